From an optimization exercise on the open Yosys and OpenROAD flow, aimed at small area and a short achievable clock period; shortcuts taken in it are not production practice.
Where RTL was checked, it was by simulation tests only, not by an equivalence proof against the original.
The runs stand in the order in which they began. Some may have run side by side, so a run need not build on the results above it, and the first need not be the original design.
Not every run is shown, and edits may drop behaviour that the tests do not exercise.
The RTL of run 7 was laid out without a check of its function.
No activity file was given, so power comes from the tool's default toggle rates.

File: flow/design.v
package acw_pkg;
	typedef logic [31:0] addr_t;
	typedef logic [31:0] data_t;
	typedef logic [31:0] region_addr_t;
	typedef logic [7:0] reg_idx_t;
	typedef enum logic [1:0] {
		mode_off   = 2'd0,
		mode_tor   = 2'd1,
		mode_napot = 2'd3
	} region_mode_e;
	typedef enum logic [1:0] {
		st_idle        = 2'd0,
		st_block_start = 2'd1,
		st_block_idle  = 2'd2,
		st_block_err   = 2'd3
	} block_state_e;
	localparam reg_idx_t reg_go_idle     = 8'd0;
	localparam reg_idx_t reg_denied_addr = 8'd1;
	localparam reg_idx_t reg_denied_type = 8'd2;
	localparam reg_idx_t reg_state       = 8'd3;
	localparam reg_idx_t reg_intr_state  = 8'd4;
	localparam reg_idx_t reg_intr_enable = 8'd5;
	localparam int NUM_CTRL_REGS = 6;
	localparam int CFG_READ_BIT  = 0;
	localparam int CFG_WRITE_BIT = 1;
	localparam int CFG_MODE_LSB  = 3;
	localparam int CFG_MODE_MSB  = 4;
endpackage
`timescale 1ns/1ps
module acw_csr_bank #(
	parameter int          NUM_REGIONS = 8,
	parameter logic [21:0] BASE_ADDR   = 22'h0
) (
	input  logic                                    clk,
	input  logic                                    rst,
	input  logic                                    cpu_req_i,
	input  logic                                    cpu_write_i,
	input  acw_pkg::addr_t                          cpu_addr_i,
	input  acw_pkg::data_t                          cpu_wdata_i,
	output logic                                    cpu_rsp_valid_o,
	output acw_pkg::data_t                          cpu_rsp_rdata_o,
	output logic                                    cpu_rsp_err_o,
	output logic [NUM_REGIONS-1:0][7:0]             region_cfg_o,
	output acw_pkg::region_addr_t [NUM_REGIONS-1:0] region_addr_o,
	input  logic                                    deny_i,
	input  acw_pkg::addr_t                          denied_addr_i,
	input  logic                                    denied_write_i,
	input  acw_pkg::block_state_e                   state_i,
	output logic                                    go_idle_o,
	output logic                                    irq_o
);
	localparam int NUM_CFG_WORDS = NUM_REGIONS / 4;
	localparam int CFG_BASE      = acw_pkg::NUM_CTRL_REGS;
	localparam int ADDR_BASE     = CFG_BASE + NUM_CFG_WORDS;
	localparam int NUM_MAPPED    = ADDR_BASE + NUM_REGIONS;
	acw_pkg::reg_idx_t idx;
	logic base_hit;
	logic read_only;
	logic req_err;
	logic wr_en;
	logic [NUM_CFG_WORDS-1:0] cfg_sel;
	logic [NUM_REGIONS-1:0] addr_sel;
	acw_pkg::data_t rdata_d;
	logic [NUM_REGIONS-1:0][7:0] cfg_q;
	acw_pkg::region_addr_t [NUM_REGIONS-1:0] addr_q;
	acw_pkg::addr_t denied_addr_q;
	logic denied_write_q;
	logic intr_state_q;
	logic intr_enable_q;
	logic go_idle_q;
	logic rsp_valid_q;
	logic rsp_err_q;
	acw_pkg::data_t rsp_rdata_q;
	always_comb begin
		idx = cpu_addr_i[9:2];
		base_hit = (cpu_addr_i[31:10] == BASE_ADDR);
		read_only = (idx == acw_pkg::reg_denied_addr) || (idx == acw_pkg::reg_denied_type) ||
			(idx == acw_pkg::reg_state);
		req_err = !base_hit || (cpu_addr_i[1:0] != 2'b00) || (int'(idx) >= NUM_MAPPED) ||
			(cpu_write_i && read_only) || (!cpu_write_i && (idx == acw_pkg::reg_go_idle));
		wr_en = cpu_req_i && cpu_write_i && !req_err;
		for (int k = 0; k < NUM_CFG_WORDS; k++) begin
			cfg_sel[k] = (int'(idx) == CFG_BASE + k);
		end
		for (int i = 0; i < NUM_REGIONS; i++) begin
			addr_sel[i] = (int'(idx) == ADDR_BASE + i);
		end
	end
	always_comb begin
		case (idx)
			acw_pkg::reg_denied_addr: rdata_d = denied_addr_q;
			acw_pkg::reg_denied_type: rdata_d = {31'b0, denied_write_q};
			acw_pkg::reg_state:       rdata_d = {30'b0, state_i};
			acw_pkg::reg_intr_state:  rdata_d = {intr_state_q, 31'b0};
			acw_pkg::reg_intr_enable: rdata_d = {intr_enable_q, 31'b0};
			default:                  rdata_d = '0;
		endcase
		for (int k = 0; k < NUM_CFG_WORDS; k++) begin
			if (cfg_sel[k]) begin
				for (int j = 0; j < 4; j++) begin
					rdata_d[8*j +: 8] = cfg_q[4*k+j];
				end
			end
		end
		for (int i = 0; i < NUM_REGIONS; i++) begin
			if (addr_sel[i]) begin
				rdata_d = addr_q[i];
			end
		end
		if (cpu_write_i || req_err) begin
			rdata_d = '0;
		end
	end
	always_ff @(posedge clk, negedge rst) begin
		if (!rst) begin
			cfg_q <= '0;
			addr_q <= '0;
			denied_addr_q <= '0;
			denied_write_q <= 1'b0;
			intr_state_q <= 1'b0;
			intr_enable_q <= 1'b0;
			go_idle_q <= 1'b0;
			rsp_valid_q <= 1'b0;
			rsp_err_q <= 1'b0;
		end else begin
			rsp_valid_q <= cpu_req_i;
			rsp_err_q <= cpu_req_i && req_err;
			go_idle_q <= wr_en && (idx == acw_pkg::reg_go_idle);
			if (wr_en) begin
				for (int k = 0; k < NUM_CFG_WORDS; k++) begin
					if (cfg_sel[k]) begin
						for (int j = 0; j < 4; j++) begin
							cfg_q[4*k+j] <= cpu_wdata_i[8*j +: 8];
						end
					end
				end
				for (int i = 0; i < NUM_REGIONS; i++) begin
					if (addr_sel[i]) begin
						addr_q[i] <= cpu_wdata_i;
					end
				end
				if (idx == acw_pkg::reg_intr_enable) begin
					intr_enable_q <= cpu_wdata_i[31];
				end
			end
			if (deny_i) begin
				intr_state_q <= 1'b1;
			end else if (wr_en && (idx == acw_pkg::reg_intr_state)) begin
				intr_state_q <= 1'b0;
			end
			if (deny_i) begin
				denied_addr_q <= denied_addr_i;
				denied_write_q <= denied_write_i;
			end
		end
	end
	always_ff @(posedge clk) begin
		if (cpu_req_i) begin
			rsp_rdata_q <= rdata_d;
		end
	end
	assign cpu_rsp_valid_o = rsp_valid_q;
	assign cpu_rsp_rdata_o = rsp_rdata_q;
	assign cpu_rsp_err_o = rsp_err_q;
	assign region_cfg_o = cfg_q;
	assign region_addr_o = addr_q;
	assign go_idle_o = go_idle_q;
	assign irq_o = intr_state_q & intr_enable_q;
endmodule
`timescale 1ns/1ps
module acw_region_match (
	input  logic [7:0]            cfg_i,
	input  acw_pkg::region_addr_t addr_reg_i,
	input  acw_pkg::region_addr_t prev_addr_reg_i,
	input  acw_pkg::addr_t        req_addr_i,
	input  logic                  req_write_i,
	output logic                  hit_o,
	output logic                  allow_o
);
	acw_pkg::region_mode_e mode;
	acw_pkg::region_addr_t word_addr;
	acw_pkg::region_addr_t napot_mask;
	logic tor_hit;
	logic napot_hit;
	assign mode = acw_pkg::region_mode_e'(cfg_i[acw_pkg::CFG_MODE_MSB:acw_pkg::CFG_MODE_LSB]);
	assign word_addr = {2'b00, req_addr_i[31:2]};
	assign tor_hit = (word_addr >= prev_addr_reg_i) && (word_addr < addr_reg_i);
	assign napot_mask = ~(addr_reg_i ^ (addr_reg_i + 32'd1));
	assign napot_hit = ((word_addr & napot_mask) == (addr_reg_i & napot_mask));
	always_comb begin
		case (mode)
			acw_pkg::mode_tor:   hit_o = tor_hit;
			acw_pkg::mode_napot: hit_o = napot_hit;
			default:             hit_o = 1'b0;
		endcase
	end
	assign allow_o = req_write_i ? cfg_i[acw_pkg::CFG_WRITE_BIT] : cfg_i[acw_pkg::CFG_READ_BIT];
endmodule
`timescale 1ns/1ps
module acw_perm_resolve #(
	parameter int NUM_REGIONS = 8
) (
	input  logic [NUM_REGIONS-1:0] hit_i,
	input  logic [NUM_REGIONS-1:0] allow_i,
	output logic                   permit_o
);
	logic found;
	always_comb begin
		found = 1'b0;
		permit_o = 1'b0;
		for (int i = 0; i < NUM_REGIONS; i++) begin
			if (hit_i[i] && !found) begin
				found = 1'b1;
				permit_o = allow_i[i];
			end
		end
	end
endmodule
`timescale 1ns/1ps
module acw_block_fsm (
	input  logic                  clk,
	input  logic                  rst,
	input  logic                  host_valid_i,
	input  acw_pkg::addr_t        host_addr_i,
	input  logic                  host_write_i,
	input  acw_pkg::data_t        host_wdata_i,
	output logic                  host_ready_o,
	output logic                  host_rsp_valid_o,
	output acw_pkg::data_t        host_rsp_rdata_o,
	output logic                  host_rsp_err_o,
	input  logic                  host_rsp_ready_i,
	output logic                  dev_valid_o,
	output acw_pkg::addr_t        dev_addr_o,
	output logic                  dev_write_o,
	output acw_pkg::data_t        dev_wdata_o,
	input  logic                  dev_ready_i,
	input  logic                  dev_rsp_valid_i,
	input  acw_pkg::data_t        dev_rsp_rdata_i,
	input  logic                  dev_rsp_err_i,
	output logic                  dev_rsp_ready_o,
	input  logic                  permit_i,
	input  logic                  go_idle_i,
	output logic                  deny_o,
	output acw_pkg::addr_t        denied_addr_o,
	output logic                  denied_write_o,
	output acw_pkg::block_state_e state_o
);
	acw_pkg::block_state_e state_q;
	acw_pkg::block_state_e state_d;
	logic err_rsp;
	always_ff @(posedge clk, negedge rst) begin
		if (!rst) begin
			state_q <= acw_pkg::st_idle;
		end else begin
			state_q <= state_d;
		end
	end
	assign err_rsp = (state_q == acw_pkg::st_block_start) || (state_q == acw_pkg::st_block_idle);
	always_comb begin
		state_d = state_q;
		host_ready_o = 1'b0;
		dev_valid_o = 1'b0;
		deny_o = 1'b0;
		host_rsp_valid_o = dev_rsp_valid_i;
		host_rsp_rdata_o = dev_rsp_rdata_i;
		host_rsp_err_o = dev_rsp_err_i;
		dev_rsp_ready_o = host_rsp_ready_i;
		case (state_q)
			acw_pkg::st_idle: begin
				host_ready_o = dev_ready_i;
				dev_valid_o = host_valid_i && permit_i;
				if (host_valid_i && dev_ready_i && !permit_i) begin
					deny_o = 1'b1;
					state_d = acw_pkg::st_block_start;
				end
			end
			acw_pkg::st_block_start: begin
				if (host_rsp_ready_i && go_idle_i) begin
					state_d = acw_pkg::st_idle;
				end else if (go_idle_i) begin
					state_d = acw_pkg::st_block_idle;
				end else if (host_rsp_ready_i) begin
					state_d = acw_pkg::st_block_err;
				end
			end
			acw_pkg::st_block_idle: begin
				if (host_rsp_ready_i) begin
					state_d = acw_pkg::st_idle;
				end
			end
			default: begin
				if (go_idle_i) begin
					state_d = acw_pkg::st_idle;
				end
			end
		endcase
		if (err_rsp) begin
			host_rsp_valid_o = 1'b1;
			host_rsp_rdata_o = '0;
			host_rsp_err_o = 1'b1;
			dev_rsp_ready_o = 1'b0;
		end
	end
	assign dev_addr_o = host_addr_i;
	assign dev_write_o = host_write_i;
	assign dev_wdata_o = host_wdata_i;
	assign denied_addr_o = host_addr_i;
	assign denied_write_o = host_write_i;
	assign state_o = state_q;
endmodule
`timescale 1ns/1ps
module acw_top #(
	parameter int          NUM_REGIONS = 8,
	parameter logic [21:0] BASE_ADDR   = 22'h0
) (
	input  logic           clk,
	input  logic           rst,
	input  logic           host_valid_i,
	input  acw_pkg::addr_t host_addr_i,
	input  logic           host_write_i,
	input  acw_pkg::data_t host_wdata_i,
	output logic           host_ready_o,
	output logic           host_rsp_valid_o,
	output acw_pkg::data_t host_rsp_rdata_o,
	output logic           host_rsp_err_o,
	input  logic           host_rsp_ready_i,
	output logic           dev_valid_o,
	output acw_pkg::addr_t dev_addr_o,
	output logic           dev_write_o,
	output acw_pkg::data_t dev_wdata_o,
	input  logic           dev_ready_i,
	input  logic           dev_rsp_valid_i,
	input  acw_pkg::data_t dev_rsp_rdata_i,
	input  logic           dev_rsp_err_i,
	output logic           dev_rsp_ready_o,
	input  logic           cpu_req_i,
	input  logic           cpu_write_i,
	input  acw_pkg::addr_t cpu_addr_i,
	input  acw_pkg::data_t cpu_wdata_i,
	output logic           cpu_rsp_valid_o,
	output acw_pkg::data_t cpu_rsp_rdata_o,
	output logic           cpu_rsp_err_o,
	output logic           irq_o
);
	logic [NUM_REGIONS-1:0][7:0] region_cfg;
	acw_pkg::region_addr_t [NUM_REGIONS-1:0] region_addr;
	acw_pkg::region_addr_t [NUM_REGIONS-1:0] prev_addr;
	logic [NUM_REGIONS-1:0] hit;
	logic [NUM_REGIONS-1:0] allow;
	logic permit;
	logic deny;
	acw_pkg::addr_t denied_addr;
	logic denied_write;
	acw_pkg::block_state_e state;
	logic go_idle;
	acw_csr_bank #(
		.NUM_REGIONS(NUM_REGIONS),
		.BASE_ADDR  (BASE_ADDR)
	) csr_bank_inst (
		.clk            (clk),
		.rst            (rst),
		.cpu_req_i      (cpu_req_i),
		.cpu_write_i    (cpu_write_i),
		.cpu_addr_i     (cpu_addr_i),
		.cpu_wdata_i    (cpu_wdata_i),
		.cpu_rsp_valid_o(cpu_rsp_valid_o),
		.cpu_rsp_rdata_o(cpu_rsp_rdata_o),
		.cpu_rsp_err_o  (cpu_rsp_err_o),
		.region_cfg_o   (region_cfg),
		.region_addr_o  (region_addr),
		.deny_i         (deny),
		.denied_addr_i  (denied_addr),
		.denied_write_i (denied_write),
		.state_i        (state),
		.go_idle_o      (go_idle),
		.irq_o          (irq_o)
	);
	assign prev_addr = {region_addr[NUM_REGIONS-2:0], acw_pkg::region_addr_t'(0)};
	for (genvar i = 0; i < NUM_REGIONS; i++) begin : gen_region
		acw_region_match region_match_inst (
			.cfg_i          (region_cfg[i]),
			.addr_reg_i     (region_addr[i]),
			.prev_addr_reg_i(prev_addr[i]),
			.req_addr_i     (host_addr_i),
			.req_write_i    (host_write_i),
			.hit_o          (hit[i]),
			.allow_o        (allow[i])
		);
	end
	acw_perm_resolve #(
		.NUM_REGIONS(NUM_REGIONS)
	) perm_resolve_inst (
		.hit_i   (hit),
		.allow_i (allow),
		.permit_o(permit)
	);
	acw_block_fsm block_fsm_inst (
		.clk             (clk),
		.rst             (rst),
		.host_valid_i    (host_valid_i),
		.host_addr_i     (host_addr_i),
		.host_write_i    (host_write_i),
		.host_wdata_i    (host_wdata_i),
		.host_ready_o    (host_ready_o),
		.host_rsp_valid_o(host_rsp_valid_o),
		.host_rsp_rdata_o(host_rsp_rdata_o),
		.host_rsp_err_o  (host_rsp_err_o),
		.host_rsp_ready_i(host_rsp_ready_i),
		.dev_valid_o     (dev_valid_o),
		.dev_addr_o      (dev_addr_o),
		.dev_write_o     (dev_write_o),
		.dev_wdata_o     (dev_wdata_o),
		.dev_ready_i     (dev_ready_i),
		.dev_rsp_valid_i (dev_rsp_valid_i),
		.dev_rsp_rdata_i (dev_rsp_rdata_i),
		.dev_rsp_err_i   (dev_rsp_err_i),
		.dev_rsp_ready_o (dev_rsp_ready_o),
		.permit_i        (permit),
		.go_idle_i       (go_idle),
		.deny_o          (deny),
		.denied_addr_o   (denied_addr),
		.denied_write_o  (denied_write),
		.state_o         (state)
	);
endmodule
File: flow/run.sh
#!/bin/bash
# synth_recipe.tcl (not shown) runs the flow's synth.tcl, then flattens the netlist and writes it again
# the make line also repeats each setting of config.mk as NAME=value (left out here)
make -C /OpenROAD-flow-scripts/flow DESIGN_CONFIG=/design/flow/config.mk WORK_HOME=/design/flow/orfs CLKGATE_MAP_FILE= SYNTH_SCRIPT=/design/flow/synth_recipe.tcl finish
File: flow/config.mk
export PLATFORM = sky130hd
export DESIGN_NAME = acw_top
export DESIGN_NICKNAME = acw_top
export VERILOG_FILES = /design/flow/design.v
export SDC_FILE = /design/flow/constraint.sdc
export NUM_CORES = 4
export LEC_CHECK = 0
export CAP_MARGIN = 20
export CORE_MARGIN = 2
export CORE_UTILIZATION = 40
export SLEW_MARGIN = 20
File: flow/constraint.sdc
create_clock -name core_clock -period 8.0 [get_ports {clk}]
set_input_delay 1.6000 -clock core_clock [delete_from_list [all_inputs] [get_ports {clk}]]
set_output_delay 1.6000 -clock core_clock [all_outputs]
set_load 0.01 [all_outputs]
==> results of run 1 <==
what timing repair did:
action / 4_1_cts / 5_1_grt
endpoints found under the setup margin: 1 / 1
pin swaps: 4 / 5
setup buffers: 5 / 4
resized for setup: 7 / 6
worst max-delay path: stages (launching register included):
cell      delay (ns)
dfrtp_1         0.52
and4_1          0.32
nand3_1         0.10
or3_1           0.37
nor2_1          0.42
and2_1          0.33
nand3_1         0.13
ha_1            0.32
xor2_1          0.14
nand2_1         0.08
xnor2_1         0.13
nor4_1          0.50
nand4_1         0.16
or4_1           0.48
a211oi_1        0.23
buf_4           0.17
or3_1           0.12
a211oi_2        0.04
buf_4           0.17
o31ai_4         0.27
o211a_1         0.26
clkbuf_2        0.16
logic make-up (layout without fill, tap and decap cells):
kind of cell,Yosys count,in the layout
flip-flops,392,392
multiplexers,368,368
other,0,1
AND/OR/NAND/NOR,998,998
AO/OA/AOI/OAI,490,490
XOR/XNOR,426,426
adder cells (fa/ha/maj),478,478
buffers and inverters,537,782
metal layers:
metal / global-route usage [%] / vias to the layer above / share of wire (%)
met1: 40.5 / 15000 / 41
met2: 48.4 / 1473 / 44
met5: 0 / - / 0
met4: 15.3 / 0 / 5.9
met3: 5.59 / 325 / 9.0
li1: - / 13600 / -
worst paths after layout:
check	cells after the start	slack (ns)	end	startpoint
setup / recovery	21	0.35	dev_valid_o	csr_bank_inst.addr_q[42]
hold / removal	1	0.49	csr_bank_inst.denied_write_q	csr_bank_inst.denied_write_q
setup reg to reg	22	1.42	csr_bank_inst.denied_addr_q[25]	csr_bank_inst.addr_q[161]
hold reg to reg	1	0.49	csr_bank_inst.denied_write_q	csr_bank_inst.denied_write_q
max in group asynchronous	2	5.43	csr_bank_inst.addr_q[121]	rst
min in group asynchronous	1	1.02	csr_bank_inst.addr_q[41]	rst
layout make-up:
type / count / area, um^2
Sequential cell: 392 / 9970
Tap cell: 1144 / 1430
Timing Repair Buffer: 375 / 3570
Clock buffer: 61 / 1350
Clock inverter: 28 / 323
Multi-Input combinational cell: 2760 / 22500
Inverter: 318 / 1190
Fill cell: 8291 / 45100
Antenna cell: 1 / 2.50
per-stage QoR:
| stage | instances | worst slack, ns |
|---|---|---|
| 5_1_grt | 5079 | 0.0233 |
| 3_5_place_dp | 4980 | -0.196 |
| 3_3_place_gp | 4980 | -0.513 |
| 4_1_cts | 5074 | 0.159 |
| 2_1_floorplan | 3689 | 1.35 |
| 6_report | 5079 | 0.349 |
power groups by stage:
stage | logic (W) | registers, W | clock network, W
floorplan | 0.000277 | 0.00206 | 0
global placement | 0.000634 | 0.00205 | 0
detailed placement | 0.000637 | 0.00205 | 0
CTS | 0.000640 | 0.00201 | 0.00239
global route | 0.000693 | 0.00201 | 0.00247
finish | 0.000646 | 0.00201 | 0.00236
flip-flops by register name, indices dropped and copies added (netlist names):
| signal | cells |
|---|---|
| csr_bank_inst.rsp_rdata_q | 32 |
| csr_bank_inst.denied_addr_q | 32 |
| csr_bank_inst.intr_enable_q | 1 |
| csr_bank_inst.rsp_valid_q | 1 |
| csr_bank_inst.cfg_q | 64 |
| block_fsm_inst.state_q | 2 |
| csr_bank_inst.addr_q | 256 |
| csr_bank_inst.rsp_err_q | 1 |
| csr_bank_inst.denied_write_q | 1 |
| csr_bank_inst.intr_state_q | 1 |
| csr_bank_inst.go_idle_q | 1 |
synth_stat cells (all sizes together), types with 6 or more instances:
cell type | count | area (um^2)
and4 | 17 | 149
a21oi | 85 | 425
inv | 318 | 1190
or4 | 6 | 45.0
or3 | 38 | 238
xnor2 | 229 | 2010
a222oi | 45 | 450
ha | 478 | 5980
xor2 | 197 | 1730
nand2b | 8 | 50.1
edfxtp | 32 | 961
mux2i | 8 | 80.1
a22oi | 70 | 526
clkbuf | 83 | 317
nor3 | 54 | 282
nor2 | 161 | 607
a221oi | 21 | 184
nor4 | 41 | 288
and4b | 7 | 70.1
a211oi | 14 | 110
mux2 | 360 | 4050
a31oi | 31 | 194
nand3 | 133 | 671
nand4 | 130 | 820
or2 | 10 | 62.6
buf | 136 | 782
nor3b | 12 | 90.1
nand2 | 274 | 1030
a21o | 38 | 285
dfrtp | 360 | 9010
o2111ai | 7 | 61.3
and3 | 26 | 163
a2111oi | 8 | 70.1
nor4b | 11 | 96.3
o21ai | 100 | 504
nor2b | 44 | 275
o211ai | 11 | 82.6
and2 | 16 | 100
a21boi | 13 | 97.6
o21a | 9 | 67.6
cells in the final DEF, fill, tap and decap left out, types with 10 or more instances in the layout:
master,n
buf_4,120
nor4_1,34
a22oi_1,70
nor4b_1,10
nand4_1,129
clkdlybuf4s50_1,238
nor3b_1,12
a21o_1,38
mux2_1,29
nand3_1,132
a211oi_1,13
or3_1,38
buf_12,13
clkbuf_16,49
edfxtp_1,32
a21oi_1,85
a222oi_1,45
xor2_1,197
and2_1,16
o211ai_1,11
ha_1,478
nor2_1,152
dfrtp_1,358
a31oi_1,31
inv_1,318
and4_1,17
o21ai_0,97
nand2_1,273
mux2_2,331
nor2b_1,44
or2_2,10
xnor2_1,229
a221oi_1,21
and3_1,26
a21boi_0,13
nor3_1,51
==> metrics.cfg, run 1 <==
[outcome]
status=timing/DRC/antenna clean

[job]
max-cap-violations=0

[finish]
final_area_mm2=0.0403
syn2layout_area_growth_pct=16.4
final_nets=4543
drive_gt1_share_pct=15.0
fin_util_pct=47.2

[floorplan]
pin_count=307
initial_core_util_pct=40.5
rows=107
dieHeight_um=298
die_w_um=298
dieArea_mm2=0.0889
coreArea_mm2=0.0854

[synthesis]
synth_mux_area_share_pct=11.9
synth_area_mm2=0.0346
synthFlopType=dfrtp_1
synth_edf_count=32
yosys.area_share.simple_pct=14.8
yosys_warnings=4
synth_xor_area_share_pct=10.8
synthAdderAreaFrac_pct=17.3
syn-num-nets=4337
synth_seq_area_share_pct=28.8
synth_area_per_cell_um2=9.39
synth_compound_area_share_pct=9.81
synth_cell_types=80
ys_async_sr_fraction_pct=91.8
synth_comb_area_leader=adder cells
synth-seq-cells=392
synthCells=3689

[route]
routedWlPerCell_um=27.6
totalWireLength_um=140000
drtPass1Iterations=8
antenna_left=0
drt_iter0_drc=3111
drc=0
vias=30400
vias_per_cell=5.98

[setup_path]
end_kind=output pin
start_kind=flop
cp.required_ns=6.40
cp.arrival_ns=6.05
crit_type=reg2out
cp_max_fo=7

[power_and_ir_drop]
pwr-share-comb_pct=12.9
power_w=0.00503
p_switching_w=0.00137
p_per_area_mw_per_mm2=125
vdd_ir_drop_max_mv=0.117
p_sw_share_pct=27.2
p_leak_nw=17.2
p_seq_share_pct=40.1
power_frac_clock_pct=47.1
intPower_w=0.00366

[sta]
clock-skew-final_ns=0.0372
grt_setup_unrepaired=no
post-route-min-period_ns=7.65
timing.fmax_ghz=0.131
worst_hold_slack_ns=0.489
relSlewSlack_pct=20.4
tightest_slew_ns=1.19
slew_viol_final=0
post-route-period-util_pct=95.6
hold_viol=0
tns_ns=0
setup_viol=0

[cts]
path_clk_slew_ns=0.06
clk_latency_ns=0.62
cts_root_buffer=clkbuf_16
numCtsBuffers=48
htree_levels=2
cts_tree=done
clock_path_buffers=3
cts.sinks=392
cts_hold_buffers=0

[global_routing]
grt_max_degree=117
grt_pass1_vias=29100
grt_overflow_total=0
antenna_found_initial=6
grt_usage_pct=30.8
grt_pass1_wl_um=201000

[place]
hpwlAfterDp_um=109000
postPlaceCellArea_mm2=0.0385
gp_congestion=0.998
port-buffer-count=242

[hold_path]
hold_path_class=reg2reg

==> run 2, diff against run 1 <==
==> flow/design.v (replaced) <==
package acw_pkg;
	typedef logic [31:0] addr_t;
	typedef logic [31:0] data_t;
	typedef logic [31:0] region_addr_t;
	typedef logic [7:0] reg_idx_t;
	typedef enum logic [1:0] {
		mode_off   = 2'd0,
		mode_tor   = 2'd1,
		mode_napot = 2'd3
	} region_mode_e;
	typedef enum logic [1:0] {
		st_idle        = 2'd0,
		st_block_start = 2'd1,
		st_block_idle  = 2'd2,
		st_block_err   = 2'd3
	} block_state_e;
	localparam reg_idx_t reg_go_idle     = 8'd0;
	localparam reg_idx_t reg_denied_addr = 8'd1;
	localparam reg_idx_t reg_denied_type = 8'd2;
	localparam reg_idx_t reg_state       = 8'd3;
	localparam reg_idx_t reg_intr_state  = 8'd4;
	localparam reg_idx_t reg_intr_enable = 8'd5;
	localparam int NUM_CTRL_REGS = 6;
	localparam int CFG_READ_BIT  = 0;
	localparam int CFG_WRITE_BIT = 1;
	localparam int CFG_MODE_LSB  = 3;
	localparam int CFG_MODE_MSB  = 4;
endpackage
`timescale 1ns/1ps
module acw_csr_bank #(
	parameter int          NUM_REGIONS = 8,
	parameter logic [21:0] BASE_ADDR   = 22'h0
) (
	input  logic                                    clk,
	input  logic                                    rst,
	input  logic                                    cpu_req_i,
	input  logic                                    cpu_write_i,
	input  acw_pkg::addr_t                          cpu_addr_i,
	input  acw_pkg::data_t                          cpu_wdata_i,
	output logic                                    cpu_rsp_valid_o,
	output acw_pkg::data_t                          cpu_rsp_rdata_o,
	output logic                                    cpu_rsp_err_o,
	output logic [NUM_REGIONS-1:0][7:0]             region_cfg_o,
	output logic [NUM_REGIONS/4-1:0]                cfg_vld_o,
	output acw_pkg::region_addr_t [NUM_REGIONS-1:0] region_addr_o,
	output logic [NUM_REGIONS-1:0]                  addr_vld_o,
	input  logic                                    deny_i,
	input  acw_pkg::addr_t                          denied_addr_i,
	input  logic                                    denied_write_i,
	input  logic [1:0]                              state_i,
	output logic                                    go_idle_o,
	output logic                                    irq_o
);
	localparam int NUM_CFG_WORDS = NUM_REGIONS / 4;
	localparam int CFG_BASE      = acw_pkg::NUM_CTRL_REGS;
	localparam int ADDR_BASE     = CFG_BASE + NUM_CFG_WORDS;
	localparam int NUM_MAPPED    = ADDR_BASE + NUM_REGIONS;
	acw_pkg::reg_idx_t idx;
	logic base_hit;
	logic read_only;
	logic req_err;
	logic wr_en;
	logic rd_ok;
	logic [NUM_CFG_WORDS-1:0] cfg_sel;
	logic [NUM_REGIONS-1:0] addr_sel;
	acw_pkg::data_t rdata_d;
	logic [NUM_CFG_WORDS-1:0][31:0] cfg_q;
	logic [NUM_CFG_WORDS-1:0] cfg_vld_q;
	acw_pkg::region_addr_t [NUM_REGIONS-1:0] addr_q;
	logic [NUM_REGIONS-1:0] addr_vld_q;
	acw_pkg::addr_t denied_addr_q;
	logic denied_vld_q;
	logic denied_write_q;
	logic intr_state_q;
	logic intr_enable_q;
	logic go_idle_q;
	logic rsp_valid_q;
	logic rsp_err_q;
	acw_pkg::data_t rsp_rdata_q;
	always_comb begin
		idx = cpu_addr_i[9:2];
		base_hit = (cpu_addr_i[31:10] == BASE_ADDR);
		read_only = (idx == acw_pkg::reg_denied_addr) || (idx == acw_pkg::reg_denied_type) ||
			(idx == acw_pkg::reg_state);
		req_err = !base_hit || (cpu_addr_i[1:0] != 2'b00) || (int'(idx) >= NUM_MAPPED) ||
			(cpu_write_i && read_only) || (!cpu_write_i && (idx == acw_pkg::reg_go_idle));
		wr_en = cpu_req_i && cpu_write_i && !req_err;
		rd_ok = !cpu_write_i && !req_err;
		for (int k = 0; k < NUM_CFG_WORDS; k++) begin
			cfg_sel[k] = (int'(idx) == CFG_BASE + k);
		end
		for (int i = 0; i < NUM_REGIONS; i++) begin
			addr_sel[i] = (int'(idx) == ADDR_BASE + i);
		end
	end
	always_comb begin
		rdata_d = '0;
		if (idx == acw_pkg::reg_denied_addr && denied_vld_q) rdata_d = rdata_d | denied_addr_q;
		if (idx == acw_pkg::reg_denied_type) rdata_d[0] = rdata_d[0] | denied_write_q;
		if (idx == acw_pkg::reg_state) rdata_d[1:0] = rdata_d[1:0] | state_i;
		if (idx == acw_pkg::reg_intr_state) rdata_d[31] = rdata_d[31] | intr_state_q;
		if (idx == acw_pkg::reg_intr_enable) rdata_d[31] = rdata_d[31] | intr_enable_q;
		for (int k = 0; k < NUM_CFG_WORDS; k++) begin
			if (cfg_sel[k] && cfg_vld_q[k]) rdata_d = rdata_d | cfg_q[k];
		end
		for (int i = 0; i < NUM_REGIONS; i++) begin
			if (addr_sel[i] && addr_vld_q[i]) rdata_d = rdata_d | addr_q[i];
		end
		if (!rd_ok) rdata_d = '0;
	end
	always_ff @(posedge clk, negedge rst) begin
		if (!rst) begin
			cfg_vld_q <= '0;
			addr_vld_q <= '0;
			denied_vld_q <= 1'b0;
			denied_write_q <= 1'b0;
			intr_state_q <= 1'b0;
			intr_enable_q <= 1'b0;
			go_idle_q <= 1'b0;
			rsp_valid_q <= 1'b0;
			rsp_err_q <= 1'b0;
		end else begin
			rsp_valid_q <= cpu_req_i;
			rsp_err_q <= cpu_req_i && req_err;
			go_idle_q <= wr_en && (idx == acw_pkg::reg_go_idle);
			if (wr_en) begin
				for (int k = 0; k < NUM_CFG_WORDS; k++) begin
					if (cfg_sel[k]) cfg_vld_q[k] <= 1'b1;
				end
				for (int i = 0; i < NUM_REGIONS; i++) begin
					if (addr_sel[i]) addr_vld_q[i] <= 1'b1;
				end
				if (idx == acw_pkg::reg_intr_enable) begin
					intr_enable_q <= cpu_wdata_i[31];
				end
			end
			if (deny_i) begin
				intr_state_q <= 1'b1;
			end else if (wr_en && (idx == acw_pkg::reg_intr_state)) begin
				intr_state_q <= 1'b0;
			end
			if (deny_i) begin
				denied_vld_q <= 1'b1;
				denied_write_q <= denied_write_i;
			end
		end
	end
	always_ff @(posedge clk) begin
		if (wr_en) begin
			for (int k = 0; k < NUM_CFG_WORDS; k++) begin
				if (cfg_sel[k]) cfg_q[k] <= cpu_wdata_i;
			end
			for (int i = 0; i < NUM_REGIONS; i++) begin
				if (addr_sel[i]) addr_q[i] <= cpu_wdata_i;
			end
		end
		if (deny_i) begin
			denied_addr_q <= denied_addr_i;
		end
		rsp_rdata_q <= rdata_d;
	end
	assign cpu_rsp_valid_o = rsp_valid_q;
	assign cpu_rsp_rdata_o = rsp_rdata_q;
	assign cpu_rsp_err_o = rsp_err_q;
	for (genvar r = 0; r < NUM_REGIONS; r++) begin : gen_cfg_out
		assign region_cfg_o[r] = cfg_q[r/4][8*(r%4) +: 8];
	end
	assign cfg_vld_o = cfg_vld_q;
	assign region_addr_o = addr_q;
	assign addr_vld_o = addr_vld_q;
	assign go_idle_o = go_idle_q;
	assign irq_o = intr_state_q & intr_enable_q;
endmodule
`timescale 1ns/1ps
module acw_region_match (
	input  acw_pkg::region_addr_t addr_reg_i,
	input  acw_pkg::addr_t        req_addr_i,
	output logic                  lt_o,
	output logic                  napot_o
);
	acw_pkg::region_addr_t word_addr;
	logic [31:0] ign;
	assign word_addr = {2'b00, req_addr_i[31:2]};
	assign lt_o = word_addr < addr_reg_i;
	always_comb begin
		ign[0] = 1'b1;
		for (int j = 1; j < 32; j++) begin
			ign[j] = ign[j-1] & addr_reg_i[j-1];
		end
	end
	assign napot_o = &(ign | ~(word_addr ^ addr_reg_i));
endmodule
`timescale 1ns/1ps
module acw_perm_resolve #(
	parameter int NUM_REGIONS = 8
) (
	input  logic [NUM_REGIONS-1:0]      lt_i,
	input  logic [NUM_REGIONS-1:0]      napot_i,
	input  logic [NUM_REGIONS-1:0]      addr_vld_i,
	input  logic                        low_zero_i,
	input  logic [NUM_REGIONS-1:0]      tor_en_i,
	input  logic [NUM_REGIONS-1:0]      napot_en_i,
	input  logic [NUM_REGIONS-1:0]      allow_i,
	output logic                        permit_o
);
	logic [NUM_REGIONS-1:0] below;
	logic [NUM_REGIONS-1:0] hit;
	logic found;
	always_comb begin
		for (int i = 0; i < NUM_REGIONS; i++) begin
			below[i] = addr_vld_i[i] & lt_i[i];
		end
		for (int i = 0; i < NUM_REGIONS; i++) begin
			hit[i] = (tor_en_i[i] & below[i] & ((i == 0) ? 1'b1 : ~below[(i == 0) ? 0 : i-1])) |
				(napot_en_i[i] & (addr_vld_i[i] ? napot_i[i] : low_zero_i));
		end
		found = 1'b0;
		permit_o = 1'b0;
		for (int i = 0; i < NUM_REGIONS; i++) begin
			if (hit[i] && !found) begin
				found = 1'b1;
				permit_o = allow_i[i];
			end
		end
	end
endmodule
`timescale 1ns/1ps
module acw_block_fsm (
	input  logic                  clk,
	input  logic                  rst,
	input  logic                  host_valid_i,
	output logic                  host_ready_o,
	output logic                  host_rsp_valid_o,
	output acw_pkg::data_t        host_rsp_rdata_o,
	output logic                  host_rsp_err_o,
	input  logic                  host_rsp_ready_i,
	output logic                  dev_valid_o,
	input  logic                  dev_ready_i,
	input  logic                  dev_rsp_valid_i,
	input  acw_pkg::data_t        dev_rsp_rdata_i,
	input  logic                  dev_rsp_err_i,
	output logic                  dev_rsp_ready_o,
	input  logic                  permit_i,
	input  logic                  go_idle_i,
	output logic                  deny_o,
	output logic [1:0]            state_o
);
	logic [1:0] state_q;
	logic [1:0] state_d;
	logic idle;
	logic err_rsp;
	always_ff @(posedge clk, negedge rst) begin
		if (!rst) begin
			state_q <= 2'd0;
		end else begin
			state_q <= state_d;
		end
	end
	assign idle = (state_q == 2'd0);
	assign err_rsp = state_q[0] ^ state_q[1];
	assign host_ready_o = idle & dev_ready_i;
	assign dev_valid_o = idle & host_valid_i & permit_i;
	assign deny_o = idle & host_valid_i & dev_ready_i & ~permit_i;
	always_comb begin
		state_d = state_q;
		case (state_q)
			2'd0: if (deny_o) state_d = 2'd1;
			2'd1: begin
				if (host_rsp_ready_i && go_idle_i) state_d = 2'd0;
				else if (go_idle_i) state_d = 2'd2;
				else if (host_rsp_ready_i) state_d = 2'd3;
			end
			2'd2: if (host_rsp_ready_i) state_d = 2'd0;
			default: if (go_idle_i) state_d = 2'd0;
		endcase
	end
	assign host_rsp_valid_o = err_rsp | dev_rsp_valid_i;
	assign host_rsp_rdata_o = err_rsp ? 32'd0 : dev_rsp_rdata_i;
	assign host_rsp_err_o = err_rsp | dev_rsp_err_i;
	assign dev_rsp_ready_o = ~err_rsp & host_rsp_ready_i;
	assign state_o = state_q;
endmodule
`timescale 1ns/1ps
module acw_top #(
	parameter int          NUM_REGIONS = 8,
	parameter logic [21:0] BASE_ADDR   = 22'h0
) (
	input  logic           clk,
	input  logic           rst,
	input  logic           host_valid_i,
	input  acw_pkg::addr_t host_addr_i,
	input  logic           host_write_i,
	input  acw_pkg::data_t host_wdata_i,
	output logic           host_ready_o,
	output logic           host_rsp_valid_o,
	output acw_pkg::data_t host_rsp_rdata_o,
	output logic           host_rsp_err_o,
	input  logic           host_rsp_ready_i,
	output logic           dev_valid_o,
	output acw_pkg::addr_t dev_addr_o,
	output logic           dev_write_o,
	output acw_pkg::data_t dev_wdata_o,
	input  logic           dev_ready_i,
	input  logic           dev_rsp_valid_i,
	input  acw_pkg::data_t dev_rsp_rdata_i,
	input  logic           dev_rsp_err_i,
	output logic           dev_rsp_ready_o,
	input  logic           cpu_req_i,
	input  logic           cpu_write_i,
	input  acw_pkg::addr_t cpu_addr_i,
	input  acw_pkg::data_t cpu_wdata_i,
	output logic           cpu_rsp_valid_o,
	output acw_pkg::data_t cpu_rsp_rdata_o,
	output logic           cpu_rsp_err_o,
	output logic           irq_o
);
	logic [NUM_REGIONS-1:0][7:0] region_cfg;
	logic [NUM_REGIONS/4-1:0] cfg_vld;
	acw_pkg::region_addr_t [NUM_REGIONS-1:0] region_addr;
	logic [NUM_REGIONS-1:0] addr_vld;
	logic [NUM_REGIONS-1:0] lt;
	logic [NUM_REGIONS-1:0] napot;
	logic [NUM_REGIONS-1:0] tor_en;
	logic [NUM_REGIONS-1:0] napot_en;
	logic [NUM_REGIONS-1:0] allow;
	logic low_zero;
	logic permit;
	logic deny;
	logic [1:0] state;
	logic go_idle;
	acw_csr_bank #(
		.NUM_REGIONS(NUM_REGIONS),
		.BASE_ADDR  (BASE_ADDR)
	) csr_bank_inst (
		.clk            (clk),
		.rst            (rst),
		.cpu_req_i      (cpu_req_i),
		.cpu_write_i    (cpu_write_i),
		.cpu_addr_i     (cpu_addr_i),
		.cpu_wdata_i    (cpu_wdata_i),
		.cpu_rsp_valid_o(cpu_rsp_valid_o),
		.cpu_rsp_rdata_o(cpu_rsp_rdata_o),
		.cpu_rsp_err_o  (cpu_rsp_err_o),
		.region_cfg_o   (region_cfg),
		.cfg_vld_o      (cfg_vld),
		.region_addr_o  (region_addr),
		.addr_vld_o     (addr_vld),
		.deny_i         (deny),
		.denied_addr_i  (host_addr_i),
		.denied_write_i (host_write_i),
		.state_i        (state),
		.go_idle_o      (go_idle),
		.irq_o          (irq_o)
	);
	for (genvar i = 0; i < NUM_REGIONS; i++) begin : gen_region
		acw_region_match region_match_inst (
			.addr_reg_i(region_addr[i]),
			.req_addr_i(host_addr_i),
			.lt_o      (lt[i]),
			.napot_o   (napot[i])
		);
		assign tor_en[i] = cfg_vld[i/4] &
			(region_cfg[i][acw_pkg::CFG_MODE_MSB:acw_pkg::CFG_MODE_LSB] == acw_pkg::mode_tor);
		assign napot_en[i] = cfg_vld[i/4] &
			(region_cfg[i][acw_pkg::CFG_MODE_MSB:acw_pkg::CFG_MODE_LSB] == acw_pkg::mode_napot);
		assign allow[i] = host_write_i ? region_cfg[i][acw_pkg::CFG_WRITE_BIT] :
			region_cfg[i][acw_pkg::CFG_READ_BIT];
	end
	assign low_zero = (host_addr_i[31:3] == 29'd0);
	acw_perm_resolve #(
		.NUM_REGIONS(NUM_REGIONS)
	) perm_resolve_inst (
		.lt_i      (lt),
		.napot_i   (napot),
		.addr_vld_i(addr_vld),
		.low_zero_i(low_zero),
		.tor_en_i  (tor_en),
		.napot_en_i(napot_en),
		.allow_i   (allow),
		.permit_o  (permit)
	);
	acw_block_fsm block_fsm_inst (
		.clk             (clk),
		.rst             (rst),
		.host_valid_i    (host_valid_i),
		.host_ready_o    (host_ready_o),
		.host_rsp_valid_o(host_rsp_valid_o),
		.host_rsp_rdata_o(host_rsp_rdata_o),
		.host_rsp_err_o  (host_rsp_err_o),
		.host_rsp_ready_i(host_rsp_ready_i),
		.dev_valid_o     (dev_valid_o),
		.dev_ready_i     (dev_ready_i),
		.dev_rsp_valid_i (dev_rsp_valid_i),
		.dev_rsp_rdata_i (dev_rsp_rdata_i),
		.dev_rsp_err_i   (dev_rsp_err_i),
		.dev_rsp_ready_o (dev_rsp_ready_o),
		.permit_i        (permit),
		.go_idle_i       (go_idle),
		.deny_o          (deny),
		.state_o         (state)
	);
	assign dev_addr_o = host_addr_i;
	assign dev_write_o = host_write_i;
	assign dev_wdata_o = host_wdata_i;
endmodule
==> metrics.cfg, run 2 <==
[global_routing]
antenna_found_initial=0  ; -6
grt_pass1_wl_um=146000  ; -27%
grt_overflow_total=0  ; unchanged
grt_usage_pct=32.0  ; +1.2 points
grt_max_degree=36  ; -69%
grt_pass1_vias=21300  ; -27%

[finish]
final_area_mm2=0.0293  ; -27%
syn2layout_area_growth_pct=20.1
drive_gt1_share_pct=7.80  ; -7.3 points
antenna_cells=0  ; -1
final_cells=3398  ; -33%
final_nets=2986  ; -34%
reg_top3=csr_bank_inst.addr_q: 256 flops, csr_bank_inst.cfg_q: 64 flops
final_common_cell=edfxtp_1
largest_reg_flops=256  ; unchanged
top_register=csr_bank_inst.addr_q
final_cell_mix=352 x edfxtp_1, 250 x inv_1, 242 x clkdlybuf4s50_1
fill_cells=5477  ; -34%

[setup_path]
r2r_start=csr_bank_inst.addr_q[33]
cp.required_ns=6.40  ; about the same
crit_type=in2out
start_kind=primary input
crit_path_top_delay_cell=clkdlybuf4s50_1
cp.arrival_ns=6.14  ; +0.09 ns
cp-startpoint=host_addr_i[8]
cp_slowest_stage_delay_ns=0.82  ; +0.30 ns
path_cells=clkdlybuf4s50_1 -> buf_4 -> ha_1 -> nand3_1 -> nor3_1 -> nor2_1 -> a2111oi_0 -> nand4b_1 -> nor3_1 -> nor3_1 -> o21bai_1 -> nand4_1 -> a21oi_1 -> buf_4 -> clkdlybuf4s50_1
cp_common_cell=nor3_1
cp_max_fo=9  ; +2
end_kind=output pin

[floorplan]
dieHeight_um=251  ; -16%
dieArea_mm2=0.0630  ; -29%
coreArea_mm2=0.0604  ; -29%
initial_core_util_pct=40.4  ; -0.095 points
rows=90  ; -16%
pin_count=307  ; unchanged
die_w_um=251  ; -16%

[route]
routedWlPerCell_um=30.2  ; +9.4%
drt_iter0_drc=2720  ; -13%
antenna_left=0  ; unchanged
drc=0  ; unchanged
drtPass1Iterations=6  ; -2
vias=21600  ; -29%
vias_per_cell=6.36  ; +6.5%
totalWireLength_um=102000  ; -27%

[synthesis]
synth_cell_types=85  ; +6.3%
yosys.area.top_type=edfxtp_1
synth_area_mm2=0.0244  ; -30%
yosys_warnings=4  ; unchanged
synth_area_per_cell_um2=10.4  ; +11%
synth_commonest_cells=352 x edfxtp_1, 250 x inv_1, 235 x ha_1
ys_async_sr_fraction_pct=4.71  ; -87 points
synth_area_leaders=edfxtp_1 43%, ha_1 12%, a22oi_1 4.7%, inv_1 3.8%, a21oi_1 3.7%
yosys.area.top_type_share_pct=43.3  ; +17 points
synth-seq-cells=403  ; +2.8%
synth_seq_area_share_pct=47.9  ; +19 points
syn-num-nets=2748  ; -37%
synthFlopType=edfxtp_1
synth_edf_count=352  ; +1000%
synthCells=2343  ; -36%
synth.most_common_cell=edfxtp_1

[sta]
post-route-period-util_pct=96.8  ; +1.1 points
tns_ns=0  ; unchanged
timing.fmax_ghz=0.129  ; -1.1%
tightest_slew_ns=1.07  ; -0.124 ns
clock-skew-final_ns=0.0260  ; -0.0112 ns
relSlewSlack_pct=28.0  ; +7.6 points
setup_viol=0  ; unchanged
grt_setup_unrepaired=no
slew_viol_final=0  ; unchanged
hold_viol=0  ; unchanged
post-route-min-period_ns=7.74  ; +0.0890 ns

[cts]
cts.sinks=403  ; +2.8%
clock_path_buffers=3  ; unchanged
cts_setup_buffers=0  ; -5
clk_latency_ns=0.60  ; -0.02 ns
cts_root_buffer=clkbuf_16
numCtsBuffers=47  ; -2.1%
path_clk_slew_ns=0.06  ; about the same
cts_hold_buffers=0  ; unchanged
ctsResizeCount=0  ; -7
cts_tree=done
htree_levels=2  ; unchanged

[place]
numPlacedInstances=3313  ; -33%
hpwlAfterDp_um=80500  ; -26%
port-buffer-count=242  ; unchanged
gp_congestion=1.05  ; +5.5%
postPlaceCellArea_mm2=0.0277  ; -28%

[hold_path]
hold_path.startpoint=csr_bank_inst.denied_vld_q
hold_path_class=reg2reg

[job]
max-cap-violations=0  ; unchanged

[power_and_ir_drop]
vdd_ir_drop_max_mv=0.139  ; +18%
power_w=0.00521  ; +3.6%
p_leak_nw=11.1  ; -35%
p_per_area_mw_per_mm2=178  ; +42%

[outcome]
status=timing/DRC/antenna clean

-- run 2: changes by cell type after synthesis, moves of 95 or more --
cell | before | now
ha_1 | 478 | 235
edfxtp_1 | 32 | 352
dfrtp_1 | 360 | 19
xnor2_1 | 229 | 0
mux2_2 | 331 | 5
xor2_1 | 197 | 0
nand2_1 | 274 | 136
a21oi_1 | 85 | 180
-- run 2: kinds of logic (layout without fill, tap and decap cells) --
| logic type | after synthesis | after routing | share of synthesized area (%) |
|---|---|---|---|
| AOI/OAI and AO/OA | 660 | 660 | 18.1 |
| muxes | 12 | 12 | 0.538 |
| DFF | 403 | 403 | 47.9 |
| adders and majority gates | 235 | 235 | 12.0 |
| buffers and inverters | 370 | 643 | 6.72 |
| and+or+nand+nor | 663 | 663 | 14.7 |
-- run 2: per-layer routing --
layer	wire length (um)	vias to the layer above	global-route usage, %
met3	10200	236	5.83
met4	5210	0	15.0
met5	0	-	0
met1	41400	10600	43.4
met2	45700	1302	49.6
li1	-	9465	-
-- run 2: area by class of cell --
cell class | instances | area [um^2] | area share [%]
Multi-Input combinational cell | 1570 | 11200 | 38.1
Timing Repair Buffer | 308 | 2940 | 10.0
Tap cell | 782 | 978 | 3.34
Inverter | 251 | 942 | 3.21
Clock inverter | 34 | 409 | 1.40
Sequential cell | 403 | 11700 | 39.9
Clock buffer | 50 | 1200 | 4.09
-- run 2: critical path: cells and delay by family --
| kind | cells | cell delay (ns) |
|---|---|---|
| buffers and inverters | 4 | 1.83 |
| adder cells (fa/ha/maj) | 1 | 0.30 |
| AND/OR/NAND/NOR | 7 | 1.40 |
| AO/OA/AOI/OAI | 3 | 1.00 |
-- run 2: final timing paths --
check	end	slack, ns	depth (start not counted)
worst max-delay path	dev_valid_o	0.26	15
worst min-delay path	csr_bank_inst.denied_vld_q	0.46	1
worst max register to register	csr_bank_inst.denied_addr_q[7]	3.27	12
worst min register to register	csr_bank_inst.denied_vld_q	0.46	1
max in group asynchronous	block_fsm_inst.state_q[0]	5.79	1
min in group asynchronous	csr_bank_inst.addr_vld_q[1]	1.56	1
-- run 2: stage by stage --
stage               setup WS [ns]  hold slack [ns]  util, %
CTS                         0.287            0.463     48.5
global route                0.129            0.499     48.6
finish                      0.260            0.463     48.6
floorplan                    2.28            0.425        -
detailed placement          0.297            0.448     45.9
global placement            0.370            0.444     45.9
-- run 2: report_power, final --
| part | switching [W] | total, W | leakage [nW] | internal, W |
|---|---|---|---|---|
| Combinational | 0.000344 | 0.000623 | 6.69 | 0.000279 |
| Sequential | 0.00000407 | 0.00229 | 3.66 | 0.00229 |
| Clock | 0.000942 | 0.00229 | 0.788 | 0.00135 |
==> run 3, diff against run 2 <==
--- a/flow/config.mk
+++ b/flow/config.mk
@@ -5,7 +5,9 @@
 export SDC_FILE = /design/flow/constraint.sdc
 export NUM_CORES = 4
 export LEC_CHECK = 0
+export ABC_CLOCK_PERIOD_IN_PS = 2500
 export CAP_MARGIN = 20
 export CORE_MARGIN = 2
 export CORE_UTILIZATION = 40
+export SETUP_SLACK_MARGIN = 2.5
 export SLEW_MARGIN = 20
==> metrics.cfg, run 3 <==
[synthesis]
synth_edf_count=352  ; unchanged
synth_cell_types=85  ; unchanged
ys_async_sr_fraction_pct=4.71  ; unchanged
synth_area_leaders=edfxtp_1 43%, ha_1 12%, a22oi_1 4.7%, inv_1 3.8%, a21oi_1 3.7%
synthFlopType=edfxtp_1
yosys_warnings=4  ; unchanged
synth-seq-cells=403  ; unchanged
synth_commonest_cells=352 x edfxtp_1, 250 x inv_1, 235 x ha_1
synth_area_per_cell_um2=10.4  ; unchanged
synthCells=2343  ; unchanged
synth.most_common_cell=edfxtp_1
synth_area_mm2=0.0244  ; unchanged
syn-num-nets=2748  ; unchanged
synth_seq_area_share_pct=47.9  ; unchanged
yosys.area.top_type=edfxtp_1
yosys.area.top_type_share_pct=43.3  ; unchanged

[power_and_ir_drop]
p_switching_w=0.00131  ; +1.2%
p_seq_share_pct=43.7  ; -0.3 points
pwr-share-comb_pct=12.9  ; +0.9 points
intPower_w=0.00393  ; +0.42%
p_leak_nw=11.6  ; +3.9%
p_sw_share_pct=24.9  ; +0.15 points
p_per_area_mw_per_mm2=172  ; -3.3%
power_frac_clock_pct=43.4  ; -0.6 points
vdd_ir_drop_max_mv=0.121  ; -12%

[sta]
relSlewSlack_pct=34.0  ; +6.0 points
hold_viol=0  ; unchanged
tns_ns=0  ; unchanged
clock-skew-final_ns=0.0289  ; +0.00288 ns
post-route-min-period_ns=6.42  ; -1.32 ns
setup_viol=0  ; unchanged
slew_viol_final=0  ; unchanged
worst_hold_slack_ns=0.471  ; +0.00764 ns
timing.fmax_ghz=0.156  ; +21%
tightest_slew_ns=0.990  ; -0.0805 ns
post-route-period-util_pct=80.3  ; -16 points
grt_setup_unrepaired=yes

[floorplan]
dieHeight_um=251  ; unchanged
rows=90  ; unchanged
pin_count=307  ; unchanged
dieArea_mm2=0.0630  ; unchanged
initial_core_util_pct=40.4  ; unchanged
coreArea_mm2=0.0604  ; unchanged
die_w_um=251  ; unchanged

[place]
gp_congestion=1.03  ; -2.5%
port-buffer-count=242  ; unchanged
hpwlAfterDp_um=81200  ; +0.85%
numPlacedInstances=3325  ; +0.36%

[cts]
clock_path_buffers=3  ; unchanged
cts_root_buffer=clkbuf_16
cts_hold_buffers=0  ; unchanged
numCtsBuffers=48  ; +2.1%
path_clk_slew_ns=0.06  ; about the same
clk_latency_ns=0.60  ; about the same
cts_tree=done
cts.sinks=403  ; unchanged
htree_levels=2  ; unchanged

[setup_path]
cp.arrival_ns=4.82  ; -1.32 ns
end_kind=output pin
path_cells=clkdlybuf4s15_2 -> buf_4 -> ha_1 -> a21oi_1 -> nor3_1 -> nand4_1 -> nor3_1 -> o2111ai_1 -> o41ai_1 -> buf_4 -> nor3_1 -> o21bai_1 -> nand4_1 -> a21oi_4 -> buf_6
cp_top_family=compound AO/OA/AOI/OAI gates
crit_path_top_delay_cell=ha_1
path_buf_inv=4  ; unchanged
crit_type=in2out
cp.required_ns=6.40  ; about the same
cp_max_fo=6  ; -3
start_kind=primary input
cp_slowest_stage_delay_ns=0.38  ; -0.44 ns
cp_common_cell=nor3_1

[hold_path]
hold_path_class=reg2reg

[finish]
top_register=csr_bank_inst.addr_q
final_common_cell=edfxtp_1
syn2layout_area_growth_pct=24.9
reg_top3=csr_bank_inst.addr_q: 256 flops, csr_bank_inst.cfg_q: 64 flops
drive_gt1_share_pct=12.9  ; +5.1 points
final_cell_mix=352 x edfxtp_1, 250 x inv_1, 211 x ha_1
antenna_cells=0  ; unchanged
final_cells=3444  ; +1.4%
largest_reg_flops=256  ; unchanged
final_nets=3027  ; +1.4%
fill_cells=5455  ; -0.40%

[route]
antenna_left=0  ; unchanged
vias_per_cell=6.30  ; -1.0%
drc=0  ; unchanged
vias=21700  ; +0.32%
totalWireLength_um=104000  ; +1.9%
drtPass1Iterations=5  ; -1
drt_iter0_drc=2838  ; +4.3%
routedWlPerCell_um=30.3  ; +0.59%

[global_routing]
grt_pass1_wl_um=146000  ; +0.45%
grt_usage_pct=32.2  ; +0.22 points
grt_pass1_vias=21200  ; -0.40%
antenna_found_initial=1  ; +1
grt_overflow_total=0  ; unchanged
grt_max_degree=36  ; unchanged

[outcome]
status=timing/DRC/antenna clean

[job]
max-cap-violations=0  ; unchanged

==> run 3: cell counts after synthesis <==
Identical to the previous run, type by type.
==> run 3: area by class of cell <==
type,count,area [um^2],share of cell area (%)
inverters,251,942,3.09
clock inverters,27,285,0.936
well taps,782,978,3.21
flip-flops and latches,403,11700,38.3
repair buffers,348,3390,11.1
clock buffers,63,1340,4.39
multi-input cells,1570,11900,38.9
==> run 3: final timing paths <==
path / startpoint / end / slack, ns / cells after the start
max: host_addr_i[12] / dev_valid_o / 1.58 / 15
min: csr_bank_inst.denied_vld_q / csr_bank_inst.denied_vld_q / 0.47 / 1
max reg2reg: csr_bank_inst.addr_q[64] / csr_bank_inst.denied_addr_q[7] / 3.04 / 14
min reg2reg: csr_bank_inst.denied_vld_q / csr_bank_inst.denied_vld_q / 0.47 / 1
max in group asynchronous: rst / csr_bank_inst.addr_vld_q[1] / 6.63 / 1
min in group asynchronous: rst / csr_bank_inst.intr_enable_q / 0.99 / 1
==> run 3: cells by family (layout without fill, tap and decap cells) <==
logic type	after synthesis	in the layout	synth area share (%)
compound gates	660	660	18.1
fa+ha+maj	235	235	12.0
mux	12	12	0.538
flops	403	403	47.9
buf+inv	370	689	6.72
simple gates	663	663	14.7
==> run 3: what timing repair did <==
item	CTS	global route
resized for setup	195	44
pin swaps	45	23
setup buffers	22	4
gates cloned	0	0
endpoints found under the setup margin	29	1
==> run 3: worst reg2reg max path: stages, from the launching register on <==
cell      delay, ns
edfxtp_1       0.70
nand3_2        0.26
or4_1          0.72
nor4_2         0.39
nand2_1        0.12
o21ai_0        0.47
nand4_1        0.37
o311ai_4       0.20
nor3b_2        0.22
o31a_1         0.26
buf_4          0.15
buf_4          0.10
nand3_2        0.14
inv_2          0.25
buf_12         0.25
==> run 3: power groups by stage <==
stage	clock network, W	registers [W]	logic, W
floorplan	0	0.00233	0.000275
global placement	0	0.00233	0.000621
detailed placement	0	0.00233	0.000626
CTS	0.00229	0.00229	0.000657
global route	0.00237	0.00229	0.000717
finish	0.00227	0.00229	0.000676
==> run 3: per-layer routing <==
metal  wire length [um]  part of all wire (%)  global-route usage (%)
met5                  0                     0                       0
met4               5200                   5.0                    14.5
met3               9420                   9.0                    6.62
met2              46700                    45                    50.4
met1              43200                    41                    43.1
==> run 3: stage by stage <==
| step | util (%) | total power, W | cell area, um^2 | worst slack, ns |
|---|---|---|---|---|
| floorplan | - | 0.00261 | 24400 | 2.52 |
| global placement | 46.0 | 0.00296 | 27800 | 0.0687 |
| detailed placement | 46.0 | 0.00296 | 27800 | 0.333 |
| CTS | 50.1 | 0.00524 | 30200 | 1.67 |
| global route | 50.5 | 0.00538 | 30500 | 1.57 |
| finish | 50.5 | 0.00524 | 30500 | 1.58 |
==> run 4, diff against run 3 <==
--- a/flow/config.mk
+++ b/flow/config.mk
@@ -5,7 +5,6 @@
 export SDC_FILE = /design/flow/constraint.sdc
 export NUM_CORES = 4
 export LEC_CHECK = 0
-export ABC_CLOCK_PERIOD_IN_PS = 2500
 export CAP_MARGIN = 20
 export CORE_MARGIN = 2
 export CORE_UTILIZATION = 40
==> metrics.cfg, run 4 <==
[outcome]
status=timing/DRC/antenna clean

[route]
routedWlPerCell_um=30.3  ; unchanged
drtPass1Iterations=5  ; unchanged
vias_per_cell=6.30  ; unchanged
antenna_left=0  ; unchanged
vias=21700  ; unchanged
drc=0  ; unchanged
totalWireLength_um=104000  ; unchanged
drt_iter0_drc=2838  ; unchanged

[setup_path]
cp_common_cell=nor3_1
crit_type=in2out
path_cells=clkdlybuf4s15_2 -> buf_4 -> ha_1 -> a21oi_1 -> nor3_1 -> nand4_1 -> nor3_1 -> o2111ai_1 -> o41ai_1 -> buf_4 -> nor3_1 -> o21bai_1 -> nand4_1 -> a21oi_4 -> buf_6
start_kind=primary input
cp.arrival_ns=4.82  ; about the same
end_kind=output pin
path_buf_inv=4  ; unchanged
r2r_slack_ns=3.04  ; about the same
cp.required_ns=6.40  ; about the same
crit_path_top_delay_cell=ha_1
cp_top_family=compound AO/OA/AOI/OAI gates
cp_max_fo=6  ; unchanged
cp_slowest_stage_delay_ns=0.38  ; about the same

[synthesis]
synth_area_mm2=0.0244  ; unchanged
yosys_warnings=4  ; unchanged
synth_seq_area_share_pct=47.9  ; unchanged
synth-seq-cells=403  ; unchanged
synth_area_per_cell_um2=10.4  ; unchanged
synth_commonest_cells=352 x edfxtp_1, 250 x inv_1, 235 x ha_1
yosys.area.top_type_share_pct=43.3  ; unchanged
synth.most_common_cell=edfxtp_1
synth_area_leaders=edfxtp_1 43%, ha_1 12%, a22oi_1 4.7%, inv_1 3.8%, a21oi_1 3.7%
synthCells=2343  ; unchanged
yosys.area.top_type=edfxtp_1
syn-num-nets=2748  ; unchanged
synth_edf_count=352  ; unchanged
ys_async_sr_fraction_pct=4.71  ; unchanged
synthFlopType=edfxtp_1
synth_cell_types=85  ; unchanged

[floorplan]
coreArea_mm2=0.0604  ; unchanged
initial_core_util_pct=40.4  ; unchanged
pin_count=307  ; unchanged
die_w_um=251  ; unchanged
dieHeight_um=251  ; unchanged
rows=90  ; unchanged
dieArea_mm2=0.0630  ; unchanged

[finish]
multi_input_area_mm2=0.0119  ; unchanged
drive_gt1_share_pct=12.9  ; unchanged
top_register=csr_bank_inst.addr_q
fin_util_pct=50.5  ; unchanged
seqCellArea_mm2=0.0117  ; unchanged
antenna_cells=0  ; unchanged
largest_reg_flops=256  ; unchanged
final_cell_mix=352 x edfxtp_1, 250 x inv_1, 211 x ha_1
fill_cells=5455  ; unchanged
final_nets=3027  ; unchanged
final_common_cell=edfxtp_1
reg_top3=csr_bank_inst.addr_q: 256 flops, csr_bank_inst.cfg_q: 64 flops
syn2layout_area_growth_pct=24.9  ; unchanged

[global_routing]
grt_pass1_wl_um=146000  ; unchanged
grt_usage_pct=32.2  ; unchanged
grt_pass1_vias=21200  ; unchanged
grt_overflow_total=0  ; unchanged
grt_max_degree=36  ; unchanged
antenna_found_initial=1  ; unchanged

[sta]
setup_viol=0  ; unchanged
relSlewSlack_pct=34.0  ; unchanged
hold_viol=0  ; unchanged
post-route-min-period_ns=6.42  ; unchanged
timing.fmax_ghz=0.156  ; unchanged
post-route-period-util_pct=80.3  ; unchanged
timing.final.ws_setup_ns=1.58  ; unchanged
clock-skew-final_ns=0.0289  ; unchanged
slew_viol_final=0  ; unchanged
grt_setup_unrepaired=yes
tns_ns=0  ; unchanged
tightest_slew_ns=0.990  ; unchanged

[cts]
cts_root_buffer=clkbuf_16
cts.sinks=403  ; unchanged
htree_levels=2  ; unchanged
numCtsBuffers=48  ; unchanged
clock_path_buffers=3  ; unchanged
clk_latency_ns=0.60  ; about the same
path_clk_slew_ns=0.06  ; about the same
cts_tree=done

[place]
gp_congestion=1.03  ; unchanged
preCtsSetupSlack_ns=0.333  ; unchanged
hpwlAfterDp_um=81200  ; unchanged
port-buffer-count=242  ; unchanged

[job]
max-cap-violations=0  ; unchanged

[power_and_ir_drop]
p_seq_share_pct=43.7  ; about the same
p_leak_nw=11.6  ; unchanged
vdd_ir_drop_max_mv=0.121  ; unchanged
pwr-share-comb_pct=12.9  ; about the same
intPower_w=0.00393  ; unchanged
p_sw_share_pct=24.9  ; unchanged
power_frac_clock_pct=43.4  ; about the same
p_switching_w=0.00131  ; unchanged
p_per_area_mw_per_mm2=172  ; unchanged

[hold_path]
hold_path_class=reg2reg

[run 4: cell counts after synthesis]
Identical to the previous run, type by type.
[run 4: power by group through the flow]
stage	clock network [W]	logic [W]	registers (W)
floorplan	0	0.000275	0.00233
global placement	0	0.000621	0.00233
detailed placement	0	0.000626	0.00233
CTS	0.00229	0.000657	0.00229
global route	0.00237	0.000717	0.00229
finish	0.00227	0.000676	0.00229
[run 4: kinds of logic (layout without fill, tap and decap cells)]
logic type / count (synthesis) / count (layout) / share of synthesized area [%]
mux: 12 / 12 / 0.538
simple gates: 663 / 663 / 14.7
buf+inv: 370 / 689 / 6.72
fa+ha+maj: 235 / 235 / 12.0
flops: 403 / 403 / 47.9
compound gates: 660 / 660 / 18.1
[run 4: worst reg2reg max path, cell delays in order (launching register included)]
cell      delay [ns]
edfxtp_1        0.70
nand3_2         0.26
or4_1           0.72
nor4_2          0.39
nand2_1         0.12
o21ai_0         0.47
nand4_1         0.37
o311ai_4        0.20
nor3b_2         0.22
o31a_1          0.26
buf_4           0.15
buf_4           0.10
nand3_2         0.14
inv_2           0.25
buf_12          0.25
[run 4: worst paths after layout]
check / startpoint / endpoint / depth (start not counted)
worst max-delay path: host_addr_i[12] / dev_valid_o / 15
worst min-delay path: csr_bank_inst.denied_vld_q / csr_bank_inst.denied_vld_q / 1
worst max register to register: csr_bank_inst.addr_q[64] / csr_bank_inst.denied_addr_q[7] / 14
worst min register to register: csr_bank_inst.denied_vld_q / csr_bank_inst.denied_vld_q / 1
max in group asynchronous: rst / csr_bank_inst.addr_vld_q[1] / 1
min in group asynchronous: rst / csr_bank_inst.intr_enable_q / 1
[run 4: area by class of cell]
| cell class | count | share of cell area, % |
|---|---|---|
| Tap cell | 782 | 3.21 |
| Multi-Input combinational cell | 1570 | 38.9 |
| Timing Repair Buffer | 348 | 11.1 |
| Clock buffer | 63 | 4.39 |
| Clock inverter | 27 | 0.936 |
| Sequential cell | 403 | 38.3 |
| Inverter | 251 | 3.09 |
[run 4: metal layers]
| layer | GRT usage, % | part of all wire [%] | vias to the layer above |
|---|---|---|---|
| met1 | 43.1 | 41 | 10800 |
| met3 | 6.62 | 9.0 | 240 |
| met4 | 14.5 | 5.0 | 0 |
| met5 | 0 | 0 | - |
| met2 | 50.4 | 45 | 1090 |
| li1 | - | - | 9551 |
[run 4: timing repair]
item | CTS | global route
pin swaps | 45 | 23
gates resized for setup | 195 | 44
endpoints found under the setup margin | 29 | 1
hold buffers | 0 | 0
setup buffers | 22 | 4
[run 4: stage by stage]
stage               hold WS (ns)  instances  power [W]  area, um^2
global route               0.508       3444    0.00538       30500
global placement           0.441       3325    0.00296       27800
CTS                        0.464       3437    0.00524       30200
finish                     0.471       3444    0.00524       30500
detailed placement         0.445       3325    0.00296       27800
floorplan                  0.425       2343    0.00261       24400
==> run 5, diff against run 4 <==
==> flow/flow/run.sh (new file) <==
#!/bin/bash
# Standard ORFS layout, with small port buffers and a clock tree built from mid-size buffers
# without dummy loads. Each tool's output goes to its own log in this folder (and ORFS's own logs
# under orfs/logs).
set -euo pipefail
export BUFFER_PORTS_ARGS="-buffer_cell sky130_fd_sc_hd__buf_1"
export CTS_ARGS="-sink_clustering_enable -repair_clock_nets -dont_use_dummy_load -buf_list {sky130_fd_sc_hd__clkbuf_4 sky130_fd_sc_hd__clkbuf_8}"
bash standard.sh synth > synth.log 2>&1
bash standard.sh floorplan > floorplan.log 2>&1
bash standard.sh place > place.log 2>&1
bash standard.sh cts > cts.log 2>&1
bash standard.sh finish > finish.log 2>&1
==> flow/standard.sh (new file) <==
#!/bin/bash
# synth_recipe.tcl (not shown) runs the flow's synth.tcl, then flattens the netlist and writes it again
# the make line also repeats each setting of config.mk as NAME=value (left out here)
make -C /OpenROAD-flow-scripts/flow DESIGN_CONFIG=/design/flow/config.mk WORK_HOME=/design/flow/orfs CLKGATE_MAP_FILE= SYNTH_SCRIPT=/design/flow/synth_recipe.tcl "${@:-finish}"
--- a/flow/config.mk
+++ b/flow/config.mk
@@ -8,5 +8,5 @@
 export CAP_MARGIN = 20
 export CORE_MARGIN = 2
 export CORE_UTILIZATION = 40
-export SETUP_SLACK_MARGIN = 2.5
+export SETUP_SLACK_MARGIN = 3.0
 export SLEW_MARGIN = 20
removed: flow/run.sh
==> metrics.cfg, run 5 <==
[cts]
cts_tree=done
htree_levels=3  ; +1
cts_hold_buffers=0  ; unchanged
clock_path_buffers=3  ; unchanged
cts.sinks=403  ; unchanged
path_clk_slew_ns=0.06  ; about the same
cts_root_buffer=clkbuf_8
numCtsBuffers=75  ; +56%
clk_latency_ns=0.68  ; +0.08 ns

[outcome]
status=timing/DRC/antenna clean

[setup_path]
path_cells=buf_8 -> buf_8 -> or4_4 -> nor4_4 -> nand4_4 -> a2111oi_4 -> and3_1 -> nand4_1 -> o311ai_2 -> a2111oi_2 -> o31a_1 -> a21oi_2 -> buf_2
path_buf_inv=3  ; -1
crit_path_top_delay_cell=or4_4
crit_type=in2out
start_kind=primary input
cp.arrival_ns=4.67  ; -0.15 ns
cp_max_fo=5  ; -1
cp.required_ns=6.40  ; about the same
cp_top_family=simple AND/OR/NAND/NOR gates
cp_common_cell=buf_8
cp_slowest_stage_delay_ns=0.49  ; +0.11 ns
end_kind=output pin

[synthesis]
synth.most_common_cell=edfxtp_1
synth_area_mm2=0.0244  ; unchanged
synthCells=2343  ; unchanged
yosys.area.top_type=edfxtp_1
synth_area_leaders=edfxtp_1 43%, ha_1 12%, a22oi_1 4.7%, inv_1 3.8%, a21oi_1 3.7%
yosys.area.top_type_share_pct=43.3  ; unchanged
syn-num-nets=2748  ; unchanged
synth_edf_count=352  ; unchanged
synth_cell_types=85  ; unchanged
synth_area_per_cell_um2=10.4  ; unchanged
yosys_warnings=4  ; unchanged
ys_async_sr_fraction_pct=4.71  ; unchanged
synth_commonest_cells=352 x edfxtp_1, 250 x inv_1, 235 x ha_1
synth-seq-cells=403  ; unchanged
synthFlopType=edfxtp_1
synth_seq_area_share_pct=47.9  ; unchanged

[floorplan]
rows=90  ; unchanged
coreArea_mm2=0.0604  ; unchanged
pin_count=307  ; unchanged
initial_core_util_pct=40.4  ; unchanged
die_w_um=251  ; unchanged
dieHeight_um=251  ; unchanged
dieArea_mm2=0.0630  ; unchanged

[global_routing]
grt_pass1_vias=20900  ; -1.8%
grt_max_degree=36  ; unchanged
grt_pass1_wl_um=142000  ; -2.8%
grt_usage_pct=31.4  ; -0.83 points
grt_overflow_total=0  ; unchanged
antenna_found_initial=1  ; unchanged

[power_and_ir_drop]
p_leak_nw=10.4  ; -9.7%
p_per_area_mw_per_mm2=160  ; -6.9%
vdd_ir_drop_max_mv=0.107  ; -12%

[sta]
worst_hold_slack_ns=0.475  ; +0.00454 ns
grt_setup_unrepaired=yes
relSlewSlack_pct=30.9  ; -3.1 points
post-route-period-util_pct=78.4  ; -1.8 points
setup_viol=0  ; unchanged
slew_viol_final=0  ; unchanged
clock-skew-final_ns=0.0589  ; +0.0299 ns
tns_ns=0  ; unchanged
timing.final.ws_setup_ns=1.73  ; +0.147 ns
post-route-min-period_ns=6.27  ; -0.147 ns
hold_viol=0  ; unchanged
timing.fmax_ghz=0.159  ; +2.3%
tightest_slew_ns=1.03  ; +0.0435 ns

[finish]
reg_top3=csr_bank_inst.addr_q: 256 flops, csr_bank_inst.cfg_q: 64 flops
syn2layout_area_growth_pct=14.2
final_nets=3018  ; -0.30%
top_register=csr_bank_inst.addr_q
final_common_cell=edfxtp_1
final_cell_mix=352 x edfxtp_1, 250 x inv_1, 219 x ha_1
largest_reg_flops=256  ; unchanged
drive_gt1_share_pct=10.9  ; -2.0 points
fin_util_pct=46.2  ; -4.3 points
final_area_mm2=0.0279  ; -8.6%
fill_cells=5648  ; +3.5%

[route]
antenna_left=0  ; unchanged
met3_length_um=8310  ; -12%
met2_length_um=45000  ; -3.4%
highest_layer=met4
vias_per_cell=6.26  ; -0.56%
drt_iter0_drc=2660  ; -6.3%
drtPass1Iterations=5  ; unchanged
drt-met1-wl_um=42700  ; -1.1%
totalWireLength_um=101000  ; -3.8%
vias=21300  ; -2.0%
routedWlPerCell_um=29.6  ; -2.3%
drc=0  ; unchanged

[job]
max-cap-violations=0  ; unchanged

[place]
preCtsSetupSlack_ns=0.938  ; +0.605 ns
gp_congestion=1.06  ; +3.0%
port-buffer-count=242  ; unchanged
postPlaceCellArea_mm2=0.0262  ; -5.7%
hpwlAfterDp_um=78400  ; -3.4%

[hold_path]
hold_path_class=reg2reg

==> run 5: cell counts after synthesis <==
No cell type changed its count.
==> run 5: area by class of cell <==
class | count | area, um^2 | area share [%]
Sequential cell | 403 | 11700 | 41.9
Timing Repair Buffer | 312 | 1610 | 5.76
Multi-Input combinational cell | 1570 | 11600 | 41.7
Inverter | 251 | 950 | 3.41
Clock buffer | 75 | 1030 | 3.70
Antenna cell | 1 | 2.50 | 0.00898
Tap cell | 782 | 978 | 3.51
==> run 5: metal layers <==
metal | vias to the layer above | global-route usage (%)
met3 | 207 | 5.15
met4 | 0 | 13.4
li1 | 9485 | -
met2 | 1121 | 49.0
met5 | - | 0
met1 | 10400 | 43.2
==> run 5: worst register-to-register path, stage by stage, from the launching register on <==
cell and delay [ns]:
edfxtp_1 0.68, nand3_2 0.25, or4_1 0.69, nor4_2 0.39, nand2_1 0.12, o21ai_0 0.35, nand4_1 0.33, o311ai_2 0.20
nor3b_1 0.23, o31a_1 0.26, buf_4 0.16, nand3_2 0.15, inv_8 0.23, buf_4 0.29
==> run 5: final timing paths <==
kind	to	cells past startpoint	start	slack (ns)
max reg2reg	csr_bank_inst.denied_addr_q[8]	13	csr_bank_inst.addr_q[64]	3.38
max in group asynchronous	csr_bank_inst.addr_vld_q[6]	2	rst	6.84
min	csr_bank_inst.denied_vld_q	1	csr_bank_inst.denied_vld_q	0.48
min in group asynchronous	csr_bank_inst.denied_write_q	2	rst	0.90
max	dev_valid_o	13	host_addr_i[26]	1.73
min reg2reg	csr_bank_inst.denied_vld_q	1	csr_bank_inst.denied_vld_q	0.48
==> run 5: cell families after synthesis <==
group,share of synthesized area (%)
buffers and inverters,6.72
adder cells (fa/ha/maj),12.0
flip-flops,47.9
AO/OA/AOI/OAI,18.1
AND/OR/NAND/NOR,14.7
multiplexers,0.538
==> run 5: what timing repair did <==
| action | CTS | global route |
|---|---|---|
| pin swaps | 34 | 7 |
| setup buffers | 18 | 0 |
| setup endpoints to repair | 36 | 16 |
| gates cloned | 0 | 0 |
| gates resized for setup | 125 | 14 |
==> run 5: per-stage QoR <==
step / total power (W) / std cells
2_1_floorplan: 0.00261 / 2343
3_3_place_gp: 0.00281 / 3299
3_5_place_dp: 0.00282 / 3300
4_1_cts: 0.00448 / 3393
5_1_grt: 0.00462 / 3393
6_report: 0.00446 / 3394
==> run 5: power by group <==
group	leakage (nW)	total, W	internal, W	switching, W
Sequential	3.66	0.00229	0.00229	0.00000394
Combinational	6.25	0.000521	0.000175	0.000346
Clock	0.539	0.00164	0.000822	0.000821
==> run 6, diff against run 5 <==
==> flow/run.sh (new file) <==
#!/bin/bash
# synth_recipe.tcl (not shown) runs the flow's synth.tcl, then flattens the netlist and writes it again
# the make line also repeats each setting of config.mk as NAME=value (left out here)
make -C /OpenROAD-flow-scripts/flow DESIGN_CONFIG=/design/flow/config.mk WORK_HOME=/design/flow/orfs CLKGATE_MAP_FILE= SYNTH_SCRIPT=/design/flow/synth_recipe.tcl finish
--- a/flow/config.mk
+++ b/flow/config.mk
@@ -5,6 +5,7 @@
 export SDC_FILE = /design/flow/constraint.sdc
 export NUM_CORES = 4
 export LEC_CHECK = 0
+export ABC_AREA = 1
 export CAP_MARGIN = 20
 export CORE_MARGIN = 2
 export CORE_UTILIZATION = 40
removed: flow/flow/run.sh
removed: flow/standard.sh
==> metrics.cfg, run 6 <==
[finish]
final_nets=3488  ; +16%
final_common_cell=inv_1
largest_reg_flops=256  ; unchanged
final_cells=3959  ; +17%
drive_gt1_share_pct=12.4  ; +1.6 points
fin_util_pct=50.3  ; +4.1 points
reg_top3=csr_bank_inst.addr_q: 256 flops, csr_bank_inst.cfg_q: 64 flops
final_cell_mix=558 x inv_1, 357 x nand2_1, 352 x edfxtp_1
final_area_mm2=0.0311  ; +12%
top_register=csr_bank_inst.addr_q
syn2layout_area_growth_pct=23.7

[setup_path]
cp_common_cell=nand2_1
end_kind=output pin
start_kind=primary input
cp.arrival_ns=5.32  ; +0.65 ns
cp_max_fo=2  ; -3
cp_slowest_stage_delay_ns=0.29  ; -0.20 ns
crit_path_top_delay_cell=a31o_4
reg2reg_depth=30  ; +17
cp.required_ns=6.40  ; about the same
crit_type=in2out

[synthesis]
synth_xor_area_share_pct=0  ; unchanged
synth_area_mm2=0.0252  ; +3.1%
synth_commonest_cells=561 x inv_1, 366 x nand2_1, 352 x edfxtp_1
ys_async_sr_fraction_pct=4.71  ; unchanged
yosys.area.top_type_share_pct=42.0  ; -1.3 points
synth_compound_area_share_pct=13.8  ; -4.3 points
synth-seq-cells=403  ; unchanged
yosys.area.top_type=edfxtp_1
synthAdderAreaFrac_pct=11.7  ; -0.36 points
synth_cell_types=54  ; -36%
yosys_warnings=4  ; unchanged
synth.most_common_cell=inv_1
synth_area_per_cell_um2=9.01  ; -13%
synth_area_leaders=edfxtp_1 42%, ha_1 12%, inv_1 8.4%, nand2_1 5.5%, a21oi_1 4.6%
syn-num-nets=3197  ; +16%
synth_seq_area_share_pct=46.4  ; -1.4 points
synth_mux_area_share_pct=0.0845  ; -0.45 points
synthFlopType=edfxtp_1
synth_comb_area_leader=simple AND/OR/NAND/NOR gates
synth_edf_count=352  ; unchanged
yosys.area_share.simple_pct=17.0  ; +2.3 points
synthCells=2792  ; +19%

[cts]
numCtsBuffers=48  ; -36%
cts_root_buffer=clkbuf_16
clk_latency_ns=0.59  ; -0.09 ns
clock_path_buffers=3  ; unchanged
path_clk_slew_ns=0.06  ; about the same
cts.sinks=403  ; unchanged
cts_tree=done
htree_levels=2  ; -1

[place]
numPlacedInstances=3836  ; +16%
gp_congestion=0.954  ; -9.7%
postPlaceCellArea_mm2=0.0286  ; +9.3%
hpwlAfterDp_um=73900  ; -5.8%
port-buffer-count=242  ; unchanged

[floorplan]
dieArea_mm2=0.0649  ; +3.1%
pin_count=307  ; unchanged
coreArea_mm2=0.0619  ; +2.6%
dieHeight_um=255  ; +1.5%
initial_core_util_pct=40.6  ; +0.19 points
rows=91  ; +1.1%
die_w_um=255  ; +1.5%

[power_and_ir_drop]
p_per_area_mw_per_mm2=178  ; +11%
p_leak_nw=13.5  ; +29%
vdd_ir_drop_max_mv=0.124  ; +16%

[sta]
relSlewSlack_pct=23.3  ; -7.7 points
grt_setup_unrepaired=yes
post-route-min-period_ns=6.92  ; +0.644 ns
timing.fmax_ghz=0.145  ; -9.3%
clock-skew-final_ns=0.0110  ; -0.0478 ns
tns_ns=0  ; unchanged
slew_viol_final=0  ; unchanged
hold_viol=0  ; unchanged
tightest_slew_ns=1.15  ; +0.114 ns
setup_viol=0  ; unchanged
post-route-period-util_pct=86.5  ; +8.1 points

[hold_path]
hold_path_depth=2  ; +1
hold_path_class=reg2reg

[global_routing]
antenna_found_initial=4  ; +3
grt_pass1_wl_um=141000  ; -0.68%
grt_most_used_layer=met2
grt_pass1_vias=21600  ; +3.5%
grtUsageMet3_pct=4.38  ; -0.76 points
use_met2_pct=48.1  ; -0.89 points
grt_max_degree=36  ; unchanged
grt_overflow_total=0  ; unchanged
grt_usage_pct=29.9  ; -1.5 points
met1_usage_pct=40.4  ; -2.9 points

[route]
antenna_left=0  ; unchanged
drc=0  ; unchanged
routedWlPerCell_um=24.9  ; -16%
drt_iter0_drc=2393  ; -10%
totalWireLength_um=98400  ; -2.1%
vias=22000  ; +3.7%
drtPass1Iterations=6  ; +1
vias_per_cell=5.57  ; -11%

[outcome]
status=timing/DRC/antenna clean

[job]
max-cap-violations=0  ; unchanged

-- run 6: cell count changes after synthesis, sizes merged, moves of 42 or more --
| cell | delta |
|---|---|
| nand2 | +235 |
| inv | +314 |
| a21oi | +49 |
| nor2 | +149 |
| nor2b | -42 |
| a31oi | -54 |
| o21ai | +114 |
| a22oi | -151 |
-- run 6: worst max-delay path: cells and delay by family --
family / cells / cell delay [ns]
adders and majority gates: 1 / 0.25
and+or+nand+nor: 17 / 1.93
buffers and inverters: 5 / 0.51
AOI/OAI and AO/OA: 7 / 1.01
-- run 6: repair_timing --
item,in CTS,in global routing
hold buffers,0,0
setup buffers,23,7
gates resized for setup,104,71
endpoints found under the setup margin,43,44
pin swaps,25,85
cloned,4,0
-- run 6: layer usage --
layer	up-vias	wire, um
met2	1046	44500
met3	207	8070
met5	-	36
met4	6	4370
li1	10200	-
met1	10600	41500
-- run 6: cell type report --
class                   instances  area (um^2)
clock inverters                31          370
flip-flops and latches        403        11700
clock buffers                  57         1280
well taps                     837         1050
inverters                     566         2130
diodes                          1         2.50
multi-input cells            1721        11300
fillers                      5780        30800
repair buffers                343         3350
-- run 6: metrics by stage --
stage               power (W)  setup WS, ns  hold slack (ns)
detailed placement    0.00317        0.0228            0.492
floorplan             0.00274          2.45            0.454
global route          0.00571         0.865            0.532
global placement      0.00315       0.00316            0.483
CTS                   0.00554          1.11            0.506
finish                0.00553          1.08            0.506
-- run 6: power by group --
group          switching (W)  leakage (nW)  internal (W)
Sequential         0.0000110          3.63       0.00231
Clock               0.000940         0.803       0.00140
Combinational       0.000477          9.04      0.000398
Total                0.00143          13.5       0.00410
-- run 6: final timing paths --
check	start	end	slack, ns
min reg2reg	csr_bank_inst.denied_write_q	csr_bank_inst.denied_write_q	0.51
max in group asynchronous	rst	csr_bank_inst.addr_vld_q[3]	5.75
max reg2reg	csr_bank_inst.addr_q[224]	csr_bank_inst.denied_vld_q	2.79
max	host_addr_i[3]	dev_valid_o	1.08
min in group asynchronous	rst	csr_bank_inst.intr_state_q	1.60
min	csr_bank_inst.denied_write_q	csr_bank_inst.denied_write_q	0.51
-- run 6: kinds of logic (layout without fill, tap and decap cells) --
group                    Yosys count  in the layout
AND/OR/NAND/NOR                  891            891
buffers and inverters            668            997
multiplexers                       2              2
adder cells (fa/ha/maj)          235            235
AO/OA/AOI/OAI                    593            593
flip-flops                       403            403
other                              0              1
==> run 7, diff against run 6 <==
--- a/flow/design.v
+++ b/flow/design.v
@@ -205,7 +205,9 @@
 );
 	logic [NUM_REGIONS-1:0] below;
 	logic [NUM_REGIONS-1:0] hit;
-	logic found;
+	logic [NUM_REGIONS-1:0] f1, p1;
+	logic [NUM_REGIONS/2-1:0] f2, p2;
+	logic [NUM_REGIONS/4-1:0] f3, p3;
 	always_comb begin
 		for (int i = 0; i < NUM_REGIONS; i++) begin
 			below[i] = addr_vld_i[i] & lt_i[i];
@@ -214,14 +216,19 @@
 			hit[i] = (tor_en_i[i] & below[i] & ((i == 0) ? 1'b1 : ~below[(i == 0) ? 0 : i-1])) |
 				(napot_en_i[i] & (addr_vld_i[i] ? napot_i[i] : low_zero_i));
 		end
-		found = 1'b0;
-		permit_o = 1'b0;
 		for (int i = 0; i < NUM_REGIONS; i++) begin
-			if (hit[i] && !found) begin
-				found = 1'b1;
-				permit_o = allow_i[i];
-			end
+			f1[i] = hit[i];
+			p1[i] = hit[i] & allow_i[i];
 		end
+		for (int i = 0; i < NUM_REGIONS/2; i++) begin
+			f2[i] = f1[2*i] | f1[2*i+1];
+			p2[i] = p1[2*i] | (~f1[2*i] & p1[2*i+1]);
+		end
+		for (int i = 0; i < NUM_REGIONS/4; i++) begin
+			f3[i] = f2[2*i] | f2[2*i+1];
+			p3[i] = p2[2*i] | (~f2[2*i] & p2[2*i+1]);
+		end
+		permit_o = p3[0] | (~f3[0] & p3[1]);
 	end
 endmodule
 `timescale 1ns/1ps
==> flow/flow/run.sh (new file) <==
#!/bin/bash
# Standard ORFS layout, with small port buffers and a clock tree built from mid-size buffers
# without dummy loads. Each tool's output goes to its own log in this folder (and ORFS's own logs
# under orfs/logs).
set -euo pipefail
export BUFFER_PORTS_ARGS="-buffer_cell sky130_fd_sc_hd__buf_1"
export CTS_ARGS="-sink_clustering_enable -repair_clock_nets -dont_use_dummy_load -buf_list {sky130_fd_sc_hd__clkbuf_4 sky130_fd_sc_hd__clkbuf_8}"
bash standard.sh synth > synth.log 2>&1
bash standard.sh floorplan > floorplan.log 2>&1
bash standard.sh place > place.log 2>&1
bash standard.sh cts > cts.log 2>&1
bash standard.sh finish > finish.log 2>&1
==> flow/standard.sh (new file) <==
#!/bin/bash
# synth_recipe.tcl (not shown) runs the flow's synth.tcl, then flattens the netlist and writes it again
# the make line also repeats each setting of config.mk as NAME=value (left out here)
make -C /OpenROAD-flow-scripts/flow DESIGN_CONFIG=/design/flow/config.mk WORK_HOME=/design/flow/orfs CLKGATE_MAP_FILE= SYNTH_SCRIPT=/design/flow/synth_recipe.tcl "${@:-finish}"
--- a/flow/config.mk
+++ b/flow/config.mk
@@ -5,7 +5,6 @@
 export SDC_FILE = /design/flow/constraint.sdc
 export NUM_CORES = 4
 export LEC_CHECK = 0
-export ABC_AREA = 1
 export CAP_MARGIN = 20
 export CORE_MARGIN = 2
 export CORE_UTILIZATION = 40
removed: flow/run.sh
==> metrics.cfg, run 7 <==
[outcome]
status=timing/DRC/antenna clean

[synthesis]
synth_area_per_cell_um2=10.6  ; +17%
synth_area_leaders=edfxtp_1 44%, ha_1 12%, a22oi_1 4.7%, inv_1 3.9%, a21oi_1 3.0%
synth.most_common_cell=edfxtp_1
syn-num-nets=2680  ; -16%
yosys.area.top_type_share_pct=44.0  ; +2.0 points
yosys.area.top_type=edfxtp_1
synthFlopType=edfxtp_1
synth_edf_count=352  ; unchanged
synthCells=2275  ; -19%
ys_async_sr_fraction_pct=4.71  ; unchanged
synth_area_mm2=0.0240  ; -4.6%
yosys_warnings=4  ; unchanged
synth-seq-cells=403  ; unchanged
synth_seq_area_share_pct=48.7  ; +2.2 points
synth_commonest_cells=352 x edfxtp_1, 252 x inv_1, 235 x ha_1
synth_cell_types=85  ; +57%

[place]
port-buffer-count=242  ; unchanged
postPlaceCellArea_mm2=0.0259  ; -9.7%
preCtsSetupSlack_ns=0.232  ; +0.209 ns
gp_congestion=1.05  ; +11%
hpwlAfterDp_um=88500  ; +20%
numPlacedInstances=3244  ; -15%

[global_routing]
grt_usage_pct=36.1  ; +6.2 points
grt_pass1_wl_um=158000  ; +12%
antenna_found_initial=6  ; +2
grt_max_degree=36  ; unchanged
grt_pass1_vias=21100  ; -2.3%
grt_overflow_total=0  ; unchanged

[route]
drc=0  ; unchanged
vias_per_cell=6.46  ; +16%
drtPass1Iterations=6  ; unchanged
routedWlPerCell_um=34.1  ; +37%
vias=21600  ; -2.0%
drt_iter0_drc=2472  ; +3.3%
antenna_left=0  ; unchanged
totalWireLength_um=114000  ; +16%

[finish]
final_cells=3345  ; -16%
drive_gt1_share_pct=11.0  ; -1.5 points
largest_reg_flops=256  ; unchanged
final_nets=2979  ; -15%
syn2layout_area_growth_pct=14.8
final_cell_mix=352 x edfxtp_1, 252 x inv_1, 229 x ha_1
final_common_cell=edfxtp_1
final_area_mm2=0.0276  ; -11%
top_register=csr_bank_inst.addr_q
antenna_cells=0  ; -1
reg_top3=csr_bank_inst.addr_q: 256 flops, csr_bank_inst.cfg_q: 64 flops

[sta]
tns_ns=0  ; unchanged
timing.fmax_ghz=0.146  ; +0.83%
relSlewSlack_pct=23.8  ; +0.48 points
clock-skew-final_ns=0.0578  ; +0.0468 ns
grt_setup_unrepaired=yes
timing.final.ws_setup_ns=1.14  ; +0.0572 ns
hold_viol=0  ; unchanged
post-route-min-period_ns=6.86  ; -0.0572 ns
post-route-period-util_pct=85.8  ; -0.72 points
slew_viol_final=0  ; unchanged
tightest_slew_ns=1.13  ; -0.0199 ns
setup_viol=0  ; unchanged

[setup_path]
path_buf_inv=2  ; -3
cp.required_ns=6.40  ; about the same
start_kind=primary input
end_kind=output pin
crit_type=in2out
cp.arrival_ns=5.26  ; -0.06 ns
crit_path_top_delay_cell=or4_4
cp_max_fo=4  ; +2
cp_top_family=simple AND/OR/NAND/NOR gates
cp_slowest_stage_delay_ns=0.56  ; +0.27 ns
cp_common_cell=or4_4
path_cells=buf_8 -> ha_4 -> nor3b_4 -> a2bb2o_4 -> or4_4 -> or4_1 -> or4_4 -> nor4_4 -> o211ai_1 -> a2111oi_4 -> a211o_2 -> and2_4 -> o211a_4 -> buf_2

[cts]
htree_levels=3  ; +1
cts_root_buffer=clkbuf_8
clk_latency_ns=0.68  ; +0.09 ns
cts_tree=done
path_clk_slew_ns=0.06  ; about the same
cts.sinks=403  ; unchanged
cts_hold_buffers=0  ; unchanged
numCtsBuffers=76  ; +58%
clock_path_buffers=3  ; unchanged

[floorplan]
initial_core_util_pct=40.6  ; about the same
dieArea_mm2=0.0620  ; -4.5%
coreArea_mm2=0.0591  ; -4.5%
pin_count=307  ; unchanged
rows=89  ; -2.2%
dieHeight_um=249  ; -2.3%
die_w_um=249  ; -2.3%

[power_and_ir_drop]
power_w=0.00452  ; -18%
p_leak_nw=10.5  ; -22%
p_per_area_mw_per_mm2=164  ; -7.8%
vdd_ir_drop_max_mv=0.0935  ; -25%

[hold_path]
hold_path_class=reg2reg

[job]
max-cap-violations=0  ; unchanged

[run 7: changes by cell type after synthesis, moves of 83 or more]
| cell | change |
|---|---|
| a21oi_1 | -83 |
| a22oi_1 | +150 |
| inv_1 | -309 |
| nand2_1 | -263 |
| nor2_1 | -110 |
| o21ai_0 | -107 |
[run 7: final cells by class]
cell class                      count  area [um^2]
Clock buffer                       76         1050
Fill cell                        5496        31600
Inverter                          255          957
Multi-Input combinational cell   1497        11100
Sequential cell                   403        11700
Tap cell                          773          967
Timing Repair Buffer              341         1860
[run 7: metal layers]
| metal | part of all wire [%] | GRT usage [%] | vias up | wire length [um] |
|---|---|---|---|---|
| met5 | 0.050 | 0 | - | 57 |
| met4 | 5.0 | 16.5 | 8 | 5750 |
| met3 | 9.0 | 6.71 | 255 | 10200 |
| met2 | 46 | 58.8 | 1292 | 52500 |
| met1 | 40 | 46.9 | 10800 | 45600 |
| li1 | - | - | 9289 | - |
[run 7: where the power goes]
part           switching [W]  internal [W]
Sequential        0.00000625       0.00229
Combinational       0.000369      0.000175
Clock               0.000845      0.000833
[run 7: timing repair]
action	4_1_cts	5_1_grt
cloned	1	2
endpoints found under the hold margin	0	0
setup endpoints to repair	38	37
pin swaps	9	16
setup buffers	12	10
resized for setup	51	53
[run 7: worst paths after layout]
| path | endpoint | start | depth (start not counted) | slack, ns |
|---|---|---|---|---|
| max | dev_valid_o | host_addr_i[31] | 14 | 1.14 |
| min | csr_bank_inst.denied_vld_q | csr_bank_inst.denied_vld_q | 1 | 0.46 |
| max reg2reg | csr_bank_inst.denied_write_q | csr_bank_inst.addr_q[162] | 17 | 3.00 |
| min reg2reg | csr_bank_inst.denied_vld_q | csr_bank_inst.denied_vld_q | 1 | 0.46 |
| max in group asynchronous | csr_bank_inst.cfg_vld_q[0] | rst | 2 | 6.81 |
| min in group asynchronous | csr_bank_inst.rsp_err_q | rst | 2 | 0.92 |
[run 7: logic make-up after synthesis]
kind of cell / Yosys count / synth area share (%)
flip-flops: 403 / 48.7
multiplexers: 10 / 0.511
buffers and inverters: 375 / 6.89
AND/OR/NAND/NOR: 592 / 13.1
AO/OA/AOI/OAI: 660 / 18.6
adder cells (fa/ha/maj): 235 / 12.2
[run 7: through the flow]
stage | hold WS, ns | utilization [%]
floorplan | 0.424 | -
global placement | 0.439 | 43.7
detailed placement | 0.445 | 43.7
CTS | 0.459 | 46.1
global route | 0.478 | 46.6
finish | 0.461 | 46.6
[run 7: worst reg2reg max path: stages, from the launching register on]
cell       delay, ns
edfxtp_1        0.44
nand4_1         0.26
or4_1           0.63
nor4b_1         1.02
a21oi_1         0.23
a211oi_1        0.28
o2111ai_1       0.14
buf_4           0.18
o211ai_1        0.25
a211oi_1        0.09
a311oi_2        0.28
buf_4           0.16
buf_4           0.11
o31ai_4         0.06
nor2_4          0.19
buf_12          0.14
buf_12          0.11
mux2_4          0.30
==> run 8, diff against run 7 <==
--- a/flow/design.v
+++ b/flow/design.v
@@ -205,9 +205,7 @@
 );
 	logic [NUM_REGIONS-1:0] below;
 	logic [NUM_REGIONS-1:0] hit;
-	logic [NUM_REGIONS-1:0] f1, p1;
-	logic [NUM_REGIONS/2-1:0] f2, p2;
-	logic [NUM_REGIONS/4-1:0] f3, p3;
+	logic found;
 	always_comb begin
 		for (int i = 0; i < NUM_REGIONS; i++) begin
 			below[i] = addr_vld_i[i] & lt_i[i];
@@ -216,19 +214,14 @@
 			hit[i] = (tor_en_i[i] & below[i] & ((i == 0) ? 1'b1 : ~below[(i == 0) ? 0 : i-1])) |
 				(napot_en_i[i] & (addr_vld_i[i] ? napot_i[i] : low_zero_i));
 		end
+		found = 1'b0;
+		permit_o = 1'b0;
 		for (int i = 0; i < NUM_REGIONS; i++) begin
-			f1[i] = hit[i];
-			p1[i] = hit[i] & allow_i[i];
+			if (hit[i] && !found) begin
+				found = 1'b1;
+				permit_o = allow_i[i];
+			end
 		end
-		for (int i = 0; i < NUM_REGIONS/2; i++) begin
-			f2[i] = f1[2*i] | f1[2*i+1];
-			p2[i] = p1[2*i] | (~f1[2*i] & p1[2*i+1]);
-		end
-		for (int i = 0; i < NUM_REGIONS/4; i++) begin
-			f3[i] = f2[2*i] | f2[2*i+1];
-			p3[i] = p2[2*i] | (~f2[2*i] & p2[2*i+1]);
-		end
-		permit_o = p3[0] | (~f3[0] & p3[1]);
 	end
 endmodule
 `timescale 1ns/1ps
==> flow/flow/run.sh (replaced) <==
#!/bin/bash
# Standard ORFS layout, with small port buffers, a clock tree built from mid-size buffers without
# dummy loads, and extra cells kept out of synthesis and repair (listed in flow/dont_use.txt).
# Each step's output goes to its own log in this folder (ORFS's own logs are under orfs/logs).
set -euo pipefail
here=$(cd "$(dirname "$0")" && pwd)
export DONT_USE_CELLS="$(tr '\n' ' ' < "$here/dont_use.txt")"
export BUFFER_PORTS_ARGS="-buffer_cell sky130_fd_sc_hd__buf_1"
export CTS_ARGS="-sink_clustering_enable -repair_clock_nets -dont_use_dummy_load -buf_list {sky130_fd_sc_hd__clkbuf_4 sky130_fd_sc_hd__clkbuf_8} -sink_clustering_size 12 -sink_clustering_max_diameter 50"
bash standard.sh synth > synth.log 2>&1
bash standard.sh floorplan > floorplan.log 2>&1
bash standard.sh place > place.log 2>&1
bash standard.sh cts > cts.log 2>&1
bash standard.sh finish > finish.log 2>&1
==> flow/flow/dont_use.txt (new file) <==
sky130_fd_sc_hd__ha_1
sky130_fd_sc_hd__ha_2
sky130_fd_sc_hd__ha_4
sky130_fd_sc_hd__fa_1
sky130_fd_sc_hd__fa_2
sky130_fd_sc_hd__fa_4
--- a/flow/config.mk
+++ b/flow/config.mk
@@ -7,6 +7,7 @@
 export LEC_CHECK = 0
 export CAP_MARGIN = 20
 export CORE_MARGIN = 2
-export CORE_UTILIZATION = 40
+export CORE_UTILIZATION = 55
+export GPL_TIMING_DRIVEN = 1
 export SETUP_SLACK_MARGIN = 3.0
 export SLEW_MARGIN = 20
==> metrics.cfg, run 8 <==
[sta]
tightest_slew_ns=1.14  ; +0.00762 ns
post-route-period-util_pct=78.4  ; -7.4 points
relSlewSlack_pct=24.1  ; +0.37 points
hold_viol=0  ; unchanged
post-route-min-period_ns=6.27  ; -0.592 ns
clock-skew-final_ns=0.0802  ; +0.0224 ns
tns_ns=0  ; unchanged
grt_setup_unrepaired=yes
timing.fmax_ghz=0.160  ; +9.5%
setup_viol=0  ; unchanged
slew_viol_final=0  ; unchanged

[synthesis]
synth.most_common_cell=edfxtp_1
synthCells=2343  ; +3.0%
synth_edf_count=352  ; unchanged
yosys.area.top_type_share_pct=43.3  ; -0.72 points
yosys.area_share.simple_pct=14.7  ; +1.6 points
ys_async_sr_fraction_pct=4.71  ; unchanged
synth_seq_area_share_pct=47.9  ; -0.80 points
yosys_warnings=4  ; unchanged
synthFlopType=edfxtp_1
synth_commonest_cells=352 x edfxtp_1, 250 x inv_1, 235 x ha_1
synth_mux_area_share_pct=0.538  ; +0.028 points
syn-num-nets=2748  ; +2.5%
synth_area_leaders=edfxtp_1 43%, ha_1 12%, a22oi_1 4.7%, inv_1 3.8%, a21oi_1 3.7%
synth_xor_area_share_pct=0  ; unchanged
synthAdderAreaFrac_pct=12.0  ; -0.20 points
synth_cell_types=85  ; unchanged
synth_area_per_cell_um2=10.4  ; -1.3%
synth_area_mm2=0.0244  ; +1.7%
yosys.area.top_type=edfxtp_1
synth_compound_area_share_pct=18.1  ; -0.50 points
synth-seq-cells=403  ; unchanged
synth_comb_area_leader=compound AO/OA/AOI/OAI gates

[setup_path]
cp_slowest_stage_delay_ns=0.45  ; -0.11 ns
cp_max_fo=11  ; +7
path_cells=buf_1 -> buf_4 -> ha_1 -> o22ai_1 -> nor4_1 -> o2111ai_1 -> nor4b_2 -> nand4_1 -> nand3_2 -> nor3b_2 -> o31a_1 -> a21oi_2 -> buf_2
cp_top_family=simple AND/OR/NAND/NOR gates
end_kind=output pin
path_buf_inv=3  ; +1
start_kind=primary input
crit_path_top_delay_cell=nor4b_2
cp.arrival_ns=4.67  ; -0.59 ns
crit_type=in2out
cp.required_ns=6.40  ; about the same

[job]
max-cap-violations=0  ; unchanged

[power_and_ir_drop]
p_leak_nw=10.2  ; -2.7%
power_w=0.00406  ; -10%
p_per_area_mw_per_mm2=149  ; -9.2%
vdd_ir_drop_max_mv=0.149  ; +59%

[route]
totalWireLength_um=93000  ; -18%
routedWlPerCell_um=29.4  ; -14%
drt_iter0_drc=2837  ; +15%
drc=0  ; unchanged
vias=21600  ; -0.12%
drtPass1Iterations=6  ; unchanged
vias_per_cell=6.82  ; +5.5%
antenna_left=0  ; unchanged

[finish]
final_nets=2981  ; +0.067%
final_cell_mix=352 x edfxtp_1, 250 x inv_1, 219 x buf_1
syn2layout_area_growth_pct=11.7
drive_gt1_share_pct=9.98  ; -0.98 points
final_common_cell=edfxtp_1
antenna_cells=0  ; unchanged
top_register=csr_bank_inst.addr_q
largest_reg_flops=256  ; unchanged
reg_top3=csr_bank_inst.addr_q: 256 flops, csr_bank_inst.cfg_q: 64 flops

[floorplan]
dieHeight_um=215  ; -14%
initial_core_util_pct=55.4  ; +15 points
rows=77  ; -13%
die_w_um=215  ; -14%
coreArea_mm2=0.0440  ; -26%
pin_count=307  ; unchanged
dieArea_mm2=0.0461  ; -26%

[global_routing]
grt_usage_pct=39.4  ; +3.2 points
grt_overflow_total=0  ; unchanged
grt_pass1_wl_um=133000  ; -16%
antenna_found_initial=0  ; -6
grt_max_degree=36  ; unchanged
grt_pass1_vias=20500  ; -2.7%

[cts]
htree_levels=2  ; -1
cts.sinks=403  ; unchanged
clock_path_buffers=3  ; unchanged
path_clk_slew_ns=0.07  ; about the same
numCtsBuffers=48  ; -37%
cts_root_buffer=clkbuf_8
clk_latency_ns=0.68  ; about the same
cts_tree=done
cts_hold_buffers=0  ; unchanged

[outcome]
status=timing/DRC/antenna clean

[place]
gp_congestion=1.09  ; +3.0%
hpwlAfterDp_um=71800  ; -19%
port-buffer-count=242  ; unchanged

[hold_path]
hold_path_class=reg2reg

[run 8: changes by cell type after synthesis, sizes merged, moves of 11 or more]
cell    delta
nand2     +34
o21ai     -14
a21o      -15
a21oi     +34
o22ai     -11
a211oi    -16
nand3     +15
[run 8: cell families (layout without fill, tap and decap cells)]
group,count (synthesis),after routing
AO/OA/AOI/OAI,660,660
flip-flops,403,403
buffers and inverters,370,601
multiplexers,12,12
AND/OR/NAND/NOR,663,663
adder cells (fa/ha/maj),235,235
[run 8: layout make-up]
type                    count  area (um^2)
well taps                 592          741
flip-flops and latches    403        11700
repair buffers            302         1470
multi-input cells        1570        11800
inverters                 251          945
clock buffers              48          661
fillers                  3647        16800
[run 8: layer usage]
metal	GRT usage [%]	part of all wire [%]	wire length (um)
met5	0	0	0
met4	15.3	4.3	4020
met3	6.98	12	11600
met2	61.5	45	42000
met1	54.9	38	35500
[run 8: worst paths after layout]
check / startpoint / end / slack, ns / cells after the start
min reg2reg: csr_bank_inst.denied_vld_q / csr_bank_inst.denied_vld_q / 0.48 / 1
min in group asynchronous: rst / csr_bank_inst.addr_vld_q[1] / 0.90 / 2
max reg2reg: csr_bank_inst.addr_q[64] / csr_bank_inst.denied_addr_q[10] / 3.29 / 13
min: csr_bank_inst.denied_vld_q / csr_bank_inst.denied_vld_q / 0.48 / 1
max: host_addr_i[22] / dev_valid_o / 1.73 / 13
max in group asynchronous: rst / csr_bank_inst.addr_vld_q[2] / 6.82 / 2
[run 8: what timing repair did]
| action | CTS | global route |
|---|---|---|
| resized for setup | 122 | 29 |
| setup endpoints to repair | 36 | 16 |
| pin swaps | 22 | 21 |
| setup buffers | 16 | 2 |
[run 8: per-stage QoR]
| stage | hold slack [ns] | util (%) | std cells | setup slack, ns | instance area (um^2) |
|---|---|---|---|---|---|
| after floorplan | 0.425 | - | 2343 | 2.63 | 24600 |
| after global placement | 0.447 | 58.8 | 3100 | 1.00 | 25900 |
| after detailed placement | 0.453 | 58.8 | 3100 | 0.997 | 25900 |
| after CTS | 0.470 | 61.5 | 3164 | 1.81 | 27100 |
| after global routing | 0.504 | 61.9 | 3166 | 1.75 | 27300 |
| final | 0.478 | 61.9 | 3166 | 1.73 | 27300 |
[run 8: power by group]
group	internal (W)	total (W)	leakage [nW]	switching, W
clock network	0.000530	0.00125	0.345	0.000720
logic	0.000173	0.000516	6.23	0.000343
registers	0.00229	0.00229	3.66	0.00000345
[run 8: worst register-to-register path, stage by stage (launching register included)]
cell	delay (ns)
edfxtp_1	0.68
nand3_2	0.24
or4_1	0.69
nor4_2	0.38
nand2_1	0.12
o21ai_0	0.35
nand4_1	0.32
o311ai_4	0.19
nor3b_2	0.23
o31a_1	0.27
buf_4	0.16
nand3_2	0.10
inv_4	0.30
buf_4	0.35
==> run 9, diff against run 8 <==
==> flow/flow/dont_use.txt (replaced) <==
sky130_fd_sc_hd__ha_1
sky130_fd_sc_hd__ha_2
sky130_fd_sc_hd__ha_4
sky130_fd_sc_hd__fa_1
sky130_fd_sc_hd__fa_2
sky130_fd_sc_hd__fa_4
sky130_fd_sc_hd__nor4_1
sky130_fd_sc_hd__nor4_2
sky130_fd_sc_hd__nor4_4
sky130_fd_sc_hd__or4_1
sky130_fd_sc_hd__or4_2
sky130_fd_sc_hd__or4_4
sky130_fd_sc_hd__nor4b_1
sky130_fd_sc_hd__nor4b_2
sky130_fd_sc_hd__nor4b_4
sky130_fd_sc_hd__or4b_1
sky130_fd_sc_hd__or4b_2
sky130_fd_sc_hd__or4b_4
sky130_fd_sc_hd__or4bb_1
sky130_fd_sc_hd__or4bb_2
sky130_fd_sc_hd__or4bb_4
sky130_fd_sc_hd__a2111oi_0
sky130_fd_sc_hd__a2111oi_1
sky130_fd_sc_hd__a2111oi_2
sky130_fd_sc_hd__a2111oi_4
sky130_fd_sc_hd__a2111o_1
sky130_fd_sc_hd__a2111o_2
sky130_fd_sc_hd__a2111o_4
sky130_fd_sc_hd__o2111ai_1
sky130_fd_sc_hd__o2111ai_2
sky130_fd_sc_hd__o2111ai_4
sky130_fd_sc_hd__o2111a_1
sky130_fd_sc_hd__o2111a_2
sky130_fd_sc_hd__o2111a_4
==> metrics.cfg, run 9 <==
[outcome]
status=timing/DRC/antenna clean

[sta]
hold_viol=0  ; unchanged
post-route-min-period_ns=6.27  ; unchanged
worst_hold_slack_ns=0.478  ; unchanged
grt_setup_unrepaired=yes
slew_viol_final=0  ; unchanged
timing.fmax_ghz=0.160  ; unchanged
post-route-period-util_pct=78.4  ; unchanged
setup_viol=0  ; unchanged
clock-skew-final_ns=0.0802  ; unchanged
tightest_slew_ns=1.14  ; unchanged
tns_ns=0  ; unchanged
relSlewSlack_pct=24.1  ; unchanged

[route]
drt_iter0_drc=2837  ; unchanged
totalWireLength_um=93000  ; unchanged
antenna_left=0  ; unchanged
drtPass1Iterations=6  ; unchanged
drc=0  ; unchanged
vias_per_cell=6.82  ; unchanged
routedWlPerCell_um=29.4  ; unchanged
vias=21600  ; unchanged

[synthesis]
synth_area_per_cell_um2=10.4  ; unchanged
yosys_warnings=4  ; unchanged
synth_seq_area_share_pct=47.9  ; unchanged
syn-num-nets=2748  ; unchanged
ys_async_sr_fraction_pct=4.71  ; unchanged
yosys.area.top_type=edfxtp_1
synth_area_mm2=0.0244  ; unchanged
synth_area_leaders=edfxtp_1 43%, ha_1 12%, a22oi_1 4.7%, inv_1 3.8%, a21oi_1 3.7%
synth.most_common_cell=edfxtp_1
synthCells=2343  ; unchanged
synth_edf_count=352  ; unchanged
yosys.area.top_type_share_pct=43.3  ; unchanged
synthFlopType=edfxtp_1
synth_commonest_cells=352 x edfxtp_1, 250 x inv_1, 235 x ha_1
synth_cell_types=85  ; unchanged
synth-seq-cells=403  ; unchanged

[finish]
reg_top3=csr_bank_inst.addr_q: 256 flops, csr_bank_inst.cfg_q: 64 flops
largest_reg_flops=256  ; unchanged
final_nets=2981  ; unchanged
final_cells=3166  ; unchanged
antenna_cells=0  ; unchanged
final_common_cell=edfxtp_1
drive_gt1_share_pct=9.98  ; unchanged
final_cell_mix=352 x edfxtp_1, 250 x inv_1, 219 x buf_1
top_register=csr_bank_inst.addr_q
syn2layout_area_growth_pct=11.7  ; unchanged

[power_and_ir_drop]
p_sw_share_pct=26.3  ; unchanged
p_seq_share_pct=56.4  ; about the same
vdd_ir_drop_max_mv=0.149  ; unchanged
power_frac_clock_pct=30.8  ; about the same
p_switching_w=0.00107  ; unchanged
p_leak_nw=10.2  ; unchanged
intPower_w=0.00299  ; unchanged
pwr-share-comb_pct=12.7  ; about the same
p_per_area_mw_per_mm2=149  ; unchanged

[cts]
clock_path_buffers=3  ; unchanged
cts.sinks=403  ; unchanged
htree_levels=2  ; unchanged
clk_latency_ns=0.68  ; about the same
cts_root_buffer=clkbuf_8
path_clk_slew_ns=0.07  ; about the same
numCtsBuffers=48  ; unchanged
cts_tree=done

[floorplan]
initial_core_util_pct=55.4  ; unchanged
die_w_um=215  ; unchanged
dieArea_mm2=0.0461  ; unchanged
coreArea_mm2=0.0440  ; unchanged
dieHeight_um=215  ; unchanged
pin_count=307  ; unchanged
rows=77  ; unchanged

[place]
hpwlAfterDp_um=71800  ; unchanged
numPlacedInstances=3100  ; unchanged
gp_congestion=1.09  ; unchanged
port-buffer-count=242  ; unchanged

[setup_path]
end_kind=output pin
cp_max_fo=11  ; unchanged
start_kind=primary input
cp.arrival_ns=4.67  ; about the same
cp.required_ns=6.40  ; about the same
crit_type=in2out

[global_routing]
antenna_found_initial=0  ; unchanged
grt_pass1_vias=20500  ; unchanged
grt_overflow_total=0  ; unchanged
grt_max_degree=36  ; unchanged
grt_pass1_wl_um=133000  ; unchanged
grt_usage_pct=39.4  ; unchanged

[hold_path]
hold_path_class=reg2reg

[job]
max-cap-violations=0  ; unchanged

==> run 9: cell counts after synthesis <==
No cell type changed its count.
==> run 9: stage by stage <==
step           util, %  worst slack, ns  total power, W  instance area, um^2
6_report          61.9             1.73         0.00406                27300
5_1_grt           61.9             1.75         0.00417                27300
4_1_cts           61.5             1.81         0.00404                27100
3_5_place_dp      58.8            0.997         0.00281                25900
3_3_place_gp      58.8             1.00         0.00280                25900
2_1_floorplan        -             2.63         0.00261                24600
==> run 9: worst paths after layout <==
path | cells after the start | start | to | slack, ns
max in group asynchronous | 2 | rst | csr_bank_inst.addr_vld_q[2] | 6.82
min in group asynchronous | 2 | rst | csr_bank_inst.addr_vld_q[1] | 0.90
min reg2reg | 1 | csr_bank_inst.denied_vld_q | csr_bank_inst.denied_vld_q | 0.48
max | 13 | host_addr_i[22] | dev_valid_o | 1.73
max reg2reg | 13 | csr_bank_inst.addr_q[64] | csr_bank_inst.denied_addr_q[10] | 3.29
min | 1 | csr_bank_inst.denied_vld_q | csr_bank_inst.denied_vld_q | 0.48
==> run 9: timing repair <==
item	CTS	global route
hold buffers	0	0
setup buffers	16	2
endpoints found under the setup margin	36	16
pin swaps	22	21
resized for setup	122	29
==> run 9: final cells by class <==
type	count	area (um^2)
well taps	592	741
multi-input cells	1570	11800
inverters	251	945
repair buffers	302	1470
flip-flops and latches	403	11700
fillers	3647	16800
clock buffers	48	661
==> run 9: critical path: stages <==
cell	delay [ns]
buf_1	0.07
buf_4	0.20
ha_1	0.41
o22ai_1	0.10
nor4_1	0.32
o2111ai_1	0.19
nor4b_2	0.45
nand4_1	0.37
nand3_2	0.24
nor3b_2	0.07
o31a_1	0.35
a21oi_2	0.16
buf_2	0.14
==> run 9: layer usage <==
metal	share of wire, %	track usage [%]
met1	38	54.9
met5	0	0
met4	4.3	15.3
met2	45	61.5
met3	12	6.98
==> run 9: cells by family (layout without fill, tap and decap cells) <==
family                     count (synthesis)  in the layout  share of synthesized area (%)
and+or+nand+nor                          663            663                           14.7
muxes                                     12             12                          0.538
DFF                                      403            403                           47.9
adders and majority gates                235            235                           12.0
buffers and inverters                    370            601                           6.72
AOI/OAI and AO/OA                        660            660                           18.1
==> run 9: power groups by stage <==
stage	Sequential (W)	Clock, W	Combinational (W)
5_1_grt	0.00229	0.00133	0.000552
3_3_place_gp	0.00233	0	0.000463
6_report	0.00229	0.00125	0.000516
3_5_place_dp	0.00233	0	0.000475
4_1_cts	0.00229	0.00125	0.000498
2_1_floorplan	0.00233	0	0.000277
==> run 10, diff against run 9 <==
==> flow/flow/run.sh (replaced) <==
#!/bin/bash
# Standard ORFS layout with three changes: port buffers are the smallest buffer, the clock tree is
# built from mid-size buffers without dummy loads, and the cells in flow/dont_use.txt (the
# platform's own don't-use list plus slow 4-input NOR/OR and 2111 cells) are kept out of
# synthesis and repair. The registers come out of synthesis exactly as in the standard flow.
# Each step's output goes to its own log in this folder (ORFS's own logs are under orfs/logs).
set -euo pipefail
here=$(cd "$(dirname "$0")" && pwd)
dont_use="DONT_USE_CELLS=$(tr '\n' ' ' < "$here/dont_use.txt")"
export BUFFER_PORTS_ARGS="-buffer_cell sky130_fd_sc_hd__buf_1"
export CTS_ARGS="-sink_clustering_enable -repair_clock_nets -dont_use_dummy_load -buf_list {sky130_fd_sc_hd__clkbuf_4 sky130_fd_sc_hd__clkbuf_8} -sink_clustering_size 12 -sink_clustering_max_diameter 50"
bash standard.sh "$dont_use" synth > synth.log 2>&1
bash standard.sh "$dont_use" floorplan > floorplan.log 2>&1
bash standard.sh "$dont_use" place > place.log 2>&1
bash standard.sh "$dont_use" cts > cts.log 2>&1
bash standard.sh "$dont_use" finish > finish.log 2>&1
--- a/flow/flow/dont_use.txt
+++ b/flow/flow/dont_use.txt
@@ -1,9 +1,39 @@
-sky130_fd_sc_hd__ha_1
-sky130_fd_sc_hd__ha_2
-sky130_fd_sc_hd__ha_4
-sky130_fd_sc_hd__fa_1
-sky130_fd_sc_hd__fa_2
-sky130_fd_sc_hd__fa_4
+sky130_fd_sc_hd__probe_p_8
+sky130_fd_sc_hd__probec_p_8
+sky130_fd_sc_hd__lpflow_bleeder_1
+sky130_fd_sc_hd__lpflow_clkbufkapwr_1
+sky130_fd_sc_hd__lpflow_clkbufkapwr_16
+sky130_fd_sc_hd__lpflow_clkbufkapwr_2
+sky130_fd_sc_hd__lpflow_clkbufkapwr_4
+sky130_fd_sc_hd__lpflow_clkbufkapwr_8
+sky130_fd_sc_hd__lpflow_clkinvkapwr_1
+sky130_fd_sc_hd__lpflow_clkinvkapwr_16
+sky130_fd_sc_hd__lpflow_clkinvkapwr_2
+sky130_fd_sc_hd__lpflow_clkinvkapwr_4
+sky130_fd_sc_hd__lpflow_clkinvkapwr_8
+sky130_fd_sc_hd__lpflow_decapkapwr_12
+sky130_fd_sc_hd__lpflow_decapkapwr_3
+sky130_fd_sc_hd__lpflow_decapkapwr_4
+sky130_fd_sc_hd__lpflow_decapkapwr_6
+sky130_fd_sc_hd__lpflow_decapkapwr_8
+sky130_fd_sc_hd__lpflow_inputiso0n_1
+sky130_fd_sc_hd__lpflow_inputiso0p_1
+sky130_fd_sc_hd__lpflow_inputiso1n_1
+sky130_fd_sc_hd__lpflow_inputiso1p_1
+sky130_fd_sc_hd__lpflow_inputisolatch_1
+sky130_fd_sc_hd__lpflow_isobufsrc_1
+sky130_fd_sc_hd__lpflow_isobufsrc_16
+sky130_fd_sc_hd__lpflow_isobufsrc_2
+sky130_fd_sc_hd__lpflow_isobufsrc_4
+sky130_fd_sc_hd__lpflow_isobufsrc_8
+sky130_fd_sc_hd__lpflow_isobufsrckapwr_16
+sky130_fd_sc_hd__lpflow_lsbuf_lh_hl_isowell_tap_1
+sky130_fd_sc_hd__lpflow_lsbuf_lh_hl_isowell_tap_2
+sky130_fd_sc_hd__lpflow_lsbuf_lh_hl_isowell_tap_4
+sky130_fd_sc_hd__lpflow_lsbuf_lh_isowell_4
+sky130_fd_sc_hd__lpflow_lsbuf_lh_isowell_tap_1
+sky130_fd_sc_hd__lpflow_lsbuf_lh_isowell_tap_2
+sky130_fd_sc_hd__lpflow_lsbuf_lh_isowell_tap_4
 sky130_fd_sc_hd__nor4_1
 sky130_fd_sc_hd__nor4_2
 sky130_fd_sc_hd__nor4_4
--- a/flow/config.mk
+++ b/flow/config.mk
@@ -7,7 +7,6 @@
 export LEC_CHECK = 0
 export CAP_MARGIN = 20
 export CORE_MARGIN = 2
-export CORE_UTILIZATION = 55
-export GPL_TIMING_DRIVEN = 1
+export CORE_UTILIZATION = 85
 export SETUP_SLACK_MARGIN = 3.0
 export SLEW_MARGIN = 20
==> metrics.cfg, run 10 <==
[floorplan]
rows=62  ; -19%
pin_count=307  ; unchanged
dieHeight_um=174  ; -19%
initial_core_util_pct=86.0  ; +31 points
die_w_um=174  ; -19%

[synthesis]
synth_area_mm2=0.0245  ; +0.54%
syn-num-nets=2781  ; +1.2%
synthFlopType=edfxtp_1
synth_area_per_cell_um2=10.3  ; -0.86%
synth_seq_area_share_pct=47.6  ; -0.26 points
yosys.area.top_type=edfxtp_1
synth_edf_count=352  ; unchanged
ys_async_sr_fraction_pct=4.71  ; unchanged
yosys.area.top_type_share_pct=43.1  ; -0.23 points
synth.most_common_cell=edfxtp_1
synth_area_leaders=edfxtp_1 43%, ha_1 12%, a22oi_1 4.9%, inv_1 3.8%, a21oi_1 3.5%
synth-seq-cells=403  ; unchanged
synthCells=2376  ; +1.4%
synth_commonest_cells=352 x edfxtp_1, 251 x inv_1, 235 x ha_1
synth_cell_types=80  ; -5.9%
yosys_warnings=4  ; unchanged

[place]
port-buffer-count=242  ; unchanged
gp_congestion=1.31  ; +21%
hpwlAfterDp_um=64500  ; -10%

[cts]
numCtsBuffers=44  ; -8.3%
clock_path_buffers=3  ; unchanged
cts_root_buffer=clkbuf_8
cts.sinks=403  ; unchanged
htree_levels=2  ; unchanged

[global_routing]
grt_pass1_vias=29400
grt_pass1_wl_um=180000
grt_usage_pct=80.2
grt_overflow_total=164
grt_max_degree=36

[outcome]
stop_error=[ERROR GRT-0116] Global routing finished with congestion. Check the congestion regions in the DRC Viewer.
status=stopped before the end
stop_stage=global routing (5_1_grt)

run 10: cell types whose count changed after synthesis, sizes merged, moves of 20 or more:
cell     previous run  this run
a2111oi            21         0
nor2               97       127
and4               14        34
nor3               52        82
nand2             137       113
nor4               47         0
run 10: how the worst max path moves through the flow:
stage                          from  cells past startpoint  slack (ns)                      to
floorplan             cpu_addr_i[9]                      9        2.08  csr_bank_inst.cfg_q[0]
global placement    host_addr_i[28]                     14        1.11             dev_valid_o
detailed placement  host_addr_i[28]                     14         1.0             dev_valid_o
CTS                 host_addr_i[22]                     15        2.04             dev_valid_o
run 10: kinds of logic after synthesis:
family                   count (synthesis)  synth area share, %
buffers and inverters                  370                 6.72
multiplexers                            10                0.449
flip-flops                             403                 47.6
AND/OR/NAND/NOR                        698                 15.4
adder cells (fa/ha/maj)                235                 12.0
AO/OA/AOI/OAI                          660                 17.9
run 10: metrics by stage:
| step | instance area (um^2) | power (W) | instances | hold slack [ns] | setup WS (ns) |
|---|---|---|---|---|---|
| after detailed placement | 25600 | 0.00281 | 2910 | 0.461 | 0.998 |
| after global placement | 25600 | 0.00279 | 2910 | 0.451 | 1.11 |
| after floorplan | 24600 | 0.00263 | 2376 | 0.425 | 2.08 |
| after CTS | 27300 | 0.00397 | 2985 | 0.482 | 2.04 |
run 10: what timing repair did:
action	in CTS
setup endpoints to repair	36
hold buffers	0
cloned	1
setup buffers	30
pin swaps	45
resized for setup	192
run 10: power by group through the flow:
stage          Clock, W  Sequential [W]  Combinational [W]
2_1_floorplan         0         0.00234           0.000285
3_5_place_dp          0         0.00235           0.000463
4_1_cts         0.00116         0.00230           0.000509
3_3_place_gp          0         0.00235           0.000440
run 10: layer usage:
| metal | overflow | track usage (%) |
|---|---|---|
| met1 | 6 | 82.1 |
| met2 | 92 | 96.0 |
| met3 | 1 | 64.4 |
| met4 | 64 | 79.7 |
| met5 | 1 | 26.4 |
==> run 11, diff against run 10 <==
--- a/flow/config.mk
+++ b/flow/config.mk
@@ -7,6 +7,6 @@
 export LEC_CHECK = 0
 export CAP_MARGIN = 20
 export CORE_MARGIN = 2
-export CORE_UTILIZATION = 85
+export CORE_UTILIZATION = 70
 export SETUP_SLACK_MARGIN = 3.0
 export SLEW_MARGIN = 20
==> metrics.cfg, run 11 <==
[floorplan]
dieArea_mm2=0.0366
rows=68  ; +9.7%
pin_count=307  ; unchanged
coreArea_mm2=0.0345
dieHeight_um=191  ; +10%
initial_core_util_pct=71.0  ; -15 points
die_w_um=191  ; +10%

[synthesis]
ys_async_sr_fraction_pct=4.71  ; unchanged
yosys.area.top_type=edfxtp_1
synth.most_common_cell=edfxtp_1
synth_area_mm2=0.0245  ; unchanged
synth_area_per_cell_um2=10.3  ; unchanged
synth_commonest_cells=352 x edfxtp_1, 251 x inv_1, 235 x ha_1
synth-seq-cells=403  ; unchanged
yosys.area.top_type_share_pct=43.1  ; unchanged
syn-num-nets=2781  ; unchanged
synth_edf_count=352  ; unchanged
synthFlopType=edfxtp_1
synth_area_leaders=edfxtp_1 43%, ha_1 12%, a22oi_1 4.9%, inv_1 3.8%, a21oi_1 3.5%
synth_cell_types=80  ; unchanged
synth_seq_area_share_pct=47.6  ; unchanged
yosys_warnings=4  ; unchanged
synthCells=2376  ; unchanged

[hold_path]
whs_endpoint=csr_bank_inst.denied_vld_q
hold_path_class=reg2reg
hold_path_depth=1
hold_path.startpoint=csr_bank_inst.denied_vld_q

[setup_path]
cp.required_ns=6.40
r2r_slack_ns=3.16
cp_max_fo=8
r2r_start=csr_bank_inst.addr_q[167]
crit_type=in2out
cp.arrival_ns=4.57
rr_endpoint=csr_bank_inst.denied_addr_q[11]
start_kind=primary input
end_kind=output pin
reg2reg_depth=15

[sta]
worst_hold_slack_ns=0.473
grt_setup_unrepaired=yes
slew_viol_final=0
post-route-period-util_pct=77.1
post-route-min-period_ns=6.17
tightest_slew_ns=1.03
timing.fmax_ghz=0.162
clock-skew-final_ns=0.0741
setup_viol=0
relSlewSlack_pct=31.1
tns_ns=0
hold_viol=0

[cts]
htree_levels=2  ; unchanged
cts_root_buffer=clkbuf_8
cts.sinks=403  ; unchanged
numCtsBuffers=46  ; +4.5%
path_clk_slew_ns=0.08
cts_tree=done
clock_path_buffers=3  ; unchanged
cts_hold_buffers=0  ; unchanged
clk_latency_ns=0.66

[power_and_ir_drop]
power_w=0.00407
p_per_area_mw_per_mm2=149
vdd_ir_drop_max_mv=0.219
p_leak_nw=10.3

[route]
routedWlPerCell_um=30.3
vias_per_cell=7.46
drt_iter0_drc=3750
drc=0
vias=22800
drtPass1Iterations=8
totalWireLength_um=92600
antenna_left=0

[finish]
drive_gt1_share_pct=10.2
reg_top3=csr_bank_inst.addr_q: 256 flops, csr_bank_inst.cfg_q: 64 flops
syn2layout_area_growth_pct=11.1
top_register=csr_bank_inst.addr_q
final_nets=3008
largest_reg_flops=256
final_cells=3059
final_common_cell=edfxtp_1
final_cell_mix=352 x edfxtp_1, 251 x inv_1, 214 x buf_1

[global_routing]
grt_overflow_total=0
grt_max_degree=36
grt_pass1_wl_um=132000
grt_pass1_vias=21900
grt_usage_pct=50.0
antenna_found_initial=3

[place]
gp_congestion=1.20  ; -8.7%
hpwlAfterDp_um=69300  ; +7.4%
port-buffer-count=242  ; unchanged
numPlacedInstances=2990  ; +2.7%

[job]
max-cap-violations=0

[outcome]
status=timing/DRC/antenna clean

run 11: cell counts after synthesis:
No cell type changed its count.
run 11: power by group:
group	leakage, nW	internal, W	switching, W
registers	3.66	0.00229	0.0000108
logic	6.36	0.000180	0.000351
clock network	0.331	0.000509	0.000730
run 11: logic make-up after synthesis:
kind of cell	Yosys count	synth area share [%]
fa+ha+maj	235	12.0
simple gates	698	15.4
flops	403	47.6
compound gates	660	17.9
mux	10	0.449
buf+inv	370	6.72
run 11: worst max-delay path, stage by stage:
cell and delay [ns]:
buf_6 0.14, ha_4 0.28, o211ai_1 0.16, nor3_1 0.21, nand4b_1 0.29, nor3_2 0.30, nand4b_1 0.21, o41ai_4 0.42
buf_4 0.20, nor3_2 0.04, and4bb_2 0.27, nor3_4 0.26, nor2_2 0.05, buf_2 0.14
run 11: layout make-up:
cell class | instances | area, um^2
diodes | 3 | 7.51
repair buffers | 298 | 1490
inverters | 251 | 942
well taps | 455 | 569
flip-flops and latches | 403 | 11700
clock buffers | 46 | 633
fillers | 2138 | 7290
multi-input cells | 1603 | 11900
run 11: worst max path at each step:
stage | startpoint | endpoint | slack, ns | depth (start not counted)
2_1_floorplan | cpu_addr_i[9] | csr_bank_inst.cfg_q[0] | 2.08 | 9
3_3_place_gp | host_addr_i[28] | dev_valid_o | 1.17 | 14
3_5_place_dp | host_addr_i[28] | dev_valid_o | 1.12 | 14
4_1_cts | host_addr_i[30] | dev_valid_o | 1.96 | 15
5_1_grt | host_addr_i[7] | dev_valid_o | 1.80 | 13
6_report | host_addr_i[17] | dev_valid_o | 1.83 | 14
run 11: what timing repair did:
item	in CTS	in global routing
setup buffers	9	8
endpoints found under the setup margin	36	33
resized for setup	112	56
pin swaps	24	24
run 11: per-layer routing:
| metal | vias up | part of all wire, % | track usage, % |
|---|---|---|---|
| met1 | 10600 | 31 | 62.3 |
| met4 | 0 | 8.8 | 33.4 |
| met2 | 2197 | 43 | 74.9 |
| met3 | 552 | 17 | 15.6 |
| li1 | 9461 | - | - |
| met5 | - | 0 | 0 |
run 11: per-stage QoR:
step,instance area [um^2],setup slack [ns],utilization (%)
3_5_place_dp,25700,1.12,74.4
4_1_cts,26900,1.96,77.8
3_3_place_gp,25700,1.17,74.4
6_report,27300,1.83,78.9
2_1_floorplan,24600,2.08,-
5_1_grt,27300,1.80,78.9
==> run 12, diff against run 11 <==
--- a/flow/design.v
+++ b/flow/design.v
@@ -66,7 +66,7 @@
 	acw_pkg::data_t rdata_d;
 	logic [NUM_CFG_WORDS-1:0][31:0] cfg_q;
 	logic [NUM_CFG_WORDS-1:0] cfg_vld_q;
-	acw_pkg::region_addr_t [NUM_REGIONS-1:0] addr_q;
+	acw_pkg::region_addr_t [NUM_REGIONS-1:0] addr_n_q;
 	logic [NUM_REGIONS-1:0] addr_vld_q;
 	acw_pkg::addr_t denied_addr_q;
 	logic denied_vld_q;
@@ -104,7 +104,7 @@
 			if (cfg_sel[k] && cfg_vld_q[k]) rdata_d = rdata_d | cfg_q[k];
 		end
 		for (int i = 0; i < NUM_REGIONS; i++) begin
-			if (addr_sel[i] && addr_vld_q[i]) rdata_d = rdata_d | addr_q[i];
+			if (addr_sel[i] && addr_vld_q[i]) rdata_d = rdata_d | ~addr_n_q[i];
 		end
 		if (!rd_ok) rdata_d = '0;
 	end
@@ -151,7 +151,7 @@
 				if (cfg_sel[k]) cfg_q[k] <= cpu_wdata_i;
 			end
 			for (int i = 0; i < NUM_REGIONS; i++) begin
-				if (addr_sel[i]) addr_q[i] <= cpu_wdata_i;
+				if (addr_sel[i]) addr_n_q[i] <= ~cpu_wdata_i;
 			end
 		end
 		if (deny_i) begin
@@ -166,7 +166,9 @@
 		assign region_cfg_o[r] = cfg_q[r/4][8*(r%4) +: 8];
 	end
 	assign cfg_vld_o = cfg_vld_q;
-	assign region_addr_o = addr_q;
+	for (genvar r = 0; r < NUM_REGIONS; r++) begin : gen_addr_out
+		assign region_addr_o[r] = ~addr_n_q[r];
+	end
 	assign addr_vld_o = addr_vld_q;
 	assign go_idle_o = go_idle_q;
 	assign irq_o = intr_state_q & intr_enable_q;
==> metrics.cfg, run 12 <==
[setup_path]
cp-startpoint=host_addr_i[15]
cp.required_ns=6.40  ; about the same
path_cells=buf_2 -> buf_4 -> ha_1 -> a2bb2oi_1 -> o21ai_1 -> o211a_1 -> nand4b_1 -> o31ai_4 -> a221oi_2 -> o41a_1 -> o41a_1 -> nand2_1 -> and3_4 -> buf_6
cp_max_fo=7  ; -1
r2r_start=csr_bank_inst.addr_n_q[97]
path_buf_inv=3  ; unchanged
cp.arrival_ns=4.85  ; +0.28 ns
cp_top_family=compound AO/OA/AOI/OAI gates
cp_common_cell=o41a_1
crit_type=in2out
cp_slowest_stage_delay_ns=0.49  ; +0.07 ns
crit_path_top_delay_cell=o41a_1
start_kind=primary input
end_kind=output pin

[synthesis]
synth-seq-cells=403  ; unchanged
yosys.area.top_type=edfxtp_1
syn-num-nets=2680  ; -3.6%
synth_area_per_cell_um2=10.5  ; +1.9%
synth_cell_types=87  ; +8.8%
synthFlopType=edfxtp_1
synth_area_mm2=0.0239  ; -2.4%
yosys_warnings=4  ; unchanged
synth_area_leaders=edfxtp_1 44%, ha_1 12%, nor2_1 3.3%, dfxtp_1 2.7%, nand2_1 2.5%
ys_async_sr_fraction_pct=4.71  ; unchanged
synth_commonest_cells=352 x edfxtp_1, 235 x ha_1, 209 x nor2_1
synthCells=2275  ; -4.3%
synth_edf_count=352  ; unchanged
synth.most_common_cell=edfxtp_1
yosys.area.top_type_share_pct=44.1  ; +1.1 points
synth_seq_area_share_pct=48.8  ; +1.2 points

[hold_path]
hold_path_class=reg2reg
hold_path.startpoint=csr_bank_inst.denied_vld_q

[power_and_ir_drop]
vdd_ir_drop_max_mv=0.187  ; -14%
power_frac_clock_pct=29.8  ; -0.6 points
power_w=0.00404  ; -0.70%
p_seq_share_pct=56.7  ; +0.2 points
p_leak_nw=9.55  ; -7.7%
p_per_area_mw_per_mm2=152  ; +1.7%
pwr-share-comb_pct=13.5  ; +0.5 points
p_switching_w=0.00108  ; -1.4%
intPower_w=0.00297  ; -0.46%
p_sw_share_pct=26.6  ; -0.18 points

[floorplan]
dieArea_mm2=0.0357  ; -2.4%
dieHeight_um=189  ; -1.2%
die_w_um=189  ; -1.2%
pin_count=307  ; unchanged
coreArea_mm2=0.0336  ; -2.7%
initial_core_util_pct=71.2  ; +0.18 points
rows=67  ; -1.5%

[cts]
path_clk_slew_ns=0.06  ; -0.02 ns
numCtsBuffers=45  ; -2.2%
cts_root_buffer=clkbuf_8
cts_hold_buffers=0  ; unchanged
cts.sinks=403  ; unchanged
htree_levels=2  ; unchanged
cts_tree=done
clock_path_buffers=3  ; unchanged
clk_latency_ns=0.64  ; -0.02 ns

[global_routing]
met1_usage_pct=64.6  ; +2.3 points
grt_overflow_total=0  ; unchanged
grt_most_used_layer=met2
grtUsageMet3_pct=20.9  ; +5.3 points
antenna_found_initial=6  ; +3
grt_max_degree=36  ; unchanged
use_met2_pct=79.0  ; +4.0 points
grt_pass1_vias=22200  ; +1.1%
grt_pass1_wl_um=138000  ; +4.0%
grt_usage_pct=53.4  ; +3.4 points

[finish]
final_cell_mix=352 x edfxtp_1, 211 x buf_1, 210 x ha_1
seqCellArea_mm2=0.0117  ; unchanged
syn2layout_area_growth_pct=11.2
drive_gt1_share_pct=10.4  ; +0.25 points
multi_input_area_mm2=0.0118  ; -1.2%
final_common_cell=edfxtp_1
largest_reg_flops=256  ; unchanged
final_cells=2949  ; -3.6%
fill_cells=2049  ; -4.2%
reg_top3=csr_bank_inst.addr_n_q: 256 flops, csr_bank_inst.cfg_q: 64 flops
final_nets=2907  ; -3.4%
top_register=csr_bank_inst.addr_n_q

[route]
vias_per_cell=7.78  ; +4.3%
drtPass1Iterations=11  ; +3
routedWlPerCell_um=33.1  ; +9.3%
drt_iter0_drc=4300  ; +15%
totalWireLength_um=97500  ; +5.3%
antenna_left=0  ; unchanged
drc=0  ; unchanged
vias=23000  ; +0.59%

[sta]
grt_setup_unrepaired=yes
slew_viol_final=0  ; unchanged
setup_viol=0  ; unchanged
hold_viol=0  ; unchanged
tns_ns=0  ; unchanged
post-route-period-util_pct=80.7  ; +3.6 points
timing.fmax_ghz=0.155  ; -4.4%
relSlewSlack_pct=16.7  ; -14 points
clock-skew-final_ns=0.0712  ; -0.00291 ns
post-route-min-period_ns=6.45  ; +0.285 ns
tightest_slew_ns=1.25  ; +0.217 ns

[place]
port-buffer-count=242  ; unchanged
gp_congestion=1.11  ; -7.0%
hpwlAfterDp_um=71200  ; +2.8%
numPlacedInstances=2891  ; -3.3%

[outcome]
status=timing/DRC/antenna clean

[job]
max-cap-violations=0  ; unchanged

[run 12: worst paths after layout]
kind	to	slack [ns]	cells past startpoint
worst min register to register	csr_bank_inst.denied_vld_q	0.46	1
worst max register to register	csr_bank_inst.denied_addr_q[13]	3.09	13
worst min-delay path	csr_bank_inst.denied_vld_q	0.46	1
min in group asynchronous	csr_bank_inst.rsp_err_q	0.98	2
max in group asynchronous	csr_bank_inst.denied_write_q	6.71	2
worst max-delay path	dev_valid_o	1.55	14
[run 12: timing repair]
action,CTS,global route
pin swaps,25,14
resized for setup,147,20
setup endpoints to repair,37,83
gates cloned,1,1
setup buffers,9,1
[run 12: power by group through the flow]
stage | clock (W) | sequential (W) | combinational [W]
3_3_place_gp | 0 | 0.00234 | 0.000451
2_1_floorplan | 0 | 0.00233 | 0.000290
5_1_grt | 0.00124 | 0.00229 | 0.000572
3_5_place_dp | 0 | 0.00234 | 0.000477
4_1_cts | 0.00117 | 0.00229 | 0.000507
6_report | 0.00121 | 0.00229 | 0.000544
[run 12: kinds of logic (layout without fill, tap and decap cells)]
| family | after synthesis | in the layout | synth area share, % |
|---|---|---|---|
| compound gates | 600 | 600 | 17.1 |
| fa+ha+maj | 235 | 235 | 12.3 |
| buf+inv | 229 | 453 | 4.70 |
| flops | 403 | 403 | 48.8 |
| mux | 9 | 9 | 0.408 |
| other cells | 0 | 1 | 0 |
| simple gates | 799 | 800 | 16.7 |
[run 12: through the flow]
stage | area [um^2] | util (%) | setup WS (ns) | hold WS, ns
5_1_grt | 26600 | 79.2 | 1.46 | 0.490
6_report | 26600 | 79.2 | 1.55 | 0.464
4_1_cts | 26500 | 78.8 | 1.78 | 0.460
3_5_place_dp | 25100 | 74.7 | 0.694 | 0.444
2_1_floorplan | 24000 | - | 2.34 | 0.425
3_3_place_gp | 25100 | 74.6 | 0.697 | 0.441
[run 12: routing by layer]
metal,wire [um],vias up,part of all wire (%)
met5,49,-,0.050
met2,40800,2447,42
met4,9020,8,9.2
met1,30100,10600,31
li1,-,9210,-
met3,17600,705,18
[run 12: layout make-up]
class | count | share of cell area, %
inverters | 112 | 1.58
well taps | 448 | 2.11
flip-flops and latches | 403 | 43.9
multi-input cells | 1644 | 44.3
repair buffers | 296 | 5.83
diodes | 1 | 0.00940
clock buffers | 45 | 2.33
==> run 13, diff against run 12 <==
--- a/flow/config.mk
+++ b/flow/config.mk
@@ -8,5 +8,5 @@
 export CAP_MARGIN = 20
 export CORE_MARGIN = 2
 export CORE_UTILIZATION = 70
-export SETUP_SLACK_MARGIN = 3.0
+export SETUP_SLACK_MARGIN = 2.0
 export SLEW_MARGIN = 20
==> metrics.cfg, run 13 <==
[place]
hpwlAfterDp_um=69300  ; -2.7%
gp_congestion=1.17  ; +5.5%
preCtsSetupSlack_ns=0.655  ; -0.0387 ns
numPlacedInstances=2883  ; -0.28%
port-buffer-count=242  ; unchanged

[power_and_ir_drop]
power_w=0.00404  ; -0.15%
p_per_area_mw_per_mm2=149  ; -1.8%
p_leak_nw=9.73  ; +1.8%
vdd_ir_drop_max_mv=0.171  ; -8.9%

[setup_path]
r2r_start=csr_bank_inst.addr_n_q[68]
end_kind=output pin
cp.arrival_ns=4.84  ; about the same
r2r_slack_ns=3.18  ; +0.09 ns
crit_type=in2out
start_kind=primary input
cp_max_fo=11  ; +4
cp.required_ns=6.40  ; about the same
cp-startpoint=host_addr_i[27]

[cts]
cts.sinks=403  ; unchanged
htree_levels=2  ; unchanged
numCtsBuffers=44  ; -2.2%
cts_root_buffer=clkbuf_8
cts_tree=done
path_clk_slew_ns=0.07  ; about the same
cts_hold_buffers=0  ; unchanged
clock_path_buffers=3  ; unchanged
clk_latency_ns=0.64  ; about the same

[finish]
largest_reg_flops=256  ; unchanged
final_cells=2976  ; +0.92%
drive_gt1_share_pct=12.3  ; +1.9 points
final_common_cell=edfxtp_1
syn2layout_area_growth_pct=13.0
final_cell_mix=352 x edfxtp_1, 212 x buf_1, 204 x ha_1
top_register=csr_bank_inst.addr_n_q
fill_cells=2022  ; -1.3%
multi_input_area_mm2=0.0121  ; +2.3%
reg_top3=csr_bank_inst.addr_n_q: 256 flops, csr_bank_inst.cfg_q: 64 flops
final_nets=2932  ; +0.86%
seqCellArea_mm2=0.0117  ; unchanged

[sta]
slew_viol_final=0  ; unchanged
tightest_slew_ns=1.21  ; -0.0402 ns
timing.fmax_ghz=0.155  ; +0.19%
worst_hold_slack_ns=0.477  ; +0.0127 ns
setup_viol=0  ; unchanged
tns_ns=0  ; unchanged
post-route-min-period_ns=6.44  ; -0.0125 ns
post-route-period-util_pct=80.5  ; -0.16 points
relSlewSlack_pct=18.9  ; +2.1 points
hold_viol=0  ; unchanged
timing.final.ws_setup_ns=1.56  ; +0.0125 ns
grt_setup_unrepaired=yes
clock-skew-final_ns=0.0965  ; +0.0253 ns

[synthesis]
synth_edf_count=352  ; unchanged
syn-num-nets=2680  ; unchanged
synth_area_leaders=edfxtp_1 44%, ha_1 12%, nor2_1 3.3%, dfxtp_1 2.7%, nand2_1 2.5%
ys_async_sr_fraction_pct=4.71  ; unchanged
synthFlopType=edfxtp_1
yosys.area.top_type_share_pct=44.1  ; unchanged
synth_cell_types=87  ; unchanged
synthCells=2275  ; unchanged
synth_area_mm2=0.0239  ; unchanged
synth_area_per_cell_um2=10.5  ; unchanged
synth-seq-cells=403  ; unchanged
synth_seq_area_share_pct=48.8  ; unchanged
yosys.area.top_type=edfxtp_1
yosys_warnings=4  ; unchanged
synth.most_common_cell=edfxtp_1
synth_commonest_cells=352 x edfxtp_1, 235 x ha_1, 209 x nor2_1

[route]
vias=22900  ; -0.21%
antenna_left=0  ; unchanged
drt_iter0_drc=3927  ; -8.7%
totalWireLength_um=95000  ; -2.6%
routedWlPerCell_um=31.9  ; -3.4%
drtPass1Iterations=8  ; -3
drc=0  ; unchanged
vias_per_cell=7.70  ; -1.1%

[floorplan]
rows=67  ; unchanged
pin_count=307  ; unchanged
die_w_um=189  ; unchanged
coreArea_mm2=0.0336  ; unchanged
dieArea_mm2=0.0357  ; unchanged
dieHeight_um=189  ; unchanged
initial_core_util_pct=71.2  ; unchanged

[global_routing]
grt_max_degree=36  ; unchanged
grt_pass1_wl_um=136000  ; -1.2%
grt_overflow_total=0  ; unchanged
grt_pass1_vias=22100  ; -0.25%
grt_usage_pct=52.3  ; -1.0 points
antenna_found_initial=4  ; -2

[hold_path]
hold_path.startpoint=csr_bank_inst.denied_vld_q
hold_path_class=reg2reg

[job]
max-cap-violations=0  ; unchanged

[outcome]
status=timing/DRC/antenna clean

-- run 13: area by class of cell --
type / instances / area share [%]
sequential: 403 / 43.2
multi-input combinational: 1643 / 44.5
clock buffer: 44 / 2.24
tap: 448 / 2.07
timing repair buffer: 323 / 6.40
antenna: 3 / 0.0277
inverter: 112 / 1.55
-- run 13: path summary, 6_finish.rpt --
| kind | endpoint | depth (start not counted) |
|---|---|---|
| worst max-delay path | dev_valid_o | 15 |
| worst min-delay path | csr_bank_inst.denied_vld_q | 1 |
| worst max register to register | csr_bank_inst.denied_addr_q[3] | 12 |
| worst min register to register | csr_bank_inst.denied_vld_q | 1 |
| max in group asynchronous | csr_bank_inst.denied_write_q | 1 |
| min in group asynchronous | csr_bank_inst.rsp_err_q | 1 |
-- run 13: layer usage --
| metal | wire length [um] | vias up | part of all wire [%] | track usage (%) |
|---|---|---|---|---|
| li1 | - | 9270 | - | - |
| met1 | 30400 | 10600 | 32 | 64.9 |
| met2 | 40100 | 2363 | 42 | 77.0 |
| met3 | 16500 | 653 | 17 | 20.0 |
| met4 | 7970 | 4 | 8.4 | 33.5 |
| met5 | 22 | - | 0.023 | 0 |
-- run 13: where the power goes --
group / internal [W] / switching, W / total (W) / leakage (nW)
combinational: 0.000191 / 0.000356 / 0.000547 / 5.75
clock: 0.000489 / 0.000706 / 0.00119 / 0.316
sequential: 0.00228 / 0.0000123 / 0.00230 / 3.66
-- run 13: worst max-delay path, stage by stage --
cell      delay, ns
buf_4          0.19
ha_1           0.38
a21oi_1        0.24
o22ai_1        0.14
o21ai_0        0.21
nand2b_1       0.14
a31oi_4        0.23
buf_4          0.20
o311a_4        0.23
a221oi_2       0.07
o41a_1         0.32
o41a_1         0.45
nand2_1        0.13
and3_1         0.17
buf_2          0.13
-- run 13: through the flow --
step	area, um^2	util, %
after floorplan	23900	-
after detailed placement	25100	74.5
after global routing	27100	80.5
after global placement	25000	74.4
final	27100	80.5
after CTS	26900	80.0
-- run 13: cells by family (layout without fill, tap and decap cells) --
family | after synthesis | in the layout | synth area share (%)
buf+inv | 229 | 479 | 4.70
simple gates | 799 | 799 | 16.7
compound gates | 600 | 600 | 17.1
mux | 9 | 9 | 0.408
flops | 403 | 403 | 48.8
fa+ha+maj | 235 | 235 | 12.3
other cells | 0 | 3 | 0
-- run 13: repair_timing --
item | in CTS | in global routing
endpoints found under the setup margin | 1 | 1
resized for setup | 180 | 20
setup buffers | 39 | 4
gates cloned | 1 | 0
pin swaps | 51 | 17
==> run 14, diff against run 13 <==
--- a/flow/flow/run.sh
+++ b/flow/flow/run.sh
@@ -1,7 +1,7 @@
 #!/bin/bash
 # Standard ORFS layout with three changes: port buffers are the smallest buffer, the clock tree is
 # built from mid-size buffers without dummy loads, and the cells in flow/dont_use.txt (the
-# platform's own don't-use list plus slow 4-input NOR/OR and 2111 cells) are kept out of
+# platform's own don't-use list plus slow cells with four stacked transistors) are kept out of
 # synthesis and repair. The registers come out of synthesis exactly as in the standard flow.
 # Each step's output goes to its own log in this folder (ORFS's own logs are under orfs/logs).
 set -euo pipefail
--- a/flow/flow/dont_use.txt
+++ b/flow/flow/dont_use.txt
@@ -62,3 +62,29 @@
 sky130_fd_sc_hd__o2111a_1
 sky130_fd_sc_hd__o2111a_2
 sky130_fd_sc_hd__o2111a_4
+sky130_fd_sc_hd__o41ai_1
+sky130_fd_sc_hd__o41ai_2
+sky130_fd_sc_hd__o41ai_4
+sky130_fd_sc_hd__o41a_1
+sky130_fd_sc_hd__o41a_2
+sky130_fd_sc_hd__o41a_4
+sky130_fd_sc_hd__a41oi_1
+sky130_fd_sc_hd__a41oi_2
+sky130_fd_sc_hd__a41oi_4
+sky130_fd_sc_hd__a41o_1
+sky130_fd_sc_hd__a41o_2
+sky130_fd_sc_hd__a41o_4
+sky130_fd_sc_hd__o311ai_0
+sky130_fd_sc_hd__o311ai_1
+sky130_fd_sc_hd__o311ai_2
+sky130_fd_sc_hd__o311ai_4
+sky130_fd_sc_hd__o311a_1
+sky130_fd_sc_hd__o311a_2
+sky130_fd_sc_hd__o311a_4
+sky130_fd_sc_hd__a311oi_1
+sky130_fd_sc_hd__a311oi_2
+sky130_fd_sc_hd__a311oi_4
+sky130_fd_sc_hd__a311o_1
+sky130_fd_sc_hd__a311o_2
+sky130_fd_sc_hd__a311o_4
+sky130_fd_sc_hd__o2111ai_1
--- a/flow/config.mk
+++ b/flow/config.mk
@@ -8,5 +8,5 @@
 export CAP_MARGIN = 20
 export CORE_MARGIN = 2
 export CORE_UTILIZATION = 70
-export SETUP_SLACK_MARGIN = 2.0
+export SETUP_SLACK_MARGIN = 3.0
 export SLEW_MARGIN = 20
==> metrics.cfg, run 14 <==
[cts]
cts.sinks=403  ; unchanged
path_clk_slew_ns=0.09  ; +0.02 ns
cts_root_buffer=clkbuf_8
numCtsBuffers=47  ; +6.8%
htree_levels=2  ; unchanged
cts_tree=done
clk_latency_ns=0.66  ; +0.02 ns
cts_hold_buffers=0  ; unchanged
clock_path_buffers=3  ; unchanged

[synthesis]
syn-num-nets=2697  ; +0.63%
synthCells=2292  ; +0.75%
synth_comb_area_leader=simple AND/OR/NAND/NOR gates
synth_seq_area_share_pct=48.4  ; -0.41 points
synthFlopType=edfxtp_1
synth_mux_area_share_pct=0.415  ; +0.0069 points
yosys.area.top_type_share_pct=43.8  ; -0.37 points
synth-seq-cells=403  ; unchanged
ys_async_sr_fraction_pct=4.71  ; unchanged
synth_compound_area_share_pct=17.0  ; -0.098 points
synth_commonest_cells=352 x edfxtp_1, 235 x ha_1, 203 x nor2_1
synth_cell_types=82  ; -5.7%
synth_edf_count=352  ; unchanged
synth_area_per_cell_um2=10.5  ; +0.10%
yosys.area_share.simple_pct=17.3  ; +0.58 points
yosys_warnings=4  ; unchanged
synth_area_mm2=0.0241  ; +0.85%
yosys.area.top_type=edfxtp_1
synth_area_leaders=edfxtp_1 44%, ha_1 12%, nor2_1 3.2%, dfxtp_1 2.7%, nand2_1 2.4%
synth_xor_area_share_pct=0  ; unchanged
synthAdderAreaFrac_pct=12.2  ; -0.10 points
synth.most_common_cell=edfxtp_1

[floorplan]
dieHeight_um=190  ; +0.42%
rows=68  ; +1.5%
die_w_um=190  ; +0.42%
pin_count=307  ; unchanged
initial_core_util_pct=70.4  ; -0.80 points
dieArea_mm2=0.0360  ; +0.83%
coreArea_mm2=0.0343  ; +2.0%

[sta]
tns_ns=0  ; unchanged
setup_viol=0  ; unchanged
post-route-period-util_pct=77.3  ; -3.2 points
hold_viol=0  ; unchanged
slew_viol_final=0  ; unchanged
clock-skew-final_ns=0.0524  ; -0.0441 ns
tightest_slew_ns=1.06  ; -0.146 ns
timing.fmax_ghz=0.162  ; +4.1%
post-route-min-period_ns=6.18  ; -0.256 ns
grt_setup_unrepaired=yes
worst_hold_slack_ns=0.475  ; -0.00155 ns
relSlewSlack_pct=29.2  ; +10 points

[route]
vias_per_cell=7.73  ; +0.40%
vias=23100  ; +0.64%
routedWlPerCell_um=32.1  ; +0.37%
drtPass1Iterations=10  ; +2
drc=0  ; unchanged
antenna_left=0  ; unchanged
drt_iter0_drc=4313  ; +9.8%
totalWireLength_um=95600  ; +0.60%

[place]
port-buffer-count=242  ; unchanged
gp_congestion=1.06  ; -9.7%
hpwlAfterDp_um=70100  ; +1.2%

[setup_path]
cp-startpoint=host_addr_i[6]
end_kind=output pin
r2r_start=csr_bank_inst.cfg_vld_q[0]
setup.worst_path.end=dev_valid_o
crit_type=in2out
cp_max_fo=11  ; unchanged
start_kind=primary input
r2r_slack_ns=3.53  ; +0.35 ns
cp.required_ns=6.40  ; about the same
rr_endpoint=csr_bank_inst.denied_addr_q[29]
cp.arrival_ns=4.58  ; -0.26 ns
reg2reg_depth=11  ; -1

[finish]
fill_cells=2166  ; +7.1%
largest_reg_flops=256  ; unchanged
reg_top3=csr_bank_inst.addr_n_q: 256 flops, csr_bank_inst.cfg_q: 64 flops
final_nets=2931  ; -0.034%
fin_util_pct=78.3  ; -2.2 points
final_cell_mix=352 x edfxtp_1, 215 x buf_1, 209 x ha_1
top_register=csr_bank_inst.addr_n_q
final_common_cell=edfxtp_1
seqCellArea_mm2=0.0117  ; unchanged
syn2layout_area_growth_pct=11.2
drive_gt1_share_pct=11.5  ; -0.83 points
multi_input_area_mm2=0.0120  ; -0.27%

[hold_path]
hold_path_class=reg2reg

[outcome]
status=timing/DRC/antenna clean

[power_and_ir_drop]
p_leak_nw=9.64  ; -0.88%
power_w=0.00408  ; +1.1%
vdd_ir_drop_max_mv=0.211  ; +24%
p_per_area_mw_per_mm2=152  ; +1.9%

[global_routing]
grt_overflow_total=0  ; unchanged
grt_max_degree=36  ; unchanged
grt_pass1_wl_um=135000  ; -1.1%
grt_usage_pct=51.8  ; -0.49 points
antenna_found_initial=4  ; unchanged
grt_pass1_vias=21800  ; -1.5%

[job]
max-cap-violations=0  ; unchanged

## run 14: timing repair
item / CTS / global route
setup buffers: 28 / 2
resized for setup: 137 / 20
setup endpoints to repair: 35 / 16
cloned: 2 / 1
endpoints found under the hold margin: 0 / 0
pin swaps: 38 / 13
## run 14: critical path, cell delays in order
cell	delay, ns
buf_4	0.19
ha_1	0.36
o21bai_1	0.19
a22oi_2	0.26
o31ai_1	0.11
a21oi_1	0.33
nor3_1	0.16
nand4b_1	0.29
nand2_1	0.17
a211o_4	0.37
o21ai_2	0.18
o211a_1	0.20
buf_2	0.15
## run 14: logic make-up after synthesis
logic type / after synthesis
simple gates: 810
mux: 9
flops: 403
compound gates: 603
buf+inv: 232
fa+ha+maj: 235
## run 14: how the worst min path moves through the flow
stage / cells after the start / startpoint / endpoint
2_1_floorplan: 1 / csr_bank_inst.denied_vld_q / csr_bank_inst.denied_vld_q
3_3_place_gp: 1 / csr_bank_inst.denied_vld_q / csr_bank_inst.denied_vld_q
3_5_place_dp: 1 / csr_bank_inst.denied_vld_q / csr_bank_inst.denied_vld_q
4_1_cts: 1 / csr_bank_inst.denied_vld_q / csr_bank_inst.denied_vld_q
5_1_grt: 1 / csr_bank_inst.denied_vld_q / csr_bank_inst.denied_vld_q
6_report: 1 / csr_bank_inst.denied_vld_q / csr_bank_inst.denied_vld_q
## run 14: layout make-up
cell class              count  share of cell area [%]
multi-input cells        1658                    44.7
diodes                      4                  0.0373
inverters                 113                    1.58
clock buffers              47                    2.41
well taps                 455                    2.12
repair buffers            303                    5.59
flip-flops and latches    403                    43.5
## run 14: report_power, final
part | total [W] | internal (W) | leakage, nW | switching, W
sequential | 0.00230 | 0.00228 | 3.66 | 0.0000109
clock | 0.00124 | 0.000519 | 0.338 | 0.000723
combinational | 0.000547 | 0.000181 | 5.64 | 0.000365
total | 0.00408 | 0.00299 | 9.64 | 0.00110
## run 14: stage by stage
step	std cells	cell area (um^2)	setup WS [ns]
after global routing	2982	26900	1.88
after detailed placement	2898	25200	1.08
after CTS	2975	26700	2.05
after global placement	2898	25200	1.15
after floorplan	2292	24200	2.72
final	2983	26900	1.82
## run 14: per-layer routing
layer  global-route usage, %  up-vias  part of all wire, %
met5                    1.10        -                0.072
met4                    34.1        4                  8.8
met3                    17.7      673                   17
met2                    77.3     2440                   42
met1                    64.4    10600                   32
li1                        -     9298                    -
==> run 15, diff against run 14 <==
--- a/flow/flow/run.sh
+++ b/flow/flow/run.sh
@@ -8,7 +8,7 @@
 here=$(cd "$(dirname "$0")" && pwd)
 dont_use="DONT_USE_CELLS=$(tr '\n' ' ' < "$here/dont_use.txt")"
 export BUFFER_PORTS_ARGS="-buffer_cell sky130_fd_sc_hd__buf_1"
-export CTS_ARGS="-sink_clustering_enable -repair_clock_nets -dont_use_dummy_load -buf_list {sky130_fd_sc_hd__clkbuf_4 sky130_fd_sc_hd__clkbuf_8} -sink_clustering_size 12 -sink_clustering_max_diameter 50"
+export CTS_ARGS="-sink_clustering_enable -repair_clock_nets -dont_use_dummy_load -buf_list {sky130_fd_sc_hd__clkbuf_4 sky130_fd_sc_hd__clkbuf_8} -sink_clustering_size 18 -sink_clustering_max_diameter 45"
 bash standard.sh "$dont_use" synth > synth.log 2>&1
 bash standard.sh "$dont_use" floorplan > floorplan.log 2>&1
 bash standard.sh "$dont_use" place > place.log 2>&1
==> metrics.cfg, run 15 <==
[outcome]
status=timing/DRC/antenna clean

[finish]
final_cell_mix=352 x edfxtp_1, 218 x ha_1, 215 x buf_1
syn2layout_area_growth_pct=10.9
fill_cells=2180  ; +0.65%
multi_input_area_mm2=0.0119  ; -1.2%
fin_util_pct=78.1  ; -0.25 points
final_common_cell=edfxtp_1
final_nets=2936  ; +0.17%
reg_top3=csr_bank_inst.addr_n_q: 256 flops, csr_bank_inst.cfg_q: 64 flops
seqCellArea_mm2=0.0117  ; unchanged
top_register=csr_bank_inst.addr_n_q
drive_gt1_share_pct=11.1  ; -0.42 points
largest_reg_flops=256  ; unchanged

[job]
max-cap-violations=0  ; unchanged

[floorplan]
pin_count=307  ; unchanged
initial_core_util_pct=70.4  ; unchanged
rows=68  ; unchanged
die_w_um=190  ; unchanged
dieHeight_um=190  ; unchanged
coreArea_mm2=0.0343  ; unchanged
dieArea_mm2=0.0360  ; unchanged

[setup_path]
r2r_slack_ns=3.61  ; +0.08 ns
cp_max_fo=11  ; unchanged
cp.arrival_ns=4.81  ; +0.23 ns
cp.depth=13  ; unchanged
setup.worst_path.end=dev_valid_o
reg2reg_depth=11  ; unchanged
path_cells=buf_4 -> ha_1 -> o211ai_1 -> a211oi_2 -> o211ai_1 -> nand4_1 -> a211oi_2 -> a211oi_4 -> nand4_1 -> o31ai_2 -> o21a_4 -> o211a_1 -> buf_2
cp.required_ns=6.40  ; about the same
cp-startpoint=host_addr_i[4]
end_kind=output pin
start_kind=primary input
path_buf_inv=2  ; unchanged
cp_slowest_stage_delay_ns=0.62  ; +0.25 ns
r2r_start=csr_bank_inst.addr_n_q[37]
cp_top_family=compound AO/OA/AOI/OAI gates
crit_type=in2out
rr_endpoint=csr_bank_inst.denied_addr_q[26]
crit_path_top_delay_cell=a211oi_2

[cts]
cts_root_buffer=clkbuf_8
numCtsBuffers=45  ; -4.3%
htree_levels=2  ; unchanged
clock_path_buffers=3  ; unchanged
path_clk_slew_ns=0.10  ; about the same
cts_tree=done
clk_latency_ns=0.69  ; +0.03 ns
cts.sinks=403  ; unchanged

[hold_path]
hold_path_depth=1  ; unchanged
hold_path_class=reg2reg
hold_path.startpoint=csr_bank_inst.denied_vld_q

[power_and_ir_drop]
vdd_ir_drop_max_mv=0.184  ; -13%
power_w=0.00405  ; -0.77%
p_leak_nw=9.66  ; +0.24%
p_per_area_mw_per_mm2=151  ; -0.45%

[synthesis]
synth_area_per_cell_um2=10.5  ; unchanged
synth-seq-cells=403  ; unchanged
synth.most_common_cell=edfxtp_1
yosys_warnings=4  ; unchanged
synth_cell_types=82  ; unchanged
synth_seq_area_share_pct=48.4  ; unchanged
synth_area_mm2=0.0241  ; unchanged
yosys.area.top_type=edfxtp_1
synth_edf_count=352  ; unchanged
synthCells=2292  ; unchanged
synth_area_leaders=edfxtp_1 44%, ha_1 12%, nor2_1 3.2%, dfxtp_1 2.7%, nand2_1 2.4%
synthFlopType=edfxtp_1
ys_async_sr_fraction_pct=4.71  ; unchanged
synth_commonest_cells=352 x edfxtp_1, 235 x ha_1, 203 x nor2_1
yosys.area.top_type_share_pct=43.8  ; unchanged
syn-num-nets=2697  ; unchanged

[sta]
post-route-min-period_ns=6.41  ; +0.221 ns
slew_viol_final=0  ; unchanged
clock-skew-final_ns=0.104  ; +0.0517 ns
setup_viol=0  ; unchanged
hold_viol=0  ; unchanged
tightest_slew_ns=1.08  ; +0.0212 ns
timing.final.ws_setup_ns=1.59  ; -0.221 ns
post-route-period-util_pct=80.1  ; +2.8 points
grt_setup_unrepaired=yes
timing.fmax_ghz=0.156  ; -3.4%
relSlewSlack_pct=27.4  ; -1.8 points
tns_ns=0  ; unchanged
worst_hold_slack_ns=0.476  ; +0.000592 ns

[global_routing]
grt_overflow_total=0  ; unchanged
antenna_found_initial=4  ; unchanged
grt_pass1_wl_um=135000  ; +0.42%
grt_pass1_vias=21800  ; -0.018%
grt_usage_pct=52.1  ; +0.29 points
grt_max_degree=36  ; unchanged

[route]
totalWireLength_um=96200  ; +0.63%
drtPass1Iterations=9  ; -1
vias_per_cell=7.72  ; about the same
antenna_left=0  ; unchanged
drc=0  ; unchanged
drt_iter0_drc=4253  ; -1.4%
routedWlPerCell_um=32.2  ; +0.40%
vias=23100  ; +0.14%

[place]
gp_congestion=1.06  ; unchanged
port-buffer-count=242  ; unchanged
preCtsSetupSlack_ns=1.08  ; unchanged
hpwlAfterDp_um=70100  ; unchanged

run 15: cell counts after synthesis:
Identical to the previous run, type by type.
run 15: timing repair:
action,in CTS,in global routing
setup buffers,31,5
pin swaps,40,1
hold buffers,0,0
resized for setup,139,0
cloned,3,1
endpoints found under the setup margin,35,17
endpoints found under the hold margin,0,0
run 15: how the worst min path moves through the flow:
stage | slack (ns) | end
finish | 0.48 | csr_bank_inst.denied_vld_q
global route | 0.50 | csr_bank_inst.denied_vld_q
CTS | 0.48 | csr_bank_inst.denied_vld_q
detailed placement | 0.45 | csr_bank_inst.denied_vld_q
global placement | 0.44 | csr_bank_inst.denied_vld_q
floorplan | 0.42 | csr_bank_inst.denied_vld_q
run 15: cell type report:
type                       instances  area share, %
antenna                            6         0.0561
clock buffer                      45           2.31
inverter                         113           1.58
multi-input combinational       1658           44.4
sequential                       403           43.7
tap                              455           2.13
timing repair buffer             310           5.90
run 15: routing by layer:
| layer | up-vias | global-route usage, % | share of wire, % | routed length (um) |
|---|---|---|---|---|
| met1 | 10600 | 64.4 | 32 | 30500 |
| met3 | 644 | 18.7 | 18 | 16900 |
| met4 | 4 | 33.5 | 8.5 | 8220 |
| li1 | 9313 | - | - | - |
| met2 | 2488 | 77.9 | 42 | 40600 |
| met5 | - | 0 | 0.031 | 30 |
run 15: cell families (layout without fill, tap and decap cells):
family	count (synthesis)	in the layout	synth area share [%]
AOI/OAI and AO/OA	603	603	17.0
adders and majority gates	235	235	12.2
buffers and inverters	232	468	4.73
DFF	403	403	48.4
muxes	9	9	0.415
other	0	6	0
and+or+nand+nor	810	811	17.3
run 15: metrics by stage:
step                std cells  cell area (um^2)
detailed placement       2898             25200
finish                   2990             26800
global route             2986             26800
floorplan                2292             24200
CTS                      2977             26700
global placement         2898             25200
run 15: power by group:
part | internal [W] | switching, W | total (W)
combinational | 0.000180 | 0.000364 | 0.000544
sequential | 0.00228 | 0.0000112 | 0.00230
clock | 0.000498 | 0.000715 | 0.00121
==> run 16, diff against run 15 <==
--- a/flow/design.v
+++ b/flow/design.v
@@ -182,6 +182,7 @@
 );
 	acw_pkg::region_addr_t word_addr;
 	logic [31:0] ign;
+	logic [31:0] bit_ok;
 	assign word_addr = {2'b00, req_addr_i[31:2]};
 	assign lt_o = word_addr < addr_reg_i;
 	always_comb begin
@@ -190,7 +191,12 @@
 			ign[j] = ign[j-1] & addr_reg_i[j-1];
 		end
 	end
-	assign napot_o = &(ign | ~(word_addr ^ addr_reg_i));
+	always_comb begin
+		for (int j = 0; j < 32; j++) begin
+			bit_ok[j] = addr_reg_i[j] ? (word_addr[j] | ign[j]) : (~word_addr[j] | ign[j]);
+		end
+	end
+	assign napot_o = &bit_ok;
 endmodule
 `timescale 1ns/1ps
 module acw_perm_resolve #(
--- a/flow/flow/run.sh
+++ b/flow/flow/run.sh
@@ -8,7 +8,7 @@
 here=$(cd "$(dirname "$0")" && pwd)
 dont_use="DONT_USE_CELLS=$(tr '\n' ' ' < "$here/dont_use.txt")"
 export BUFFER_PORTS_ARGS="-buffer_cell sky130_fd_sc_hd__buf_1"
-export CTS_ARGS="-sink_clustering_enable -repair_clock_nets -dont_use_dummy_load -buf_list {sky130_fd_sc_hd__clkbuf_4 sky130_fd_sc_hd__clkbuf_8} -sink_clustering_size 18 -sink_clustering_max_diameter 45"
+export CTS_ARGS="-sink_clustering_enable -repair_clock_nets -dont_use_dummy_load -buf_list {sky130_fd_sc_hd__clkbuf_4 sky130_fd_sc_hd__clkbuf_8} -sink_clustering_size 12 -sink_clustering_max_diameter 50"
 bash standard.sh "$dont_use" synth > synth.log 2>&1
 bash standard.sh "$dont_use" floorplan > floorplan.log 2>&1
 bash standard.sh "$dont_use" place > place.log 2>&1
==> metrics.cfg, run 16 <==
[outcome]
status=timing/DRC/antenna clean

[finish]
largest_reg_flops=256  ; unchanged
seqCellArea_mm2=0.0117  ; unchanged
syn2layout_area_growth_pct=13.1
final_nets=2896  ; -1.4%
final_cell_mix=352 x edfxtp_1, 211 x buf_1, 196 x ha_1
top_register=csr_bank_inst.addr_n_q
multi_input_area_mm2=0.0121  ; +2.0%
final_common_cell=edfxtp_1
reg_top3=csr_bank_inst.addr_n_q: 256 flops, csr_bank_inst.cfg_q: 64 flops
drive_gt1_share_pct=12.7  ; +1.6 points
fill_cells=2007  ; -7.9%

[sta]
timing.final.ws_setup_ns=1.74  ; +0.147 ns
timing.fmax_ghz=0.160  ; +2.3%
post-route-min-period_ns=6.26  ; -0.147 ns
worst_hold_slack_ns=0.473  ; -0.00320 ns
hold_viol=0  ; unchanged
grt_setup_unrepaired=yes
slew_viol_final=0  ; unchanged
tightest_slew_ns=1.27  ; +0.183 ns
post-route-period-util_pct=78.2  ; -1.8 points
tns_ns=0  ; unchanged
clock-skew-final_ns=0.0741  ; -0.0300 ns
relSlewSlack_pct=15.4  ; -12 points
setup_viol=0  ; unchanged

[power_and_ir_drop]
p_leak_nw=9.53  ; -1.4%
p_per_area_mw_per_mm2=156  ; +2.7%
vdd_ir_drop_max_mv=0.286  ; +56%

[setup_path]
cp.required_ns=6.40  ; about the same
cp_top_family=simple AND/OR/NAND/NOR gates
end_kind=output pin
crit_type=reg2out
cp_max_fo=11  ; unchanged
crit_path_top_delay_cell=edfxtp_1
path_buf_inv=1  ; -1
cp_slowest_stage_delay_ns=0.58  ; -0.04 ns
r2r_slack_ns=2.98  ; -0.63 ns
cp.arrival_ns=4.66  ; -0.15 ns
path_cells=nor3_2 -> and4bb_4 -> nand3_2 -> or3b_1 -> a222oi_1 -> nand4_1 -> o22ai_4 -> nand2_2 -> a21oi_2 -> buf_2
start_kind=flop

[cts]
cts_tree=done
clk_latency_ns=0.63  ; -0.06 ns
path_clk_slew_ns=0.07  ; -0.03 ns
clock_path_buffers=3  ; unchanged
numCtsBuffers=44  ; -2.2%
cts_hold_buffers=0  ; unchanged
htree_levels=2  ; unchanged
cts_root_buffer=clkbuf_8
cts.sinks=403  ; unchanged

[synthesis]
yosys.area.top_type=edfxtp_1
yosys.area.top_type_share_pct=44.3  ; +0.49 points
syn-num-nets=2657  ; -1.5%
ys_async_sr_fraction_pct=4.71  ; unchanged
synth_area_per_cell_um2=10.6  ; +0.65%
synth_area_leaders=edfxtp_1 44%, ha_1 12%, nor2_1 3.1%, a21oi_1 2.7%, dfxtp_1 2.7%
synthFlopType=edfxtp_1
synth_mux_area_share_pct=0.597  ; +0.18 points
synth_commonest_cells=352 x edfxtp_1, 235 x ha_1, 200 x nor2_1
synth_comb_area_leader=simple AND/OR/NAND/NOR gates
synthCells=2252  ; -1.7%
yosys.area_share.simple_pct=17.0  ; -0.33 points
synthAdderAreaFrac_pct=12.3  ; +0.14 points
synth_area_mm2=0.0239  ; -1.1%
synth_cell_types=82  ; unchanged
synth_edf_count=352  ; unchanged
synth.most_common_cell=edfxtp_1
synth-seq-cells=403  ; unchanged
yosys_warnings=4  ; unchanged
synth_seq_area_share_pct=48.9  ; +0.54 points
synth_compound_area_share_pct=16.7  ; -0.28 points
synth_xor_area_share_pct=0.0367  ; +0.037 points

[floorplan]
coreArea_mm2=0.0335  ; -2.2%
pin_count=307  ; unchanged
rows=67  ; -1.5%
dieHeight_um=189  ; -0.54%
dieArea_mm2=0.0356  ; -1.1%
initial_core_util_pct=71.2  ; +0.79 points
die_w_um=189  ; -0.54%

[global_routing]
grt_pass1_wl_um=147000  ; +8.6%
grt_overflow_total=0  ; unchanged
antenna_found_initial=7  ; +3
grt_max_degree=36  ; unchanged
grt_usage_pct=57.8  ; +5.6 points
grt_pass1_vias=22200  ; +1.9%

[place]
preCtsSetupSlack_ns=0.832  ; -0.251 ns
port-buffer-count=242  ; unchanged
hpwlAfterDp_um=77800  ; +11%
gp_congestion=1.26  ; +19%

[route]
drt_iter0_drc=5040  ; +19%
drc=0  ; unchanged
highest_layer=met5
drt-met1-wl_um=33100  ; +8.5%
antenna_left=0  ; unchanged
vias_per_cell=8.06  ; +4.4%
totalWireLength_um=106000  ; +11%
met3_length_um=20900  ; +24%
routedWlPerCell_um=36.2  ; +13%
drtPass1Iterations=12  ; +3
met2_length_um=41700  ; +2.7%
vias=23700  ; +2.7%

[hold_path]
hold_path_class=reg2reg

[job]
max-cap-violations=0  ; unchanged

-- run 16: power breakdown --
| group | internal [W] | switching [W] |
|---|---|---|
| registers | 0.00230 | 0.0000136 |
| clock network | 0.000489 | 0.000686 |
| logic | 0.000241 | 0.000466 |
-- run 16: final cells by class --
cell class	count	share of cell area [%]
antenna	4	0.0371
clock buffer	44	2.24
inverter	99	1.38
multi-input combinational	1635	44.9
sequential	403	43.3
tap	448	2.08
timing repair buffer	308	6.11
-- run 16: kinds of logic (layout without fill, tap and decap cells) --
logic type | Yosys count | after routing
mux | 13 | 13
other cells | 0 | 4
simple gates | 789 | 789
fa+ha+maj | 235 | 235
flops | 403 | 403
xor+xnor | 1 | 1
buf+inv | 214 | 451
compound gates | 597 | 597
-- run 16: path summary, 6_finish.rpt --
check,startpoint,cells after the start,to
worst max-delay path,csr_bank_inst.addr_n_q[1],10,dev_valid_o
worst min-delay path,csr_bank_inst.denied_vld_q,1,csr_bank_inst.denied_vld_q
worst max register to register,csr_bank_inst.addr_n_q[1],13,csr_bank_inst.denied_addr_q[11]
worst min register to register,csr_bank_inst.denied_vld_q,1,csr_bank_inst.denied_vld_q
max in group asynchronous,rst,2,csr_bank_inst.cfg_vld_q[0]
min in group asynchronous,rst,2,csr_bank_inst.denied_write_q
-- run 16: routing by layer --
| layer | vias up | GRT usage [%] |
|---|---|---|
| met2 | 2843 | 81.4 |
| li1 | 9144 | - |
| met1 | 10900 | 70.6 |
| met4 | 4 | 39.7 |
| met5 | - | 0 |
| met3 | 862 | 26.8 |
-- run 16: through the flow --
stage	cells	cell area (um^2)	total power, W	util (%)
detailed placement	2869	25100	0.00298	74.9
finish	2941	27000	0.00420	80.5
floorplan	2252	23900	0.00274	-
global route	2938	27000	0.00427	80.5
CTS	2927	26600	0.00411	79.2
global placement	2869	25100	0.00296	74.8
-- run 16: what timing repair did --
action                                  4_1_cts  5_1_grt
setup buffers                                14        8
pin swaps                                    46       42
gates resized for setup                     173       66
endpoints found under the setup margin       37       22
==> run 17, diff against run 16 <==
--- a/flow/design.v
+++ b/flow/design.v
@@ -182,7 +182,6 @@
 );
 	acw_pkg::region_addr_t word_addr;
 	logic [31:0] ign;
-	logic [31:0] bit_ok;
 	assign word_addr = {2'b00, req_addr_i[31:2]};
 	assign lt_o = word_addr < addr_reg_i;
 	always_comb begin
@@ -191,12 +190,7 @@
 			ign[j] = ign[j-1] & addr_reg_i[j-1];
 		end
 	end
-	always_comb begin
-		for (int j = 0; j < 32; j++) begin
-			bit_ok[j] = addr_reg_i[j] ? (word_addr[j] | ign[j]) : (~word_addr[j] | ign[j]);
-		end
-	end
-	assign napot_o = &bit_ok;
+	assign napot_o = &(ign | ~(word_addr ^ addr_reg_i));
 endmodule
 `timescale 1ns/1ps
 module acw_perm_resolve #(
--- a/flow/config.mk
+++ b/flow/config.mk
@@ -8,5 +8,5 @@
 export CAP_MARGIN = 20
 export CORE_MARGIN = 2
 export CORE_UTILIZATION = 70
-export SETUP_SLACK_MARGIN = 3.0
+export SETUP_SLACK_MARGIN = 2.0
 export SLEW_MARGIN = 20
==> metrics.cfg, run 17 <==
[floorplan]
die_w_um=190  ; +0.55%
initial_core_util_pct=70.4  ; -0.79 points
coreArea_mm2=0.0343  ; +2.3%
dieArea_mm2=0.0360  ; +1.1%
rows=68  ; +1.5%
pin_count=307  ; unchanged
dieHeight_um=190  ; +0.55%

[cts]
path_clk_slew_ns=0.08  ; about the same
cts_root_buffer=clkbuf_8
htree_levels=2  ; unchanged
cts.sinks=403  ; unchanged
clk_latency_ns=0.67  ; +0.04 ns
cts_tree=done
numCtsBuffers=46  ; +4.5%
clock_path_buffers=3  ; unchanged

[global_routing]
grt_pass1_wl_um=136000  ; -7.2%
grt_overflow_total=0  ; unchanged
grt_pass1_vias=21700  ; -2.3%
antenna_found_initial=3  ; -4
grt_usage_pct=52.6  ; -5.2 points
grt_max_degree=36  ; unchanged

[finish]
final_cell_mix=352 x edfxtp_1, 215 x buf_1, 209 x ha_1
reg_top3=csr_bank_inst.addr_n_q: 256 flops, csr_bank_inst.cfg_q: 64 flops
top_register=csr_bank_inst.addr_n_q
largest_reg_flops=256  ; unchanged
final_common_cell=edfxtp_1
syn2layout_area_growth_pct=12.0
final_nets=2946  ; +1.7%
fill_cells=2139  ; +6.6%
fin_util_pct=78.9  ; -1.6 points
final_area_mm2=0.0270  ; +0.16%
drive_gt1_share_pct=12.4  ; -0.29 points

[synthesis]
synth_area_leaders=edfxtp_1 44%, ha_1 12%, nor2_1 3.2%, dfxtp_1 2.7%, nand2_1 2.4%
ys_async_sr_fraction_pct=4.71  ; unchanged
synth_area_per_cell_um2=10.5  ; -0.65%
synth_cell_types=82  ; unchanged
synth_edf_count=352  ; unchanged
yosys.area.top_type_share_pct=43.8  ; -0.49 points
synthFlopType=edfxtp_1
yosys_warnings=4  ; unchanged
synth-seq-cells=403  ; unchanged
synthCells=2292  ; +1.8%
syn-num-nets=2697  ; +1.5%
synth.most_common_cell=edfxtp_1
yosys.area.top_type=edfxtp_1
synth_area_mm2=0.0241  ; +1.1%
synth_seq_area_share_pct=48.4  ; -0.54 points
synth_commonest_cells=352 x edfxtp_1, 235 x ha_1, 203 x nor2_1

[sta]
slew_viol_final=0  ; unchanged
grt_setup_unrepaired=yes
hold_viol=0  ; unchanged
timing.final.ws_setup_ns=1.82  ; +0.0792 ns
timing.fmax_ghz=0.162  ; +1.3%
tns_ns=0  ; unchanged
relSlewSlack_pct=25.9  ; +11 points
tightest_slew_ns=1.10  ; -0.163 ns
clock-skew-final_ns=0.0806  ; +0.00645 ns
post-route-min-period_ns=6.18  ; -0.0792 ns
setup_viol=0  ; unchanged
post-route-period-util_pct=77.2  ; -0.99 points

[power_and_ir_drop]
p_leak_nw=9.73  ; +2.2%
vdd_ir_drop_max_mv=0.210  ; -27%
power_w=0.00408  ; -2.9%
p_per_area_mw_per_mm2=151  ; -3.0%

[setup_path]
end_kind=output pin
cp.arrival_ns=4.58  ; -0.08 ns
cp.required_ns=6.40  ; about the same
cp_max_fo=5  ; -6
reg2reg_depth=13  ; unchanged
crit_type=in2out
r2r_slack_ns=3.21  ; +0.23 ns
start_kind=primary input

[place]
postPlaceCellArea_mm2=0.0253  ; +0.88%
preCtsSetupSlack_ns=1.09  ; +0.257 ns
gp_congestion=1.12  ; -11%
hpwlAfterDp_um=71000  ; -8.7%
port-buffer-count=242  ; unchanged

[outcome]
status=timing/DRC/antenna clean

[hold_path]
hold_path_depth=1  ; unchanged
hold_path_class=reg2reg

[route]
totalWireLength_um=96600  ; -9.3%
drtPass1Iterations=7  ; -5
drt_iter0_drc=4303  ; -15%
vias_per_cell=7.74  ; -4.0%
drc=0  ; unchanged
antenna_left=0  ; unchanged
vias=23200  ; -2.2%
routedWlPerCell_um=32.2  ; -11%

[job]
max-cap-violations=0  ; unchanged

run 17: cell types whose count changed after synthesis, sizes merged, moves of 9 or more:
cell    previous run  this run
a21oi            131        98
a211oi            49        71
nand2b            32        14
and4              14        29
nand2            140       155
inv               99       113
o22ai             95        81
or3               27        13
a221o             16         4
nand3             66        77
o221ai            32        43
a31oi             43        53
and3              17        26
run 17: report_power, final:
| group | switching (W) | internal (W) | total, W |
|---|---|---|---|
| registers | 0.0000100 | 0.00228 | 0.00229 |
| clock network | 0.000725 | 0.000509 | 0.00123 |
| logic | 0.000360 | 0.000190 | 0.000550 |
run 17: layout make-up:
cell class | instances | area (um^2) | share of cell area (%)
multi-input combinational | 1657 | 12000 | 44.5
sequential | 403 | 11700 | 43.2
timing repair buffer | 320 | 1700 | 6.29
clock buffer | 46 | 633 | 2.34
tap | 455 | 569 | 2.11
inverter | 113 | 424 | 1.57
antenna | 2 | 5.00 | 0.0185
run 17: timing repair:
action                     in CTS  in global routing
hold buffers                    0                  0
setup buffers                  20                  7
pin swaps                      43                 31
resized for setup             127                 44
setup endpoints to repair       1                  1
run 17: critical path, stage by stage:
cell,delay (ns)
buf_1,0.08
buf_6,0.15
buf_4,0.16
ha_1,0.32
nand3_1,0.14
a211oi_1,0.31
o211ai_1,0.17
nand4_1,0.19
a211oi_2,0.09
a211oi_4,0.48
nand4_1,0.17
o31ai_2,0.24
o21a_4,0.20
o211a_1,0.15
buf_2,0.12
run 17: through the flow:
step | hold slack (ns) | std cells
floorplan | 0.424 | 2292
global placement | 0.442 | 2920
detailed placement | 0.477 | 2920
CTS | 0.497 | 2986
global route | 0.515 | 2994
finish | 0.500 | 2996
run 17: kinds of logic after synthesis:
kind of cell / synth area share (%)
multiplexers: 0.415
buffers and inverters: 4.73
AND/OR/NAND/NOR: 17.3
flip-flops: 48.4
AO/OA/AOI/OAI: 17.0
adder cells (fa/ha/maj): 12.2
run 17: per-layer routing:
metal	part of all wire, %	global-route usage (%)
met1	32	65.6
met2	42	77.8
met3	17	19.8
met4	8.4	32.4
met5	0.14	0
run 17: final timing paths:
kind	from	end
max in group asynchronous	rst	csr_bank_inst.denied_vld_q
worst max-delay path	host_addr_i[15]	dev_valid_o
worst min register to register	csr_bank_inst.denied_vld_q	csr_bank_inst.denied_vld_q
min in group asynchronous	rst	block_fsm_inst.state_q[0]
worst max register to register	csr_bank_inst.addr_n_q[37]	csr_bank_inst.denied_addr_q[2]
worst min-delay path	csr_bank_inst.denied_vld_q	csr_bank_inst.denied_vld_q
==> run 18, diff against run 17 <==
--- a/flow/design.v
+++ b/flow/design.v
@@ -66,7 +66,7 @@
 	acw_pkg::data_t rdata_d;
 	logic [NUM_CFG_WORDS-1:0][31:0] cfg_q;
 	logic [NUM_CFG_WORDS-1:0] cfg_vld_q;
-	acw_pkg::region_addr_t [NUM_REGIONS-1:0] addr_n_q;
+	acw_pkg::region_addr_t [NUM_REGIONS-1:0] addr_q;
 	logic [NUM_REGIONS-1:0] addr_vld_q;
 	acw_pkg::addr_t denied_addr_q;
 	logic denied_vld_q;
@@ -104,7 +104,7 @@
 			if (cfg_sel[k] && cfg_vld_q[k]) rdata_d = rdata_d | cfg_q[k];
 		end
 		for (int i = 0; i < NUM_REGIONS; i++) begin
-			if (addr_sel[i] && addr_vld_q[i]) rdata_d = rdata_d | ~addr_n_q[i];
+			if (addr_sel[i] && addr_vld_q[i]) rdata_d = rdata_d | addr_q[i];
 		end
 		if (!rd_ok) rdata_d = '0;
 	end
@@ -151,7 +151,7 @@
 				if (cfg_sel[k]) cfg_q[k] <= cpu_wdata_i;
 			end
 			for (int i = 0; i < NUM_REGIONS; i++) begin
-				if (addr_sel[i]) addr_n_q[i] <= ~cpu_wdata_i;
+				if (addr_sel[i]) addr_q[i] <= cpu_wdata_i;
 			end
 		end
 		if (deny_i) begin
@@ -166,9 +166,7 @@
 		assign region_cfg_o[r] = cfg_q[r/4][8*(r%4) +: 8];
 	end
 	assign cfg_vld_o = cfg_vld_q;
-	for (genvar r = 0; r < NUM_REGIONS; r++) begin : gen_addr_out
-		assign region_addr_o[r] = ~addr_n_q[r];
-	end
+	assign region_addr_o = addr_q;
 	assign addr_vld_o = addr_vld_q;
 	assign go_idle_o = go_idle_q;
 	assign irq_o = intr_state_q & intr_enable_q;
--- a/flow/config.mk
+++ b/flow/config.mk
@@ -8,5 +8,5 @@
 export CAP_MARGIN = 20
 export CORE_MARGIN = 2
 export CORE_UTILIZATION = 70
-export SETUP_SLACK_MARGIN = 2.0
+export SETUP_SLACK_MARGIN = 3.0
 export SLEW_MARGIN = 20
==> metrics.cfg, run 18 <==
[outcome]
status=timing/DRC/antenna clean

[sta]
grt_setup_unrepaired=yes
tightest_slew_ns=1.15  ; +0.0497 ns
setup_viol=0  ; unchanged
tns_ns=0  ; unchanged
relSlewSlack_pct=23.1  ; -2.8 points
post-route-min-period_ns=6.15  ; -0.0269 ns
timing.fmax_ghz=0.163  ; +0.44%
post-route-period-util_pct=76.9  ; -0.34 points
clock-skew-final_ns=0.0931  ; +0.0125 ns
hold_viol=0  ; unchanged
slew_viol_final=0  ; unchanged

[finish]
reg_top3=csr_bank_inst.addr_q: 256 flops, csr_bank_inst.cfg_q: 64 flops
final_common_cell=edfxtp_1
fill_cells=2060  ; -3.7%
final_cell_mix=352 x edfxtp_1, 253 x inv_1, 217 x buf_1
syn2layout_area_growth_pct=14.3
largest_reg_flops=256  ; unchanged
final_nets=3057  ; +3.8%
drive_gt1_share_pct=12.5  ; +0.12 points
antenna_cells=0  ; -2
final_area_mm2=0.0281  ; +3.9%
fin_util_pct=81.3  ; +2.5 points
top_register=csr_bank_inst.addr_q

[power_and_ir_drop]
pwr-share-comb_pct=14.4  ; +0.9 points
p_switching_w=0.00111  ; +1.6%
power_frac_clock_pct=29.6  ; -0.7 points
p_per_area_mw_per_mm2=146  ; -2.9%
vdd_ir_drop_max_mv=0.192  ; -8.6%
p_leak_nw=10.6  ; +8.5%
p_seq_share_pct=55.9  ; -0.4 points
p_sw_share_pct=27.0  ; +0.18 points
intPower_w=0.00300  ; +0.65%

[synthesis]
synth_edf_count=352  ; unchanged
synth-seq-cells=403  ; unchanged
synth_area_leaders=edfxtp_1 43%, ha_1 12%, a22oi_1 4.9%, inv_1 3.9%, a21oi_1 3.5%
synthCells=2394  ; +4.5%
synthFlopType=edfxtp_1
synth_seq_area_share_pct=47.6  ; -0.84 points
yosys.area.top_type_share_pct=43.0  ; -0.76 points
synth_area_per_cell_um2=10.3  ; -2.6%
yosys.area.top_type=edfxtp_1
ys_async_sr_fraction_pct=4.71  ; unchanged
synth.most_common_cell=edfxtp_1
synth_area_mm2=0.0246  ; +1.8%
synth_commonest_cells=352 x edfxtp_1, 253 x inv_1, 235 x ha_1
syn-num-nets=2799  ; +3.8%
synth_cell_types=76  ; -7.3%
yosys_warnings=4  ; unchanged

[cts]
cts_hold_buffers=0  ; unchanged
cts_tree=done
clock_path_buffers=3  ; unchanged
numCtsBuffers=45  ; -2.2%
clk_latency_ns=0.68  ; about the same
htree_levels=2  ; unchanged
cts_root_buffer=clkbuf_8
path_clk_slew_ns=0.08  ; about the same
cts.sinks=403  ; unchanged

[setup_path]
rr_endpoint=csr_bank_inst.denied_addr_q[25]
r2r_start=csr_bank_inst.addr_q[104]
start_kind=primary input
r2r_slack_ns=2.99  ; -0.22 ns
cp_slowest_stage_delay_ns=0.36  ; -0.12 ns
cp.depth=15  ; unchanged
end_kind=output pin
reg2reg_depth=13  ; unchanged
path_buf_inv=3  ; -1
cp_max_fo=5  ; unchanged
cp.arrival_ns=4.55  ; -0.03 ns
cp.required_ns=6.40  ; about the same
cp_top_family=compound AO/OA/AOI/OAI gates
crit_type=in2out
crit_path_top_delay_cell=nor3_4
cp_common_cell=nor3_4
path_cells=buf_12 -> buf_12 -> ha_4 -> nand4_1 -> nor3_4 -> o211ai_1 -> a211oi_2 -> nor3_4 -> mux2_4 -> a31oi_4 -> o21ai_2 -> a221oi_4 -> nor3_4 -> nor2_2 -> buf_2

[floorplan]
dieHeight_um=191  ; +0.86%
dieArea_mm2=0.0366  ; +1.7%
coreArea_mm2=0.0345  ; +0.74%
rows=68  ; unchanged
pin_count=307  ; unchanged
initial_core_util_pct=71.1  ; +0.72 points
die_w_um=191  ; +0.86%

[route]
drc=0  ; unchanged
totalWireLength_um=98400  ; +1.9%
vias_per_cell=7.62  ; -1.5%
drtPass1Iterations=9  ; +2
drt_iter0_drc=4223  ; -1.9%
routedWlPerCell_um=31.7  ; -1.7%
antenna_left=0  ; unchanged
vias=23700  ; +2.1%

[job]
max-cap-violations=0  ; unchanged

[place]
gp_congestion=1.16  ; +3.7%
port-buffer-count=242  ; unchanged
postPlaceCellArea_mm2=0.0258  ; +1.9%
hpwlAfterDp_um=70000  ; -1.4%

[hold_path]
whs_endpoint=csr_bank_inst.denied_vld_q
hold_path_depth=1  ; unchanged
hold_path_class=reg2reg
hold_path.startpoint=csr_bank_inst.denied_vld_q

[global_routing]
antenna_found_initial=6  ; +3
grt_usage_pct=51.8  ; -0.74 points
grt_overflow_total=0  ; unchanged
grt_pass1_vias=22200  ; +2.3%
grt_pass1_wl_um=137000  ; +0.24%
grt_max_degree=36  ; unchanged

[run 18: metrics by stage]
stage	std cells	setup slack [ns]	hold WS (ns)	power, W
3_5_place_dp	3012	1.04	0.459	0.00284
6_report	3105	1.85	0.479	0.00411
4_1_cts	3078	2.02	0.478	0.00402
3_3_place_gp	3012	1.13	0.441	0.00283
5_1_grt	3105	1.85	0.488	0.00420
2_1_floorplan	2394	2.05	0.425	0.00264
[run 18: timing repair]
action	4_1_cts	5_1_grt
pin swaps	30	56
setup buffers	19	21
resized for setup	128	123
endpoints found under the setup margin	71	136
gates cloned	2	5
[run 18: layout make-up]
class                   instances  area, um^2  area share [%]
well taps                     455         569            2.03
repair buffers                324        1880            6.67
flip-flops and latches        403       11700            41.6
multi-input cells            1625       12400            44.1
inverters                     253         950            3.38
clock buffers                  45         619            2.20
[run 18: cell families after synthesis]
| kind of cell | count (synthesis) | share of synthesized area, % |
|---|---|---|
| AO/OA/AOI/OAI | 646 | 17.3 |
| adder cells (fa/ha/maj) | 235 | 12.0 |
| buffers and inverters | 370 | 6.65 |
| flip-flops | 403 | 47.6 |
| multiplexers | 11 | 0.494 |
| AND/OR/NAND/NOR | 729 | 16.0 |
[run 18: power groups by stage]
stage / Clock [W] / Combinational [W] / Sequential (W)
floorplan: 0 / 0.000295 / 0.00234
global placement: 0 / 0.000480 / 0.00235
detailed placement: 0 / 0.000498 / 0.00235
CTS: 0.00120 / 0.000525 / 0.00230
global route: 0.00127 / 0.000628 / 0.00230
finish: 0.00122 / 0.000594 / 0.00230
[run 18: how the worst max path moves through the flow]
stage,startpoint,slack [ns],to
after floorplan,cpu_addr_i[9],2.05,csr_bank_inst.cfg_q[0]
after CTS,host_addr_i[20],2.02,dev_valid_o
final,host_addr_i[22],1.85,dev_valid_o
after global routing,host_addr_i[4],1.85,dev_valid_o
after detailed placement,host_addr_i[24],1.04,dev_valid_o
after global placement,host_addr_i[24],1.13,dev_valid_o
[run 18: per-layer routing]
metal	wire length [um]	up-vias	track usage [%]	share of wire, %
met1	30100	10900	63.6	31
met2	41100	2558	75.8	42
li1	-	9547	-	-
met4	9210	12	35.2	9.4
met5	167	-	0	0.17
met3	17900	661	19.8	18
==> run 19, diff against run 18 <==
--- a/flow/design.v
+++ b/flow/design.v
@@ -66,7 +66,7 @@
 	acw_pkg::data_t rdata_d;
 	logic [NUM_CFG_WORDS-1:0][31:0] cfg_q;
 	logic [NUM_CFG_WORDS-1:0] cfg_vld_q;
-	acw_pkg::region_addr_t [NUM_REGIONS-1:0] addr_q;
+	acw_pkg::region_addr_t [NUM_REGIONS-1:0] addr_n_q;
 	logic [NUM_REGIONS-1:0] addr_vld_q;
 	acw_pkg::addr_t denied_addr_q;
 	logic denied_vld_q;
@@ -104,7 +104,7 @@
 			if (cfg_sel[k] && cfg_vld_q[k]) rdata_d = rdata_d | cfg_q[k];
 		end
 		for (int i = 0; i < NUM_REGIONS; i++) begin
-			if (addr_sel[i] && addr_vld_q[i]) rdata_d = rdata_d | addr_q[i];
+			if (addr_sel[i] && addr_vld_q[i]) rdata_d = rdata_d | ~addr_n_q[i];
 		end
 		if (!rd_ok) rdata_d = '0;
 	end
@@ -151,7 +151,7 @@
 				if (cfg_sel[k]) cfg_q[k] <= cpu_wdata_i;
 			end
 			for (int i = 0; i < NUM_REGIONS; i++) begin
-				if (addr_sel[i]) addr_q[i] <= cpu_wdata_i;
+				if (addr_sel[i]) addr_n_q[i] <= ~cpu_wdata_i;
 			end
 		end
 		if (deny_i) begin
@@ -166,7 +166,9 @@
 		assign region_cfg_o[r] = cfg_q[r/4][8*(r%4) +: 8];
 	end
 	assign cfg_vld_o = cfg_vld_q;
-	assign region_addr_o = addr_q;
+	for (genvar r = 0; r < NUM_REGIONS; r++) begin : gen_addr_out
+		assign region_addr_o[r] = ~addr_n_q[r];
+	end
 	assign addr_vld_o = addr_vld_q;
 	assign go_idle_o = go_idle_q;
 	assign irq_o = intr_state_q & intr_enable_q;
--- a/flow/config.mk
+++ b/flow/config.mk
@@ -7,6 +7,6 @@
 export LEC_CHECK = 0
 export CAP_MARGIN = 20
 export CORE_MARGIN = 2
-export CORE_UTILIZATION = 70
+export CORE_UTILIZATION = 75
 export SETUP_SLACK_MARGIN = 3.0
 export SLEW_MARGIN = 20
==> metrics.cfg, run 19 <==
[setup_path]
cp.arrival_ns=4.54  ; about the same
cp.required_ns=6.40  ; about the same
path_buf_inv=2  ; -1
start_kind=primary input
cp-startpoint=host_addr_i[4]
cp_max_fo=11  ; +6
crit_path_top_delay_cell=o31ai_4
reg2reg_depth=13  ; unchanged
path_cells=buf_4 -> ha_4 -> a211oi_1 -> a211oi_1 -> o221a_2 -> o31ai_4 -> a211o_1 -> nand3_2 -> a211o_4 -> o21ai_2 -> o211a_4 -> buf_6
rr_endpoint=csr_bank_inst.denied_addr_q[22]
cp_slowest_stage_delay_ns=0.42  ; +0.06 ns
cp_top_family=compound AO/OA/AOI/OAI gates
r2r_slack_ns=3.36  ; +0.37 ns
crit_type=in2out
end_kind=output pin
cp.depth=12  ; -3
setup.worst_path.end=dev_valid_o
cp_common_cell=a211oi_1
r2r_start=csr_bank_inst.addr_n_q[38]

[hold_path]
hold_path_class=reg2reg

[global_routing]
grt_pass1_vias=22000  ; -1.3%
grt_overflow_total=0  ; unchanged
grt_pass1_wl_um=136000  ; -0.61%
grt_max_degree=36  ; unchanged
grt_usage_pct=55.9  ; +4.1 points
antenna_found_initial=5  ; -1

[sta]
relSlewSlack_pct=6.57  ; -17 points
tightest_slew_ns=1.39  ; +0.241 ns
grt_setup_unrepaired=yes
tns_ns=0  ; unchanged
post-route-period-util_pct=76.7  ; -0.19 points
clock-skew-final_ns=0.0871  ; -0.00600 ns
setup_viol=0  ; unchanged
timing.fmax_ghz=0.163  ; +0.25%
post-route-min-period_ns=6.14  ; -0.0155 ns
hold_viol=0  ; unchanged
slew_viol_final=0  ; unchanged
worst_hold_slack_ns=0.500  ; +0.0205 ns

[cts]
cts.sinks=403  ; unchanged
cts_tree=done
cts_root_buffer=clkbuf_8
htree_levels=2  ; unchanged
path_clk_slew_ns=0.08  ; about the same
clock_path_buffers=3  ; unchanged
numCtsBuffers=44  ; -2.2%
clk_latency_ns=0.63  ; -0.05 ns

[route]
drc=0  ; unchanged
drtPass1Iterations=12  ; +3
vias=23400  ; -1.3%
routedWlPerCell_um=32.7  ; +3.2%
antenna_left=0  ; unchanged
drt_iter0_drc=4729  ; +12%
totalWireLength_um=95100  ; -3.3%
vias_per_cell=8.03  ; +5.4%

[synthesis]
synthFlopType=edfxtp_1
yosys_warnings=4  ; unchanged
synth.most_common_cell=edfxtp_1
synthCells=2292  ; -4.3%
synth_edf_count=352  ; unchanged
synth_cell_types=82  ; +7.9%
yosys.area.top_type=edfxtp_1
synth_seq_area_share_pct=48.4  ; +0.84 points
yosys.area.top_type_share_pct=43.8  ; +0.76 points
synth_area_leaders=edfxtp_1 44%, ha_1 12%, nor2_1 3.2%, dfxtp_1 2.7%, nand2_1 2.4%
synth-seq-cells=403  ; unchanged
synth_commonest_cells=352 x edfxtp_1, 235 x ha_1, 203 x nor2_1
synth_area_mm2=0.0241  ; -1.7%
ys_async_sr_fraction_pct=4.71  ; unchanged
synth_area_per_cell_um2=10.5  ; +2.6%
syn-num-nets=2697  ; -3.6%

[finish]
final_area_mm2=0.0265  ; -5.6%
fin_util_pct=83.9  ; +2.5 points
largest_reg_flops=256  ; unchanged
final_nets=2910  ; -4.8%
drive_gt1_share_pct=10.8  ; -1.7 points
final_common_cell=edfxtp_1
syn2layout_area_growth_pct=9.89
final_cell_mix=352 x edfxtp_1, 214 x ha_1, 213 x buf_1
fill_cells=1783  ; -13%
final_cells=2909  ; -6.3%
reg_top3=csr_bank_inst.addr_n_q: 256 flops, csr_bank_inst.cfg_q: 64 flops
top_register=csr_bank_inst.addr_n_q

[place]
port-buffer-count=242  ; unchanged
gp_congestion=1.20  ; +2.9%
hpwlAfterDp_um=68500  ; -2.2%
numPlacedInstances=2843  ; -5.6%
postPlaceCellArea_mm2=0.0251  ; -2.7%

[floorplan]
die_w_um=183  ; -4.1%
dieHeight_um=183  ; -4.1%
coreArea_mm2=0.0316  ; -8.4%
rows=65  ; -4.4%
initial_core_util_pct=76.3  ; +5.2 points
dieArea_mm2=0.0336  ; -8.1%
pin_count=307  ; unchanged

[power_and_ir_drop]
p_leak_nw=9.50  ; -10%
p_per_area_mw_per_mm2=151  ; +3.2%
vdd_ir_drop_max_mv=0.248  ; +29%

[job]
max-cap-violations=0  ; unchanged

[outcome]
status=timing/DRC/antenna clean

==> run 19: metal layers <==
| metal | routed length [um] | global-route usage (%) | share of wire (%) | vias up |
|---|---|---|---|---|
| met5 | 165 | 1.33 | 0.17 | - |
| met4 | 9070 | 35.3 | 9.5 | 10 |
| met3 | 18200 | 26.9 | 19 | 822 |
| met2 | 38800 | 80.8 | 41 | 2520 |
| met1 | 28900 | 67.1 | 30 | 10700 |
| li1 | - | - | - | 9267 |
==> run 19: worst min path at each step <==
stage,endpoint,from,cells past startpoint
after floorplan,csr_bank_inst.denied_vld_q,csr_bank_inst.denied_vld_q,1
after global routing,csr_bank_inst.denied_vld_q,csr_bank_inst.denied_vld_q,1
after global placement,csr_bank_inst.denied_vld_q,csr_bank_inst.denied_vld_q,1
after CTS,csr_bank_inst.denied_vld_q,csr_bank_inst.denied_vld_q,1
final,csr_bank_inst.denied_vld_q,csr_bank_inst.denied_vld_q,1
after detailed placement,csr_bank_inst.denied_vld_q,csr_bank_inst.denied_vld_q,1
==> run 19: cells by family after synthesis <==
logic type      Yosys count  share of synthesized area (%)
mux                       9                          0.415
flops                   403                           48.4
fa+ha+maj               235                           12.2
simple gates            810                           17.3
buf+inv                 232                           4.73
compound gates          603                           17.0
==> run 19: worst register-to-register path, stage by stage, from the launching register on <==
cell	delay [ns]
edfxtp_1	0.49
nor3_1	0.71
and3_1	0.26
and3_1	0.25
nand2_1	0.11
o32ai_2	0.60
nand4b_1	0.20
buf_4	0.22
nand4_1	0.12
o31ai_2	0.07
o21a_4	0.13
buf_4	0.18
nor2_4	0.62
buf_4	0.37
==> run 19: power breakdown <==
part	total, W	leakage [nW]	internal (W)	switching [W]
logic	0.000533	5.53	0.000175	0.000358
clock network	0.00118	0.316	0.000488	0.000694
registers	0.00229	3.66	0.00228	0.0000109
==> run 19: layout make-up <==
cell class                 count  area [um^2]  area share [%]
inverter                     113          424            1.60
tap                          402          503            1.90
timing repair buffer         285         1360            5.13
multi-input combinational   1658        11900            45.0
clock buffer                  44          606            2.28
sequential                   403        11700            44.0
antenna                        4         10.0          0.0377
==> run 19: what timing repair did <==
item / CTS / global route
gates resized for setup: 128 / 24
setup buffers: 12 / 3
pin swaps: 33 / 20
hold buffers: 0 / 0
setup endpoints to repair: 35 / 19
gates cloned: 2 / 1
==> run 19: stage by stage <==
step | setup WS (ns) | power [W]
6_report | 1.86 | 0.00401
3_5_place_dp | 1.22 | 0.00281
3_3_place_gp | 1.31 | 0.00279
5_1_grt | 1.90 | 0.00407
4_1_cts | 2.06 | 0.00393
2_1_floorplan | 2.72 | 0.00263

## re-timing with driven ports
No port has a modelled driver above. Below, the same layouts with a new extraction and two added sets of constraints. Step 1, drivers: a clkbuf_16 drives clk and a buf_2 each remaining input, both assumed. Step 2 adds t to the input delays and takes it off the output delays; t is the mean of the earliest and latest rising clock arrival at the registers after step 1. Input paths then give back, and output paths get back, about the clock's delay inside the block. Slacks: no drivers / after step 1 / after step 2; pairs: no drivers / after step 1.
run | t (ns) | setup slack, ns | latest minus earliest clock arrival (ns) | slew at the worst register clock pin (ns) | worst data-port slew with drivers (ns)
run 1 | 0.663 | 0.349 / 0.285 / 0.384 | 0.037 / 0.037 | 0.07 / 0.07 | 0.09
run 2 | 0.649 | 0.260 / 0.238 / 0.238 | 0.026 / 0.026 | 0.07 / 0.07 | 0.08
run 3 | 0.649 | 1.579 / 1.554 / 1.554 | 0.029 / 0.029 | 0.07 / 0.07 | 0.07
run 4 | 0.649 | 1.579 / 1.554 / 1.554 | 0.029 / 0.029 | 0.07 / 0.07 | 0.07
run 5 | 0.709 | 1.726 / 1.680 / 1.680 | 0.059 / 0.059 | 0.07 / 0.07 | 0.08
run 6 | 0.650 | 1.082 / 1.040 / 1.040 | 0.012 / 0.012 | 0.07 / 0.07 | 0.16
run 7 | 0.714 | 1.139 / 1.099 / 1.099 | 0.058 / 0.058 | 0.06 / 0.06 | 0.13
run 8 | 0.693 | 1.732 / 1.711 / 1.711 | 0.081 / 0.081 | 0.08 / 0.08 | 0.08
run 9 | 0.693 | 1.732 / 1.711 / 1.711 | 0.081 / 0.081 | 0.08 / 0.08 | 0.08
run 11 | 0.665 | 1.832 / 1.800 / 1.800 | 0.075 / 0.076 | 0.09 / 0.09 | 0.10
run 12 | 0.643 | 1.547 / 1.508 / 1.508 | 0.071 / 0.072 | 0.09 / 0.09 | 0.09
run 13 | 0.633 | 1.559 / 1.510 / 1.510 | 0.097 / 0.097 | 0.09 / 0.09 | 0.08
run 14 | 0.678 | 1.815 / 1.787 / 1.787 | 0.053 / 0.053 | 0.09 / 0.09 | 0.08
run 15 | 0.678 | 1.595 / 1.570 / 1.570 | 0.104 / 0.104 | 0.12 / 0.12 | 0.08
run 16 | 0.649 | 1.741 / 1.685 / 1.758 | 0.074 / 0.074 | 0.09 / 0.09 | 0.10
run 17 | 0.678 | 1.821 / 1.798 / 1.798 | 0.081 / 0.081 | 0.09 / 0.09 | 0.09
run 18 | 0.690 | 1.848 / 1.754 / 1.754 | 0.093 / 0.094 | 0.09 / 0.09 | 0.22
run 19 | 0.642 | 1.863 / 1.832 / 1.832 | 0.094 / 0.094 | 0.08 / 0.08 | 0.07
After both steps setup and hold are still met in every run listed. The setup slack of run 18, which loses most, moves by -0.094 ns with the drivers and by -0.094 ns with both steps.
